From an optimization exercise on the open Yosys and OpenROAD flow, aimed at small area and few clock cycles; shortcuts taken in it are not production practice.
Where RTL was checked, it was by simulation tests only, not by an equivalence proof against the original.
Runs are listed by start time; runs that overlapped did not see each other's results, and the first one shown may already differ from the original design.
The series may have gaps, and a smaller design here may also do less where the tests do not look.
For run 3, only the layout was checked, not whether the RTL still works.
Power figures rest on the tool's default switching activity, not on a simulated workload.

==> flow/design.v <==
package spjg_pkg;
    localparam int CMD_W = 4;
    localparam logic [CMD_W-1:0] CMD_TICK    = 4'd0;
    localparam logic [CMD_W-1:0] CMD_START   = 4'd1;
    localparam logic [CMD_W-1:0] CMD_PAUSE   = 4'd2;
    localparam logic [CMD_W-1:0] CMD_RESUME  = 4'd3;
    localparam logic [CMD_W-1:0] CMD_CANCEL  = 4'd4;
    localparam logic [CMD_W-1:0] CMD_ENABLE  = 4'd5;
    localparam logic [CMD_W-1:0] CMD_DISABLE = 4'd6;
    localparam logic [CMD_W-1:0] CMD_SLEEP   = 4'd7;
    localparam logic [CMD_W-1:0] CMD_WAKE    = 4'd8;
    localparam int CFG_IDX_W = 8;
    localparam logic [CFG_IDX_W-1:0] REG_PULSE_COUNT    = 8'd0;
    localparam logic [CFG_IDX_W-1:0] REG_PULSE_INTERVAL = 8'd1;
    localparam logic [CFG_IDX_W-1:0] REG_PULSE_ON       = 8'd2;
    localparam logic [CFG_IDX_W-1:0] REG_MICROSTEP_DIV  = 8'd3;
    localparam logic [CFG_IDX_W-1:0] REG_DIRECTION      = 8'd4;
    localparam logic [CFG_IDX_W-1:0] REG_FAULT_CHECK    = 8'd5;
    localparam logic [CFG_IDX_W-1:0] REG_MIN_INTERVAL   = 8'd6;
    localparam logic [CFG_IDX_W-1:0] REG_MAX_INTERVAL   = 8'd7;
    localparam int CFG_DATA_W = 32;
    localparam int DEFAULT_INTERVAL_DEF = 1000;
    localparam int TIME_BITS_DEF        = 32;
    localparam logic [31:0] RST_PULSE_COUNT    = 32'd0;
    localparam logic [31:0] RST_PULSE_INTERVAL = 32'd1000;
    localparam logic [31:0] RST_PULSE_ON       = 32'd500;
    localparam logic [7:0]  RST_MICROSTEP_DIV  = 8'd1;
    localparam logic        RST_DIRECTION      = 1'b0;
    localparam logic [31:0] RST_FAULT_CHECK    = 32'd1000000;
    localparam logic [31:0] RST_MIN_INTERVAL   = 32'd100;
    localparam logic [31:0] RST_MAX_INTERVAL   = 32'd100000;
    localparam logic [2:0] USTEP_FULL = 3'd0;
    localparam logic [2:0] USTEP_2    = 3'd1;
    localparam logic [2:0] USTEP_4    = 3'd2;
    localparam logic [2:0] USTEP_8    = 3'd3;
    localparam logic [2:0] USTEP_16   = 3'd4;
    localparam logic [2:0] USTEP_32   = 3'd5;
    localparam int S_TDATA_W = 40;
    localparam int M_TDATA_W = 48;
    typedef struct packed {
        logic [31:0] pulse_count;
        logic [31:0] step_period;
        logic [31:0] pulse_on;
        logic [7:0]  microstep_div;
        logic        direction;
        logic [31:0] fault_check;
        logic [31:0] min_interval;
        logic [31:0] max_interval;
    } cfg_t;
    typedef struct packed {
        logic       enabled;
        logic       running;
        logic       paused;
        logic       fault;
        logic       sleep;
        logic       step;
        logic       dir;
        logic       enable_pin_n;
        logic       sleep_pin_n;
        logic [2:0] code;
    } flags_t;
    typedef struct packed {
        logic [7:0]  status_flags;
        logic        step_level;
        logic        dir_level;
        logic        enable_n;
        logic        sleep_n;
        logic [2:0]  microstep_code;
        logic [31:0] pulses_left;
    } result_t;
    function automatic logic [2:0] decode_microstep(input logic [7:0] div);
        case (div)
            8'd2:    decode_microstep = USTEP_2;
            8'd4:    decode_microstep = USTEP_4;
            8'd8:    decode_microstep = USTEP_8;
            8'd16:   decode_microstep = USTEP_16;
            8'd32:   decode_microstep = USTEP_32;
            default: decode_microstep = USTEP_FULL;
        endcase
    endfunction
endpackage
module spjg_core #(
    parameter int DEFAULT_INTERVAL = spjg_pkg::DEFAULT_INTERVAL_DEF,
    parameter int TIME_BITS        = spjg_pkg::TIME_BITS_DEF
) (
    input  logic                         aclk,
    input  logic                         aresetn,
    input  logic                         step_en,
    input  logic [spjg_pkg::CMD_W-1:0]   cmd,
    input  logic [31:0]                  now_us,
    input  logic                         fault_active,
    input  spjg_pkg::cfg_t               cfg,
    output spjg_pkg::result_t            result
);
    localparam int CW = (TIME_BITS > 32) ? TIME_BITS : 32;
    localparam logic [11:0] FLAGS_RST = 12'h010;
    spjg_pkg::flags_t     flags_reg, flags_next;
    logic [TIME_BITS-1:0] next_on_reg, next_on_next;
    logic [TIME_BITS-1:0] next_off_reg, next_off_next;
    logic [TIME_BITS-1:0] last_check_reg, last_check_next;
    logic [31:0]          remaining_reg, remaining_next;
    logic [31:0]          eff_interval_reg, eff_interval_next;
    logic [31:0]          eff_on_reg, eff_on_next;
    logic [CW-1:0]        now_x;
    logic [TIME_BITS-1:0] now_t;
    logic [TIME_BITS-1:0] diff_on, diff_off, elapsed;
    logic                 due_on, due_off, check_due;
    logic [CW-1:0]        sum_on, sum_off;
    logic                 job_active;
    logic [31:0]          start_interval, start_on;
    assign now_x   = CW'(now_us);
    assign now_t   = now_x[TIME_BITS-1:0];
    assign diff_on  = now_t - next_on_reg;
    assign diff_off = now_t - next_off_reg;
    assign elapsed  = now_t - last_check_reg;
    assign due_on    = ~diff_on[TIME_BITS-1];
    assign due_off   = ~diff_off[TIME_BITS-1];
    assign check_due = CW'(elapsed) >= CW'(cfg.fault_check);
    assign sum_on  = CW'(now_t) + CW'(eff_interval_reg);
    assign sum_off = CW'(now_t) + CW'(eff_on_reg);
    assign job_active = flags_reg.enabled & flags_reg.running & ~flags_reg.paused;
    assign start_interval = (cfg.step_period > cfg.min_interval &&
                             cfg.step_period < cfg.max_interval)
                            ? cfg.step_period : 32'(DEFAULT_INTERVAL);
    assign start_on = (cfg.pulse_on < start_interval) ? cfg.pulse_on
                                                      : {1'b0, start_interval[31:1]};
    always_comb begin
        flags_next        = flags_reg;
        next_on_next      = next_on_reg;
        next_off_next     = next_off_reg;
        last_check_next   = last_check_reg;
        remaining_next    = remaining_reg;
        eff_interval_next = eff_interval_reg;
        eff_on_next       = eff_on_reg;
        if (step_en) begin
            unique case (cmd)
                spjg_pkg::CMD_TICK: begin
                    if (job_active) begin
                        if (remaining_reg != 32'd0) begin
                            if (!flags_reg.step) begin
                                if (due_on) begin
                                    flags_next.step = 1'b1;
                                    next_off_next   = sum_off[TIME_BITS-1:0];
                                    next_on_next    = sum_on[TIME_BITS-1:0];
                                end
                            end else if (due_off) begin
                                flags_next.step = 1'b0;
                                remaining_next  = remaining_reg - 32'd1;
                            end
                        end else begin
                            flags_next.running = 1'b0;
                        end
                    end
                    if (check_due) begin
                        last_check_next = now_t;
                        if (fault_active) begin
                            flags_next.fault        = 1'b1;
                            flags_next.running      = 1'b0;
                            flags_next.enabled      = 1'b0;
                            flags_next.enable_pin_n = 1'b1;
                        end else begin
                            flags_next.fault = 1'b0;
                        end
                    end
                end
                spjg_pkg::CMD_START: begin
                    if (fault_active) begin
                        flags_next.fault        = 1'b1;
                        flags_next.running      = 1'b0;
                        flags_next.sleep        = 1'b1;
                        flags_next.sleep_pin_n  = 1'b0;
                        flags_next.enabled      = 1'b0;
                        flags_next.enable_pin_n = 1'b1;
                    end else begin
                        flags_next.fault        = 1'b0;
                        flags_next.running      = 1'b1;
                        flags_next.paused       = 1'b0;
                        flags_next.dir          = cfg.direction;
                        flags_next.code         = spjg_pkg::decode_microstep(cfg.microstep_div);
                        flags_next.step         = 1'b0;
                        flags_next.sleep_pin_n  = 1'b1;
                        flags_next.enable_pin_n = 1'b0;
                        next_on_next            = now_t;
                        eff_interval_next       = start_interval;
                        eff_on_next             = start_on;
                        remaining_next          = cfg.pulse_count;
                    end
                end
                spjg_pkg::CMD_PAUSE: begin
                    flags_next.paused = 1'b1;
                end
                spjg_pkg::CMD_RESUME: begin
                    flags_next.paused = 1'b0;
                    next_on_next      = now_t;
                end
                spjg_pkg::CMD_CANCEL: begin
                    flags_next.running = 1'b0;
                    flags_next.step    = 1'b0;
                    remaining_next     = 32'd0;
                end
                spjg_pkg::CMD_ENABLE: begin
                    flags_next.enabled      = 1'b1;
                    flags_next.enable_pin_n = 1'b0;
                end
                spjg_pkg::CMD_DISABLE: begin
                    flags_next.enabled      = 1'b0;
                    flags_next.enable_pin_n = 1'b1;
                end
                spjg_pkg::CMD_SLEEP: begin
                    flags_next.sleep       = 1'b1;
                    flags_next.sleep_pin_n = 1'b0;
                end
                spjg_pkg::CMD_WAKE: begin
                    flags_next.sleep       = 1'b0;
                    flags_next.sleep_pin_n = 1'b1;
                end
                default: begin
                end
            endcase
        end
    end
    always_ff @(posedge aclk) begin
        if (!aresetn) begin
            flags_reg              <= FLAGS_RST;
            next_on_reg            <= '0;
            next_off_reg           <= '0;
            last_check_reg         <= '0;
            remaining_reg          <= '0;
            eff_interval_reg       <= 32'(DEFAULT_INTERVAL);
            eff_on_reg             <= 32'(DEFAULT_INTERVAL / 2);
        end else begin
            flags_reg        <= flags_next;
            next_on_reg      <= next_on_next;
            next_off_reg     <= next_off_next;
            last_check_reg   <= last_check_next;
            remaining_reg    <= remaining_next;
            eff_interval_reg <= eff_interval_next;
            eff_on_reg       <= eff_on_next;
        end
    end
    assign result.status_flags   = {flags_next.sleep, flags_next.running, flags_next.enabled,
                                    2'b00, flags_next.paused, flags_next.fault, flags_next.dir};
    assign result.step_level     = flags_next.step;
    assign result.dir_level      = flags_next.dir;
    assign result.enable_n       = flags_next.enable_pin_n;
    assign result.sleep_n        = flags_next.sleep_pin_n;
    assign result.microstep_code = flags_next.code;
    assign result.pulses_left    = remaining_next;
endmodule
module stepper_pulse_job_generator_unit #(
    parameter int DEFAULT_INTERVAL = spjg_pkg::DEFAULT_INTERVAL_DEF,
    parameter int TIME_BITS        = spjg_pkg::TIME_BITS_DEF
) (
    input  logic                                aclk,
    input  logic                                aresetn,
    input  logic                                s_tvalid,
    output logic                                s_tready,
    input  logic [spjg_pkg::S_TDATA_W-1:0]      s_tdata,
    input  logic [spjg_pkg::CMD_W-1:0]          s_tuser,
    output logic                                m_tvalid,
    input  logic                                m_tready,
    output logic [spjg_pkg::M_TDATA_W-1:0]      m_tdata,
    input  logic                                cfg_valid,
    output logic                                cfg_ready,
    input  logic [spjg_pkg::CFG_IDX_W-1:0]      cfg_index,
    input  logic [spjg_pkg::CFG_DATA_W-1:0]     cfg_data
);
    spjg_pkg::cfg_t cfg_reg, cfg_next;
    logic                         in_valid_reg, in_valid_next;
    logic [spjg_pkg::CMD_W-1:0]   in_cmd_reg;
    logic [31:0]                  in_now_reg;
    logic                         in_fault_reg;
    logic                         out_valid_reg, out_valid_next;
    spjg_pkg::result_t            out_data_reg;
    spjg_pkg::result_t            core_result;
    logic s_fire;
    logic advance;
    assign cfg_ready = 1'b1;
    always_comb begin
        cfg_next = cfg_reg;
        if (cfg_valid) begin
            unique case (cfg_index)
                spjg_pkg::REG_PULSE_COUNT:    cfg_next.pulse_count    = cfg_data;
                spjg_pkg::REG_PULSE_INTERVAL: cfg_next.step_period    = cfg_data;
                spjg_pkg::REG_PULSE_ON:       cfg_next.pulse_on       = cfg_data;
                spjg_pkg::REG_MICROSTEP_DIV:  cfg_next.microstep_div  = cfg_data[7:0];
                spjg_pkg::REG_DIRECTION:      cfg_next.direction      = cfg_data[0];
                spjg_pkg::REG_FAULT_CHECK:    cfg_next.fault_check    = cfg_data;
                spjg_pkg::REG_MIN_INTERVAL:   cfg_next.min_interval   = cfg_data;
                spjg_pkg::REG_MAX_INTERVAL:   cfg_next.max_interval   = cfg_data;
                default: begin
                end
            endcase
        end
    end
    assign advance  = in_valid_reg & (~out_valid_reg | m_tready);
    assign s_tready = ~in_valid_reg | advance;
    assign s_fire   = s_tvalid & s_tready;
    assign in_valid_next  = s_fire | (in_valid_reg & ~advance);
    assign out_valid_next = advance | (out_valid_reg & ~m_tready);
    always_ff @(posedge aclk) begin
        if (!aresetn) begin
            cfg_reg.pulse_count    <= spjg_pkg::RST_PULSE_COUNT;
            cfg_reg.step_period    <= spjg_pkg::RST_PULSE_INTERVAL;
            cfg_reg.pulse_on       <= spjg_pkg::RST_PULSE_ON;
            cfg_reg.microstep_div  <= spjg_pkg::RST_MICROSTEP_DIV;
            cfg_reg.direction      <= spjg_pkg::RST_DIRECTION;
            cfg_reg.fault_check    <= spjg_pkg::RST_FAULT_CHECK;
            cfg_reg.min_interval   <= spjg_pkg::RST_MIN_INTERVAL;
            cfg_reg.max_interval   <= spjg_pkg::RST_MAX_INTERVAL;
            in_valid_reg           <= 1'b0;
            out_valid_reg          <= 1'b0;
        end else begin
            cfg_reg       <= cfg_next;
            in_valid_reg  <= in_valid_next;
            out_valid_reg <= out_valid_next;
        end
    end
    always_ff @(posedge aclk) begin
        if (s_fire) begin
            in_cmd_reg   <= s_tuser;
            in_now_reg   <= s_tdata[31:0];
            in_fault_reg <= s_tdata[32];
        end
        if (advance) begin
            out_data_reg <= core_result;
        end
    end
    spjg_core #(
        .DEFAULT_INTERVAL (DEFAULT_INTERVAL),
        .TIME_BITS        (TIME_BITS)
    ) u_core (
        .aclk         (aclk),
        .aresetn      (aresetn),
        .step_en      (advance),
        .cmd          (in_cmd_reg),
        .now_us       (in_now_reg),
        .fault_active (in_fault_reg),
        .cfg          (cfg_reg),
        .result       (core_result)
    );
    assign m_tvalid = out_valid_reg;
    assign m_tdata  = {1'b0, out_data_reg.pulses_left, out_data_reg.microstep_code,
                       out_data_reg.sleep_n, out_data_reg.enable_n, out_data_reg.dir_level,
                       out_data_reg.step_level, out_data_reg.status_flags};
endmodule
==> flow/run.sh <==
#!/bin/bash
# synth_recipe.tcl (not shown) runs the flow's synth.tcl, then flattens the netlist and writes it again
# the make line also repeats each setting of config.mk as NAME=value (left out here)
make -C /OpenROAD-flow-scripts/flow DESIGN_CONFIG=/design/flow/config.mk WORK_HOME=/design/flow/orfs CLKGATE_MAP_FILE= SYNTH_SCRIPT=/design/flow/synth_recipe.tcl finish
==> flow/config.mk <==
export PLATFORM = sky130hd
export DESIGN_NAME = stepper_pulse_job_generator_unit
export DESIGN_NICKNAME = stepper_pulse_job_generator_unit
export VERILOG_FILES = /design/flow/design.v
export SDC_FILE = /design/flow/constraint.sdc
export NUM_CORES = 4
export LEC_CHECK = 0
export CAP_MARGIN = 20
export CORE_MARGIN = 2
export CORE_UTILIZATION = 40
export SLEW_MARGIN = 20
==> flow/constraint.sdc <==
create_clock -name core_clock -period 8.0 [get_ports {aclk}]
set_input_delay 1.6000 -clock core_clock [delete_from_list [all_inputs] [get_ports {aclk}]]
set_output_delay 1.6000 -clock core_clock [all_outputs]
set_load 0.01 [all_outputs]
==> flow_summary_export.csv, run 1 <==
group,metric,value,unit
timing,timing.hold.ws,0.4526,ns
critical_path,end_kind,"flip-flop",
timing,layout_setup_ws,1.624,ns
detailed_routing,drt-initial-drc-count,1902,
floorplan,fp.dieArea,72570,sq um
floorplan,die_y,269.4,um
logic_synthesis,synth_most_common_cell,"nand2_1",
cells_and_area,fillerInstances,6938,
power_and_ir_drop,leakagePower,12.49,nW
floorplan,initial_core_util,0.4030,
timing,tightest_slew,1.168,ns
clock_tree,tritoncts,"done",
timing,timing.fmax,156.8,MHz
detailed_routing,wl,87.37,mm
cells_and_area,syn_to_final_growth,14.80,%
logic_synthesis,seq_area_frac_synth,0.3755,
clock_tree,insertion_delay,0.65,ns
logic_synthesis,synth_warnings,2,
critical_path,r2r_cells,20,
logic_synthesis,ys_top_cells_by_area,"dfxtp_1, ha_1, edfxtp_1",
critical_path,startpoint,"cfg_reg[141]",
hold_path,hold_path_class,"flip-flop to flip-flop",
global_routing,grt_overflow,0,
global_routing,grt_pass1_vias,22460,
timing,final_hold_viol_count,0,
clock_tree,cts_buffer_depth,3,
run_status,status,"no timing/DRC/antenna violations",
power_and_ir_drop,peakVddDrop,0.0001684,V
timing,fin_setup_tns,0,ns
global_routing,grt_usage,0.2340,
timing,rsz0062_at_grt,"no",
floorplan,core_area,69910,sq um
critical_path,crit_required,8.52,ns
cells_and_area,drive_gt1_frac,0.05610,
clock_tree,post-cts-setup-buffers,0,
power_and_ir_drop,combPwrFrac,0.089,
timing,fin_crit_sh,0.7970,
run,maxCapViolCount,0,
logic_synthesis,syn_avg_cell_area,8.166,sq um
logic_synthesis,synth_edf_count,81,
placed_design,io_buffers,128,
logic_synthesis,ys_dominant_reg_cell,"dfxtp_1",
cells_and_area,finish.utilization,0.4626,
floorplan,io_pins,140,
critical_path,cp_max_fo,76,
hold_path,hold_depth,2,
timing,fin_crit,6.376,ns
cells_and_area,nets,3873,
logic_synthesis,synth_cell_types,88,
global_routing,antenna_found_initial,0,
clock_tree,htreeDepth,2,
detailed_routing,drc,0,
logic_synthesis,syn_area,28170,sq um
detailed_routing,routedWlPerCell,19.47,um
clock_tree,post_cts_resized,0,
clock_tree,numCtsBuffers,56,
logic_synthesis,synth_seq_cells,488,
hold_path,worstHoldStart,"u_core.next_off_reg[11]",
power_and_ir_drop,p_switching,0.001480,W
power_and_ir_drop,sw_frac_of_total,0.2509,
critical_path,rr_startpoint,"cfg_reg[141]",
detailed_routing,first_pass_iters,6,
logic_synthesis,synthCells,3450,
floorplan,fp-row-count,97,
timing,finalClockSkew,0.03362,ns
power_and_ir_drop,clockPowerShare,0.477,
floorplan,dieWidth,269.4,um
clock_tree,hold_buffers,0,
placed_design,gp_congestion,0.8901,
placed_design,dp_slack,1.787,ns
clock_tree,root_buffer,"clkbuf_16",
detailed_routing,drtAntennaViolNets,0,
detailed_routing,vias_per_cell,5.472,
critical_path,worstPathArrival,6.90,ns
logic_synthesis,synth_top_area_share,0.2892,
power_and_ir_drop,pwr-share-seq,0.434,
cells_and_area,n_antenna_cell,0,
placed_design,dp_hpwl,60.63,mm
timing,final-max-slew-violation-count,0,
logic_synthesis,synth_async_sr_flop_share,0,
global_routing,grt_max_degree,200,
cells_and_area,largest_reg_flops,201,
global_routing,grt_pass1_wl,133.3,mm
timing,slew_headroom,0.2150,
detailed_routing,via_count,24560,
critical_path,path_class,"flip-flop to flip-flop",
logic_synthesis,yosys.area.top_type,"dfxtp_1",
critical_path,worstSetupStartpointType,"flip-flop",
logic_synthesis,synthTopCellsByCount,"nand2_1, a21oi_1, dfxtp_1",
clock_tree,clock_sinks,488,
clock_tree,path_clk_slew,0.07,ns
power_and_ir_drop,internal_power,0.004418,W
power_and_ir_drop,finalPower,0.005897,W
timing,finalSetupViolCount,0,
power_and_ir_drop,power_density,182.3,nW/um^2
## cell families after synthesis
family          count (synthesis)  synth area share
simple gates                 1136            0.1823
compound gates               1018            0.2202
flops                         488            0.3755
buf+inv                       405           0.05733
fa+ha+maj                     284            0.1269
xor+xnor                       95           0.02953
mux                            22          0.007905
other cells                     2         0.0002666
## cell usage in the layout, fill, tap and decap left out, drive strengths merged, types with 18 or more instances in the layout
cell,n
nand2,557
edfxtp,81
xor2,38
o211ai,34
clkdlybuf4s50,127
nand3,96
o21ai,182
nor4,24
or3,18
buf,42
a211oi,36
mux2i,20
and2,34
nand4,45
xnor2,57
nor2,203
inv,226
a21oi,464
dfxtp,407
nor3,48
clkbuf,67
clkinv,23
o21a,34
a21o,107
nand2b,32
ha,281
## worst paths after layout
path / slack (ns) / to
max: 1.62 / u_core.eff_on_reg[1]
min: 0.45 / u_core.next_off_reg[11]
max reg2reg: 1.62 / u_core.eff_on_reg[1]
min reg2reg: 0.45 / u_core.next_off_reg[11]
## metal layers
metal	GRT usage	vias up	routed length (um)
met2	0.3831	659	40530
met5	0	-	0
met1	0.3091	11480	38180
met4	0.08099	0	2915
li1	-	12270	-
met3	0.04319	148	5757
## through the flow
stage | instance area (sq um) | cells
finish | 32340 | 4487
global route | 32340 | 4487
CTS | 32330 | 4486
detailed placement | 30300 | 4381
global placement | 30300 | 4381
floorplan | 28180 | 3452
## final cells by class
cell class	instances	area, sq um	area share
clock inverters	38	539.3	0.01667
multi-input cells	2559	16060	0.4965
flip-flops and latches	488	10580	0.3271
clock buffers	67	1493	0.04615
repair buffers	169	1640	0.05072
inverters	226	855.8	0.02646
well taps	940	1176	0.03637
## power by group through the flow
stage	combinational [W]	clock (W)	sequential (W)
3_3_place_gp	0.000517	0	0.00261
2_1_floorplan	0.000316	0	0.00260
4_1_cts	0.000523	0.00287	0.00256
5_1_grt	0.000578	0.00297	0.00256
3_5_place_dp	0.000520	0	0.00261
6_report	0.000525	0.00281	0.00256
## worst max-delay path: stages (launching register included)
cell and delay (ns):
dfxtp_1 0.50, ha_1 0.31, and3_1 0.19, a21oi_1 0.09
o21ai_0 0.15, o311ai_0 0.41, a21oi_1 0.31, nor3_2 0.31
buf_12 0.35, nand2_1 0.10, ha_1 0.31, a21o_1 0.18
a21o_1 0.17, a21oi_1 0.20, o221ai_1 0.15, a211oi_1 0.69
nand4b_1 0.19, nor4_1 0.45, or2_2 0.63, a21oi_1 0.21
a221oi_1 0.30
Testbench counts, summed over its fixed seeds: cycles 19,458.
==> run 2, diff against run 1 <==
--- a/flow/design.v
+++ b/flow/design.v
@@ -89,7 +89,14 @@
     input  logic [spjg_pkg::CMD_W-1:0]   cmd,
     input  logic [31:0]                  now_us,
     input  logic                         fault_active,
-    input  spjg_pkg::cfg_t               cfg,
+    input  logic [31:0]                  cfg_pulse_count,
+    input  logic [31:0]                  cfg_step_period,
+    input  logic [31:0]                  cfg_pulse_on,
+    input  logic [2:0]                   cfg_code,
+    input  logic                         cfg_direction,
+    input  logic [31:0]                  cfg_fault_check,
+    input  logic [31:0]                  cfg_min_interval,
+    input  logic [31:0]                  cfg_max_interval,
     output spjg_pkg::result_t            result
 );
     localparam int CW = (TIME_BITS > 32) ? TIME_BITS : 32;
@@ -115,14 +122,14 @@
     assign elapsed  = now_t - last_check_reg;
     assign due_on    = ~diff_on[TIME_BITS-1];
     assign due_off   = ~diff_off[TIME_BITS-1];
-    assign check_due = CW'(elapsed) >= CW'(cfg.fault_check);
+    assign check_due = CW'(elapsed) >= CW'(cfg_fault_check);
     assign sum_on  = CW'(now_t) + CW'(eff_interval_reg);
     assign sum_off = CW'(now_t) + CW'(eff_on_reg);
     assign job_active = flags_reg.enabled & flags_reg.running & ~flags_reg.paused;
-    assign start_interval = (cfg.step_period > cfg.min_interval &&
-                             cfg.step_period < cfg.max_interval)
-                            ? cfg.step_period : 32'(DEFAULT_INTERVAL);
-    assign start_on = (cfg.pulse_on < start_interval) ? cfg.pulse_on
+    assign start_interval = (cfg_step_period > cfg_min_interval &&
+                             cfg_step_period < cfg_max_interval)
+                            ? cfg_step_period : 32'(DEFAULT_INTERVAL);
+    assign start_on = (cfg_pulse_on < start_interval) ? cfg_pulse_on
                                                       : {1'b0, start_interval[31:1]};
     always_comb begin
         flags_next        = flags_reg;
@@ -133,7 +140,7 @@
         eff_interval_next = eff_interval_reg;
         eff_on_next       = eff_on_reg;
         if (step_en) begin
-            unique case (cmd)
+            case (cmd)
                 spjg_pkg::CMD_TICK: begin
                     if (job_active) begin
                         if (remaining_reg != 32'd0) begin
@@ -175,15 +182,15 @@
                         flags_next.fault        = 1'b0;
                         flags_next.running      = 1'b1;
                         flags_next.paused       = 1'b0;
-                        flags_next.dir          = cfg.direction;
-                        flags_next.code         = spjg_pkg::decode_microstep(cfg.microstep_div);
+                        flags_next.dir          = cfg_direction;
+                        flags_next.code         = cfg_code;
                         flags_next.step         = 1'b0;
                         flags_next.sleep_pin_n  = 1'b1;
                         flags_next.enable_pin_n = 1'b0;
                         next_on_next            = now_t;
                         eff_interval_next       = start_interval;
                         eff_on_next             = start_on;
-                        remaining_next          = cfg.pulse_count;
+                        remaining_next          = cfg_pulse_count;
                     end
                 end
                 spjg_pkg::CMD_PAUSE: begin
@@ -221,31 +228,29 @@
     end
     always_ff @(posedge aclk) begin
         if (!aresetn) begin
-            flags_reg              <= FLAGS_RST;
-            next_on_reg            <= '0;
-            next_off_reg           <= '0;
-            last_check_reg         <= '0;
-            remaining_reg          <= '0;
-            eff_interval_reg       <= 32'(DEFAULT_INTERVAL);
-            eff_on_reg             <= 32'(DEFAULT_INTERVAL / 2);
+            flags_reg      <= FLAGS_RST;
+            last_check_reg <= '0;
+            remaining_reg  <= '0;
         end else begin
-            flags_reg        <= flags_next;
-            next_on_reg      <= next_on_next;
-            next_off_reg     <= next_off_next;
-            last_check_reg   <= last_check_next;
-            remaining_reg    <= remaining_next;
-            eff_interval_reg <= eff_interval_next;
-            eff_on_reg       <= eff_on_next;
+            flags_reg      <= flags_next;
+            last_check_reg <= last_check_next;
+            remaining_reg  <= remaining_next;
         end
     end
-    assign result.status_flags   = {flags_next.sleep, flags_next.running, flags_next.enabled,
-                                    2'b00, flags_next.paused, flags_next.fault, flags_next.dir};
-    assign result.step_level     = flags_next.step;
-    assign result.dir_level      = flags_next.dir;
-    assign result.enable_n       = flags_next.enable_pin_n;
-    assign result.sleep_n        = flags_next.sleep_pin_n;
-    assign result.microstep_code = flags_next.code;
-    assign result.pulses_left    = remaining_next;
+    always_ff @(posedge aclk) begin
+        next_on_reg      <= next_on_next;
+        next_off_reg     <= next_off_next;
+        eff_interval_reg <= eff_interval_next;
+        eff_on_reg       <= eff_on_next;
+    end
+    assign result.status_flags   = {flags_reg.sleep, flags_reg.running, flags_reg.enabled,
+                                    2'b00, flags_reg.paused, flags_reg.fault, flags_reg.dir};
+    assign result.step_level     = flags_reg.step;
+    assign result.dir_level      = flags_reg.dir;
+    assign result.enable_n       = flags_reg.enable_pin_n;
+    assign result.sleep_n        = flags_reg.sleep_pin_n;
+    assign result.microstep_code = flags_reg.code;
+    assign result.pulses_left    = remaining_reg;
 endmodule
 module stepper_pulse_job_generator_unit #(
     parameter int DEFAULT_INTERVAL = spjg_pkg::DEFAULT_INTERVAL_DEF,
@@ -265,82 +270,71 @@
     input  logic [spjg_pkg::CFG_IDX_W-1:0]      cfg_index,
     input  logic [spjg_pkg::CFG_DATA_W-1:0]     cfg_data
 );
-    spjg_pkg::cfg_t cfg_reg, cfg_next;
-    logic                         in_valid_reg, in_valid_next;
-    logic [spjg_pkg::CMD_W-1:0]   in_cmd_reg;
-    logic [31:0]                  in_now_reg;
-    logic                         in_fault_reg;
-    logic                         out_valid_reg, out_valid_next;
-    spjg_pkg::result_t            out_data_reg;
-    spjg_pkg::result_t            core_result;
-    logic s_fire;
-    logic advance;
+    logic [31:0] cfg_pulse_count;
+    logic [31:0] cfg_step_period;
+    logic [31:0] cfg_pulse_on;
+    logic [2:0]  cfg_code;
+    logic        cfg_direction;
+    logic [31:0] cfg_fault_check;
+    logic [31:0] cfg_min_interval;
+    logic [31:0] cfg_max_interval;
+    logic        out_valid_reg;
+    logic        s_fire;
+    spjg_pkg::result_t core_result;
     assign cfg_ready = 1'b1;
-    always_comb begin
-        cfg_next = cfg_reg;
-        if (cfg_valid) begin
-            unique case (cfg_index)
-                spjg_pkg::REG_PULSE_COUNT:    cfg_next.pulse_count    = cfg_data;
-                spjg_pkg::REG_PULSE_INTERVAL: cfg_next.step_period    = cfg_data;
-                spjg_pkg::REG_PULSE_ON:       cfg_next.pulse_on       = cfg_data;
-                spjg_pkg::REG_MICROSTEP_DIV:  cfg_next.microstep_div  = cfg_data[7:0];
-                spjg_pkg::REG_DIRECTION:      cfg_next.direction      = cfg_data[0];
-                spjg_pkg::REG_FAULT_CHECK:    cfg_next.fault_check    = cfg_data;
-                spjg_pkg::REG_MIN_INTERVAL:   cfg_next.min_interval   = cfg_data;
-                spjg_pkg::REG_MAX_INTERVAL:   cfg_next.max_interval   = cfg_data;
+    always_ff @(posedge aclk) begin
+        if (!aresetn) begin
+            cfg_pulse_count  <= spjg_pkg::RST_PULSE_COUNT;
+            cfg_step_period  <= spjg_pkg::RST_PULSE_INTERVAL;
+            cfg_pulse_on     <= spjg_pkg::RST_PULSE_ON;
+            cfg_code         <= spjg_pkg::decode_microstep(spjg_pkg::RST_MICROSTEP_DIV);
+            cfg_direction    <= spjg_pkg::RST_DIRECTION;
+            cfg_fault_check  <= spjg_pkg::RST_FAULT_CHECK;
+            cfg_min_interval <= spjg_pkg::RST_MIN_INTERVAL;
+            cfg_max_interval <= spjg_pkg::RST_MAX_INTERVAL;
+        end else if (cfg_valid) begin
+            case (cfg_index)
+                spjg_pkg::REG_PULSE_COUNT:    cfg_pulse_count  <= cfg_data;
+                spjg_pkg::REG_PULSE_INTERVAL: cfg_step_period  <= cfg_data;
+                spjg_pkg::REG_PULSE_ON:       cfg_pulse_on     <= cfg_data;
+                spjg_pkg::REG_MICROSTEP_DIV:  cfg_code         <= spjg_pkg::decode_microstep(cfg_data[7:0]);
+                spjg_pkg::REG_DIRECTION:      cfg_direction    <= cfg_data[0];
+                spjg_pkg::REG_FAULT_CHECK:    cfg_fault_check  <= cfg_data;
+                spjg_pkg::REG_MIN_INTERVAL:   cfg_min_interval <= cfg_data;
+                spjg_pkg::REG_MAX_INTERVAL:   cfg_max_interval <= cfg_data;
                 default: begin
                 end
             endcase
         end
     end
-    assign advance  = in_valid_reg & (~out_valid_reg | m_tready);
-    assign s_tready = ~in_valid_reg | advance;
+    assign s_tready = ~out_valid_reg | m_tready;
     assign s_fire   = s_tvalid & s_tready;
-    assign in_valid_next  = s_fire | (in_valid_reg & ~advance);
-    assign out_valid_next = advance | (out_valid_reg & ~m_tready);
-    always_ff @(posedge aclk) begin
-        if (!aresetn) begin
-            cfg_reg.pulse_count    <= spjg_pkg::RST_PULSE_COUNT;
-            cfg_reg.step_period    <= spjg_pkg::RST_PULSE_INTERVAL;
-            cfg_reg.pulse_on       <= spjg_pkg::RST_PULSE_ON;
-            cfg_reg.microstep_div  <= spjg_pkg::RST_MICROSTEP_DIV;
-            cfg_reg.direction      <= spjg_pkg::RST_DIRECTION;
-            cfg_reg.fault_check    <= spjg_pkg::RST_FAULT_CHECK;
-            cfg_reg.min_interval   <= spjg_pkg::RST_MIN_INTERVAL;
-            cfg_reg.max_interval   <= spjg_pkg::RST_MAX_INTERVAL;
-            in_valid_reg           <= 1'b0;
-            out_valid_reg          <= 1'b0;
-        end else begin
-            cfg_reg       <= cfg_next;
-            in_valid_reg  <= in_valid_next;
-            out_valid_reg <= out_valid_next;
-        end
-    end
     always_ff @(posedge aclk) begin
-        if (s_fire) begin
-            in_cmd_reg   <= s_tuser;
-            in_now_reg   <= s_tdata[31:0];
-            in_fault_reg <= s_tdata[32];
-        end
-        if (advance) begin
-            out_data_reg <= core_result;
-        end
+        if (!aresetn) out_valid_reg <= 1'b0;
+        else          out_valid_reg <= s_fire | (out_valid_reg & ~m_tready);
     end
     spjg_core #(
         .DEFAULT_INTERVAL (DEFAULT_INTERVAL),
         .TIME_BITS        (TIME_BITS)
     ) u_core (
-        .aclk         (aclk),
-        .aresetn      (aresetn),
-        .step_en      (advance),
-        .cmd          (in_cmd_reg),
-        .now_us       (in_now_reg),
-        .fault_active (in_fault_reg),
-        .cfg          (cfg_reg),
-        .result       (core_result)
+        .aclk             (aclk),
+        .aresetn          (aresetn),
+        .step_en          (s_fire),
+        .cmd              (s_tuser),
+        .now_us           (s_tdata[31:0]),
+        .fault_active     (s_tdata[32]),
+        .cfg_pulse_count  (cfg_pulse_count),
+        .cfg_step_period  (cfg_step_period),
+        .cfg_pulse_on     (cfg_pulse_on),
+        .cfg_code         (cfg_code),
+        .cfg_direction    (cfg_direction),
+        .cfg_fault_check  (cfg_fault_check),
+        .cfg_min_interval (cfg_min_interval),
+        .cfg_max_interval (cfg_max_interval),
+        .result           (core_result)
     );
     assign m_tvalid = out_valid_reg;
-    assign m_tdata  = {1'b0, out_data_reg.pulses_left, out_data_reg.microstep_code,
-                       out_data_reg.sleep_n, out_data_reg.enable_n, out_data_reg.dir_level,
-                       out_data_reg.step_level, out_data_reg.status_flags};
+    assign m_tdata  = {1'b0, core_result.pulses_left, core_result.microstep_code,
+                       core_result.sleep_n, core_result.enable_n, core_result.dir_level,
+                       core_result.step_level, core_result.status_flags};
 endmodule
==> run 2 against run 1 <==
Effect of this change:
- still clean on timing, DRC and antenna
- combinational power increased by 26%
- total power down 17%
- wire length decreased by 20%
- clock skew is 0.017 ns lower
- die area is 12% lower
- worst setup slack worse by 0.55 ns
- critical path type is now primary input to flip-flop
- highest routed layer unchanged
==> flow_summary_export.csv, run 2 <==
group,metric,value,unit
clock_tree,hold_buffers,0,
clock_tree,numCtsBuffers,46,
floorplan,die_y,252.8,um
detailed_routing,dr_wl_met2,31.42,mm
power_and_ir_drop,pwr-share-seq,0.433,
detailed_routing,drtAntennaViolNets,0,
critical_path,end_kind,"flip-flop",
global_routing,grt_pass1_wl,109.3,mm
logic_synthesis,synth_cell_types,79,
logic_synthesis,ys_top_cells_by_area,"dfxtp_1, edfxtp_1, ha_1",
cells_and_area,multi_input_area,14050,sq um
cells_and_area,fillerInstances,5918,
cells_and_area,seq_area,9309,sq um
logic_synthesis,synthAdderAreaFrac,0.1440,
detailed_routing,vias_per_cell,5.434,
logic_synthesis,synthMuxAreaShare,0.03356,
critical_path,cpMostUsedCell,"a21o_1",
detailed_routing,drt-initial-drc-count,1306,
floorplan,fp-row-count,91,
cells_and_area,drive_gt1_frac,0.06205,
logic_synthesis,syn_area,24750,sq um
timing,final-max-slew-violation-count,0,
global_routing,grt_max_degree,112,
logic_synthesis,synth_most_common_cell,"nand2_1",
logic_synthesis,synth_async_sr_flop_share,0,
critical_path,crit_required,8.46,ns
critical_path,worstSetupStartpointType,"primary input",
placed_design,dp_hpwl,52.65,mm
power_and_ir_drop,internal_power,0.003601,W
floorplan,core_area,61480,sq um
logic_synthesis,synth-compound-area-share,0.1793,
detailed_routing,dr.max_layer_used,"met4",
critical_path,worstPathArrival,7.39,ns
detailed_routing,first_pass_iters,5,
logic_synthesis,synthCells,2911,
cells_and_area,final_common_cell,"nand2_1",
clock_tree,cts_buffer_depth,3,
detailed_routing,routedWlPerCell,18.26,um
timing,finalClockSkew,0.01671,ns
critical_path,critical_path.max_stage_delay,0.52,ns
timing,fin_crit,6.928,ns
run,maxCapViolCount,0,
timing,tightest_slew,1.102,ns
power_and_ir_drop,leakagePower,11.37,nW
global_routing,grt_usage,0.2161,
logic_synthesis,ys_dominant_reg_cell,"dfxtp_1",
clock_tree,htreeDepth,2,
logic_synthesis,synth_xor_area_frac,0.03220,
clock_tree,path_clk_slew,0.06,ns
logic_synthesis,synth_warnings,2,
clock_tree,post_cts_resized,0,
power_and_ir_drop,peakVddDrop,0.0001681,V
timing,fin_setup_tns,0,ns
logic_synthesis,yosys.area.top_type,"dfxtp_1",
timing,slew_headroom,0.2630,
cells_and_area,final_cell_mix,"nand2_1, a21oi_1, ha_1, dfxtp_1, inv_1",
clock_tree,tritoncts,"done",
clock_tree,root_buffer,"clkbuf_16",
critical_path,cp.buffers_inverters,5,
timing,finalSetupViolCount,0,
logic_synthesis,synth_simple_gate_area_frac,0.1753,
logic_synthesis,synth_seq_cells,401,
detailed_routing,drc,0,
logic_synthesis,synth_top_area_share,0.2208,
hold_path,hold_path_class,"flip-flop to flip-flop",
logic_synthesis,synth_comb_area_leader,"compound AO/OA/AOI/OAI gates",
timing,rsz0062_at_grt,"no",
floorplan,io_pins,140,
floorplan,dieWidth,252.8,um
critical_path,cp_top_family,"compound AO/OA/AOI/OAI gates",
cells_and_area,nets,3383,
cells_and_area,syn_to_final_growth,14.88,%
timing,fin_crit_sh,0.8659,
floorplan,fp.dieArea,63890,sq um
placed_design,io_buffers,128,
critical_path,cp_max_fo,32,
clock_tree,post-cts-setup-buffers,0,
power_and_ir_drop,sw_frac_of_total,0.2681,
clock_tree,clock_sinks,401,
detailed_routing,via_count,20840,
logic_synthesis,seq_area_frac_synth,0.3761,
floorplan,initial_core_util,0.4026,
power_and_ir_drop,clockPowerShare,0.433,
critical_path,path_class,"primary input to flip-flop",
cells_and_area,finish.utilization,0.4625,
timing,timing.fmax,144.4,MHz
power_and_ir_drop,p_switching,0.001319,W
global_routing,grt_overflow,0,
timing,timing.hold.ws,0.4541,ns
timing,final_hold_viol_count,0,
power_and_ir_drop,power_density,173.0,nW/um^2
detailed_routing,wl,70.05,mm
logic_synthesis,syn_avg_cell_area,8.504,sq um
global_routing,grt_pass1_vias,20170,
clock_tree,insertion_delay,0.61,ns
cells_and_area,n_antenna_cell,0,
power_and_ir_drop,combPwrFrac,0.134,
placed_design,gp_congestion,0.9190,
run_status,status,"no timing/DRC/antenna violations",
global_routing,antenna_found_initial,0,
critical_path,crit_slowest_cell,"clkdlybuf4s50_1",
logic_synthesis,synthTopCellsByCount,"nand2_1, a21oi_1, ha_1",
logic_synthesis,synth_edf_count,128,
detailed_routing,wirelength_met1,32.96,mm
detailed_routing,met3_length,3.183,mm
run 2: changes by cell type after synthesis, moves of 21 or more:
cell      change
dfxtp_1     -134
a21oi_1     -133
o21ai_0      -86
nand2_1      -70
nand3_1      -60
edfxtp_1     +47
clkbuf_1     -33
inv_1        +28
nor2b_1      +27
nor2_1       -24
and2_1       -23
mux2i_1      +21
run 2: routing by layer:
metal / vias up / GRT usage
met1: 9818 / 0.2973
li1: 10400 / -
met3: 118 / 0.02327
met2: 511 / 0.3481
met5: - / 0
met4: 0 / 0.08335
run 2: logic make-up (layout without fill, tap and decap cells):
kind of cell | count (synthesis) | after routing
and+or+nand+nor | 966 | 966
AOI/OAI and AO/OA | 718 | 718
DFF | 401 | 401
buffers and inverters | 378 | 511
adders and majority gates | 283 | 283
xor gates and xnor gates | 91 | 91
muxes | 72 | 72
other | 2 | 4
run 2: power groups by stage:
| stage | clock network [W] | registers (W) | logic [W] |
|---|---|---|---|
| finish | 0.00213 | 0.00213 | 0.000661 |
| global route | 0.00224 | 0.00213 | 0.000732 |
| CTS | 0.00218 | 0.00213 | 0.000658 |
| detailed placement | 0 | 0.00218 | 0.000652 |
| global placement | 0 | 0.00217 | 0.000636 |
| floorplan | 0 | 0.00217 | 0.000421 |
run 2: worst register-to-register path, cell delays in order, from the launching register on:
cell and delay, ns:
dfxtp_1 0.37, ha_1 0.33, nand4_1 0.14, nor3_1 0.48, o21ai_1 0.22, o211ai_2 0.13, a221oi_1 0.11, or4_1 0.61
nor2_1 0.17, buf_4 0.28, nand2_1 0.16, ha_1 0.31, a21oi_1 0.16, nor2b_1 0.06, o21ai_0 0.14, nand2b_1 0.07
a21oi_1 0.14, nor2b_1 0.05, o21ai_0 0.16, a31oi_1 0.15, nor4_4 0.26, buf_4 0.49, mux2_2 0.42
run 2: area by class of cell:
class                           count  area share
Tap cell                          790     0.03476
Multi-Input combinational cell   2134      0.4941
Timing Repair Buffer              175     0.05755
Inverter                          253     0.03357
Clock inverter                     28     0.01025
Sequential cell                   401      0.3273
Clock buffer                       55     0.04237
run 2: through the flow:
stage	worst slack [ns]	total power, W	instance area, sq um	instances
6_report	1.073	0.004921	28440	3836
4_1_cts	1.162	0.004964	28430	3836
5_1_grt	0.6875	0.005107	28440	3836
2_1_floorplan	0.9002	0.002596	24760	2913
3_3_place_gp	0.6276	0.002811	26920	3752
3_5_place_dp	0.5624	0.002828	26940	3753
run 2: path summary, 6_finish.rpt:
kind / start / endpoint / slack (ns) / cells past startpoint
max: s_tdata[0] / u_core.last_check_reg[9] / 1.07 / 26
max reg2reg: cfg_step_period[14] / u_core.eff_on_reg[14] / 2.34 / 22
min reg2reg: cfg_max_interval[4] / cfg_max_interval[4] / 0.45 / 2
min: cfg_max_interval[4] / cfg_max_interval[4] / 0.45 / 2
Testbench counts for the RTL of run 2, summed over its fixed seeds: cycles 19,266.
==> run 3, diff against run 2 <==
--- a/flow/design.v
+++ b/flow/design.v
@@ -78,6 +78,49 @@
             default: decode_microstep = USTEP_FULL;
         endcase
     endfunction
+    function automatic logic lt_n(input logic [31:0] a, input logic [31:0] b, input int n);
+        logic c;
+        c = 1'b0;
+        for (int i = 0; i < n; i++) c = (~a[i] & b[i]) | ((~a[i] | b[i]) & c);
+        lt_n = c;
+    endfunction
+    function automatic logic lt32(input logic [31:0] a, input logic [31:0] b);
+        lt32 = lt_n(a, b, 32);
+    endfunction
+    function automatic logic [31:0] add32(input logic [31:0] a, input logic [31:0] b);
+        logic [31:0] g, p, gg, pp;
+        g  = a & b;
+        p  = a ^ b;
+        gg = g;
+        pp = p;
+        for (int d = 1; d < 32; d = d * 2)
+            for (int i = 2 * d - 1; i < 32; i += 2 * d) begin
+                gg[i] = gg[i] | (pp[i] & gg[i - d]);
+                pp[i] = pp[i] & pp[i - d];
+            end
+        for (int d = 8; d >= 1; d = d / 2)
+            for (int i = 3 * d - 1; i < 32; i += 2 * d) begin
+                gg[i] = gg[i] | (pp[i] & gg[i - d]);
+                pp[i] = pp[i] & pp[i - d];
+            end
+        add32[0] = p[0];
+        for (int i = 1; i < 32; i++) add32[i] = p[i] ^ gg[i - 1];
+    endfunction
+    function automatic logic due32(input logic [31:0] now, input logic [31:0] t);
+        due32 = ~(now[31] ^ t[31] ^ lt_n(now, t, 31));
+    endfunction
+    function automatic logic elapsed_ge(input logic [31:0] now, input logic [31:0] last,
+                                        input logic [31:0] lim);
+        logic [31:0] s, k;
+        logic c, s32, s33;
+        s = now ^ ~last ^ ~lim;
+        k = (now & ~last) | (now & ~lim) | (~last & ~lim);
+        c = 1'b1;
+        for (int i = 0; i < 31; i++) c = (s[i + 1] & k[i]) | ((s[i + 1] | k[i]) & c);
+        s32 = k[31] ^ c;
+        s33 = k[31] & c;
+        elapsed_ge = s33 | (lt32(now, last) & s32);
+    endfunction
 endpackage
 module spjg_core #(
     parameter int DEFAULT_INTERVAL = spjg_pkg::DEFAULT_INTERVAL_DEF,
@@ -99,42 +142,39 @@
     input  logic [31:0]                  cfg_max_interval,
     output spjg_pkg::result_t            result
 );
-    localparam int CW = (TIME_BITS > 32) ? TIME_BITS : 32;
     localparam logic [11:0] FLAGS_RST = 12'h010;
-    spjg_pkg::flags_t     flags_reg, flags_next;
-    logic [TIME_BITS-1:0] next_on_reg, next_on_next;
-    logic [TIME_BITS-1:0] next_off_reg, next_off_next;
-    logic [TIME_BITS-1:0] last_check_reg, last_check_next;
-    logic [31:0]          remaining_reg, remaining_next;
-    logic [31:0]          eff_interval_reg, eff_interval_next;
-    logic [31:0]          eff_on_reg, eff_on_next;
-    logic [CW-1:0]        now_x;
-    logic [TIME_BITS-1:0] now_t;
-    logic [TIME_BITS-1:0] diff_on, diff_off, elapsed;
-    logic                 due_on, due_off, check_due;
-    logic [CW-1:0]        sum_on, sum_off;
-    logic                 job_active;
-    logic [31:0]          start_interval, start_on;
-    assign now_x   = CW'(now_us);
-    assign now_t   = now_x[TIME_BITS-1:0];
-    assign diff_on  = now_t - next_on_reg;
-    assign diff_off = now_t - next_off_reg;
-    assign elapsed  = now_t - last_check_reg;
-    assign due_on    = ~diff_on[TIME_BITS-1];
-    assign due_off   = ~diff_off[TIME_BITS-1];
-    assign check_due = CW'(elapsed) >= CW'(cfg_fault_check);
-    assign sum_on  = CW'(now_t) + CW'(eff_interval_reg);
-    assign sum_off = CW'(now_t) + CW'(eff_on_reg);
+    spjg_pkg::flags_t flags_reg, flags_next;
+    logic [31:0]      tgt_reg, tgt_next;
+    logic [31:0]      oth_reg, oth_next;
+    logic [31:0]      last_check_reg, last_check_next;
+    logic [31:0]      remaining_reg, remaining_next;
+    logic [31:0]      eff_interval_reg, eff_interval_next;
+    logic [31:0]      eff_on_reg, eff_on_next;
+    logic             due, check_due;
+    logic [31:0]      sum_on, sum_off;
+    logic             job_active;
+    logic             in_range, on_lt_period, on_lt_default;
+    logic [31:0]      start_interval, start_on;
+    logic [31:0]      rem_dec;
+    logic             rem_zero;
+    assign due       = spjg_pkg::due32(now_us, tgt_reg);
+    assign check_due = spjg_pkg::elapsed_ge(now_us, last_check_reg, cfg_fault_check);
+    assign sum_on    = spjg_pkg::add32(now_us, eff_interval_reg);
+    assign sum_off   = spjg_pkg::add32(now_us, eff_on_reg);
     assign job_active = flags_reg.enabled & flags_reg.running & ~flags_reg.paused;
-    assign start_interval = (cfg_step_period > cfg_min_interval &&
-                             cfg_step_period < cfg_max_interval)
-                            ? cfg_step_period : 32'(DEFAULT_INTERVAL);
-    assign start_on = (cfg_pulse_on < start_interval) ? cfg_pulse_on
-                                                      : {1'b0, start_interval[31:1]};
+    assign rem_dec  = remaining_reg - 32'd1;
+    assign rem_zero = ~|remaining_reg;
+    assign in_range      = spjg_pkg::lt32(cfg_min_interval, cfg_step_period) &
+                           spjg_pkg::lt32(cfg_step_period, cfg_max_interval);
+    assign on_lt_period  = spjg_pkg::lt32(cfg_pulse_on, cfg_step_period);
+    assign on_lt_default = cfg_pulse_on < 32'(DEFAULT_INTERVAL);
+    assign start_interval = in_range ? cfg_step_period : 32'(DEFAULT_INTERVAL);
+    assign start_on = in_range ? (on_lt_period ? cfg_pulse_on : {1'b0, cfg_step_period[31:1]})
+                               : (on_lt_default ? cfg_pulse_on : 32'(DEFAULT_INTERVAL / 2));
     always_comb begin
         flags_next        = flags_reg;
-        next_on_next      = next_on_reg;
-        next_off_next     = next_off_reg;
+        tgt_next          = tgt_reg;
+        oth_next          = oth_reg;
         last_check_next   = last_check_reg;
         remaining_next    = remaining_reg;
         eff_interval_next = eff_interval_reg;
@@ -143,23 +183,23 @@
             case (cmd)
                 spjg_pkg::CMD_TICK: begin
                     if (job_active) begin
-                        if (remaining_reg != 32'd0) begin
-                            if (!flags_reg.step) begin
-                                if (due_on) begin
-                                    flags_next.step = 1'b1;
-                                    next_off_next   = sum_off[TIME_BITS-1:0];
-                                    next_on_next    = sum_on[TIME_BITS-1:0];
+                        if (!rem_zero) begin
+                            if (due) begin
+                                flags_next.step = ~flags_reg.step;
+                                if (!flags_reg.step) begin
+                                    tgt_next = sum_off;
+                                    oth_next = sum_on;
+                                end else begin
+                                    tgt_next       = oth_reg;
+                                    remaining_next = rem_dec;
                                 end
-                            end else if (due_off) begin
-                                flags_next.step = 1'b0;
-                                remaining_next  = remaining_reg - 32'd1;
                             end
                         end else begin
                             flags_next.running = 1'b0;
                         end
                     end
                     if (check_due) begin
-                        last_check_next = now_t;
+                        last_check_next = now_us;
                         if (fault_active) begin
                             flags_next.fault        = 1'b1;
                             flags_next.running      = 1'b0;
@@ -187,7 +227,7 @@
                         flags_next.step         = 1'b0;
                         flags_next.sleep_pin_n  = 1'b1;
                         flags_next.enable_pin_n = 1'b0;
-                        next_on_next            = now_t;
+                        tgt_next                = now_us;
                         eff_interval_next       = start_interval;
                         eff_on_next             = start_on;
                         remaining_next          = cfg_pulse_count;
@@ -198,7 +238,8 @@
                 end
                 spjg_pkg::CMD_RESUME: begin
                     flags_next.paused = 1'b0;
-                    next_on_next      = now_t;
+                    if (flags_reg.step) oth_next = now_us;
+                    else                tgt_next = now_us;
                 end
                 spjg_pkg::CMD_CANCEL: begin
                     flags_next.running = 1'b0;
@@ -227,19 +268,25 @@
         end
     end
     always_ff @(posedge aclk) begin
-        if (!aresetn) begin
-            flags_reg      <= FLAGS_RST;
-            last_check_reg <= '0;
-            remaining_reg  <= '0;
-        end else begin
-            flags_reg      <= flags_next;
-            last_check_reg <= last_check_next;
-            remaining_reg  <= remaining_next;
-        end
+        if (!aresetn) flags_reg <= FLAGS_RST;
+        else          flags_reg <= flags_next;
+    end
+    logic lc_en, rem_en;
+    logic [31:0] rem_in;
+    assign lc_en  = ~aresetn | (step_en & (cmd == spjg_pkg::CMD_TICK) & check_due);
+    assign rem_en = ~aresetn | (step_en & (((cmd == spjg_pkg::CMD_TICK) & job_active & ~rem_zero &
+                                            flags_reg.step & due) |
+                                           ((cmd == spjg_pkg::CMD_START) & ~fault_active) |
+                                           (cmd == spjg_pkg::CMD_CANCEL)));
+    assign rem_in = (~aresetn | (cmd == spjg_pkg::CMD_CANCEL)) ? 32'd0 :
+                    (cmd == spjg_pkg::CMD_START) ? cfg_pulse_count : rem_dec;
+    always_ff @(posedge aclk) begin
+        if (lc_en)  last_check_reg <= aresetn ? now_us : 32'd0;
+        if (rem_en) remaining_reg  <= rem_in;
     end
     always_ff @(posedge aclk) begin
-        next_on_reg      <= next_on_next;
-        next_off_reg     <= next_off_next;
+        tgt_reg          <= tgt_next;
+        oth_reg          <= oth_next;
         eff_interval_reg <= eff_interval_next;
         eff_on_reg       <= eff_on_next;
     end
@@ -282,30 +329,30 @@
     logic        s_fire;
     spjg_pkg::result_t core_result;
     assign cfg_ready = 1'b1;
+    logic [7:0]  cfg_we;
+    logic [31:0] rst_zero, rst_one;
+    logic [2:0]  cfg_code_in;
+    always_comb begin
+        for (int r = 0; r < 8; r++)
+            cfg_we[r] = ~aresetn | (cfg_valid & (cfg_index == 8'(r)));
+    end
+    assign rst_zero    = aresetn ? cfg_data : 32'd0;
+    assign rst_one     = aresetn ? cfg_data : 32'hFFFF_FFFF;
+    assign cfg_code_in = aresetn ? spjg_pkg::decode_microstep(cfg_data[7:0])
+                                 : spjg_pkg::decode_microstep(spjg_pkg::RST_MICROSTEP_DIV);
+    function automatic logic [31:0] rst_pick(input logic [31:0] rv, input logic [31:0] z,
+                                             input logic [31:0] o);
+        for (int b = 0; b < 32; b++) rst_pick[b] = rv[b] ? o[b] : z[b];
+    endfunction
     always_ff @(posedge aclk) begin
-        if (!aresetn) begin
-            cfg_pulse_count  <= spjg_pkg::RST_PULSE_COUNT;
-            cfg_step_period  <= spjg_pkg::RST_PULSE_INTERVAL;
-            cfg_pulse_on     <= spjg_pkg::RST_PULSE_ON;
-            cfg_code         <= spjg_pkg::decode_microstep(spjg_pkg::RST_MICROSTEP_DIV);
-            cfg_direction    <= spjg_pkg::RST_DIRECTION;
-            cfg_fault_check  <= spjg_pkg::RST_FAULT_CHECK;
-            cfg_min_interval <= spjg_pkg::RST_MIN_INTERVAL;
-            cfg_max_interval <= spjg_pkg::RST_MAX_INTERVAL;
-        end else if (cfg_valid) begin
-            case (cfg_index)
-                spjg_pkg::REG_PULSE_COUNT:    cfg_pulse_count  <= cfg_data;
-                spjg_pkg::REG_PULSE_INTERVAL: cfg_step_period  <= cfg_data;
-                spjg_pkg::REG_PULSE_ON:       cfg_pulse_on     <= cfg_data;
-                spjg_pkg::REG_MICROSTEP_DIV:  cfg_code         <= spjg_pkg::decode_microstep(cfg_data[7:0]);
-                spjg_pkg::REG_DIRECTION:      cfg_direction    <= cfg_data[0];
-                spjg_pkg::REG_FAULT_CHECK:    cfg_fault_check  <= cfg_data;
-                spjg_pkg::REG_MIN_INTERVAL:   cfg_min_interval <= cfg_data;
-                spjg_pkg::REG_MAX_INTERVAL:   cfg_max_interval <= cfg_data;
-                default: begin
-                end
-            endcase
-        end
+        if (cfg_we[0]) cfg_pulse_count  <= rst_pick(spjg_pkg::RST_PULSE_COUNT, rst_zero, rst_one);
+        if (cfg_we[1]) cfg_step_period  <= rst_pick(spjg_pkg::RST_PULSE_INTERVAL, rst_zero, rst_one);
+        if (cfg_we[2]) cfg_pulse_on     <= rst_pick(spjg_pkg::RST_PULSE_ON, rst_zero, rst_one);
+        if (cfg_we[3]) cfg_code         <= cfg_code_in;
+        if (cfg_we[4]) cfg_direction    <= rst_zero[0];
+        if (cfg_we[5]) cfg_fault_check  <= rst_pick(spjg_pkg::RST_FAULT_CHECK, rst_zero, rst_one);
+        if (cfg_we[6]) cfg_min_interval <= rst_pick(spjg_pkg::RST_MIN_INTERVAL, rst_zero, rst_one);
+        if (cfg_we[7]) cfg_max_interval <= rst_pick(spjg_pkg::RST_MAX_INTERVAL, rst_zero, rst_one);
     end
     assign s_tready = ~out_valid_reg | m_tready;
     assign s_fire   = s_tvalid & s_tready;
==> run 3 against run 2 <==
Effect of this change:
- still clean on timing, DRC and antenna
- via count down 24%
- critical path depth grew 3
- maximum frequency down 8.2%
- area after synthesis decreased by 8.2%
- sequential share of layout area up 12 points
- final cell count fell by 23%
- die area decreased by 8.1%
- worst setup slack got worse by 0.62 ns
- critical endpoint is now u_core.last_check_reg[29]
==> flow_summary_export.csv, run 3 <==
group,metric,value,unit
clock_tree,path_clk_slew,0.06,ns
cells_and_area,drive_gt1_frac,0.07169,
cells_and_area,multi_input_area,9925,sq um
detailed_routing,drtAntennaViolNets,0,
cells_and_area,seq_area,11910,sq um
global_routing,antenna_found_initial,0,
cells_and_area,fillerInstances,5084,
logic_synthesis,yosys.area.top_type,"edfxtp_1",
placed_design,io_buffers,128,
power_and_ir_drop,finalPower,0.005537,W
critical_path,worstPathArrival,7.79,ns
critical_path,r2r_end,"u_core.last_check_reg[29]",
global_routing,grt_overflow,0,
logic_synthesis,syn_avg_cell_area,11.29,sq um
floorplan,fp.dieArea,58730,sq um
placed_design,dp_hpwl,42.61,mm
logic_synthesis,synth_warnings,2,
run,maxCapViolCount,0,
logic_synthesis,synth_async_sr_flop_share,0,
power_and_ir_drop,internal_power,0.004129,W
clock_tree,clock_sinks,401,
logic_synthesis,ys_dominant_reg_cell,"edfxtp_1",
clock_tree,numCtsBuffers,44,
timing,final-max-slew-violation-count,0,
global_routing,grt_pass1_wl,89.38,mm
timing,timing.fmax,132.5,MHz
logic_synthesis,ys_top_cells_by_area,"edfxtp_1, ha_1, fa_1",
hold_path,worstHoldStart,"u_core.flags_reg[2]",
clock_tree,cts_buffer_depth,3,
logic_synthesis,synth_top_area_share,0.5127,
critical_path,critical_path.max_stage_delay,0.53,ns
floorplan,die_y,242.4,um
logic_synthesis,synth_simple_gate_area_frac,0.1278,
critical_path,end_kind,"flip-flop",
power_and_ir_drop,leakagePower,10.26,nW
timing,finalSetupViolCount,0,
detailed_routing,routedWlPerCell,19.20,um
floorplan,core_area,56280,sq um
critical_path,cp_max_fo,32,
clock_tree,hold_buffers,0,
cells_and_area,layoutNonFillerInstCount,2960,
timing,layout_setup_ws,0.4543,ns
timing,slew_headroom,0.4509,
cells_and_area,finish.utilization,0.4759,
logic_synthesis,synth_cell_types,80,
critical_path,rr_startpoint,"cfg_fault_check[2]",
power_and_ir_drop,combPwrFrac,0.147,
critical_path,r2r_setup_slack,1.56,ns
floorplan,io_pins,140,
logic_synthesis,synth_edf_count,388,
timing,rsz0062_at_grt,"no",
detailed_routing,vias_per_cell,5.332,
critical_path,cpMostUsedCell,"o21ai_0",
clock_tree,tritoncts,"done",
logic_synthesis,synthTopCellsByCount,"edfxtp_1, nor2_1, inv_1",
timing,finalClockSkew,0.02061,ns
logic_synthesis,syn_area,22720,sq um
logic_synthesis,synth_seq_cells,401,
hold_path,hold_end,"u_core.flags_reg[2]",
cells_and_area,syn_to_final_growth,17.86,%
floorplan,dieWidth,242.4,um
detailed_routing,drc,0,
logic_synthesis,seq_area_frac_synth,0.5242,
cells_and_area,n_antenna_cell,0,
detailed_routing,first_pass_iters,5,
timing,fin_setup_tns,0,ns
power_and_ir_drop,pwr-share-seq,0.457,
cells_and_area,nets,2445,
logic_synthesis,synth_xor_area_frac,0.02505,
critical_path,crit_slowest_cell,"fa_1",
timing,fin_crit_sh,0.9432,
global_routing,grt_usage,0.1935,
floorplan,fp-row-count,87,
clock_tree,insertion_delay,0.57,ns
timing,fin_crit,7.546,ns
global_routing,grt_max_degree,64,
placed_design,dp_slack,-0.1217,ns
power_and_ir_drop,sw_frac_of_total,0.2543,
critical_path,path_class,"primary input to flip-flop",
cells_and_area,final_cell_mix,"edfxtp_1, nor2_1, inv_1, nand2_1, clkdlybuf4s50_1",
detailed_routing,wl,56.83,mm
clock_tree,root_buffer,"clkbuf_16",
clock_tree,htreeDepth,2,
power_and_ir_drop,p_switching,0.001408,W
global_routing,grt_pass1_vias,15830,
hold_path,hold_depth,2,
hold_path,hold_path_class,"flip-flop to flip-flop",
logic_synthesis,synth_most_common_cell,"edfxtp_1",
run_status,status,"no timing/DRC/antenna violations",
detailed_routing,via_count,15780,
logic_synthesis,synthMuxAreaShare,0.01784,
logic_synthesis,synthCells,2012,
power_and_ir_drop,clockPowerShare,0.396,
cells_and_area,final_common_cell,"edfxtp_1",
logic_synthesis,synth_comb_area_leader,"adder cells",
placed_design,placedCellCount,2879,
floorplan,initial_core_util,0.4038,
critical_path,r2r_cells,27,
timing,final_hold_viol_count,0,
placed_design,gp_congestion,0.9032,
timing,tightest_slew,0.8224,ns
power_and_ir_drop,power_density,206.7,nW/um^2
critical_path,crit_required,8.25,ns
critical_path,worstSetupStartpointType,"primary input",
power_and_ir_drop,peakVddDrop,0.0001455,V
detailed_routing,drt-initial-drc-count,1349,
logic_synthesis,synth-compound-area-share,0.1266,
logic_synthesis,synthAdderAreaFrac,0.1342,
[run 3: changes by cell type in the layout (fill, tap and decap cells not counted), sizes merged, moves of 60 or more]
cell	previous run	this run
nand2	486	147
a21oi	328	68
dfxtp	273	13
edfxtp	128	388
ha	280	122
a21o	86	16
fa	3	63
[run 3: final cells by class]
class                      instances  share of cell area
sequential                       401              0.4448
tap                              756             0.03532
inverter                         193             0.02705
multi-input combinational       1357              0.3706
clock buffer                      54             0.04406
clock inverter                    25             0.01383
timing repair buffer             174             0.06438
[run 3: kinds of logic after synthesis]
family | count (synthesis)
compound gates | 431
xor+xnor | 65
fa+ha+maj | 211
buf+inv | 256
flops | 401
mux | 40
other cells | 2
simple gates | 606
[run 3: repair_timing]
| item | CTS | global route |
|---|---|---|
| endpoints found under the setup margin | 0 | 35 |
| setup buffers | 0 | 0 |
| resized for setup | 0 | 2 |
[run 3: per-stage QoR]
| step | hold slack (ns) | area (sq um) |
|---|---|---|
| 2_1_floorplan | 0.4713 | 22740 |
| 3_3_place_gp | 0.4465 | 25180 |
| 3_5_place_dp | 0.4509 | 25180 |
| 4_1_cts | 0.4593 | 26730 |
| 5_1_grt | 0.4785 | 26780 |
| 6_report | 0.4564 | 26780 |
[run 3: worst max-delay path, delay by kind of cell]
family	cells	cell delay, ns
buffers and inverters	6	1.17
AND/OR/NAND/NOR	3	0.38
AO/OA/AOI/OAI	16	3.06
adder cells (fa/ha/maj)	4	1.52
[run 3: worst max-delay path by stage]
stage               start  slack (ns)                   endpoint
3_3_place_gp   s_tdata[1]       -0.11  u_core.last_check_reg[28]
4_1_cts        s_tdata[1]        0.46  u_core.last_check_reg[29]
3_5_place_dp   s_tdata[1]       -0.12  u_core.last_check_reg[28]
2_1_floorplan  s_tdata[1]        0.19    u_core.remaining_reg[0]
6_report       s_tdata[1]        0.45  u_core.last_check_reg[29]
5_1_grt        s_tdata[1]        0.04  u_core.last_check_reg[29]
[run 3: power groups by stage]
stage | Combinational (W) | Sequential (W) | Clock, W
2_1_floorplan | 0.000503 | 0.00255 | 0
3_3_place_gp | 0.000787 | 0.00257 | 0
3_5_place_dp | 0.000805 | 0.00257 | 0
4_1_cts | 0.000809 | 0.00253 | 0.00224
5_1_grt | 0.000907 | 0.00254 | 0.00232
6_report | 0.000813 | 0.00253 | 0.00219
[run 3: per-layer routing]
layer	global-route usage	share of wire	vias to the layer above
li1	-	-	7567
met1	0.2765	0.48	7683
met2	0.3089	0.45	454
met3	0.03013	0.048	78
met4	0.04648	0.018	0
met5	0	0	-
==> run 4, diff against run 3 <==
--- a/flow/design.v
+++ b/flow/design.v
@@ -121,6 +121,53 @@
         s33 = k[31] & c;
         elapsed_ge = s33 | (lt32(now, last) & s32);
     endfunction
+    function automatic logic due3(input logic [31:0] now, input logic [31:0] base,
+                                  input logic [31:0] off);
+        logic [31:0] s, k;
+        logic c;
+        s = now ^ ~base ^ ~off;
+        k = (now & ~base) | (now & ~off) | (~base & ~off);
+        c = 1'b1;
+        for (int i = 1; i < 31; i++) c = (s[i] & k[i - 1]) | ((s[i] | k[i - 1]) & c);
+        due3 = ~(s[31] ^ k[30] ^ c);
+    endfunction
+    function automatic logic [31:0] dec32(input logic [31:0] r);
+        for (int i = 0; i < 32; i++) dec32[i] = r[i] ^ ~|(r & ((32'd1 << i) - 32'd1));
+    endfunction
+    function automatic logic due_n(input logic [31:0] nnow, input logic [31:0] base,
+                                   input logic [31:0] off);
+        logic [31:0] s, k;
+        logic c;
+        s = (base ^ off) ^ nnow;
+        k = (base & off) | (nnow & (base | off));
+        c = 1'b0;
+        for (int i = 1; i < 31; i++) c = (s[i] & k[i - 1]) | ((s[i] | k[i - 1]) & c);
+        due_n = s[31] ^ k[30] ^ c;
+    endfunction
+    function automatic logic elapsed_ge_n(input logic [31:0] nnow, input logic [31:0] last,
+                                          input logic [31:0] lim);
+        logic [31:0] s, k;
+        logic c, w32, w33;
+        s = nnow ^ last ^ lim;
+        k = (nnow & last) | (nnow & lim) | (last & lim);
+        c = 1'b0;
+        for (int i = 0; i < 31; i++) c = (s[i + 1] & k[i]) | ((s[i + 1] | k[i]) & c);
+        w32 = k[31] ^ c;
+        w33 = k[31] & c;
+        elapsed_ge_n = ~w33 & (lt32(~nnow, last) | ~w32);
+    endfunction
+    function automatic logic elapsed_ge_m(input logic [31:0] nnow, input logic [31:0] last,
+                                          input logic [31:0] lim);
+        logic [31:0] s, k;
+        logic c, w32, w33;
+        s = (last ^ lim) ^ nnow;
+        k = (last & lim) | (nnow & (last | lim));
+        c = 1'b0;
+        for (int i = 0; i < 31; i++) c = (s[i + 1] & k[i]) | ((s[i + 1] | k[i]) & c);
+        w32 = k[31] ^ c;
+        w33 = k[31] & c;
+        elapsed_ge_m = ~w33 & (lt32(~nnow, last) | ~w32);
+    endfunction
 endpackage
 module spjg_core #(
     parameter int DEFAULT_INTERVAL = spjg_pkg::DEFAULT_INTERVAL_DEF,
@@ -144,25 +191,27 @@
 );
     localparam logic [11:0] FLAGS_RST = 12'h010;
     spjg_pkg::flags_t flags_reg, flags_next;
-    logic [31:0]      tgt_reg, tgt_next;
+    logic [31:0]      base_reg, base_next;
     logic [31:0]      oth_reg, oth_next;
+    logic             sel_on_reg, sel_on_next;       
+    logic             sel_int_reg, sel_int_next;     
+    logic             oth_abs_reg, oth_abs_next;     
+    logic [31:0]      offset;
     logic [31:0]      last_check_reg, last_check_next;
     logic [31:0]      remaining_reg, remaining_next;
     logic [31:0]      eff_interval_reg, eff_interval_next;
     logic [31:0]      eff_on_reg, eff_on_next;
     logic             due, check_due;
-    logic [31:0]      sum_on, sum_off;
     logic             job_active;
     logic             in_range, on_lt_period, on_lt_default;
     logic [31:0]      start_interval, start_on;
     logic [31:0]      rem_dec;
     logic             rem_zero;
-    assign due       = spjg_pkg::due32(now_us, tgt_reg);
-    assign check_due = spjg_pkg::elapsed_ge(now_us, last_check_reg, cfg_fault_check);
-    assign sum_on    = spjg_pkg::add32(now_us, eff_interval_reg);
-    assign sum_off   = spjg_pkg::add32(now_us, eff_on_reg);
+    assign offset    = ({32{sel_on_reg}} & eff_on_reg) | ({32{sel_int_reg}} & eff_interval_reg);
+    assign due       = spjg_pkg::due_n(~now_us, base_reg, offset);
+    assign check_due = spjg_pkg::elapsed_ge_m(~now_us, last_check_reg, cfg_fault_check);
     assign job_active = flags_reg.enabled & flags_reg.running & ~flags_reg.paused;
-    assign rem_dec  = remaining_reg - 32'd1;
+    assign rem_dec  = spjg_pkg::dec32(remaining_reg);
     assign rem_zero = ~|remaining_reg;
     assign in_range      = spjg_pkg::lt32(cfg_min_interval, cfg_step_period) &
                            spjg_pkg::lt32(cfg_step_period, cfg_max_interval);
@@ -173,8 +222,11 @@
                                : (on_lt_default ? cfg_pulse_on : 32'(DEFAULT_INTERVAL / 2));
     always_comb begin
         flags_next        = flags_reg;
-        tgt_next          = tgt_reg;
+        base_next         = base_reg;
         oth_next          = oth_reg;
+        sel_on_next       = sel_on_reg;
+        sel_int_next      = sel_int_reg;
+        oth_abs_next      = oth_abs_reg;
         last_check_next   = last_check_reg;
         remaining_next    = remaining_reg;
         eff_interval_next = eff_interval_reg;
@@ -187,11 +239,15 @@
                             if (due) begin
                                 flags_next.step = ~flags_reg.step;
                                 if (!flags_reg.step) begin
-                                    tgt_next = sum_off;
-                                    oth_next = sum_on;
+                                    base_next    = now_us;
+                                    sel_on_next  = 1'b1;
+                                    sel_int_next = 1'b0;
+                                    oth_abs_next = 1'b0;
                                 end else begin
-                                    tgt_next       = oth_reg;
                                     remaining_next = rem_dec;
+                                    sel_on_next    = 1'b0;
+                                    if (oth_abs_reg) base_next = oth_reg;
+                                    else             sel_int_next = 1'b1;
                                 end
                             end
                         end else begin
@@ -227,7 +283,9 @@
                         flags_next.step         = 1'b0;
                         flags_next.sleep_pin_n  = 1'b1;
                         flags_next.enable_pin_n = 1'b0;
-                        tgt_next                = now_us;
+                        base_next               = now_us;
+                        sel_on_next             = 1'b0;
+                        sel_int_next            = 1'b0;
                         eff_interval_next       = start_interval;
                         eff_on_next             = start_on;
                         remaining_next          = cfg_pulse_count;
@@ -238,8 +296,14 @@
                 end
                 spjg_pkg::CMD_RESUME: begin
                     flags_next.paused = 1'b0;
-                    if (flags_reg.step) oth_next = now_us;
-                    else                tgt_next = now_us;
+                    if (flags_reg.step) begin
+                        oth_next     = now_us;
+                        oth_abs_next = 1'b1;
+                    end else begin
+                        base_next    = now_us;
+                        sel_on_next  = 1'b0;
+                        sel_int_next = 1'b0;
+                    end
                 end
                 spjg_pkg::CMD_CANCEL: begin
                     flags_next.running = 1'b0;
@@ -285,8 +349,11 @@
         if (rem_en) remaining_reg  <= rem_in;
     end
     always_ff @(posedge aclk) begin
-        tgt_reg          <= tgt_next;
+        base_reg         <= base_next;
         oth_reg          <= oth_next;
+        sel_on_reg       <= sel_on_next;
+        sel_int_reg      <= sel_int_next;
+        oth_abs_reg      <= oth_abs_next;
         eff_interval_reg <= eff_interval_next;
         eff_on_reg       <= eff_on_next;
     end
--- a/flow/config.mk
+++ b/flow/config.mk
@@ -5,6 +5,7 @@
 export SDC_FILE = /design/flow/constraint.sdc
 export NUM_CORES = 4
 export LEC_CHECK = 0
+export ABC_AREA = 1
 export CAP_MARGIN = 20
 export CORE_MARGIN = 2
 export CORE_UTILIZATION = 40
==> run 4 against run 3 <==
Effect of this change:
- combinational power down 13%
- clock-buffer cell count shrank 9
- highest routed layer is now met5
- hold slack gained 0.010 ns
- still clean
- area after synthesis is 9.2% lower
- wire length shrank 16%
- final cell count is 1.3% higher
- non-clock buffer count shrank 27
- synthesized cell count rose by 7.0%
- total power decreased by 6.4%
- critical endpoint is now u_core.last_check_reg[7]
- clock skew increased by 0.0015 ns
- sequential power hardly changed
==> flow_summary_export.csv, run 4 <==
group,metric,value,unit
run_status,status,"no timing/DRC/antenna violations",
detailed_routing,vias_per_cell,4.860,
clock_tree,post-cts-setup-buffers,0,
timing,slew_headroom,0.3425,
global_routing,grt_usage,0.1818,
critical_path,path_class,"primary input to flip-flop",
global_routing,grt_max_degree,66,
timing,finalClockSkew,0.02209,ns
logic_synthesis,ys_top_cells_by_area,"edfxtp_1, nand2_1, inv_1",
logic_synthesis,synth_top_area_share,0.5689,
critical_path,crit_required,8.17,ns
floorplan,io_pins,140,
timing,finalSetupViolCount,0,
logic_synthesis,synth_seq_cells,404,
timing,tightest_slew,0.9839,ns
logic_synthesis,synth_edf_count,391,
placed_design,place_area,22800,sq um
clock_tree,path_clk_slew,0.06,ns
detailed_routing,wl,47.52,mm
clock_tree,post_cts_resized,0,
clock_tree,insertion_delay,0.55,ns
clock_tree,hold_buffers,0,
run,maxCapViolCount,0,
floorplan,initial_core_util,0.4031,
cells_and_area,final_cell_mix,"nand2_1, inv_1, edfxtp_1, o21ai_0, clkdlybuf4s50_1",
floorplan,core_area,51200,sq um
floorplan,die_y,231.2,um
logic_synthesis,synth_warnings,2,
clock_tree,cts_buffer_depth,3,
clock_tree,numCtsBuffers,41,
global_routing,grt_pass1_vias,14480,
timing,timing.fmax,154.5,MHz
logic_synthesis,seq_area_frac_synth,0.5815,
timing,final-max-slew-violation-count,0,
critical_path,worstSetupStartpointType,"primary input",
critical_path,cp_max_fo,32,
power_and_ir_drop,peakVddDrop,0.0001171,V
logic_synthesis,synthCells,2152,
critical_path,cp.buffers_inverters,2,
detailed_routing,drt-initial-drc-count,986,
critical_path,cp_top_family,"simple AND/OR/NAND/NOR gates",
detailed_routing,drtAntennaViolNets,0,
floorplan,dieWidth,231.2,um
logic_synthesis,synthTopCellsByCount,"nand2_1, inv_1, edfxtp_1",
floorplan,fp-row-count,83,
power_and_ir_drop,power_density,214.9,nW/um^2
logic_synthesis,ys_dominant_reg_cell,"edfxtp_1",
global_routing,antenna_found_initial,4,
hold_path,hold_path_class,"flip-flop to flip-flop",
critical_path,cpMostUsedCell,"nand2_1",
timing,fin_crit_sh,0.8092,
cells_and_area,final_common_cell,"nand2_1",
clock_tree,root_buffer,"clkbuf_16",
timing,fin_setup_tns,0,ns
detailed_routing,drc,0,
clock_tree,clock_sinks,404,
placed_design,dp_hpwl,33.66,mm
logic_synthesis,syn_avg_cell_area,9.591,sq um
timing,fin_crit,6.473,ns
power_and_ir_drop,leakagePower,10.62,nW
critical_path,crit_slowest_cell,"fa_1",
logic_synthesis,synth_most_common_cell,"nand2_1",
critical_path,critical_path.max_stage_delay,0.58,ns
critical_path,end_kind,"flip-flop",
logic_synthesis,syn_area,20640,sq um
logic_synthesis,yosys.area.top_type,"edfxtp_1",
floorplan,fp.dieArea,53430,sq um
cells_and_area,drive_gt1_frac,0.05997,
logic_synthesis,synth_async_sr_flop_share,0,
global_routing,grt_pass1_wl,76.58,mm
clock_tree,htreeDepth,2,
global_routing,grt_overflow,0,
critical_path,worstPathArrival,6.64,ns
timing,rsz0062_at_grt,"no",
cells_and_area,nets,2448,
detailed_routing,via_count,14580,
placed_design,io_buffers,128,
clock_tree,tritoncts,"done",
detailed_routing,routedWlPerCell,15.85,um
timing,final_hold_viol_count,0,
placed_design,gp_congestion,0.8480,
cells_and_area,syn_to_final_growth,16.88,%
cells_and_area,final_area,24120,sq um
detailed_routing,first_pass_iters,5,
timing,timing.hold.ws,0.4665,ns
logic_synthesis,synth_cell_types,43,
[run 4: cell count changes after synthesis, sizes merged, moves of 37 or more]
cell,change
o22ai,+43
inv,+282
ha,-116
a22o,+37
mux2i,-39
nand2b,-46
xnor2,-37
a211oi,-41
nor2,-79
and2,-46
nand2,+472
[run 4: layout make-up]
class	count	area, sq um
tap	680	850.8
sequential	404	12000
multi-input combinational	1224	6745
clock buffer	45	1041
clock inverter	24	281.5
fill	4760	27070
inverter	474	1779
timing repair buffer	147	1421
antenna	1	2.502
[run 4: worst min-delay path, stage by stage (launching register included)]
cell and delay (ns):
dfxtp_1 0.32, inv_1 0.05, a21oi_1 0.05
[run 4: power breakdown]
| part | switching (W) | internal (W) | leakage, nW |
|---|---|---|---|
| clock | 0.000805 | 0.00113 | 0.639 |
| combinational | 0.000445 | 0.000265 | 6.21 |
| sequential | 0.0000747 | 0.00246 | 3.77 |
[run 4: kinds of logic (layout without fill, tap and decap cells)]
| logic type | Yosys count | after routing | share of synthesized area |
|---|---|---|---|
| buffers and inverters | 526 | 690 | 0.09724 |
| DFF | 404 | 404 | 0.5815 |
| adders and majority gates | 67 | 67 | 0.06280 |
| AOI/OAI and AO/OA | 318 | 318 | 0.09275 |
| xor gates and xnor gates | 9 | 9 | 0.003819 |
| other | 2 | 5 | 0.0003639 |
| and+or+nand+nor | 826 | 826 | 0.1616 |
[run 4: worst paths after layout]
check,slack [ns],to,cells after the start,start
setup / recovery,1.53,u_core.last_check_reg[7],49,s_tdata[2]
hold / removal,0.47,u_core.flags_reg[3],2,u_core.flags_reg[3]
setup reg to reg,2.57,u_core.base_reg[0],46,u_core.sel_int_reg
hold reg to reg,0.47,u_core.flags_reg[3],2,u_core.flags_reg[3]
[run 4: metal layers]
| layer | vias up | wire length [um] | track usage |
|---|---|---|---|
| li1 | 7227 | - | - |
| met1 | 6873 | 21780 | 0.2508 |
| met2 | 406 | 21340 | 0.2937 |
| met3 | 68 | 3002 | 0.02830 |
| met4 | 2 | 1381 | 0.06089 |
| met5 | - | 14 | 0 |
[run 4: stage by stage]
stage	util	total power (W)	setup slack (ns)	instances
detailed placement	0.4453	0.003293	0.8828	2929
global route	0.4712	0.005428	1.030	2999
CTS	0.4711	0.005233	1.442	2998
global placement	0.4453	0.003273	0.8947	2929
finish	0.4712	0.005184	1.527	2999
floorplan	-	0.003039	0.4786	2154
Testbench counts for the RTL of run 4, summed over its fixed seeds: cycles 19,266.
==> run 5, diff against run 4 <==
--- a/flow/config.mk
+++ b/flow/config.mk
@@ -5,7 +5,6 @@
 export SDC_FILE = /design/flow/constraint.sdc
 export NUM_CORES = 4
 export LEC_CHECK = 0
-export ABC_AREA = 1
 export CAP_MARGIN = 20
 export CORE_MARGIN = 2
 export CORE_UTILIZATION = 40
==> run 5 against run 4 <==
Effect of this change:
- first-iteration DRC count is 12% higher
- flip-flop and latch count stayed put
- clock power shrank 2%
- critical path depth decreased by 31
- total power fell by 0.83%
- maximum frequency up 3.8%
- register-to-register slack better by 0.50 ns
- final area shrank 1.6%
==> flow_summary_export.csv, run 5 <==
group,metric,value,unit
placed_design,gp_congestion,0.9296,
global_routing,grt_overflow,0,
logic_synthesis,synth_async_sr_flop_share,0,
logic_synthesis,synth_xor_area_frac,0.01297,
logic_synthesis,synth_top_area_share,0.5797,
clock_tree,root_buffer,"clkbuf_16",
logic_synthesis,synthMuxAreaShare,0.002471,
cells_and_area,seq_area,12000,sq um
floorplan,die_y,229.0,um
floorplan,fp.dieArea,52450,sq um
clock_tree,tritoncts,"done",
clock_tree,clock_sinks,404,
floorplan,fp-row-count,82,
clock_tree,post_cts_resized,0,
timing,layout_setup_ws,1.763,ns
run,maxCapViolCount,0,
logic_synthesis,ys_top_cells_by_area,"edfxtp_1, fa_1, nor2_1",
logic_synthesis,synth_comb_area_leader,"compound AO/OA/AOI/OAI gates",
logic_synthesis,synth_seq_cells,404,
critical_path,crit_required,8.19,ns
clock_tree,cts_buffer_depth,3,
floorplan,dieWidth,229.0,um
logic_synthesis,syn_area,20260,sq um
detailed_routing,routedWlPerCell,20.19,um
global_routing,grt_pass1_wl,78.86,mm
power_and_ir_drop,leakagePower,8.250,nW
global_routing,grt_pass1_vias,13600,
detailed_routing,wl,51.12,mm
clock_tree,numCtsBuffers,45,
floorplan,initial_core_util,0.4046,
critical_path,path_class,"primary input to flip-flop",
cells_and_area,nets,1982,
critical_path,cp_max_fo,32,
clock_tree,post-cts-setup-buffers,0,
timing,finalSetupViolCount,0,
clock_tree,htreeDepth,2,
detailed_routing,vias_per_cell,5.510,
cells_and_area,multi_input_area,7597,sq um
global_routing,grt_usage,0.1933,
timing,fin_crit_sh,0.7796,
timing,rsz0062_at_grt,"no",
timing,slew_headroom,0.2977,
global_routing,grt_max_degree,67,
logic_synthesis,synth_edf_count,391,
logic_synthesis,synth_simple_gate_area_frac,0.1234,
timing,fin_crit,6.237,ns
timing,final_hold_viol_count,0,
global_routing,antenna_found_initial,0,
power_and_ir_drop,peakVddDrop,0.0001331,V
logic_synthesis,ys_dominant_reg_cell,"edfxtp_1",
placed_design,dp_slack,1.174,ns
floorplan,io_pins,140,
timing,tightest_slew,1.053,ns
hold_path,hold_path_class,"flip-flop to flip-flop",
cells_and_area,final_cell_mix,"edfxtp_1, nor2_1, clkdlybuf4s50_1, inv_1, nand2_1",
logic_synthesis,syn_avg_cell_area,11.96,sq um
power_and_ir_drop,finalPower,0.005141,W
power_and_ir_drop,power_density,216.5,nW/um^2
critical_path,worstSetupStartpointType,"primary input",
placed_design,io_buffers,128,
timing,fin_setup_tns,0,ns
cells_and_area,fillerInstances,4576,
timing,timing.hold.ws,0.4606,ns
clock_tree,hold_buffers,0,
logic_synthesis,yosys.area.top_type,"edfxtp_1",
placed_design,place_area,22360,sq um
critical_path,worstPathArrival,6.43,ns
logic_synthesis,synthCells,1693,
cells_and_area,syn_to_final_growth,17.22,%
run_status,status,"no timing/DRC/antenna violations",
cells_and_area,final_common_cell,"edfxtp_1",
cells_and_area,drive_gt1_frac,0.06129,
logic_synthesis,synth_cell_types,84,
detailed_routing,first_pass_iters,6,
cells_and_area,final_area,23740,sq um
timing,final-max-slew-violation-count,0,
critical_path,end_kind,"flip-flop",
logic_synthesis,synth-compound-area-share,0.1505,
logic_synthesis,synthAdderAreaFrac,0.07931,
clock_tree,path_clk_slew,0.05,ns
detailed_routing,drc,0,
floorplan,core_area,50070,sq um
clock_tree,insertion_delay,0.56,ns
timing,timing.fmax,160.3,MHz
detailed_routing,drtAntennaViolNets,0,
placed_design,dp_hpwl,38.08,mm
detailed_routing,via_count,13950,
logic_synthesis,synth_warnings,2,
detailed_routing,drt-initial-drc-count,1100,
cells_and_area,n_antenna_cell,0,
logic_synthesis,seq_area_frac_synth,0.5925,
logic_synthesis,synth_most_common_cell,"edfxtp_1",
timing,finalClockSkew,0.01940,ns
logic_synthesis,synthTopCellsByCount,"edfxtp_1, nor2_1, inv_1",
==> run 5: cell types whose count changed in the layout (fill, tap and decap cells not counted), sizes merged, moves of 25 or more <==
cell,previous run,this run
o21ai,135,99
a22o,40,15
inv,474,136
nor2b,0,30
and2,0,38
a22oi,1,36
nand2b,0,46
nand2,619,99
a211oi,1,45
maj3,0,31
nor2,117,156
a21oi,45,74
o22ai,59,34
==> run 5: worst max-delay path, cell delays in order <==
cell and delay, ns:
clkdlybuf4s50_1 0.59, inv_1 0.16, fa_1 0.57, o22ai_1 0.13, or4_1 0.53, nor4_1 0.28
o21ai_0 0.16, a21boi_1 0.17, o31a_1 0.20, o2111a_1 0.19, o221ai_1 0.11, nand3_1 0.10
ha_1 0.23, a21oi_1 0.58, inv_1 0.09, o211ai_1 0.19, a21o_1 0.16, buf_4 0.38
==> run 5: cell type report <==
| class | instances | area share |
|---|---|---|
| sequential | 404 | 0.5055 |
| multi-input combinational | 1089 | 0.3200 |
| timing repair buffer | 148 | 0.06144 |
| clock buffer | 56 | 0.04916 |
| tap | 672 | 0.03541 |
| inverter | 138 | 0.02182 |
| clock inverter | 25 | 0.006745 |
==> run 5: power by group <==
part / internal, W / switching, W / total, W
combinational: 0.000279 / 0.000414 / 0.000693
sequential: 0.00246 / 0.0000886 / 0.00255
clock: 0.00109 / 0.000807 / 0.00190
==> run 5: metrics by stage <==
step / util / cells
2_1_floorplan: - / 1695
3_3_place_gp: 0.4467 / 2449
3_5_place_dp: 0.4467 / 2449
4_1_cts: 0.4732 / 2530
5_1_grt: 0.4742 / 2532
6_report: 0.4742 / 2532
==> run 5: logic make-up after synthesis <==
family	count (synthesis)
other	2
flip-flops	404
XOR/XNOR	30
adder cells (fa/ha/maj)	98
multiplexers	5
AO/OA/AOI/OAI	446
buffers and inverters	202
AND/OR/NAND/NOR	506
==> run 5: worst paths after layout <==
| kind | from | to | slack (ns) | cells past startpoint |
|---|---|---|---|---|
| setup / recovery | s_tdata[17] | u_core.last_check_reg[8] | 1.76 | 18 |
| hold / removal | u_core.flags_reg[1] | u_core.flags_reg[1] | 0.46 | 2 |
| setup reg to reg | cfg_fault_check[7] | u_core.last_check_reg[8] | 3.07 | 16 |
| hold reg to reg | u_core.flags_reg[1] | u_core.flags_reg[1] | 0.46 | 2 |
==> run 5: routing by layer <==
metal	global-route usage	wire [um]	vias to the layer above
met5	0	0	-
met4	0.04992	1047	0
met3	0.02216	2707	65
met2	0.3065	23320	444
met1	0.2835	24040	6836
li1	-	-	6606
==> run 6, diff against run 5 <==
==> flow/flow/run.sh (new file) <==
#!/bin/bash
# The standard layout (standard.sh: ORFS synthesis to finish), with the port buffers
# made from the smallest buffer cell and a clock tree built without dummy loads.
set -euo pipefail
export BUFFER_PORTS_ARGS="-buffer_cell sky130_fd_sc_hd__buf_1"
export CTS_ARGS="-sink_clustering_enable -repair_clock_nets -dont_use_dummy_load"
bash standard.sh > standard.log 2>&1
==> flow/standard.sh (new file) <==
#!/bin/bash
# synth_recipe.tcl (not shown) runs the flow's synth.tcl, then flattens the netlist and writes it again
# the make line also repeats each setting of config.mk as NAME=value (left out here)
make -C /OpenROAD-flow-scripts/flow DESIGN_CONFIG=/design/flow/config.mk WORK_HOME=/design/flow/orfs CLKGATE_MAP_FILE= SYNTH_SCRIPT=/design/flow/synth_recipe.tcl "${@:-finish}"
removed: flow/run.sh
==> run 6 against run 5 <==
Effect of this change:
- area after synthesis did not move
- flip-flop and latch count did not move
- sequential power about the same
- non-clock buffer count is 1 lower
- critical path type unchanged
- largest cell class unchanged
==> flow_summary_export.csv, run 6 <==
group,metric,value,unit
power_and_ir_drop,combPwrFrac,0.132,
logic_synthesis,syn_area,20260,sq um
power_and_ir_drop,power_density,216.4,nW/um^2
clock_tree,path_clk_slew,0.06,ns
global_routing,grt_overflow,0,
clock_tree,clock_sinks,404,
timing,final-max-slew-violation-count,0,
run,maxCapViolCount,0,
power_and_ir_drop,leakagePower,7.809,nW
placed_design,gp_congestion,0.9086,
floorplan,die_y,229.0,um
detailed_routing,drt-initial-drc-count,1251,
critical_path,crit_slowest_cell,"a21oi_1",
clock_tree,root_buffer,"clkbuf_16",
detailed_routing,routedWlPerCell,20.31,um
cells_and_area,fillerInstances,4673,
critical_path,crit_required,8.20,ns
timing,fin_crit_sh,0.7512,
cells_and_area,n_antenna_cell,0,
timing,rsz0062_at_grt,"no",
power_and_ir_drop,p_switching,0.001246,W
critical_path,worstPathArrival,6.21,ns
critical_path,cp_top_family,"compound AO/OA/AOI/OAI gates",
timing,fin_crit,6.010,ns
cells_and_area,seq_area,12000,sq um
global_routing,grt_usage,0.1932,
timing,final_hold_viol_count,0,
detailed_routing,drc,0,
critical_path,worstSetupStartpointType,"primary input",
logic_synthesis,ys_top_cells_by_area,"edfxtp_1, fa_1, nor2_1",
floorplan,core_area,50070,sq um
clock_tree,htreeDepth,2,
timing,fin_setup_tns,0,ns
timing,slew_headroom,0.2660,
global_routing,grt_pass1_wl,78.64,mm
cells_and_area,finish.utilization,0.4544,
floorplan,fp-row-count,82,
clock_tree,cts_buffer_depth,3,
logic_synthesis,synth_top_area_share,0.5797,
floorplan,io_pins,140,
clock_tree,post_cts_resized,0,
run_status,status,"no timing/DRC/antenna violations",
cells_and_area,drive_gt1_frac,0.05431,
power_and_ir_drop,clockPowerShare,0.350,
cells_and_area,final_cell_mix,"edfxtp_1, nor2_1, buf_1, inv_1, nand2_1",
placed_design,io_buffers,128,
power_and_ir_drop,peakVddDrop,0.0001413,V
critical_path,cp.buffers_inverters,4,
logic_synthesis,syn_avg_cell_area,11.96,sq um
logic_synthesis,synth_warnings,2,
detailed_routing,drtAntennaViolNets,0,
critical_path,end_kind,"flip-flop",
logic_synthesis,yosys.area.top_type,"edfxtp_1",
detailed_routing,via_count,13810,
floorplan,fp.dieArea,52450,sq um
cells_and_area,final_common_cell,"edfxtp_1",
global_routing,grt_pass1_vias,13640,
critical_path,critical_path.max_stage_delay,0.60,ns
logic_synthesis,synthTopCellsByCount,"edfxtp_1, nor2_1, inv_1",
clock_tree,post-cts-setup-buffers,0,
cells_and_area,multi_input_area,7600,sq um
detailed_routing,first_pass_iters,5,
cells_and_area,nets,1981,
placed_design,dp_hpwl,37.93,mm
detailed_routing,wl,50.67,mm
clock_tree,hold_buffers,0,
clock_tree,insertion_delay,0.56,ns
timing,timing.fmax,166.4,MHz
floorplan,dieWidth,229.0,um
logic_synthesis,synth_most_common_cell,"edfxtp_1",
logic_synthesis,synth_async_sr_flop_share,0,
cells_and_area,syn_to_final_growth,12.32,%
clock_tree,numCtsBuffers,45,
floorplan,initial_core_util,0.4046,
logic_synthesis,synth_cell_types,84,
critical_path,path_class,"primary input to flip-flop",
power_and_ir_drop,internal_power,0.003678,W
detailed_routing,vias_per_cell,5.534,
global_routing,grt_max_degree,67,
timing,finalClockSkew,0.01500,ns
timing,tightest_slew,1.093,ns
timing,finalSetupViolCount,0,
critical_path,cpMostUsedCell,"inv_1",
logic_synthesis,synth_seq_cells,404,
critical_path,crit_chain,"buf_1 > inv_1 > fa_1 > o22ai_1 > or4_1 > nor4_1 > o21ai_0 > a21boi_1 > o31a_1 > o2111a_1 > o221ai_1 > nand3_1 > ha_1 > a21oi_1 > inv_1 > o211ai_1 > a21o_1 > buf_4",
global_routing,antenna_found_initial,0,
hold_path,hold_path_class,"flip-flop to flip-flop",
power_and_ir_drop,sw_frac_of_total,0.2530,
logic_synthesis,ys_dominant_reg_cell,"edfxtp_1",
logic_synthesis,synth_edf_count,391,
critical_path,cp_max_fo,32,
power_and_ir_drop,pwr-share-seq,0.518,
clock_tree,tritoncts,"done",
logic_synthesis,seq_area_frac_synth,0.5925,
logic_synthesis,synthCells,1693,
## run 6: cell counts after synthesis
Identical to the previous run, type by type.
## run 6: tightest hold or removal path: stages (launching register included)
cell     delay [ns]
dfxtp_1        0.31
nand2_1        0.05
a21oi_1        0.05
## run 6: path summary, 6_finish.rpt
kind / from / end / slack (ns) / cells after the start
setup / recovery: s_tdata[17] / u_core.last_check_reg[29] / 1.99 / 18
hold / removal: u_core.flags_reg[0] / u_core.flags_reg[0] / 0.46 / 2
setup reg to reg: cfg_fault_check[8] / u_core.last_check_reg[29] / 2.95 / 16
hold reg to reg: u_core.flags_reg[0] / u_core.flags_reg[0] / 0.46 / 2
## run 6: metrics by stage
stage                     instances  hold WS, ns  worst slack [ns]  instance area, sq um  power [W]
after global placement         2448       0.4459             1.531                 21570   0.003217
after global routing           2495       0.4988             1.738                 22750   0.005143
after detailed placement       2448       0.4560             1.397                 21570   0.003234
after floorplan                1695       0.4713             1.726                 20260   0.003011
after CTS                      2493       0.4632             1.969                 22700   0.004968
final                          2495       0.4644             1.990                 22750   0.004924
## run 6: kinds of logic after synthesis
group,after synthesis,synth area share
other,2,0.0003708
muxes,5,0.002471
and+or+nand+nor,506,0.1234
xor gates and xnor gates,30,0.01297
buffers and inverters,202,0.03842
AOI/OAI and AO/OA,446,0.1505
DFF,404,0.5925
adders and majority gates,98,0.07931
## run 6: power by group through the flow
stage                     Sequential [W]  Clock [W]  Combinational [W]
after floorplan                  0.00257          0           0.000440
after detailed placement         0.00259          0           0.000643
after global placement           0.00259          0           0.000630
after global routing             0.00256    0.00186           0.000723
final                            0.00255    0.00172           0.000650
after CTS                        0.00255    0.00177           0.000648
## run 6: final cells by class
class | instances | area share
clock buffer | 45 | 0.04950
tap | 672 | 0.03696
inverter | 138 | 0.02277
multi-input combinational | 1089 | 0.3340
sequential | 404 | 0.5275
timing repair buffer | 147 | 0.02920
## run 6: metal layers
layer | vias to the layer above | global-route usage | part of all wire
li1 | 6566 | - | -
met1 | 6738 | 0.2754 | 0.46
met2 | 425 | 0.3075 | 0.46
met3 | 79 | 0.03088 | 0.057
met4 | 0 | 0.05317 | 0.025
met5 | - | 0 | 0
==> run 7, diff against run 6 <==
--- a/flow/design.v
+++ b/flow/design.v
@@ -78,11 +78,23 @@
             default: decode_microstep = USTEP_FULL;
         endcase
     endfunction
+    function automatic logic carry_n(input logic [31:0] x, input logic [31:0] y,
+                                     input logic cin, input int n);
+        logic c, bg, bp;
+        c = cin;
+        for (int k = 0; k < n; k += 4) begin
+            bg = 1'b0;
+            bp = 1'b1;
+            for (int i = k; i < k + 4 && i < n; i++) begin
+                bg = (x[i] & y[i]) | ((x[i] | y[i]) & bg);
+                bp = bp & (x[i] | y[i]);
+            end
+            c = bg | (bp & c);
+        end
+        carry_n = c;
+    endfunction
     function automatic logic lt_n(input logic [31:0] a, input logic [31:0] b, input int n);
-        logic c;
-        c = 1'b0;
-        for (int i = 0; i < n; i++) c = (~a[i] & b[i]) | ((~a[i] | b[i]) & c);
-        lt_n = c;
+        lt_n = carry_n(~a, b, 1'b0, n);
     endfunction
     function automatic logic lt32(input logic [31:0] a, input logic [31:0] b);
         lt32 = lt_n(a, b, 32);
@@ -140,8 +152,7 @@
         logic c;
         s = (base ^ off) ^ nnow;
         k = (base & off) | (nnow & (base | off));
-        c = 1'b0;
-        for (int i = 1; i < 31; i++) c = (s[i] & k[i - 1]) | ((s[i] | k[i - 1]) & c);
+        c = carry_n({1'b0, s[31:1]}, k, 1'b0, 30);
         due_n = s[31] ^ k[30] ^ c;
     endfunction
     function automatic logic elapsed_ge_n(input logic [31:0] nnow, input logic [31:0] last,
@@ -162,8 +173,7 @@
         logic c, w32, w33;
         s = (last ^ lim) ^ nnow;
         k = (last & lim) | (nnow & (last | lim));
-        c = 1'b0;
-        for (int i = 0; i < 31; i++) c = (s[i + 1] & k[i]) | ((s[i + 1] | k[i]) & c);
+        c = carry_n({1'b0, s[31:1]}, k, 1'b0, 31);
         w32 = k[31] ^ c;
         w33 = k[31] & c;
         elapsed_ge_m = ~w33 & (lt32(~nnow, last) | ~w32);
@@ -203,7 +213,10 @@
     logic [31:0]      eff_on_reg, eff_on_next;
     logic             due, check_due;
     logic             job_active;
-    logic             in_range, on_lt_period, on_lt_default;
+    logic             in_range, left_lt_period, on_lt_default;
+    logic [31:0]      cmp_left;
+    logic             on_pend_reg, on_pend_next;     
+    logic             in_range_reg, in_range_next;
     logic [31:0]      start_interval, start_on;
     logic [31:0]      rem_dec;
     logic             rem_zero;
@@ -213,13 +226,13 @@
     assign job_active = flags_reg.enabled & flags_reg.running & ~flags_reg.paused;
     assign rem_dec  = spjg_pkg::dec32(remaining_reg);
     assign rem_zero = ~|remaining_reg;
-    assign in_range      = spjg_pkg::lt32(cfg_min_interval, cfg_step_period) &
-                           spjg_pkg::lt32(cfg_step_period, cfg_max_interval);
-    assign on_lt_period  = spjg_pkg::lt32(cfg_pulse_on, cfg_step_period);
+    assign cmp_left      = on_pend_reg ? cfg_pulse_on : cfg_min_interval;
+    assign left_lt_period = spjg_pkg::lt32(cmp_left, cfg_step_period);
+    assign in_range      = left_lt_period & spjg_pkg::lt32(cfg_step_period, cfg_max_interval);
     assign on_lt_default = cfg_pulse_on < 32'(DEFAULT_INTERVAL);
     assign start_interval = in_range ? cfg_step_period : 32'(DEFAULT_INTERVAL);
-    assign start_on = in_range ? (on_lt_period ? cfg_pulse_on : {1'b0, cfg_step_period[31:1]})
-                               : (on_lt_default ? cfg_pulse_on : 32'(DEFAULT_INTERVAL / 2));
+    assign start_on = in_range_reg ? (left_lt_period ? cfg_pulse_on : {1'b0, cfg_step_period[31:1]})
+                                   : (on_lt_default ? cfg_pulse_on : 32'(DEFAULT_INTERVAL / 2));
     always_comb begin
         flags_next        = flags_reg;
         base_next         = base_reg;
@@ -231,6 +244,9 @@
         remaining_next    = remaining_reg;
         eff_interval_next = eff_interval_reg;
         eff_on_next       = eff_on_reg;
+        on_pend_next      = 1'b0;
+        in_range_next     = in_range_reg;
+        if (on_pend_reg) eff_on_next = start_on;
         if (step_en) begin
             case (cmd)
                 spjg_pkg::CMD_TICK: begin
@@ -286,8 +302,11 @@
                         base_next               = now_us;
                         sel_on_next             = 1'b0;
                         sel_int_next            = 1'b0;
-                        eff_interval_next       = start_interval;
-                        eff_on_next             = start_on;
+                        if (!on_pend_reg) begin
+                            eff_interval_next   = start_interval;
+                            in_range_next       = in_range;
+                            on_pend_next        = 1'b1;
+                        end
                         remaining_next          = cfg_pulse_count;
                     end
                 end
@@ -332,8 +351,13 @@
         end
     end
     always_ff @(posedge aclk) begin
-        if (!aresetn) flags_reg <= FLAGS_RST;
-        else          flags_reg <= flags_next;
+        if (!aresetn) begin
+            flags_reg   <= FLAGS_RST;
+            on_pend_reg <= 1'b0;
+        end else begin
+            flags_reg   <= flags_next;
+            on_pend_reg <= on_pend_next;
+        end
     end
     logic lc_en, rem_en;
     logic [31:0] rem_in;
@@ -356,6 +380,7 @@
         oth_abs_reg      <= oth_abs_next;
         eff_interval_reg <= eff_interval_next;
         eff_on_reg       <= eff_on_next;
+        in_range_reg     <= in_range_next;
     end
     assign result.status_flags   = {flags_reg.sleep, flags_reg.running, flags_reg.enabled,
                                     2'b00, flags_reg.paused, flags_reg.fault, flags_reg.dir};
==> flow/flow/run.sh (replaced) <==
#!/bin/bash
# The standard layout (standard.sh: ORFS from synthesis to finish) with three changes:
# - technology mapping in synthesis uses an area-recovering ABC script (flow/abc_map.script)
#   in place of ORFS's speed script; everything else in synthesis is unchanged, so the
#   registers are the standard synthesis's;
# - the port buffers are made from the smallest buffer cell;
# - the clock tree is built from clkbuf_8 with up to 16 registers per leaf buffer and no
#   dummy loads.
# Each ORFS step writes its full log under orfs/logs/; make's output goes to standard.log.
set -euo pipefail
rm -rf scripts
cp -r "$FLOW_HOME/scripts" scripts
cp flow/abc_map.script scripts/abc_speed.script
export SCRIPTS_DIR="$PWD/scripts"
export BUFFER_PORTS_ARGS="-buffer_cell sky130_fd_sc_hd__buf_1"
export CTS_ARGS="-sink_clustering_enable -repair_clock_nets -dont_use_dummy_load -sink_clustering_size 16 -sink_clustering_max_diameter 50 -buf_list sky130_fd_sc_hd__clkbuf_8"
bash standard.sh > standard.log 2>&1
==> flow/flow/abc_map.script (new file) <==
&get -n
&st
&syn2
&dch
&nf -R 1000
&st
&dch
&nf -R 1000
&put
topo
stime -c
dnsize -c
==> run 7 against run 6 <==
Effect of this change:
- maximum frequency decreased by 19%
- sequential power about the same
- clock power fell by 34%
- highest routed layer unchanged
- largest power group unchanged
- critical path depth increased by 6
- hold slack worse by 0.025 ns
- die area decreased by 6.8%
- area after synthesis shrank 6.9%
- synthesized cell count decreased by 15%
- largest cell class unchanged
- utilization shrank 0.25 points
- still clean
- final cell count fell by 10%
==> flow_summary_export.csv, run 7 <==
group,metric,value,unit
global_routing,grt_pass1_vias,12600,
clock_tree,numCtsBuffers,42,
cells_and_area,finish.utilization,0.4519,
global_routing,use_met1,0.2609,
logic_synthesis,synth_seq_cells,406,
clock_tree,insertion_delay,0.59,ns
timing,tightest_slew,1.108,ns
global_routing,grt_pass1_wl,73.04,mm
global_routing,gr-usage-met3,0.02749,
critical_path,crit_required,8.18,ns
power_and_ir_drop,peakVddDrop,0.0001112,V
logic_synthesis,ys_dominant_reg_cell,"edfxtp_1",
floorplan,core_area,46560,sq um
global_routing,globalRouteMet2Util,0.3147,
clock_tree,clock_sinks,406,
logic_synthesis,seq_area_frac_synth,0.6394,
hold_path,hold_path_class,"flip-flop to flip-flop",
logic_synthesis,synth_most_common_cell,"edfxtp_1",
detailed_routing,wl,47.19,mm
cells_and_area,syn_to_final_growth,11.62,%
floorplan,fp.dieArea,48880,sq um
logic_synthesis,syn_avg_cell_area,13.07,sq um
detailed_routing,vias_per_cell,5.583,
power_and_ir_drop,power_density,200.6,nW/um^2
global_routing,grt_max_degree,66,
timing,final-max-slew-violation-count,0,
logic_synthesis,ys_top_cells_by_area,"edfxtp_1, fa_1, clkinv_1",
power_and_ir_drop,internal_power,0.003134,W
power_and_ir_drop,clockPowerShare,0.268,
floorplan,die_y,221.1,um
detailed_routing,routedWlPerCell,21.03,um
critical_path,cp_max_fo,32,
power_and_ir_drop,p_switching,0.001085,W
run_status,status,"no timing/DRC/antenna violations",
clock_tree,cts_buffer_depth,3,
placed_design,place_area,20400,sq um
detailed_routing,drt-initial-drc-count,983,
clock_tree,htreeDepth,2,
floorplan,io_pins,140,
clock_tree,root_buffer,"clkbuf_8",
floorplan,fp-row-count,79,
critical_path,worstSetupStartpointType,"flip-flop",
detailed_routing,via_count,12530,
floorplan,initial_core_util,0.4049,
cells_and_area,final_common_cell,"edfxtp_1",
timing,slew_headroom,0.2587,
timing,timing.fmax,134.4,MHz
logic_synthesis,synth_cell_types,59,
logic_synthesis,syn_area,18850,sq um
timing,final_hold_viol_count,0,
logic_synthesis,synthTopCellsByCount,"edfxtp_1, clkinv_1, nor2_1",
placed_design,placedCellCount,2200,
timing,finalSetupViolCount,0,
timing,rsz0062_at_grt,"no",
timing,fin_crit,7.440,ns
global_routing,antenna_found_initial,1,
power_and_ir_drop,pwr-share-seq,0.602,
detailed_routing,drc,0,
floorplan,dieWidth,221.1,um
placed_design,io_buffers,128,
power_and_ir_drop,combPwrFrac,0.130,
cells_and_area,layoutNonFillerInstCount,2244,
timing,finalClockSkew,0.07028,ns
cells_and_area,final_area,21040,sq um
global_routing,grt_usage,0.1918,
timing,fin_crit_sh,0.9300,
cells_and_area,nets,1794,
critical_path,path_class,"flip-flop to flip-flop",
power_and_ir_drop,leakagePower,6.877,nW
logic_synthesis,synth_edf_count,392,
run,maxCapViolCount,0,
detailed_routing,drtAntennaViolNets,0,
logic_synthesis,synth_warnings,2,
placed_design,dp_hpwl,32.84,mm
power_and_ir_drop,sw_frac_of_total,0.2572,
critical_path,end_kind,"flip-flop",
timing,fin_setup_tns,0,ns
cells_and_area,drive_gt1_frac,0.05501,
placed_design,gp_congestion,0.8143,
detailed_routing,first_pass_iters,5,
logic_synthesis,synth_top_area_share,0.6245,
logic_synthesis,yosys.area.top_type,"edfxtp_1",
cells_and_area,final_cell_mix,"edfxtp_1, clkinv_1, buf_1, nor2_1, a21oi_1",
logic_synthesis,synth_async_sr_flop_share,0,
clock_tree,path_clk_slew,0.07,ns
critical_path,worstPathArrival,7.62,ns
clock_tree,tritoncts,"done",
global_routing,top_usage_layer,"met2",
global_routing,grt_overflow,0,
logic_synthesis,synthCells,1442,
==> run 7: changes by cell type after synthesis, sizes merged, moves of 38 or more <==
cell    delta
clkinv   +158
nand2     -44
a211oi    -40
clkbuf    -53
inv      -136
nand3     -38
==> run 7: final timing paths <==
| path | cells after the start | slack, ns | from | end |
|---|---|---|---|---|
| max | 24 | 0.56 | u_core.remaining_reg[0] | u_core.remaining_reg[4] |
| min | 2 | 0.44 | u_core.flags_reg[7] | u_core.flags_reg[7] |
| max reg2reg | 24 | 0.56 | u_core.remaining_reg[0] | u_core.remaining_reg[4] |
| min reg2reg | 2 | 0.44 | u_core.flags_reg[7] | u_core.flags_reg[7] |
==> run 7: final cells by class <==
| cell class | count | area [sq um] |
|---|---|---|
| fillers | 4200 | 25520 |
| flip-flops and latches | 406 | 12060 |
| multi-input cells | 873 | 6315 |
| well taps | 607 | 759.5 |
| repair buffers | 155 | 729.5 |
| inverters | 160 | 600.6 |
| clock buffers | 42 | 578.1 |
| diodes | 1 | 2.502 |
==> run 7: critical path, stage by stage, from the launching register on <==
cell and delay (ns):
edfxtp_1 0.42, clkinv_1 0.08, ha_1 0.18, nor3b_2 0.22
nand2_1 0.09, or2_0 0.26, nor2_1 0.19, nand2_1 0.10
or2_0 0.27, or3_1 0.38, or3_1 0.37, or2_0 0.28
or4_1 0.49, or3_1 0.41, or3_4 0.40, or3_1 0.37
or2_0 0.29, or3_1 0.38, or2_0 0.29, or3_1 0.36
or2_0 0.25, and4b_1 0.20, a22o_1 0.19, a21oi_1 0.24
nand2_4 0.33
==> run 7: logic make-up after synthesis <==
kind of cell	Yosys count	synth area share
other	2	0.0003984
AND/OR/NAND/NOR	330	0.08550
multiplexers	32	0.01699
adder cells (fa/ha/maj)	69	0.06983
flip-flops	406	0.6394
AO/OA/AOI/OAI	427	0.1490
XOR/XNOR	11	0.005111
buffers and inverters	165	0.03385
==> run 7: timing repair <==
item                       in CTS  in global routing
hold buffers                    0                  0
gates resized for setup         0                  7
setup endpoints to repair       0                 97
setup buffers                   0                  0
==> run 7: stage by stage <==
stage / hold slack (ns) / setup slack [ns] / power [W]
after CTS: 0.4459 / 0.1609 / 0.004258
after floorplan: 0.4474 / 0.8706 / 0.002907
after global routing: 0.4643 / 0.04592 / 0.004405
after global placement: 0.4356 / 0.1182 / 0.003115
final: 0.4390 / 0.5601 / 0.004220
after detailed placement: 0.4318 / 0.05441 / 0.003130
==> run 7: power groups by stage <==
stage	logic (W)	registers, W	clock network (W)
6_report	0.000548	0.00254	0.00113
5_1_grt	0.000614	0.00255	0.00124
4_1_cts	0.000548	0.00254	0.00117
3_5_place_dp	0.000544	0.00259	0
3_3_place_gp	0.000532	0.00258	0
2_1_floorplan	0.000332	0.00258	0
==> run 7: layer usage <==
layer  vias up  wire length, um
met4         0             1578
met5         -                0
met3        86             2448
met2       376            22370
met1      6226            20800
li1       5840                -
Testbench counts for the RTL of run 7, summed over its fixed seeds: cycles 19,266.
==> run 8, diff against run 7 <==
==> flow/flow/run.sh (replaced) <==
#!/bin/bash
# The standard layout (standard.sh: ORFS from synthesis to finish) with three changes:
# - technology mapping in synthesis uses an area-recovering ABC script (flow/abc_map.script)
#   in place of ORFS's speed script; everything else in synthesis is unchanged, so the
#   registers are the standard synthesis's;
# - the port buffers are made from the smallest buffer cell;
# - the clock tree is built from clkbuf_16 with up to 30 registers per leaf buffer and no
#   dummy loads.
# Each ORFS step writes its full log under orfs/logs/; make's output goes to standard.log.
set -euo pipefail
rm -rf scripts
cp -r "$FLOW_HOME/scripts" scripts
cp flow/abc_map.script scripts/abc_speed.script
export SCRIPTS_DIR="$PWD/scripts"
export BUFFER_PORTS_ARGS="-buffer_cell sky130_fd_sc_hd__buf_1"
export CTS_ARGS="-sink_clustering_enable -repair_clock_nets -dont_use_dummy_load -sink_clustering_size 30 -sink_clustering_max_diameter 80 -buf_list sky130_fd_sc_hd__clkbuf_16"
bash standard.sh > standard.log 2>&1
==> run 8 against run 7 <==
Effect of this change:
- largest power group unchanged
- highest routed layer unchanged
- die area unchanged
- flip-flop and latch count unchanged
- hold slack improved by 0.0067 ns
- critical path type unchanged
==> flow_summary_export.csv, run 8 <==
group,metric,value,unit
run_status,status,"no timing/DRC/antenna violations",
floorplan,fp.dieArea,48880,sq um
floorplan,die_y,221.1,um
logic_synthesis,synth_cell_types,59,
cells_and_area,final_common_cell,"edfxtp_1",
floorplan,io_pins,140,
critical_path,rr_startpoint,"u_core.remaining_reg[0]",
detailed_routing,routedWlPerCell,21.09,um
cells_and_area,finish.utilization,0.4519,
logic_synthesis,synth_xor_area_frac,0.005111,
critical_path,cp_max_fo,32,
timing,timing.fmax,134.1,MHz
timing,fin_setup_tns,0,ns
power_and_ir_drop,peakVddDrop,0.0001480,V
placed_design,dp_slack,0.05441,ns
critical_path,cp_num_cells,24,
floorplan,dieWidth,221.1,um
clock_tree,clock_sinks,406,
clock_tree,path_clk_slew,0.09,ns
logic_synthesis,synth-compound-area-share,0.1490,
logic_synthesis,synth_top_area_share,0.6245,
critical_path,crit_chain,"clkinv_1 > ha_1 > nor3b_2 > nand2_1 > or2_0 > nor2_1 > nand2_1 > or2_0 > or3_1 > or3_1 > or2_0 > or4_1 > or3_1 > or3_4 > or3_1 > or2_0 > or3_1 > or2_0 > or3_1 > or2_0 > and4b_1 > a22o_1 > a21oi_1 > nand2_4",
detailed_routing,via_count,12410,
floorplan,core_area,46560,sq um
floorplan,initial_core_util,0.4049,
logic_synthesis,ys_dominant_reg_cell,"edfxtp_1",
critical_path,r2r_end,"u_core.remaining_reg[16]",
cells_and_area,final_cell_mix,"edfxtp_1, clkinv_1, buf_1, nor2_1, a21oi_1",
critical_path,startpoint,"u_core.remaining_reg[0]",
critical_path,cp.buffers_inverters,1,
detailed_routing,drtAntennaViolNets,0,
power_and_ir_drop,finalPower,0.004225,W
cells_and_area,seq_area,12060,sq um
timing,finalSetupViolCount,0,
detailed_routing,first_pass_iters,5,
detailed_routing,drc,0,
critical_path,worstPathArrival,7.62,ns
critical_path,r2r_cells,24,
critical_path,r2r_setup_slack,0.54,ns
placed_design,gp_congestion,0.8143,
global_routing,grt_pass1_wl,72.53,mm
cells_and_area,drive_gt1_frac,0.04391,
logic_synthesis,synth_async_sr_flop_share,0,
logic_synthesis,synthMuxAreaShare,0.01699,
floorplan,fp-row-count,79,
logic_synthesis,synthTopCellsByCount,"edfxtp_1, clkinv_1, nor2_1",
timing,layout_setup_ws,0.5429,ns
logic_synthesis,yosys.area.top_type,"edfxtp_1",
logic_synthesis,synth_most_common_cell,"edfxtp_1",
detailed_routing,wl,46.90,mm
logic_synthesis,syn_avg_cell_area,13.07,sq um
critical_path,crit_required,8.16,ns
detailed_routing,vias_per_cell,5.581,
timing,final-max-slew-violation-count,0,
logic_synthesis,synth_warnings,2,
timing,slew_headroom,0.3646,
placed_design,io_buffers,128,
clock_tree,cts_buffer_depth,3,
logic_synthesis,synth_simple_gate_area_frac,0.08550,
timing,rsz0062_at_grt,"no",
critical_path,crit_slowest_cell,"or4_1",
cells_and_area,nets,1775,
timing,final_hold_viol_count,0,
clock_tree,insertion_delay,0.57,ns
cells_and_area,syn_to_final_growth,11.61,%
timing,fin_crit,7.457,ns
logic_synthesis,synthAdderAreaFrac,0.06983,
timing,fin_crit_sh,0.9321,
critical_path,worstSetupStartpointType,"flip-flop",
critical_path,end_kind,"flip-flop",
clock_tree,tritoncts,"done",
run,maxCapViolCount,0,
clock_tree,htreeDepth,1,
cells_and_area,n_antenna_cell,0,
critical_path,path_class,"flip-flop to flip-flop",
timing,tightest_slew,0.9496,ns
hold_path,hold_path_class,"flip-flop to flip-flop",
critical_path,critical_path.max_stage_delay,0.49,ns
logic_synthesis,seq_area_frac_synth,0.6394,
global_routing,grt_usage,0.1898,
clock_tree,post-cts-setup-buffers,0,
logic_synthesis,synth_edf_count,392,
global_routing,grt_max_degree,66,
clock_tree,root_buffer,"clkbuf_16",
logic_synthesis,synth_comb_area_leader,"compound AO/OA/AOI/OAI gates",
logic_synthesis,syn_area,18850,sq um
logic_synthesis,ys_top_cells_by_area,"edfxtp_1, fa_1, clkinv_1",
power_and_ir_drop,leakagePower,6.859,nW
global_routing,grt_overflow,0,
timing,finalClockSkew,0.06275,ns
clock_tree,numCtsBuffers,22,
global_routing,antenna_found_initial,0,
global_routing,grt_pass1_vias,12390,
power_and_ir_drop,power_density,200.8,nW/um^2
timing,timing.hold.ws,0.4457,ns
logic_synthesis,synthCells,1442,
cells_and_area,fillerInstances,4193,
critical_path,cp-endpoint,"u_core.remaining_reg[16]",
cells_and_area,multi_input_area,6315,sq um
critical_path,cp_top_family,"simple AND/OR/NAND/NOR gates",
detailed_routing,drt-initial-drc-count,1069,
logic_synthesis,synth_seq_cells,406,
placed_design,dp_hpwl,32.84,mm
[run 8: repair_timing]
item / in CTS / in global routing
resized for setup: 0 / 7
endpoints found under the setup margin: 0 / 98
hold endpoints to repair: 0 / 0
hold buffers: 0 / 0
[run 8: tightest hold or removal path: stages (launching register included)]
cell and delay (ns):
dfxtp_1 0.32, clkinv_1 0.04, a21oi_1 0.04
[run 8: layer usage]
metal | routed length, um | vias up | GRT usage | share of wire
met1 | 20850 | 6202 | 0.2629 | 0.44
met5 | 0 | - | 0 | 0
li1 | - | 5810 | - | -
met3 | 2406 | 51 | 0.02218 | 0.051
met2 | 22540 | 349 | 0.3167 | 0.48
met4 | 1105 | 0 | 0.05369 | 0.024
[run 8: cell families (layout without fill, tap and decap cells)]
logic type / after synthesis / count (layout)
AO/OA/AOI/OAI: 427 / 427
flip-flops: 406 / 406
AND/OR/NAND/NOR: 330 / 330
multiplexers: 32 / 32
XOR/XNOR: 11 / 11
other: 2 / 4
adder cells (fa/ha/maj): 69 / 69
buffers and inverters: 165 / 338
[run 8: through the flow]
stage / instances / area [sq um]
after floorplan: 1444 / 18860
after global placement: 2200 / 20400
after detailed placement: 2200 / 20400
after CTS: 2222 / 20950
after global routing: 2224 / 21040
final: 2224 / 21040
[run 8: worst min path at each step]
stage,endpoint,from,cells after the start,slack [ns]
final,u_core.flags_reg[7],u_core.flags_reg[7],2,0.45
after global routing,u_core.flags_reg[7],u_core.flags_reg[7],2,0.47
after CTS,u_core.flags_reg[7],u_core.flags_reg[7],2,0.45
after detailed placement,u_core.flags_reg[7],u_core.flags_reg[7],2,0.43
after global placement,u_core.flags_reg[7],u_core.flags_reg[7],2,0.44
after floorplan,u_core.flags_reg[0],cfg_code[0],2,0.45
[run 8: final cells by class]
type                       count  share of cell area
sequential                   406              0.5730
timing repair buffer         156             0.03598
clock buffer                  22             0.02617
tap                          607             0.03610
multi-input combinational    873              0.3002
inverter                     160             0.02855
[run 8: report_power, final]
group	switching (W)	internal (W)	leakage (nW)	total, W
sequential	0.0000739	0.00246	3.91	0.00254
combinational	0.000347	0.000203	2.68	0.000549
clock	0.000646	0.000492	0.271	0.00114
==> run 9, diff against run 8 <==
--- a/flow/config.mk
+++ b/flow/config.mk
@@ -7,5 +7,5 @@
 export LEC_CHECK = 0
 export CAP_MARGIN = 20
 export CORE_MARGIN = 2
-export CORE_UTILIZATION = 40
+export CORE_UTILIZATION = 60
 export SLEW_MARGIN = 20
==> run 9 against run 8 <==
Effect of this change:
- still clean on timing, DRC and antenna
- maximum frequency increased by 0.51%
- combinational power is 3% lower
- utilization up 22 points
- first-iteration DRC count increased by 4.7%
- global-route usage up 7.5 points
- wire length fell by 8.6%
- via count fell by 0.27%
- clock skew decreased by 0.021 ns
- final cell count is 9.8% lower
- critical path depth is 3 higher
- final area is 2.3% lower
- largest power group unchanged
- highest routed layer is now met5
==> flow_summary_export.csv, run 9 <==
group,metric,value,unit
run_status,status,"no timing/DRC/antenna violations",
detailed_routing,wl,42.86,mm
detailed_routing,vias_per_cell,6.170,
clock_tree,path_clk_slew,0.11,ns
timing,fin_crit,7.419,ns
clock_tree,cts_buffer_depth,3,
cells_and_area,fillerInstances,2324,
floorplan,fp.dieArea,32850,sq um
detailed_routing,drtAntennaViolNets,0,
global_routing,grt_pass1_vias,12170,
logic_synthesis,seq_area_frac_synth,0.6394,
cells_and_area,final_cell_mix,"edfxtp_1, clkinv_1, buf_1, nor2_1, a21oi_1",
power_and_ir_drop,peakVddDrop,0.0001161,V
floorplan,dieWidth,181.2,um
placed_design,dp_hpwl,29.69,mm
global_routing,antenna_found_initial,2,
timing,rsz0062_at_grt,"no",
global_routing,grt_usage,0.2643,
critical_path,crit_required,8.21,ns
timing,timing.fmax,134.8,MHz
floorplan,die_y,181.2,um
detailed_routing,drc,0,
clock_tree,insertion_delay,0.53,ns
logic_synthesis,synth_edf_count,392,
logic_synthesis,ys_dominant_reg_cell,"edfxtp_1",
critical_path,end_kind,"flip-flop",
critical_path,worstPathArrival,7.63,ns
timing,fin_crit_sh,0.9274,
hold_path,hold_path_class,"flip-flop to flip-flop",
detailed_routing,first_pass_iters,5,
logic_synthesis,synth_async_sr_flop_share,0,
clock_tree,root_buffer,"clkbuf_16",
cells_and_area,drive_gt1_frac,0.03667,
critical_path,cp_max_fo,32,
timing,final_hold_viol_count,0,
critical_path,worstSetupStartpointType,"flip-flop",
logic_synthesis,syn_area,18850,sq um
run,maxCapViolCount,0,
logic_synthesis,synth_top_area_share,0.6245,
detailed_routing,via_count,12380,
placed_design,placedCellCount,1986,
critical_path,path_class,"flip-flop to flip-flop",
clock_tree,hold_buffers,0,
timing,tightest_slew,0.9552,ns
cells_and_area,finish.utilization,0.6684,
clock_tree,clock_sinks,406,
global_routing,grt_overflow,0,
logic_synthesis,ys_top_cells_by_area,"edfxtp_1, fa_1, clkinv_1",
global_routing,grt_pass1_wl,67.30,mm
detailed_routing,drt-initial-drc-count,1119,
power_and_ir_drop,leakagePower,6.770,nW
cells_and_area,nets,1767,
detailed_routing,routedWlPerCell,21.37,um
logic_synthesis,synthTopCellsByCount,"edfxtp_1, clkinv_1, nor2_1",
cells_and_area,layoutNonFillerInstCount,2006,
timing,final-max-slew-violation-count,0,
timing,slew_headroom,0.3608,
timing,fin_setup_tns,0,ns
floorplan,fp-row-count,64,
floorplan,io_pins,140,
logic_synthesis,synth_seq_cells,406,
placed_design,io_buffers,128,
logic_synthesis,synth_warnings,2,
floorplan,initial_core_util,0.6130,
clock_tree,numCtsBuffers,18,
cells_and_area,syn_to_final_growth,9.034,%
logic_synthesis,yosys.area.top_type,"edfxtp_1",
logic_synthesis,syn_avg_cell_area,13.07,sq um
logic_synthesis,synthCells,1442,
power_and_ir_drop,power_density,198.6,nW/um^2
timing,finalSetupViolCount,0,
clock_tree,htreeDepth,1,
timing,finalClockSkew,0.04195,ns
global_routing,grt_max_degree,67,
clock_tree,tritoncts,"done",
floorplan,core_area,30750,sq um
placed_design,dp_slack,0.1226,ns
placed_design,gp_congestion,0.8402,
logic_synthesis,synth_cell_types,59,
cells_and_area,final_common_cell,"edfxtp_1",
timing,layout_setup_ws,0.5808,ns
logic_synthesis,synth_most_common_cell,"edfxtp_1",
==> run 9: what timing repair did <==
action	in CTS	in global routing
endpoints found under the hold margin	0	0
gates resized for setup	0	2
setup buffers	0	0
endpoints found under the setup margin	0	32
==> run 9: layer usage <==
| metal | part of all wire | vias to the layer above | routed length [um] | track usage |
|---|---|---|---|---|
| met5 | 0.00030 | - | 13 | 0 |
| met1 | 0.46 | 6101 | 19670 | 0.4037 |
| met4 | 0.017 | 2 | 724 | 0.05301 |
| li1 | - | 5786 | - | - |
| met2 | 0.45 | 441 | 19280 | 0.4090 |
| met3 | 0.074 | 48 | 3178 | 0.04152 |
==> run 9: cell families after synthesis <==
logic type / after synthesis / synth area share
multiplexers: 32 / 0.01699
XOR/XNOR: 11 / 0.005111
buffers and inverters: 165 / 0.03385
AO/OA/AOI/OAI: 427 / 0.1490
adder cells (fa/ha/maj): 69 / 0.06983
other: 2 / 0.0003984
AND/OR/NAND/NOR: 330 / 0.08550
flip-flops: 406 / 0.6394
==> run 9: metrics by stage <==
stage                     instance area (sq um)  hold slack [ns]  total power, W
after floorplan                           18860           0.4474        0.002907
after global placement                    20070           0.4264        0.003091
after detailed placement                  20070           0.4328        0.003111
after CTS                                 20520           0.4483        0.004100
after global routing                      20550           0.4744        0.004256
final                                     20550           0.4456        0.004082
==> run 9: path summary, 6_finish.rpt <==
| path | to | startpoint | depth (start not counted) | slack [ns] |
|---|---|---|---|---|
| max | u_core.base_reg[17] | u_core.remaining_reg[0] | 27 | 0.58 |
| min | u_core.flags_reg[7] | u_core.flags_reg[7] | 2 | 0.45 |
| max reg2reg | u_core.base_reg[17] | u_core.remaining_reg[0] | 27 | 0.58 |
| min reg2reg | u_core.flags_reg[7] | u_core.flags_reg[7] | 2 | 0.45 |
==> run 9: where the power goes <==
group,switching (W),internal [W],total (W)
logic,0.000332,0.000198,0.000530
registers,0.0000749,0.00246,0.00254
clock network,0.000606,0.000408,0.00101
total,0.00101,0.00307,0.00408
==> run 9: area by class of cell <==
cell class | instances | area (sq um) | area share
antenna | 1 | 2.502 | 0.0001218
clock buffer | 18 | 450.4 | 0.02192
inverter | 160 | 600.6 | 0.02922
multi-input combinational | 873 | 6254 | 0.3043
sequential | 406 | 12060 | 0.5866
tap | 396 | 495.5 | 0.02411
timing repair buffer | 152 | 694.4 | 0.03379
==> run 9: critical path, cell delays in order (launching register included) <==
cell and delay (ns):
edfxtp_1 0.40, clkinv_1 0.07, ha_1 0.17, nor3b_2 0.23
nand2_1 0.10, or2_0 0.26, nor2_1 0.15, nand2_1 0.09
or2_0 0.28, or3_1 0.39, or3_1 0.36, or2_0 0.28
or4_1 0.49, or3_1 0.39, or3_1 0.39, or3_1 0.37
or2_0 0.28, or3_1 0.37, or2_0 0.28, or3_1 0.36
or2_0 0.26, and4b_1 0.20, o21ai_1 0.16, a21oi_1 0.09
and3_1 0.24, clkinv_1 0.08, nor2_4 0.04, buf_4 0.29
==> run 10, diff against run 9 <==
--- a/flow/design.v
+++ b/flow/design.v
@@ -209,18 +209,22 @@
     logic [31:0]      offset;
     logic [31:0]      last_check_reg, last_check_next;
     logic [31:0]      remaining_reg, remaining_next;
-    logic [31:0]      eff_interval_reg, eff_interval_next;
-    logic [31:0]      eff_on_reg, eff_on_next;
+    logic [31:0]      int_reg, int_next;
+    logic [31:0]      on_reg, on_next;
+    logic             on_half_reg, on_half_next;
     logic             due, check_due;
     logic             job_active;
     logic             in_range, left_lt_period, on_lt_default;
     logic [31:0]      cmp_left;
     logic             on_pend_reg, on_pend_next;     
     logic             in_range_reg, in_range_next;
-    logic [31:0]      start_interval, start_on;
+    logic [31:0]      start_on;
     logic [31:0]      rem_dec;
     logic             rem_zero;
-    assign offset    = ({32{sel_on_reg}} & eff_on_reg) | ({32{sel_int_reg}} & eff_interval_reg);
+    assign offset    = ({32{sel_on_reg & ~on_half_reg}} & on_reg) |
+                       ({32{sel_on_reg & on_half_reg}} & 32'(DEFAULT_INTERVAL / 2)) |
+                       ({32{sel_int_reg & in_range_reg}} & int_reg) |
+                       ({32{sel_int_reg & ~in_range_reg}} & 32'(DEFAULT_INTERVAL));
     assign due       = spjg_pkg::due_n(~now_us, base_reg, offset);
     assign check_due = spjg_pkg::elapsed_ge_m(~now_us, last_check_reg, cfg_fault_check);
     assign job_active = flags_reg.enabled & flags_reg.running & ~flags_reg.paused;
@@ -230,9 +234,8 @@
     assign left_lt_period = spjg_pkg::lt32(cmp_left, cfg_step_period);
     assign in_range      = left_lt_period & spjg_pkg::lt32(cfg_step_period, cfg_max_interval);
     assign on_lt_default = cfg_pulse_on < 32'(DEFAULT_INTERVAL);
-    assign start_interval = in_range ? cfg_step_period : 32'(DEFAULT_INTERVAL);
-    assign start_on = in_range_reg ? (left_lt_period ? cfg_pulse_on : {1'b0, cfg_step_period[31:1]})
-                                   : (on_lt_default ? cfg_pulse_on : 32'(DEFAULT_INTERVAL / 2));
+    assign start_on = (in_range_reg & ~left_lt_period) ? {1'b0, cfg_step_period[31:1]}
+                                                       : cfg_pulse_on;
     always_comb begin
         flags_next        = flags_reg;
         base_next         = base_reg;
@@ -242,11 +245,15 @@
         oth_abs_next      = oth_abs_reg;
         last_check_next   = last_check_reg;
         remaining_next    = remaining_reg;
-        eff_interval_next = eff_interval_reg;
-        eff_on_next       = eff_on_reg;
+        int_next          = int_reg;
+        on_next           = on_reg;
+        on_half_next      = on_half_reg;
         on_pend_next      = 1'b0;
         in_range_next     = in_range_reg;
-        if (on_pend_reg) eff_on_next = start_on;
+        if (on_pend_reg) begin
+            on_next      = start_on;
+            on_half_next = ~in_range_reg & ~on_lt_default;
+        end
         if (step_en) begin
             case (cmd)
                 spjg_pkg::CMD_TICK: begin
@@ -303,7 +310,7 @@
                         sel_on_next             = 1'b0;
                         sel_int_next            = 1'b0;
                         if (!on_pend_reg) begin
-                            eff_interval_next   = start_interval;
+                            int_next            = cfg_step_period;
                             in_range_next       = in_range;
                             on_pend_next        = 1'b1;
                         end
@@ -378,8 +385,9 @@
         sel_on_reg       <= sel_on_next;
         sel_int_reg      <= sel_int_next;
         oth_abs_reg      <= oth_abs_next;
-        eff_interval_reg <= eff_interval_next;
-        eff_on_reg       <= eff_on_next;
+        int_reg          <= int_next;
+        on_reg           <= on_next;
+        on_half_reg      <= on_half_next;
         in_range_reg     <= in_range_next;
     end
     assign result.status_flags   = {flags_reg.sleep, flags_reg.running, flags_reg.enabled,
--- a/flow/config.mk
+++ b/flow/config.mk
@@ -7,5 +7,5 @@
 export LEC_CHECK = 0
 export CAP_MARGIN = 20
 export CORE_MARGIN = 2
-export CORE_UTILIZATION = 60
+export CORE_UTILIZATION = 70
 export SLEW_MARGIN = 20
==> run 10 against run 9 <==
Effect of this change:
- still clean
- area after synthesis is the same
- wire length grew 2.3%
- clock skew grew 0.014 ns
- maximum frequency shrank 1.3%
- sequential power is essentially flat
- flip-flop and latch count grew 1
- worst setup slack lost 0.098 ns
- via count grew 1.1%
- first-iteration DRC count grew 18%
- combinational power shrank 3%
- largest power group unchanged
==> flow_summary_export.csv, run 10 <==
group,metric,value,unit
run_status,status,"no timing/DRC/antenna violations",
cells_and_area,final_area,20520,sq um
cells_and_area,layoutNonFillerInstCount,1942,
logic_synthesis,synth_edf_count,393,
cells_and_area,final_common_cell,"edfxtp_1",
global_routing,grt_max_degree,64,
placed_design,placedCellCount,1923,
clock_tree,root_buffer,"clkbuf_16",
clock_tree,post-cts-setup-buffers,0,
power_and_ir_drop,peakVddDrop,0.0001883,V
cells_and_area,drive_gt1_frac,0.03498,
logic_synthesis,syn_area,18850,sq um
critical_path,crit_required,8.23,ns
clock_tree,numCtsBuffers,18,
logic_synthesis,synthCells,1437,
timing,slew_headroom,0.2739,
floorplan,fp.dieArea,28260,sq um
logic_synthesis,syn_avg_cell_area,13.12,sq um
power_and_ir_drop,finalPower,0.004073,W
detailed_routing,drtAntennaViolNets,0,
critical_path,end_kind,"flip-flop",
clock_tree,tritoncts,"done",
critical_path,cpMostUsedCell,"or3_1",
run,maxCapViolCount,0,
detailed_routing,drc,0,
timing,fin_crit,7.518,ns
logic_synthesis,ys_top_cells_by_area,"edfxtp_1, fa_1, o21ai_0",
timing,finalSetupViolCount,0,
logic_synthesis,yosys.area.top_type,"edfxtp_1",
timing,final_hold_viol_count,0,
floorplan,io_pins,140,
global_routing,antenna_found_initial,0,
hold_path,hold_path_class,"flip-flop to flip-flop",
detailed_routing,wl,43.84,mm
floorplan,core_area,26730,sq um
timing,fin_setup_tns,0,ns
floorplan,dieWidth,168.1,um
critical_path,cp_max_fo,32,
detailed_routing,drt-initial-drc-count,1319,
critical_path,critical_path.max_stage_delay,0.50,ns
clock_tree,path_clk_slew,0.11,ns
cells_and_area,fillerInstances,1709,
detailed_routing,routedWlPerCell,22.57,um
cells_and_area,nets,1759,
logic_synthesis,seq_area_frac_synth,0.6410,
detailed_routing,via_count,12520,
cells_and_area,syn_to_final_growth,8.842,%
floorplan,die_y,168.1,um
timing,timing.hold.ws,0.4531,ns
global_routing,grt_pass1_wl,67.83,mm
timing,final-max-slew-violation-count,0,
global_routing,grt_overflow,0,
placed_design,io_buffers,128,
global_routing,grt_usage,0.3155,
critical_path,crit_slowest_cell,"or4_1",
logic_synthesis,synth_warnings,2,
timing,tightest_slew,1.089,ns
logic_synthesis,synth_async_sr_flop_share,0,
critical_path,worstPathArrival,7.75,ns
detailed_routing,first_pass_iters,6,
critical_path,worstSetupStartpointType,"flip-flop",
clock_tree,cts_buffer_depth,3,
timing,fin_crit_sh,0.9397,
clock_tree,hold_buffers,0,
logic_synthesis,synth_seq_cells,407,
clock_tree,htreeDepth,1,
critical_path,path_class,"flip-flop to flip-flop",
logic_synthesis,ys_dominant_reg_cell,"edfxtp_1",
floorplan,initial_core_util,0.7053,
detailed_routing,vias_per_cell,6.446,
placed_design,dp_hpwl,30.33,mm
logic_synthesis,synth_top_area_share,0.6261,
floorplan,fp-row-count,60,
placed_design,place_area,20030,sq um
logic_synthesis,synth_cell_types,59,
logic_synthesis,synthTopCellsByCount,"edfxtp_1, clkinv_1, nor2_1, o21ai_0, a21oi_1",
power_and_ir_drop,leakagePower,6.580,nW
timing,timing.fmax,133.0,MHz
logic_synthesis,synth_most_common_cell,"edfxtp_1",
clock_tree,insertion_delay,0.54,ns
timing,rsz0062_at_grt,"no",
cells_and_area,n_antenna_cell,0,
global_routing,grt_pass1_vias,12120,
power_and_ir_drop,power_density,198.5,nW/um^2
placed_design,gp_congestion,0.8953,
cells_and_area,final_cell_mix,"edfxtp_1, clkinv_1, buf_1, nor2_1, o21ai_0",
clock_tree,clock_sinks,407,
timing,finalClockSkew,0.05578,ns
run 10: path summary, 6_finish.rpt:
check | startpoint | endpoint | slack [ns] | cells past startpoint
max | u_core.remaining_reg[0] | u_core.base_reg[10] | 0.48 | 27
min | u_core.flags_reg[3] | u_core.flags_reg[3] | 0.45 | 2
max reg2reg | u_core.remaining_reg[0] | u_core.base_reg[10] | 0.48 | 27
min reg2reg | u_core.flags_reg[3] | u_core.flags_reg[3] | 0.45 | 2
run 10: routing by layer:
layer / up-vias / share of wire / track usage
met5: - / 0 / 0
li1: 5726 / - / -
met4: 0 / 0.019 / 0.06897
met3: 52 / 0.090 / 0.04772
met1: 6119 / 0.41 / 0.4624
met2: 621 / 0.48 / 0.5155
run 10: report_power, final:
part           total, W  internal [W]  switching (W)
logic          0.000514      0.000190       0.000325
clock network   0.00101      0.000408       0.000604
registers       0.00255       0.00247      0.0000763
total           0.00407       0.00307        0.00101
run 10: layout make-up:
type	count	area, sq um	area share
repair buffers	149	699.4	0.03409
multi-input cells	876	6287	0.3065
flip-flops and latches	407	12090	0.5891
well taps	341	426.7	0.02080
clock buffers	18	450.4	0.02196
inverters	151	566.8	0.02763
run 10: timing repair:
| item | 4_1_cts | 5_1_grt |
|---|---|---|
| gates resized for setup | 0 | 1 |
| hold endpoints to repair | 0 | 0 |
| setup endpoints to repair | 0 | 32 |
run 10: logic make-up (layout without fill, tap and decap cells):
logic type / after synthesis / in the layout / share of synthesized area
other cells: 2 / 4 / 0.0003984
flops: 407 / 407 / 0.6410
mux: 48 / 48 / 0.02655
xor+xnor: 9 / 9 / 0.004182
compound gates: 417 / 417 / 0.1391
fa+ha+maj: 70 / 70 / 0.07036
simple gates: 328 / 328 / 0.08636
buf+inv: 156 / 318 / 0.03206
run 10: critical path: cells and delay by family, from the launching register on:
| kind | cells | cell delay, ns |
|---|---|---|
| DFF | 1 | 0.43 |
| buffers and inverters | 3 | 0.35 |
| AOI/OAI and AO/OA | 2 | 0.35 |
| adders and majority gates | 1 | 0.16 |
| and+or+nand+nor | 21 | 5.89 |
run 10: metrics by stage:
stage / util / worst slack (ns)
2_1_floorplan: - / 0.5300
3_3_place_gp: 0.7496 / 0.4831
3_5_place_dp: 0.7496 / 0.4495
4_1_cts: 0.7664 / 0.3998
5_1_grt: 0.7677 / 0.01217
6_report: 0.7677 / 0.4825
Testbench counts for the RTL of run 10, summed over its fixed seeds: cycles 19,266.
==> run 11, diff against run 10 <==
--- a/flow/config.mk
+++ b/flow/config.mk
@@ -7,5 +7,5 @@
 export LEC_CHECK = 0
 export CAP_MARGIN = 20
 export CORE_MARGIN = 2
-export CORE_UTILIZATION = 70
+export CORE_UTILIZATION = 60
 export SLEW_MARGIN = 20
==> run 11 against run 10 <==
Effect of this change:
- synthesized cell count unchanged
- still clean
- maximum frequency decreased by 0.56%
- final area rose by 0.66%
- die area grew 16%
- critical path depth did not move
- largest power group unchanged
==> flow_summary_export.csv, run 11 <==
group,metric,value,unit
critical_path,crit_required,8.25,ns
cells_and_area,n_antenna_cell,0,
detailed_routing,drc,0,
power_and_ir_drop,peakVddDrop,0.0001297,V
logic_synthesis,synth_edf_count,393,
clock_tree,numCtsBuffers,19,
logic_synthesis,syn_area,18850,sq um
critical_path,crit_slowest_cell,"or4_1",
global_routing,grt_overflow,0,
clock_tree,post-cts-setup-buffers,0,
timing,timing.fmax,132.3,MHz
placed_design,io_buffers,128,
critical_path,cp_top_family,"simple AND/OR/NAND/NOR gates",
timing,fin_crit_sh,0.9449,
critical_path,path_class,"flip-flop to flip-flop",
global_routing,grt_max_degree,63,
clock_tree,hold_buffers,0,
floorplan,die_y,181.2,um
logic_synthesis,synthAdderAreaFrac,0.07036,
power_and_ir_drop,internal_power,0.003091,W
logic_synthesis,synth_comb_area_leader,"compound AO/OA/AOI/OAI gates",
floorplan,dieWidth,181.2,um
detailed_routing,drtAntennaViolNets,0,
placed_design,gp_congestion,0.8619,
global_routing,grt_pass1_vias,11960,
floorplan,core_area,30750,sq um
global_routing,grt_usage,0.2718,
logic_synthesis,synthMuxAreaShare,0.02655,
power_and_ir_drop,leakagePower,6.624,nW
timing,rsz0062_at_grt,"no",
floorplan,fp.dieArea,32850,sq um
logic_synthesis,synth_simple_gate_area_frac,0.08636,
clock_tree,tritoncts,"done",
clock_tree,cts_buffer_depth,3,
critical_path,critical_path.max_stage_delay,0.49,ns
timing,final-max-slew-violation-count,0,
run,maxCapViolCount,0,
clock_tree,root_buffer,"clkbuf_16",
detailed_routing,routedWlPerCell,22.17,um
logic_synthesis,syn_avg_cell_area,13.12,sq um
logic_synthesis,synth_cell_types,59,
logic_synthesis,synth-compound-area-share,0.1391,
power_and_ir_drop,clockPowerShare,0.255,
cells_and_area,fillerInstances,2295,
logic_synthesis,synth_xor_area_frac,0.004182,
critical_path,end_kind,"flip-flop",
timing,fin_crit,7.560,ns
global_routing,grt_pass1_wl,68.24,mm
cells_and_area,multi_input_area,6294,sq um
timing,fin_setup_tns,0,ns
timing,tightest_slew,0.9766,ns
floorplan,fp-row-count,64,
critical_path,cp.buffers_inverters,3,
logic_synthesis,synth_seq_cells,407,
critical_path,cpMostUsedCell,"or3_1",
timing,finalClockSkew,0.04134,ns
logic_synthesis,synth_most_common_cell,"edfxtp_1",
logic_synthesis,synthCells,1437,
logic_synthesis,synth_warnings,2,
clock_tree,htreeDepth,1,
logic_synthesis,synth_top_area_share,0.6261,
power_and_ir_drop,combPwrFrac,0.126,
clock_tree,clock_sinks,407,
cells_and_area,nets,1767,
timing,slew_headroom,0.3489,
detailed_routing,first_pass_iters,7,
power_and_ir_drop,pwr-share-seq,0.619,
cells_and_area,drive_gt1_frac,0.03978,
timing,final_hold_viol_count,0,
power_and_ir_drop,power_density,198.9,nW/um^2
cells_and_area,final_cell_mix,"edfxtp_1, clkinv_1, buf_1, nor2_1, o21ai_0",
run_status,status,"no timing/DRC/antenna violations",
global_routing,antenna_found_initial,0,
power_and_ir_drop,finalPower,0.004108,W
timing,timing.hold.ws,0.4766,ns
logic_synthesis,synthTopCellsByCount,"edfxtp_1, clkinv_1, nor2_1, o21ai_0, a21oi_1",
floorplan,initial_core_util,0.6130,
critical_path,worstPathArrival,7.81,ns
power_and_ir_drop,p_switching,0.001017,W
detailed_routing,drt-initial-drc-count,1060,
cells_and_area,seq_area,12090,sq um
detailed_routing,via_count,12280,
power_and_ir_drop,sw_frac_of_total,0.2475,
timing,finalSetupViolCount,0,
logic_synthesis,ys_dominant_reg_cell,"edfxtp_1",
clock_tree,insertion_delay,0.53,ns
logic_synthesis,seq_area_frac_synth,0.6410,
critical_path,cp_max_fo,16,
floorplan,io_pins,140,
detailed_routing,vias_per_cell,6.125,
logic_synthesis,ys_top_cells_by_area,"edfxtp_1, fa_1, o21ai_0",
cells_and_area,final_common_cell,"edfxtp_1",
placed_design,dp_hpwl,30.94,mm
critical_path,r2r_setup_slack,0.44,ns
clock_tree,path_clk_slew,0.11,ns
detailed_routing,wl,44.45,mm
critical_path,worstSetupStartpointType,"flip-flop",
hold_path,hold_path_class,"flip-flop to flip-flop",
cells_and_area,syn_to_final_growth,9.565,%
logic_synthesis,synth_async_sr_flop_share,0,
logic_synthesis,yosys.area.top_type,"edfxtp_1",
[run 11: cell counts after synthesis]
No cell type changed its count.
[run 11: power by group through the flow]
stage	registers [W]	clock network, W	logic, W
4_1_cts	0.00254	0.00107	0.000514
6_report	0.00254	0.00105	0.000517
3_3_place_gp	0.00259	0	0.000496
2_1_floorplan	0.00258	0	0.000313
5_1_grt	0.00256	0.00112	0.000576
3_5_place_dp	0.00259	0	0.000511
[run 11: worst reg2reg max path: stages, from the launching register on]
cell and delay (ns):
edfxtp_1 0.44, clkinv_1 0.07, ha_1 0.17, nor3b_4 0.27, nand2_1 0.10, or2_0 0.27, nor2_1 0.18, nand2_1 0.12
or2_0 0.31, or3_1 0.46, or3_1 0.38, or2_0 0.28, or4_1 0.49, or3_1 0.41, or3_1 0.43, or3_1 0.39
or2_0 0.30, or3_1 0.38, or2_0 0.29, or3_1 0.42, nor2_1 0.13, nor2_1 0.07, o21ai_1 0.17, a221oi_1 0.11
and3_1 0.27, clkinv_1 0.09, nor2_4 0.04, buf_4 0.22
[run 11: worst paths after layout]
check,cells after the start,start,to
min,2,u_core.flags_reg[3],u_core.flags_reg[3]
max reg2reg,27,u_core.remaining_reg[0],u_core.base_reg[16]
max,27,u_core.remaining_reg[0],u_core.base_reg[16]
min reg2reg,2,u_core.flags_reg[3],u_core.flags_reg[3]
[run 11: metal layers]
metal | track usage | wire length [um] | share of wire
met5 | 0 | 0 | 0
met3 | 0.02762 | 2737 | 0.062
met2 | 0.4222 | 20190 | 0.45
met1 | 0.4188 | 20570 | 0.46
met4 | 0.06667 | 956 | 0.022
[run 11: cells by family after synthesis]
logic type / Yosys count
AOI/OAI and AO/OA: 417
xor gates and xnor gates: 9
adders and majority gates: 70
buffers and inverters: 156
DFF: 407
muxes: 48
other: 2
and+or+nand+nor: 328
[run 11: per-stage QoR]
| step | util | std cells | setup slack (ns) | instance area, sq um |
|---|---|---|---|---|
| CTS | 0.6709 | 2004 | 0.1913 | 20630 |
| global route | 0.6716 | 2005 | 0.05721 | 20650 |
| global placement | 0.6548 | 1984 | 0.1981 | 20130 |
| finish | 0.6716 | 2005 | 0.4405 | 20650 |
| detailed placement | 0.6554 | 1985 | 0.1507 | 20150 |
| floorplan | - | 1439 | 0.5300 | 18860 |
[run 11: area by class of cell]
cell class              instances  share of cell area
flip-flops and latches        407              0.5852
multi-input cells             876              0.3047
repair buffers                156             0.03562
inverters                     151             0.02744
well taps                     396             0.02399
clock buffers                  19             0.02302
[run 11: repair_timing]
action | CTS | global route
endpoints found under the hold margin | 0 | 0
setup endpoints to repair | 0 | 33
resized for setup | 0 | 3
==> run 12, diff against run 11 <==
==> flow/flow/run.sh (replaced) <==
#!/bin/bash
# The standard layout (standard.sh: ORFS from synthesis to finish) with three changes:
# - technology mapping in synthesis uses an area-recovering ABC script (flow/abc_map.script)
#   in place of ORFS's speed script; everything else in synthesis is unchanged, so the
#   registers are the standard synthesis's;
# - the port buffers are made from the smallest buffer cell;
# - the clock tree is built from clkbuf_8 with up to 16 registers per leaf buffer and no
#   dummy loads.
# Each ORFS step writes its full log under orfs/logs/; make's output goes to standard.log.
set -euo pipefail
rm -rf scripts
cp -r "$FLOW_HOME/scripts" scripts
cp flow/abc_map.script scripts/abc_speed.script
export SCRIPTS_DIR="$PWD/scripts"
export BUFFER_PORTS_ARGS="-buffer_cell sky130_fd_sc_hd__buf_1"
export CTS_ARGS="-sink_clustering_enable -repair_clock_nets -dont_use_dummy_load -sink_clustering_size 16 -sink_clustering_max_diameter 70 -buf_list sky130_fd_sc_hd__clkbuf_8"
bash standard.sh > standard.log 2>&1
--- a/flow/config.mk
+++ b/flow/config.mk
@@ -7,5 +7,5 @@
 export LEC_CHECK = 0
 export CAP_MARGIN = 20
 export CORE_MARGIN = 2
-export CORE_UTILIZATION = 60
+export CORE_UTILIZATION = 70
 export SLEW_MARGIN = 20
==> run 12 against run 11 <==
Effect of this change:
- critical path depth unchanged
- clock power down 11%
- final area down 0.91%
- wire length down 1.4%
- sequential power about the same
- clock skew down 0.018 ns
- clock-buffer cell count up 10
- non-clock buffer count down 7
- hold slack worse by 0.015 ns
- flip-flop and latch count unchanged
==> flow_summary_export.csv, run 12 <==
group,metric,value,unit
detailed_routing,drc,0,
timing,layout_setup_ws,0.5614,ns
logic_synthesis,synthTopCellsByCount,"edfxtp_1, clkinv_1, nor2_1, o21ai_0, a21oi_1",
logic_synthesis,syn_area,18850,sq um
logic_synthesis,synth_top_area_share,0.6261,
critical_path,critical_path.max_stage_delay,0.50,ns
power_and_ir_drop,power_density,195.4,nW/um^2
floorplan,initial_core_util,0.7053,
clock_tree,htreeDepth,1,
cells_and_area,nets,1770,
timing,finalSetupViolCount,0,
timing,final-max-slew-violation-count,0,
placed_design,dp_slack,0.4495,ns
timing,finalClockSkew,0.02284,ns
detailed_routing,drtAntennaViolNets,0,
detailed_routing,vias_per_cell,6.411,
global_routing,grt_max_degree,64,
run_status,status,"no timing/DRC/antenna violations",
detailed_routing,first_pass_iters,5,
floorplan,dieWidth,168.1,um
logic_synthesis,syn_avg_cell_area,13.12,sq um
clock_tree,tritoncts,"done",
critical_path,path_class,"flip-flop to flip-flop",
cells_and_area,final_common_cell,"edfxtp_1",
logic_synthesis,synth_cell_types,59,
global_routing,grt_overflow,0,
logic_synthesis,synth_most_common_cell,"edfxtp_1",
floorplan,fp-row-count,60,
global_routing,grt_pass1_wl,67.86,mm
detailed_routing,routedWlPerCell,22.44,um
clock_tree,path_clk_slew,0.10,ns
logic_synthesis,ys_top_cells_by_area,"edfxtp_1, fa_1, o21ai_0",
clock_tree,insertion_delay,0.61,ns
logic_synthesis,yosys.area.top_type,"edfxtp_1",
cells_and_area,seq_area,12090,sq um
detailed_routing,wl,43.83,mm
critical_path,end_kind,"flip-flop",
detailed_routing,drt-initial-drc-count,1381,
cells_and_area,finish.utilization,0.7657,
power_and_ir_drop,peakVddDrop,0.0001649,V
critical_path,cpMostUsedCell,"or3_1",
clock_tree,cts_buffer_depth,3,
timing,final_hold_viol_count,0,
floorplan,core_area,26730,sq um
critical_path,crit_required,8.33,ns
critical_path,crit_slowest_cell,"or4_1",
clock_tree,clock_sinks,407,
logic_synthesis,synth_edf_count,393,
cells_and_area,drive_gt1_frac,0.04156,
cells_and_area,syn_to_final_growth,8.569,%
clock_tree,post-cts-setup-buffers,0,
critical_path,worstPathArrival,7.77,ns
critical_path,cp.buffers_inverters,3,
timing,slew_headroom,0.2805,
logic_synthesis,synth_async_sr_flop_share,0,
timing,fin_crit,7.439,ns
logic_synthesis,synth_warnings,2,
cells_and_area,final_cell_mix,"edfxtp_1, clkinv_1, buf_1, nor2_1, o21ai_0",
timing,fin_setup_tns,0,ns
logic_synthesis,synthCells,1437,
clock_tree,numCtsBuffers,29,
timing,rsz0062_at_grt,"no",
cells_and_area,multi_input_area,6287,sq um
clock_tree,root_buffer,"clkbuf_8",
critical_path,cp_max_fo,32,
run,maxCapViolCount,0,
timing,fin_crit_sh,0.9298,
global_routing,grt_pass1_vias,12200,
floorplan,die_y,168.1,um
hold_path,hold_path_class,"flip-flop to flip-flop",
cells_and_area,fillerInstances,1720,
floorplan,io_pins,140,
detailed_routing,via_count,12520,
logic_synthesis,synth_seq_cells,407,
floorplan,fp.dieArea,28260,sq um
critical_path,cp_top_family,"simple AND/OR/NAND/NOR gates",
critical_path,worstSetupStartpointType,"flip-flop",
placed_design,dp_hpwl,30.33,mm
cells_and_area,n_antenna_cell,0,
logic_synthesis,ys_dominant_reg_cell,"edfxtp_1",
global_routing,antenna_found_initial,0,
timing,timing.fmax,134.4,MHz
power_and_ir_drop,leakagePower,6.567,nW
placed_design,gp_congestion,0.8953,
placed_design,io_buffers,128,
timing,tightest_slew,1.079,ns
logic_synthesis,seq_area_frac_synth,0.6410,
global_routing,grt_usage,0.3146,
[run 12: cell families (layout without fill, tap and decap cells)]
logic type	Yosys count	after routing	share of synthesized area
AO/OA/AOI/OAI	417	417	0.1391
XOR/XNOR	9	9	0.004182
adder cells (fa/ha/maj)	70	70	0.07036
buffers and inverters	156	329	0.03206
flip-flops	407	407	0.6410
multiplexers	48	48	0.02655
other	2	4	0.0003984
AND/OR/NAND/NOR	328	328	0.08636
[run 12: area by class of cell]
| type | instances | share of cell area |
|---|---|---|
| flip-flops and latches | 407 | 0.5905 |
| multi-input cells | 876 | 0.3072 |
| repair buffers | 149 | 0.03418 |
| inverters | 151 | 0.02770 |
| well taps | 341 | 0.02085 |
| clock buffers | 29 | 0.01950 |
[run 12: worst min-delay path, cell delays in order, from the launching register on]
cell	delay (ns)
dfxtp_1	0.34
clkinv_1	0.04
a21oi_1	0.04
[run 12: path summary, 6_finish.rpt]
path                                start             endpoint  slack (ns)  cells after the start
setup reg to reg  u_core.remaining_reg[0]  u_core.base_reg[27]        0.56                     27
hold / removal        u_core.flags_reg[3]  u_core.flags_reg[3]        0.46                      2
setup / recovery  u_core.remaining_reg[0]  u_core.base_reg[27]        0.56                     27
hold reg to reg       u_core.flags_reg[3]  u_core.flags_reg[3]        0.46                      2
[run 12: repair_timing]
item                                    CTS  global route
hold endpoints to repair                  0             0
endpoints found under the setup margin    0            32
hold buffers                              0             0
gates resized for setup                   0             1
[run 12: per-layer routing]
| layer | vias to the layer above | part of all wire | global-route usage |
|---|---|---|---|
| met5 | - | 0 | 0 |
| met4 | 0 | 0.020 | 0.06859 |
| met3 | 63 | 0.092 | 0.05360 |
| met2 | 614 | 0.47 | 0.5045 |
| met1 | 6114 | 0.41 | 0.4658 |
| li1 | 5730 | - | - |
[run 12: power breakdown]
group	switching, W	internal (W)	total, W
Combinational	0.000324	0.000189	0.000513
Clock	0.000615	0.000324	0.000939
Sequential	0.0000767	0.00247	0.00255
[run 12: stage by stage]
stage	instances	power, W	instance area (sq um)	hold slack [ns]
floorplan	1439	0.002893	18860	0.4416
global placement	1923	0.003071	20030	0.4400
detailed placement	1923	0.003098	20030	0.4424
CTS	1952	0.003997	20430	0.4567
global route	1953	0.004145	20460	0.4690
finish	1953	0.003999	20460	0.4616
==> run 13, diff against run 12 <==
--- a/flow/design.v
+++ b/flow/design.v
@@ -99,50 +99,6 @@
     function automatic logic lt32(input logic [31:0] a, input logic [31:0] b);
         lt32 = lt_n(a, b, 32);
     endfunction
-    function automatic logic [31:0] add32(input logic [31:0] a, input logic [31:0] b);
-        logic [31:0] g, p, gg, pp;
-        g  = a & b;
-        p  = a ^ b;
-        gg = g;
-        pp = p;
-        for (int d = 1; d < 32; d = d * 2)
-            for (int i = 2 * d - 1; i < 32; i += 2 * d) begin
-                gg[i] = gg[i] | (pp[i] & gg[i - d]);
-                pp[i] = pp[i] & pp[i - d];
-            end
-        for (int d = 8; d >= 1; d = d / 2)
-            for (int i = 3 * d - 1; i < 32; i += 2 * d) begin
-                gg[i] = gg[i] | (pp[i] & gg[i - d]);
-                pp[i] = pp[i] & pp[i - d];
-            end
-        add32[0] = p[0];
-        for (int i = 1; i < 32; i++) add32[i] = p[i] ^ gg[i - 1];
-    endfunction
-    function automatic logic due32(input logic [31:0] now, input logic [31:0] t);
-        due32 = ~(now[31] ^ t[31] ^ lt_n(now, t, 31));
-    endfunction
-    function automatic logic elapsed_ge(input logic [31:0] now, input logic [31:0] last,
-                                        input logic [31:0] lim);
-        logic [31:0] s, k;
-        logic c, s32, s33;
-        s = now ^ ~last ^ ~lim;
-        k = (now & ~last) | (now & ~lim) | (~last & ~lim);
-        c = 1'b1;
-        for (int i = 0; i < 31; i++) c = (s[i + 1] & k[i]) | ((s[i + 1] | k[i]) & c);
-        s32 = k[31] ^ c;
-        s33 = k[31] & c;
-        elapsed_ge = s33 | (lt32(now, last) & s32);
-    endfunction
-    function automatic logic due3(input logic [31:0] now, input logic [31:0] base,
-                                  input logic [31:0] off);
-        logic [31:0] s, k;
-        logic c;
-        s = now ^ ~base ^ ~off;
-        k = (now & ~base) | (now & ~off) | (~base & ~off);
-        c = 1'b1;
-        for (int i = 1; i < 31; i++) c = (s[i] & k[i - 1]) | ((s[i] | k[i - 1]) & c);
-        due3 = ~(s[31] ^ k[30] ^ c);
-    endfunction
     function automatic logic [31:0] dec32(input logic [31:0] r);
         for (int i = 0; i < 32; i++) dec32[i] = r[i] ^ ~|(r & ((32'd1 << i) - 32'd1));
     endfunction
@@ -155,18 +111,6 @@
         c = carry_n({1'b0, s[31:1]}, k, 1'b0, 30);
         due_n = s[31] ^ k[30] ^ c;
     endfunction
-    function automatic logic elapsed_ge_n(input logic [31:0] nnow, input logic [31:0] last,
-                                          input logic [31:0] lim);
-        logic [31:0] s, k;
-        logic c, w32, w33;
-        s = nnow ^ last ^ lim;
-        k = (nnow & last) | (nnow & lim) | (last & lim);
-        c = 1'b0;
-        for (int i = 0; i < 31; i++) c = (s[i + 1] & k[i]) | ((s[i + 1] | k[i]) & c);
-        w32 = k[31] ^ c;
-        w33 = k[31] & c;
-        elapsed_ge_n = ~w33 & (lt32(~nnow, last) | ~w32);
-    endfunction
     function automatic logic elapsed_ge_m(input logic [31:0] nnow, input logic [31:0] last,
                                           input logic [31:0] lim);
         logic [31:0] s, k;
==> run 13 against run 12 <==
Effect of this change:
- synthesized cell count is the same
- first-iteration DRC count is the same
- combinational power is essentially flat
- global-route usage is the same
- die area is the same
- clock skew is the same
- final cell count is the same
- maximum frequency is the same
- sequential power is essentially flat
- register-to-register slack is essentially flat
- area after synthesis is the same
- utilization is the same
- critical endpoint unchanged
- largest cell class unchanged
==> flow_summary_export.csv, run 13 <==
group,metric,value,unit
cells_and_area,fillerInstances,1720,
clock_tree,htreeDepth,1,
detailed_routing,drtAntennaViolNets,0,
logic_synthesis,synth_most_common_cell,"edfxtp_1",
timing,timing.fmax,134.4,MHz
cells_and_area,n_antenna_cell,0,
floorplan,io_pins,140,
clock_tree,cts_buffer_depth,3,
power_and_ir_drop,leakagePower,6.567,nW
logic_synthesis,seq_area_frac_synth,0.6410,
clock_tree,numCtsBuffers,29,
global_routing,antenna_found_initial,0,
floorplan,core_area,26730,sq um
detailed_routing,drc,0,
logic_synthesis,ys_dominant_reg_cell,"edfxtp_1",
hold_path,hold_path_class,"flip-flop to flip-flop",
detailed_routing,vias_per_cell,6.411,
floorplan,die_y,168.1,um
timing,rsz0062_at_grt,"no",
logic_synthesis,synth_seq_cells,407,
critical_path,crit_required,8.33,ns
logic_synthesis,syn_area,18850,sq um
global_routing,grt_pass1_vias,12200,
critical_path,worstPathArrival,7.77,ns
hold_path,worstHoldStart,"u_core.flags_reg[3]",
critical_path,cp_max_fo,32,
detailed_routing,first_pass_iters,5,
timing,slew_headroom,0.2805,
critical_path,path_class,"flip-flop to flip-flop",
logic_synthesis,syn_avg_cell_area,13.12,sq um
logic_synthesis,ys_top_cells_by_area,"edfxtp_1, fa_1, o21ai_0",
timing,final_hold_viol_count,0,
timing,tightest_slew,1.079,ns
placed_design,dp_slack,0.4495,ns
timing,final-max-slew-violation-count,0,
logic_synthesis,synth_warnings,2,
logic_synthesis,synthCells,1437,
cells_and_area,syn_to_final_growth,8.569,%
detailed_routing,via_count,12520,
global_routing,grt_pass1_wl,67.86,mm
power_and_ir_drop,peakVddDrop,0.0001649,V
detailed_routing,drt-initial-drc-count,1381,
timing,fin_crit,7.439,ns
logic_synthesis,yosys.area.top_type,"edfxtp_1",
cells_and_area,drive_gt1_frac,0.04156,
clock_tree,tritoncts,"done",
run,maxCapViolCount,0,
cells_and_area,final_common_cell,"edfxtp_1",
cells_and_area,final_cell_mix,"edfxtp_1, clkinv_1, buf_1, nor2_1, o21ai_0",
timing,layout_setup_ws,0.5614,ns
cells_and_area,nets,1770,
floorplan,fp.dieArea,28260,sq um
placed_design,io_buffers,128,
placed_design,gp_congestion,0.8953,
logic_synthesis,synth_cell_types,59,
clock_tree,insertion_delay,0.61,ns
clock_tree,path_clk_slew,0.10,ns
critical_path,end_kind,"flip-flop",
logic_synthesis,synth_async_sr_flop_share,0,
timing,finalClockSkew,0.02284,ns
critical_path,rr_startpoint,"u_core.remaining_reg[0]",
clock_tree,post-cts-setup-buffers,0,
logic_synthesis,synth_edf_count,393,
critical_path,worstSetupStartpointType,"flip-flop",
logic_synthesis,synth_top_area_share,0.6261,
clock_tree,root_buffer,"clkbuf_8",
floorplan,fp-row-count,60,
timing,finalSetupViolCount,0,
global_routing,grt_overflow,0,
logic_synthesis,synthTopCellsByCount,"edfxtp_1, clkinv_1, nor2_1, o21ai_0, a21oi_1",
global_routing,grt_usage,0.3146,
power_and_ir_drop,power_density,195.4,nW/um^2
timing,fin_crit_sh,0.9298,
critical_path,r2r_setup_slack,0.56,ns
timing,fin_setup_tns,0,ns
detailed_routing,routedWlPerCell,22.44,um
critical_path,startpoint,"u_core.remaining_reg[0]",
clock_tree,clock_sinks,407,
global_routing,grt_max_degree,64,
floorplan,initial_core_util,0.7053,
run_status,status,"no timing/DRC/antenna violations",
floorplan,dieWidth,168.1,um
detailed_routing,wl,43.83,mm
placed_design,dp_hpwl,30.33,mm
-- run 13: cell counts in the layout (fill, tap and decap cells not counted) --
Identical to the previous run, type by type.
-- run 13: area by class of cell --
| cell class | instances | area, sq um | share of cell area |
|---|---|---|---|
| sequential | 407 | 12090 | 0.5905 |
| inverter | 151 | 566.8 | 0.02770 |
| clock buffer | 29 | 399.1 | 0.01950 |
| multi-input combinational | 876 | 6287 | 0.3072 |
| timing repair buffer | 149 | 699.4 | 0.03418 |
| tap | 341 | 426.7 | 0.02085 |
-- run 13: routing by layer --
metal  routed length, um  track usage  share of wire  vias up
met5                   0            0              0        -
met1               18180       0.4658           0.41     6114
met3                4020      0.05360          0.092       63
li1                    -            -              -     5730
met2               20760       0.5045           0.47      614
met4                 876      0.06859          0.020        0
-- run 13: path summary, 6_finish.rpt --
check,cells after the start,endpoint
hold reg to reg,2,u_core.flags_reg[3]
setup reg to reg,27,u_core.base_reg[27]
setup / recovery,27,u_core.base_reg[27]
hold / removal,2,u_core.flags_reg[3]
-- run 13: what timing repair did --
item / CTS / global route
hold buffers: 0 / 0
resized for setup: 0 / 1
endpoints found under the setup margin: 0 / 32
-- run 13: logic make-up (layout without fill, tap and decap cells) --
| kind of cell | Yosys count | count (layout) | synth area share |
|---|---|---|---|
| buffers and inverters | 156 | 329 | 0.03206 |
| muxes | 48 | 48 | 0.02655 |
| AOI/OAI and AO/OA | 417 | 417 | 0.1391 |
| xor gates and xnor gates | 9 | 9 | 0.004182 |
| and+or+nand+nor | 328 | 328 | 0.08636 |
| other | 2 | 4 | 0.0003984 |
| DFF | 407 | 407 | 0.6410 |
| adders and majority gates | 70 | 70 | 0.07036 |
-- run 13: report_power, final --
group	switching [W]	leakage, nW	internal (W)
clock network	0.000615	0.209	0.000324
registers	0.0000767	3.87	0.00247
logic	0.000324	2.49	0.000189
-- run 13: metrics by stage --
step	utilization	hold WS (ns)	power, W	cell area (sq um)	cells
6_report	0.7657	0.4616	0.003999	20460	1953
5_1_grt	0.7657	0.4690	0.004145	20460	1953
4_1_cts	0.7645	0.4567	0.003997	20430	1952
3_5_place_dp	0.7496	0.4424	0.003098	20030	1923
3_3_place_gp	0.7496	0.4400	0.003071	20030	1923
2_1_floorplan	-	0.4416	0.002893	18860	1439
-- run 13: worst max-delay path: stages, from the launching register on --
cell and delay, ns:
edfxtp_1 0.42, clkinv_1 0.07, ha_1 0.16, nor3b_2 0.28, nand2_1 0.10, or2_0 0.29, nor2_1 0.17, nand2_1 0.08
or2_0 0.34, or3_1 0.41, or3_1 0.37, or2_0 0.29, or4_1 0.50, or3_1 0.41, or3_1 0.41, or3_1 0.37
or2_0 0.29, or3_1 0.39, or2_0 0.28, or3_1 0.40, nor2_1 0.11, nor2_1 0.07, o21ai_0 0.22, a221oi_1 0.12
and3_1 0.28, clkinv_1 0.09, nor2_4 0.05, buf_12 0.19
Testbench counts for the RTL of run 13, summed over its fixed seeds: cycles 19,266.
==> run 14, diff against run 13 <==
--- a/flow/config.mk
+++ b/flow/config.mk
@@ -8,4 +8,6 @@
 export CAP_MARGIN = 20
 export CORE_MARGIN = 2
 export CORE_UTILIZATION = 70
+export GPL_ROUTABILITY_DRIVEN = 0
+export GPL_TIMING_DRIVEN = 0
 export SLEW_MARGIN = 20
==> run 14 against run 13 <==
Effect of this change:
- first-iteration DRC count fell by 8.3%
- worst setup slack got worse by 0.30 ns
- largest cell class unchanged
- die area did not move
- critical path depth rose by 3
- sequential power barely moved
- flip-flop and latch count did not move
- maximum frequency fell by 3.9%
- global-route usage barely moved
- still clean
- clock skew rose by 0.048 ns
- synthesized cell count did not move
- clock power barely moved
- register-to-register slack got worse by 0.03 ns
- highest routed layer unchanged
==> flow_summary_export.csv, run 14 <==
group,metric,value,unit
global_routing,grt_overflow,0,
detailed_routing,drt-initial-drc-count,1266,
timing,final-max-slew-violation-count,0,
hold_path,hold_path_class,"flip-flop to flip-flop",
detailed_routing,wirelength_met1,18.03,mm
critical_path,rr_startpoint,"u_core.remaining_reg[0]",
cells_and_area,finish.utilization,0.7792,
logic_synthesis,synth_xor_area_frac,0.004182,
critical_path,r2r_end,"u_core.base_reg[31]",
clock_tree,post-cts-setup-buffers,0,
global_routing,antenna_found_initial,0,
floorplan,fp-row-count,60,
critical_path,path_class,"primary input to flip-flop",
logic_synthesis,synth-compound-area-share,0.1391,
placed_design,dp_hpwl,32.22,mm
clock_tree,path_clk_slew,0.11,ns
critical_path,crit_slowest_cell,"a221oi_1",
logic_synthesis,synthAdderAreaFrac,0.07036,
placed_design,io_buffers,128,
detailed_routing,vias_per_cell,6.515,
floorplan,fp.dieArea,28260,sq um
timing,finalSetupViolCount,0,
clock_tree,post_cts_resized,0,
logic_synthesis,synth_simple_gate_area_frac,0.08636,
logic_synthesis,synth_comb_area_leader,"compound AO/OA/AOI/OAI gates",
global_routing,grt_pass1_wl,67.90,mm
logic_synthesis,synth_async_sr_flop_share,0,
power_and_ir_drop,pwr-share-seq,0.633,
floorplan,dieWidth,168.1,um
critical_path,worstSetupStartpointType,"primary input",
power_and_ir_drop,combPwrFrac,0.133,
timing,timing.hold.ws,0.4808,ns
detailed_routing,drc,0,
cells_and_area,drive_gt1_frac,0.04700,
logic_synthesis,synth_top_area_share,0.6261,
logic_synthesis,synthTopCellsByCount,"edfxtp_1, clkinv_1, nor2_1, o21ai_0, a21oi_1",
detailed_routing,first_pass_iters,7,
global_routing,grt_max_degree,64,
logic_synthesis,synth_edf_count,393,
logic_synthesis,synth_warnings,2,
timing,timing.fmax,129.2,MHz
critical_path,cp_max_fo,17,
logic_synthesis,syn_area,18850,sq um
detailed_routing,routedWlPerCell,22.67,um
timing,tightest_slew,0.8664,ns
hold_path,hold_end,"u_core.flags_reg[3]",
placed_design,placedCellCount,1929,
cells_and_area,final_area,20830,sq um
cells_and_area,final_common_cell,"edfxtp_1",
timing,finalClockSkew,0.07075,ns
logic_synthesis,ys_dominant_reg_cell,"edfxtp_1",
clock_tree,tritoncts,"done",
logic_synthesis,seq_area_frac_synth,0.6410,
critical_path,r2r_setup_slack,0.53,ns
power_and_ir_drop,peakVddDrop,0.0001625,V
hold_path,hold_depth,2,
timing,final_hold_viol_count,0,
floorplan,core_area,26730,sq um
run_status,status,"no timing/DRC/antenna violations",
clock_tree,root_buffer,"clkbuf_8",
global_routing,grt_pass1_vias,12420,
power_and_ir_drop,clockPowerShare,0.234,
clock_tree,numCtsBuffers,29,
critical_path,end_kind,"flip-flop",
logic_synthesis,synth_seq_cells,407,
power_and_ir_drop,sw_frac_of_total,0.2549,
logic_synthesis,synthMuxAreaShare,0.02655,
detailed_routing,wl,44.39,mm
logic_synthesis,synth_cell_types,59,
logic_synthesis,synthCells,1437,
floorplan,io_pins,140,
detailed_routing,met3_length,3.873,mm
detailed_routing,dr.max_layer_used,"met4",
detailed_routing,via_count,12760,
logic_synthesis,synth_most_common_cell,"edfxtp_1",
clock_tree,insertion_delay,0.62,ns
floorplan,initial_core_util,0.7053,
cells_and_area,n_antenna_cell,0,
timing,rsz0062_at_grt,"no",
critical_path,cpMostUsedCell,"a21oi_1",
floorplan,die_y,168.1,um
power_and_ir_drop,internal_power,0.002997,W
clock_tree,clock_sinks,407,
hold_path,worstHoldStart,"u_core.flags_reg[3]",
cells_and_area,syn_to_final_growth,10.48,%
logic_synthesis,ys_top_cells_by_area,"edfxtp_1, fa_1, o21ai_0",
timing,fin_crit_sh,0.9677,
cells_and_area,layoutNonFillerInstCount,1958,
logic_synthesis,syn_avg_cell_area,13.12,sq um
timing,fin_crit,7.742,ns
critical_path,crit_required,8.30,ns
run,maxCapViolCount,0,
power_and_ir_drop,leakagePower,6.719,nW
detailed_routing,drtAntennaViolNets,0,
power_and_ir_drop,p_switching,0.001025,W
cells_and_area,final_cell_mix,"edfxtp_1, clkinv_1, buf_1, nor2_1, o21ai_0",
clock_tree,cts_buffer_depth,3,
critical_path,worstPathArrival,8.04,ns
timing,slew_headroom,0.4171,
clock_tree,hold_buffers,0,
critical_path,critical_path.max_stage_delay,0.58,ns
logic_synthesis,yosys.area.top_type,"edfxtp_1",
power_and_ir_drop,power_density,193.1,nW/um^2
clock_tree,htreeDepth,1,
critical_path,r2r_cells,27,
placed_design,place_area,20410,sq um
cells_and_area,nets,1775,
global_routing,grt_usage,0.3145,
detailed_routing,dr_wl_met2,21.20,mm
critical_path,startpoint,"s_tdata[2]",
==> run 14: cell counts after synthesis <==
No cell type changed its count.
==> run 14: area by class of cell <==
| class | count | area [sq um] |
|---|---|---|
| buffer | 5 | 37.54 |
| clock buffer | 29 | 399.1 |
| fill | 1658 | 5901 |
| inverter | 151 | 566.8 |
| multi-input combinational | 876 | 6317 |
| sequential | 407 | 12090 |
| tap | 341 | 426.7 |
| timing repair buffer | 149 | 992.2 |
==> run 14: how the worst max path moves through the flow <==
stage / end / slack [ns] / cells past startpoint
finish: u_core.last_check_reg[3] / 0.26 / 30
global route: u_core.last_check_reg[11] / 0.05 / 30
CTS: u_core.base_reg[31] / 0.16 / 27
detailed placement: u_core.last_check_reg[15] / -0.32 / 30
global placement: u_core.remaining_reg[11] / -3.54 / 22
floorplan: u_core.remaining_reg[0] / 0.53 / 20
==> run 14: power by group through the flow <==
stage               Combinational, W  Clock, W  Sequential [W]
floorplan                   0.000313         0         0.00258
global placement            0.000472         0         0.00260
detailed placement          0.000524         0         0.00259
CTS                         0.000527  0.000945         0.00255
global route                0.000585   0.00100         0.00256
finish                      0.000534  0.000940         0.00255
==> run 14: logic make-up (layout without fill, tap and decap cells) <==
kind of cell    after synthesis  in the layout
flops                       407            407
compound gates              417            417
xor+xnor                      9              9
buf+inv                     156            334
fa+ha+maj                    70             70
other cells                   2              4
mux                          48             48
simple gates                328            328
==> run 14: stage by stage <==
stage                     worst slack, ns  TNS [ns]  power, W
after global routing              0.04565         0  0.004148
after CTS                          0.1616         0  0.004018
after global placement             -3.539   -747.30  0.003071
final                              0.2580         0  0.004022
after floorplan                    0.5300         0  0.002893
after detailed placement          -0.3229    -7.409  0.003117
==> run 14: metal layers <==
| layer | vias up | global-route usage |
|---|---|---|
| li1 | 5753 | - |
| met1 | 6299 | 0.4472 |
| met2 | 618 | 0.5115 |
| met3 | 87 | 0.05078 |
| met4 | 0 | 0.09858 |
| met5 | - | 0 |
==> run 14: critical path, delay by kind of cell <==
family,cells,cell delay (ns)
AOI/OAI and AO/OA,19,3.88
adders and majority gates,2,0.80
buffers and inverters,4,0.65
and+or+nand+nor,5,1.07

-- static timing again, ports no longer ideal --
Ports are ideal in the flow. The routed layouts listed here were re-timed in OpenROAD. Step 1: set_driving_cell puts a clkbuf_16 on aclk and a buf_2 on each other input, an assumption about the parent block. Step 2 also shifts input and output timing later by t, the mid clock arrival at the registers, as if the neighbouring blocks saw the same clock. Slacks: ideal / step 1 / step 2; pairs: ideal / step 1.
run | t, ns | slack for setup (ns) | hold WS [ns] | worst setup path after step 2
run 1 | 0.696 | 1.624 / 1.624 / 1.624 | 0.453 / 0.453 / 0.453 | register to register
run 2 | 0.655 | 1.072 / 1.108 / 0.452 | 0.454 / 0.454 / 0.454 | input to register
run 3 | 0.627 | 0.454 / 0.494 / -0.133 | 0.456 / 0.456 / 0.456 | input to register
run 4 | 0.591 | 1.527 / 1.562 / 0.971 | 0.466 / 0.466 / 0.466 | input to register
run 5 | 0.608 | 1.763 / 1.794 / 1.186 | 0.461 / 0.461 / 0.461 | input to register
run 6 | 0.607 | 1.990 / 2.023 / 1.416 | 0.464 / 0.464 / 0.464 | input to register
run 7 | 0.607 | 0.560 / 0.560 / 0.152 | 0.439 / 0.439 / 0.439 | input to register
run 8 | 0.588 | 0.543 / 0.543 / 0.203 | 0.446 / 0.446 / 0.446 | input to register
run 9 | 0.562 | 0.581 / 0.581 / 0.103 | 0.446 / 0.446 / 0.446 | input to register
run 10 | 0.568 | 0.482 / 0.482 / 0.294 | 0.453 / 0.453 / 0.453 | input to register
run 11 | 0.569 | 0.440 / 0.440 / 0.168 | 0.477 / 0.477 / 0.477 | input to register
run 12 | 0.640 | 0.561 / 0.561 / 0.326 | 0.462 / 0.462 / 0.462 | input to register
run 13 | 0.640 | 0.561 / 0.561 / 0.326 | 0.462 / 0.462 / 0.462 | input to register
run 14 | 0.627 | 0.258 / 0.277 / -0.350 | 0.481 / 0.481 / 0.481 | input to register
With both steps, setup timing fails in run 3 and run 14, where it was met with ideal ports. The setup slack of run 2, which loses most, moves by +0.036 ns with the drivers and by -0.620 ns with both steps.
